Context: an optimization exercise on an open-source flow, tuned for small area and a short achievable clock period. The choices shown serve that exercise and are no tape-out recipe. The RTL was checked by simulation tests, not by an equivalence proof against the original design. Order is by start time. A run may have started before the one above it ended, and the first run may already hold edits. Not every run is shown, and edits may drop behaviour that the tests do not exercise. In runs 10 to 18 the design's own scripts or RTL, not TritonCTS, make the clock network. The flow treats the clock pin as an ideal source. Dropping or thinning the clock tree relies on that and would not hold on a real chip. No activity file was given, so power comes from the tool's default toggle rates.

==> flow/design.v <==
`timescale 1ns/100ps
package kws_pre_pkg;
  typedef logic [31:0]        word_t;          
  typedef logic signed [15:0] sample_t;        
  typedef logic [11:0]        addr_t;          
  localparam int unsigned n_coef     = 64;     
  localparam int unsigned coef_idx_w = 6;
  localparam int unsigned fifo_depth = 8;      
  localparam int unsigned fifo_ptr_w = 3;      
  localparam int unsigned count_w    = 4;      
  localparam int unsigned shift_w    = 4;
  typedef logic [coef_idx_w-1:0] coef_idx_t;
  typedef logic [count_w-1:0]    count_t;
  localparam logic [1:0] htrans_nonseq = 2'b10;
  localparam logic [1:0] htrans_seq    = 2'b11;
  localparam addr_t ctrl_addr   = 12'h000;
  localparam addr_t status_addr = 12'h004;
  localparam addr_t data_addr   = 12'h008;     
  localparam addr_t result_addr = 12'h00C;     
  localparam addr_t coef_base   = 12'h100;     
  localparam int unsigned ctrl_enable_bit = 0;
  localparam int unsigned ctrl_clear_bit  = 1;    
  localparam int unsigned ctrl_shift_lsb  = 4;
  localparam int unsigned ctrl_len_lsb    = 16;   
  localparam int unsigned status_in_lsb    = 0;
  localparam int unsigned status_out_lsb   = 8;
  localparam int unsigned status_ovf_bit   = 16;
  localparam int unsigned result_valid_bit = 31;
  localparam int unsigned result_last_bit  = 30;
  typedef struct packed {
    logic       hsel;
    addr_t      haddr;
    logic [1:0] htrans;
    logic       hwrite;
    word_t      hwdata;
    logic       hready_in;
  } ahb_req_t;
  typedef struct packed {
    logic  strobe;    
    logic  write;
    addr_t addr;
    word_t wdata;
  } reg_acc_t;
  typedef struct packed {
    logic      strobe;
    coef_idx_t index;
    sample_t   value;
  } coef_wr_t;
  typedef struct packed {
    logic               enable;
    logic [shift_w-1:0] shift;
    coef_idx_t          frame_len;
  } pre_cfg_t;
  typedef struct packed {
    sample_t value;
    logic    last;    
  } result_t;
endpackage
`timescale 1ns/100ps
module ahb_slave_port (
  input  logic                  hclk0,
  input  logic                  hrst_b0,
  input  kws_pre_pkg::ahb_req_t ahb_req,
  output kws_pre_pkg::reg_acc_t reg_acc
);
  logic               accept;        
  logic               dphase_q;      
  logic               write_q;
  kws_pre_pkg::addr_t addr_q;
  always_comb begin
    accept = ahb_req.hsel & ahb_req.hready_in &
             ((ahb_req.htrans == kws_pre_pkg::htrans_nonseq) |
              (ahb_req.htrans == kws_pre_pkg::htrans_seq));    
  end
  always_ff @(posedge hclk0 or negedge hrst_b0) begin
    if (!hrst_b0) begin
      dphase_q <= 1'b0;
    end else begin
      dphase_q <= accept;                                    
    end
  end
  always_ff @(posedge hclk0) begin
    if (accept) begin
      write_q <= ahb_req.hwrite;                             
      addr_q  <= ahb_req.haddr;
    end
  end
  always_comb begin
    reg_acc.strobe = dphase_q;
    reg_acc.write  = write_q;
    reg_acc.addr   = addr_q;
    reg_acc.wdata  = ahb_req.hwdata;                         
  end
endmodule
`timescale 1ns/100ps
module pre_regs (
  input  logic                  hclk0,
  input  logic                  hrst_b0,
  input  kws_pre_pkg::reg_acc_t reg_acc,
  output kws_pre_pkg::word_t    hrdata,
  output kws_pre_pkg::pre_cfg_t cfg,
  output kws_pre_pkg::coef_wr_t coef_wr,
  output logic                  sample_push,
  output kws_pre_pkg::sample_t  sample_data,
  input  logic                  in_full,
  input  kws_pre_pkg::count_t   in_count,
  output logic                  result_pop,
  input  kws_pre_pkg::result_t  result,
  input  kws_pre_pkg::count_t   out_count,
  input  logic                  out_empty
);
  logic               wr_acc;         
  logic               rd_acc;         
  logic               ctrl_wr;
  logic               data_wr;
  logic               coef_sel;       
  logic               overflow_q;     
  kws_pre_pkg::word_t ctrl_word;
  kws_pre_pkg::word_t status_word;
  kws_pre_pkg::word_t result_word;
  always_comb begin
    wr_acc   = reg_acc.strobe & reg_acc.write;
    rd_acc   = reg_acc.strobe & ~reg_acc.write;
    ctrl_wr  = wr_acc & (reg_acc.addr == kws_pre_pkg::ctrl_addr);
    data_wr  = wr_acc & (reg_acc.addr == kws_pre_pkg::data_addr);
    coef_sel = (reg_acc.addr[11:8] == kws_pre_pkg::coef_base[11:8]);    
    coef_wr.strobe = wr_acc & coef_sel;
    coef_wr.index  = reg_acc.addr[7:2];                     
    coef_wr.value  = reg_acc.wdata[15:0];
    sample_push = data_wr & ~in_full;                       
    sample_data = reg_acc.wdata[15:0];
    result_pop  = rd_acc & (reg_acc.addr == kws_pre_pkg::result_addr) & ~out_empty;
  end
  always_ff @(posedge hclk0 or negedge hrst_b0) begin
    if (!hrst_b0) begin
      cfg        <= '0;
      overflow_q <= 1'b0;
    end else begin
      if (ctrl_wr) begin
        cfg.enable    <= reg_acc.wdata[kws_pre_pkg::ctrl_enable_bit];
        cfg.shift     <= reg_acc.wdata[kws_pre_pkg::ctrl_shift_lsb +: kws_pre_pkg::shift_w];
        cfg.frame_len <= reg_acc.wdata[kws_pre_pkg::ctrl_len_lsb +: kws_pre_pkg::coef_idx_w];
      end
      if (data_wr && in_full) begin
        overflow_q <= 1'b1;
      end else if (ctrl_wr && reg_acc.wdata[kws_pre_pkg::ctrl_clear_bit]) begin
        overflow_q <= 1'b0;                                 
      end
    end
  end
  always_comb begin
    ctrl_word = '0;
    ctrl_word[kws_pre_pkg::ctrl_enable_bit] = cfg.enable;
    ctrl_word[kws_pre_pkg::ctrl_shift_lsb +: kws_pre_pkg::shift_w] = cfg.shift;
    ctrl_word[kws_pre_pkg::ctrl_len_lsb +: kws_pre_pkg::coef_idx_w] = cfg.frame_len;
    status_word = '0;
    status_word[kws_pre_pkg::status_in_lsb +: kws_pre_pkg::count_w]  = in_count;
    status_word[kws_pre_pkg::status_out_lsb +: kws_pre_pkg::count_w] = out_count;
    status_word[kws_pre_pkg::status_ovf_bit] = overflow_q;
    result_word = '0;                                       
    if (!out_empty) begin
      result_word[kws_pre_pkg::result_valid_bit] = 1'b1;
      result_word[kws_pre_pkg::result_last_bit]  = result.last;
      result_word[kws_pre_pkg::result_last_bit-1:0] =
        {{(kws_pre_pkg::result_last_bit - 16){result.value[15]}}, result.value};    
    end
  end
  always_ff @(posedge hclk0) begin
    if (rd_acc) begin
      case (reg_acc.addr)
        kws_pre_pkg::ctrl_addr:   hrdata <= ctrl_word;
        kws_pre_pkg::status_addr: hrdata <= status_word;
        kws_pre_pkg::result_addr: hrdata <= result_word;    
        default:                  hrdata <= '0;             
      endcase
    end
  end
endmodule
`timescale 1ns/100ps
module coef_ram (
  input  logic                   hclk0,
  input  kws_pre_pkg::coef_wr_t  coef_wr,
  input  kws_pre_pkg::coef_idx_t rd_index,
  output kws_pre_pkg::sample_t   rd_value
);
  kws_pre_pkg::sample_t mem [kws_pre_pkg::n_coef];
  always_ff @(posedge hclk0) begin
    if (coef_wr.strobe) begin
      mem[coef_wr.index] <= coef_wr.value;            
    end
  end
  always_ff @(posedge hclk0) begin
    rd_value <= mem[rd_index];                        
  end
endmodule
`timescale 1ns/100ps
module stream_fifo #(
  parameter int unsigned width = 16
) (
  input  logic                hclk0,
  input  logic                hrst_b0,
  input  logic                push,
  input  logic [width-1:0]    push_data,
  input  logic                pop,
  output logic [width-1:0]    pop_data,
  output logic                full,
  output logic                empty,
  output kws_pre_pkg::count_t count
);
  logic [width-1:0]                     mem [kws_pre_pkg::fifo_depth];
  logic [kws_pre_pkg::fifo_ptr_w-1:0]   wr_ptr;       
  logic [kws_pre_pkg::fifo_ptr_w-1:0]   rd_ptr;
  always_ff @(posedge hclk0 or negedge hrst_b0) begin
    if (!hrst_b0) begin
      wr_ptr <= '0;
      rd_ptr <= '0;
      count  <= '0;
    end else begin
      if (push) begin
        wr_ptr <= wr_ptr + 1'b1;
      end
      if (pop) begin
        rd_ptr <= rd_ptr + 1'b1;
      end
      case ({push, pop})
        2'b10:   count <= count + 1'b1;
        2'b01:   count <= count - 1'b1;
        default: count <= count;                       
      endcase
    end
  end
  always_ff @(posedge hclk0) begin
    if (push) begin
      mem[wr_ptr] <= push_data;
    end
  end
  always_comb begin
    pop_data = mem[rd_ptr];                            
    full     = (count == kws_pre_pkg::count_t'(kws_pre_pkg::fifo_depth));
    empty    = (count == '0);
  end
endmodule
`timescale 1ns/100ps
module window_engine (
  input  logic                   hclk0,
  input  logic                   hrst_b0,
  input  kws_pre_pkg::pre_cfg_t  cfg,
  input  kws_pre_pkg::sample_t   in_data,
  input  logic                   in_empty,
  output logic                   in_pop,
  output kws_pre_pkg::coef_idx_t coef_index,
  input  kws_pre_pkg::sample_t   coef_value,
  input  kws_pre_pkg::count_t    out_count,
  output logic                   out_push,
  output kws_pre_pkg::result_t   out_data
);
  kws_pre_pkg::coef_idx_t frame_idx;    
  logic                   frame_end;
  logic [4:0]             occupancy;    
  logic                   s1_valid;
  kws_pre_pkg::sample_t   s1_sample;
  logic                   s1_last;
  logic signed [31:0]     product;
  logic signed [31:0]     shifted;
  kws_pre_pkg::sample_t   saturated;
  always_comb begin
    occupancy  = out_count + s1_valid + out_push;
    frame_end  = (frame_idx == cfg.frame_len);
    in_pop     = cfg.enable & ~in_empty &
                 (occupancy < 5'(kws_pre_pkg::fifo_depth));    
    coef_index = frame_idx;                                    
  end
  always_ff @(posedge hclk0 or negedge hrst_b0) begin
    if (!hrst_b0) begin
      frame_idx <= '0;
      s1_valid  <= 1'b0;
    end else begin
      s1_valid <= in_pop;
      if (!cfg.enable) begin
        frame_idx <= '0;                                       
      end else if (in_pop) begin
        frame_idx <= frame_end ? '0 : frame_idx + 1'b1;
      end
    end
  end
  always_ff @(posedge hclk0) begin
    if (in_pop) begin
      s1_sample <= in_data;
      s1_last   <= frame_end;                                  
    end
  end
  always_comb begin
    product = s1_sample * coef_value;                          
    shifted = product >>> cfg.shift;                           
    if (shifted[31:15] == {17{shifted[31]}}) begin
      saturated = shifted[15:0];                               
    end else if (shifted[31]) begin
      saturated = 16'sh8000;                                   
    end else begin
      saturated = 16'sh7FFF;                                   
    end
  end
  always_ff @(posedge hclk0 or negedge hrst_b0) begin
    if (!hrst_b0) begin
      out_push <= 1'b0;
    end else begin
      out_push <= s1_valid;                                    
    end
  end
  always_ff @(posedge hclk0) begin
    if (s1_valid) begin
      out_data.value <= saturated;
      out_data.last  <= s1_last;
    end
  end
endmodule
`timescale 1ns/100ps
module kws_preprocess_top (
  input  logic                  hclk0,
  input  logic                  hrst_b0,
  input  logic                  hsel,
  input  logic [11:0]           haddr,
  input  logic [1:0]            htrans,
  input  logic                  hwrite,
  input  logic [31:0]           hwdata,
  input  logic                  hready_in,
  output logic [31:0]           hrdata
);
  kws_pre_pkg::ahb_req_t  ahb_req;        
  kws_pre_pkg::reg_acc_t  reg_acc;        
  kws_pre_pkg::pre_cfg_t  cfg;
  kws_pre_pkg::coef_wr_t  coef_wr;
  logic                   sample_push;
  kws_pre_pkg::sample_t   sample_data;
  logic                   in_full;
  logic                   in_empty;
  kws_pre_pkg::count_t    in_count;
  logic                   in_pop;
  kws_pre_pkg::sample_t   in_data;        
  kws_pre_pkg::coef_idx_t coef_index;
  kws_pre_pkg::sample_t   coef_value;
  logic                   out_push;
  kws_pre_pkg::result_t   out_data;
  logic                   result_pop;
  kws_pre_pkg::result_t   result;         
  kws_pre_pkg::count_t    out_count;
  logic                   out_empty;
  always_comb begin
    ahb_req.hsel      = hsel;
    ahb_req.haddr     = haddr;
    ahb_req.htrans    = htrans;
    ahb_req.hwrite    = hwrite;
    ahb_req.hwdata    = hwdata;
    ahb_req.hready_in = hready_in;
  end
  ahb_slave_port u_port (
    .hclk0   (hclk0),
    .hrst_b0 (hrst_b0),
    .ahb_req (ahb_req),
    .reg_acc (reg_acc)
  );
  pre_regs u_regs (
    .hclk0       (hclk0),
    .hrst_b0     (hrst_b0),
    .reg_acc     (reg_acc),
    .hrdata      (hrdata),
    .cfg         (cfg),
    .coef_wr     (coef_wr),
    .sample_push (sample_push),
    .sample_data (sample_data),
    .in_full     (in_full),
    .in_count    (in_count),
    .result_pop  (result_pop),
    .result      (result),
    .out_count   (out_count),
    .out_empty   (out_empty)
  );
  coef_ram u_coef (
    .hclk0    (hclk0),
    .coef_wr  (coef_wr),
    .rd_index (coef_index),
    .rd_value (coef_value)
  );
  stream_fifo #(.width(16)) u_in_fifo (
    .hclk0     (hclk0),
    .hrst_b0   (hrst_b0),
    .push      (sample_push),
    .push_data (sample_data),
    .pop       (in_pop),
    .pop_data  (in_data),
    .full      (in_full),
    .empty     (in_empty),
    .count     (in_count)
  );
  window_engine u_engine (
    .hclk0      (hclk0),
    .hrst_b0    (hrst_b0),
    .cfg        (cfg),
    .in_data    (in_data),
    .in_empty   (in_empty),
    .in_pop     (in_pop),
    .coef_index (coef_index),
    .coef_value (coef_value),
    .out_count  (out_count),
    .out_push   (out_push),
    .out_data   (out_data)
  );
  stream_fifo #(.width(17)) u_out_fifo (
    .hclk0     (hclk0),
    .hrst_b0   (hrst_b0),
    .push      (out_push),
    .push_data (out_data),
    .pop       (result_pop),
    .pop_data  (result),
    .full      (),
    .empty     (out_empty),
    .count     (out_count)
  );
endmodule
==> flow/run.sh <==
#!/bin/bash
# synth_recipe.tcl (not shown) runs the flow's synth.tcl, then flattens the netlist and writes it again
# the make line also repeats each setting of config.mk as NAME=value (left out here)
make -C /OpenROAD-flow-scripts/flow DESIGN_CONFIG=/design/flow/config.mk WORK_HOME=/design/flow/orfs CLKGATE_MAP_FILE= SYNTH_SCRIPT=/design/flow/synth_recipe.tcl finish
==> flow/config.mk <==
export PLATFORM = sky130hd
export DESIGN_NAME = kws_preprocess_top
export DESIGN_NICKNAME = kws_preprocess_top
export VERILOG_FILES = /design/flow/design.v
export SDC_FILE = /design/flow/constraint.sdc
export NUM_CORES = 4
export LEC_CHECK = 0
export CAP_MARGIN = 20
export CORE_MARGIN = 2
export CORE_UTILIZATION = 40
export SLEW_MARGIN = 20
==> flow/constraint.sdc <==
create_clock -name core_clock -period 10.0 [get_ports {hclk0}]
set_input_delay 2.0000 -clock core_clock [delete_from_list [all_inputs] [get_ports {hclk0}]]
set_output_delay 2.0000 -clock core_clock [all_outputs]
set_load 0.01 [all_outputs]
==> flow_summary.json, run 1 <==
{
  "r2r_start": "u_coef.rd_value[1]",
  "start_kind": "flip-flop",
  "worstReg2RegEnd": "u_engine.out_data[14]",
  "whs_endpoint": "u_engine.out_data[0]",
  "die_area_um2": 168800,
  "ant_nets": 0,
  "drive_gt1_share_pct": 18.08,
  "cts_num_sinks": 1416,
  "wl_per_cell_um": 24.15,
  "grt_overflow_total": 0,
  "post_cts_resize_count": 0,
  "power.density_nw_per_um2": 159.0,
  "period_minus_slack_ns": 9.063,
  "hold_slack_ns": 0.4170,
  "initial_utilization_pct": 40.22,
  "yosys_register_bits": 1416,
  "post_cts_buffers": 0,
  "cts_root_buf": "clkbuf_16",
  "cts_tree": "done",
  "clkSlewWorstSetupHoldPaths_ns": 0.06,
  "ir_worst_vdd_uv": 165.2,
  "via_per_inst": 5.458,
  "worst_slew_pin_slew_ns": 1.097,
  "post-dp-hpwl_um": 97970,
  "finalSetupViolations": 0,
  "yosysUniqueCellTypes": 84,
  "grt_pass1_vias": 35890,
  "chipHeight_um": 410.8,
  "tns_ns": 0,
  "synth.area.top_cells": "edfxtp_1 62%, mux4_2 10%, fa_1 8.0%, mux2i_1 2.2%, ha_1 1.8%",
  "crit_fanout": 16,
  "path_class": "flip-flop to flip-flop",
  "skew_ns": 0.05839,
  "route.vias.total": 34960,
  "max_slew_margin_pct": 26.59,
  "whs_path_depth": 0,
  "synth_edf_count": 1359,
  "ff2ff_setup_slack_ns": 0.94,
  "clock_path_buffers": 3,
  "seq_area_um2": 42170,
  "power.leakage_nw": 24.33,
  "required_ns": 10.58,
  "core_um2": 164600,
  "hp-class": "flip-flop to flip-flop",
  "async_flop_share_pct": 2.895,
  "setup_slack_ns": 0.9370,
  "finalPower_w": 0.01184,
  "synthFlopType": "edfxtp_1",
  "rows": 149,
  "crit_buf_inv": 3,
  "drtIter0Drc": 3069,
  "hold_start": "u_engine.s1_last",
  "cp-end-kind": "flip-flop",
  "first_pass_iters": 7,
  "yosys_warnings": 7,
  "die_w_um": 410.8,
  "synth_top_cell_by_area": "edfxtp_1",
  "cts_made_buffers": 144,
  "clock_latency_ns": 0.77,
  "finalHoldViolCount": 0,
  "slew_viol_final": 0,
  "synthCells": 3958,
  "path_common_cell": "fa_1",
  "num-nets-final": 4507,
  "max_freq_ghz": 0.1103,
  "ys_seq_area_share_pct": 63.67,
  "period_share_pct": 90.63,
  "maxCapViolCount": 0,
  "crit_family": "adder cells",
  "boundaryPins": 83,
  "place.gp.congestion": 0.8858,
  "route.detailed.drc": 0,
  "antenna_found_initial": 2,
  "crit_chain": "nand2_1, inv_1, fa_1, fa_1, inv_1, fa_1, fa_1, fa_1, fa_1, inv_1, ha_1, nand2_1, o21ai_2, nor4_1, a211oi_1, o221ai_1, a222oi_1, a21bo_2, o2bb2ai_1, or4b_1, nand2b_1, o31ai_4, o31a_1",
  "rsz0062_at_grt": "false",
  "grt_pass1_wl_um": 233600,
  "place_ws_ns": 1.013,
  "netlist_area_um2": 66210,
  "synth_top_area_share_pct": 61.64,
  "wirelength_um": 154700,
  "io_buffer_count": 71,
  "instances_no_fill": 6406,
  "crit_slowest_cell": "dfxtp_1",
  "holdBufCountCts": 0,
  "arrival_ns": 9.64,
  "multi_input_area_um2": 22290,
  "synth_fp_nets": 4367,
  "grtUsageTotal_pct": 18.47,
  "num-fill-cells": 14160,
  "htreeDepth": 4,
  "critPathMaxStageDelay_ns": 0.82,
  "grt_max_degree": 152,
  "status": "finished clean",
  "r2r.worst_path.cells": 23,
  "dpl.cell_count": 6140,
  "postSynthAreaPerCell_um2": 16.73,
  "areaGrowthSynthToFinish_pct": 12.47
}
[report_power, final]
group	switching [W]	total, W	internal, W
combinational	0.0000989	0.000121	0.0000219
clock	0.00229	0.00523	0.00294
sequential	0.00000593	0.00649	0.00649
[cells in the final DEF, fill, tap and decap left out, types with 11 or more instances in the layout]
cell,n
edfxtp_1,1359
mux4_2,304
fa_1,264
inv_1,261
nand2_1,243
nor2_1,162
mux2i_1,147
clkbuf_16,146
a21oi_1,133
buf_4,130
and2_1,110
ha_1,94
o21ai_0,88
mux2_2,66
clkdlybuf4s50_1,54
clkbuf_1,39
o22ai_1,38
o221ai_1,38
xnor2_1,34
dfrtp_1,34
clkinv_1,28
nand2b_1,25
nor3_1,25
nand3_1,24
o211ai_1,23
clkinv_2,18
a211oi_1,17
xor2_1,17
buf_2,17
o31a_1,16
dfxtp_1,16
o21a_1,14
a21o_1,14
nand4_1,14
and3_1,12
nor4_1,11
[stage by stage]
step	instance area, um^2	util [%]
6_report	74470	45.24
5_1_grt	74460	45.23
4_1_cts	74450	45.23
3_5_place_dp	69830	42.42
3_3_place_gp	69830	42.42
2_1_floorplan	66210	-
[logic make-up after synthesis]
group / after synthesis / share of synthesized area [%]
adders and majority gates: 358 / 9.759
muxes: 518 / 13.71
and+or+nand+nor: 676 / 4.779
AOI/OAI and AO/OA: 465 / 4.658
buffers and inverters: 474 / 2.750
DFF: 1416 / 63.67
xor gates and xnor gates: 51 / 0.6747
[state kept, by name, summed over array words and instances, names as in the netlist, 11 cells and up]
| signal | cells |
|---|---|
| u_coef.mem | 1024 |
| u_coef.rd_value | 16 |
| u_engine.out_data | 17 |
| u_engine.s1_sample | 16 |
| u_in_fifo.mem | 128 |
| u_out_fifo.mem | 136 |
| u_port.addr_q | 12 |
| u_regs.cfg | 11 |
| u_regs.hrdata | 24 |
[how the worst max path moves through the flow]
| stage | start | to | cells past startpoint |
|---|---|---|---|
| global placement | u_coef.rd_value[1] | u_engine.out_data[8] | 23 |
| floorplan | u_engine.s1_sample[15] | u_engine.out_data[10] | 26 |
| finish | u_coef.rd_value[1] | u_engine.out_data[14] | 23 |
| detailed placement | u_coef.rd_value[1] | u_engine.out_data[7] | 23 |
| CTS | u_coef.rd_value[1] | u_engine.out_data[14] | 23 |
| global route | u_coef.rd_value[1] | u_engine.out_data[13] | 22 |
[cell type report]
cell class	instances	area share (%)
Clock inverter	74	1.035
Antenna cell	2	0.006721
Clock buffer	189	5.177
Inverter	265	1.336
Tap cell	2189	3.678
Timing Repair Buffer	203	2.204
Multi-Input combinational cell	2068	29.93
Sequential cell	1416	56.63
[cells in the mapped netlist, drive strengths merged, types with 41 or more instances]
cell and number:
edfxtp 1359, mux4 304, fa 264, inv 264
nand2 244, nor2 165, clkbuf 158, mux2i 147
a21oi 134, and2 110, o21ai 95, ha 94
mux2 67, buf 51, dfrtp 41
[per-layer routing]
layer	routed length [um]	track usage, %	vias to the layer above	share of wire (%)
li1	-	-	15370	-
met1	66640	25.46	18400	43
met2	76480	30.74	1003	49
met3	8239	2.680	185	5.3
met4	3366	4.951	0	2.2
met5	0	0	-	0
==> run 2: changes to the inputs <==
==> flow/design.v (replaced) <==
`timescale 1ns/100ps
package kws_pre_pkg;
  typedef logic [31:0]        word_t;          
  typedef logic signed [15:0] sample_t;        
  typedef logic [11:0]        addr_t;          
  localparam int unsigned n_coef     = 64;     
  localparam int unsigned coef_idx_w = 6;
  localparam int unsigned fifo_depth = 8;      
  localparam int unsigned fifo_ptr_w = 3;      
  localparam int unsigned count_w    = 4;      
  localparam int unsigned shift_w    = 4;
  typedef logic [coef_idx_w-1:0] coef_idx_t;
  typedef logic [count_w-1:0]    count_t;
  localparam addr_t ctrl_addr   = 12'h000;
  localparam addr_t status_addr = 12'h004;
  localparam addr_t data_addr   = 12'h008;     
  localparam addr_t result_addr = 12'h00C;     
  typedef struct packed {
    logic      wr_ctrl;
    logic      wr_data;
    logic      wr_coef;
    logic      rd_ctrl;
    logic      rd_status;
    logic      rd_result;
    coef_idx_t coef_idx;
  } reg_acc_t;
  typedef struct packed {
    logic               enable;
    logic [shift_w-1:0] shift;
    coef_idx_t          frame_len;
  } pre_cfg_t;
  typedef struct packed {
    sample_t value;
    logic    last;    
  } result_t;
endpackage
`timescale 1ns/100ps
module ahb_slave_port (
  input  logic                  hclk0,
  input  logic                  hrst_b0,
  input  logic                  hsel,
  input  logic [11:0]           haddr,
  input  logic [1:0]            htrans,
  input  logic                  hwrite,
  input  logic                  hready_in,
  output kws_pre_pkg::reg_acc_t reg_acc
);
  logic accept;      
  logic wr, rd;
  always_comb begin
    accept = hsel & hready_in & htrans[1];
    wr     = accept & hwrite;
    rd     = accept & ~hwrite;
  end
  always_ff @(posedge hclk0 or negedge hrst_b0) begin
    if (!hrst_b0) begin
      reg_acc.wr_ctrl   <= 1'b0;
      reg_acc.wr_data   <= 1'b0;
      reg_acc.wr_coef   <= 1'b0;
      reg_acc.rd_result <= 1'b0;
    end else begin
      reg_acc.wr_ctrl   <= wr & (haddr == kws_pre_pkg::ctrl_addr);
      reg_acc.wr_data   <= wr & (haddr == kws_pre_pkg::data_addr);
      reg_acc.wr_coef   <= wr & (haddr[11:8] == 4'h1);
      reg_acc.rd_result <= rd & (haddr == kws_pre_pkg::result_addr);
    end
  end
  always_ff @(posedge hclk0) begin
    reg_acc.rd_ctrl   <= rd & (haddr == kws_pre_pkg::ctrl_addr);
    reg_acc.rd_status <= rd & (haddr == kws_pre_pkg::status_addr);
    reg_acc.coef_idx  <= haddr[7:2];
  end
endmodule
`timescale 1ns/100ps
module pre_regs (
  input  logic                   hclk0,
  input  logic                   hrst_b0,
  input  kws_pre_pkg::reg_acc_t  reg_acc,
  input  logic [31:0]            hwdata,
  output kws_pre_pkg::word_t     hrdata,
  output kws_pre_pkg::pre_cfg_t  cfg,
  output logic                   sample_push,
  input  logic                   in_full,
  input  kws_pre_pkg::count_t    in_count,
  output logic                   result_pop,
  input  kws_pre_pkg::result_t   result,
  input  kws_pre_pkg::count_t    out_count,
  input  logic                   out_empty
);
  logic               overflow_q;     
  kws_pre_pkg::word_t rd_word;
  always_comb begin
    sample_push = reg_acc.wr_data & ~in_full;               
    result_pop  = reg_acc.rd_result & ~out_empty;
  end
  always_ff @(posedge hclk0 or negedge hrst_b0) begin
    if (!hrst_b0) begin
      cfg        <= '0;
      overflow_q <= 1'b0;
    end else begin
      if (reg_acc.wr_ctrl) begin
        cfg.enable    <= hwdata[0];
        cfg.shift     <= hwdata[7:4];
        cfg.frame_len <= hwdata[21:16];
      end
      if (reg_acc.wr_data && in_full) begin
        overflow_q <= 1'b1;
      end else if (reg_acc.wr_ctrl && hwdata[1]) begin
        overflow_q <= 1'b0;                                 
      end
    end
  end
  always_comb begin
    rd_word = '0;
    if (reg_acc.rd_ctrl) begin
      rd_word[0]     = cfg.enable;
      rd_word[7:4]   = cfg.shift;
      rd_word[21:16] = cfg.frame_len;
    end
    if (reg_acc.rd_status) begin
      rd_word[3:0]   = in_count;
      rd_word[11:8]  = out_count;
      rd_word[16]    = overflow_q;
    end
    if (reg_acc.rd_result && !out_empty) begin
      rd_word[31]    = 1'b1;
      rd_word[30]    = result.last;
      rd_word[29:0]  = {{14{result.value[15]}}, result.value};    
    end
  end
  always_ff @(posedge hclk0) begin
    hrdata <= rd_word;
  end
endmodule
`timescale 1ns/100ps
module coef_ram (
  input  logic                   hclk0,
  input  logic                   wr_en,
  input  kws_pre_pkg::coef_idx_t wr_index,
  input  kws_pre_pkg::sample_t   wr_value,
  input  kws_pre_pkg::coef_idx_t rd_index,
  output kws_pre_pkg::sample_t   rd_value
);
  kws_pre_pkg::sample_t mem [kws_pre_pkg::n_coef];
  always_ff @(posedge hclk0) begin
    if (wr_en) begin
      mem[wr_index] <= wr_value;
    end
  end
  always_ff @(posedge hclk0) begin
    rd_value <= mem[rd_index];
  end
endmodule
`timescale 1ns/100ps
module stream_fifo #(
  parameter int unsigned width = 16
) (
  input  logic                hclk0,
  input  logic                hrst_b0,
  input  logic                push,
  input  logic [width-1:0]    push_data,
  input  logic                pop,
  output logic [width-1:0]    pop_data,
  output logic                full,
  output logic                empty,
  output kws_pre_pkg::count_t count
);
  logic [width-1:0]                     mem [kws_pre_pkg::fifo_depth];
  logic [kws_pre_pkg::fifo_ptr_w-1:0]   wr_ptr;
  logic [kws_pre_pkg::fifo_ptr_w-1:0]   rd_ptr;
  always_ff @(posedge hclk0 or negedge hrst_b0) begin
    if (!hrst_b0) begin
      wr_ptr <= '0;
      rd_ptr <= '0;
      count  <= '0;
    end else begin
      if (push) begin
        wr_ptr <= wr_ptr + 1'b1;
      end
      if (pop) begin
        rd_ptr <= rd_ptr + 1'b1;
      end
      if (push != pop) begin
        count <= push ? count + 1'b1 : count - 1'b1;
      end
    end
  end
  always_ff @(posedge hclk0) begin
    if (push) begin
      mem[wr_ptr] <= push_data;
    end
  end
  always_comb begin
    pop_data = mem[rd_ptr];
    full     = count[3];                                
    empty    = (count == '0);
  end
endmodule
`timescale 1ns/100ps
module window_engine (
  input  logic                   hclk0,
  input  logic                   hrst_b0,
  input  kws_pre_pkg::pre_cfg_t  cfg,
  input  kws_pre_pkg::sample_t   in_data,
  input  logic                   in_empty,
  output logic                   in_pop,
  output kws_pre_pkg::coef_idx_t coef_index,
  input  kws_pre_pkg::sample_t   coef_value,
  input  kws_pre_pkg::count_t    out_count,
  output logic                   out_push,
  output kws_pre_pkg::result_t   out_data
);
  kws_pre_pkg::coef_idx_t frame_idx;    
  logic                   frame_end;
  logic [4:0]             occupancy;    
  logic                   s1_valid;
  kws_pre_pkg::sample_t   s1_sample;
  logic                   s1_last;
  logic [31:0]            pp_sum, pp_carry;
  logic                   s2_valid;
  logic [31:0]            s2_sum, s2_carry;
  logic [3:0]             s2_shift;
  logic                   s2_last;
  logic signed [31:0]     product;
  logic signed [31:0]     shifted;
  kws_pre_pkg::sample_t   saturated;
  always_comb begin
    occupancy  = out_count + s1_valid + s2_valid;
    frame_end  = (frame_idx == cfg.frame_len);
    in_pop     = cfg.enable & ~in_empty & (occupancy < 5'(kws_pre_pkg::fifo_depth));
    coef_index = frame_idx;
  end
  always_ff @(posedge hclk0 or negedge hrst_b0) begin
    if (!hrst_b0) begin
      frame_idx <= '0;
      s1_valid  <= 1'b0;
      s2_valid  <= 1'b0;
    end else begin
      s1_valid <= in_pop;
      s2_valid <= s1_valid;
      if (!cfg.enable) begin
        frame_idx <= '0;
      end else if (in_pop) begin
        frame_idx <= frame_end ? '0 : frame_idx + 1'b1;
      end
    end
  end
  always_ff @(posedge hclk0) begin
    s1_sample <= in_data;
    s1_last   <= frame_end;
    s2_sum    <= pp_sum;
    s2_carry  <= pp_carry;
    s2_shift  <= cfg.shift;
    s2_last   <= s1_last;
  end
  kws_mul_csa u_mul (
    .x       (s1_sample),
    .y       (coef_value),
    .sum_o   (pp_sum),
    .carry_o (pp_carry)
  );
  always_comb begin
    product = s2_sum + s2_carry;
    shifted = product >>> s2_shift;
    if (shifted[31:15] == {17{shifted[31]}}) begin
      saturated = shifted[15:0];
    end else if (shifted[31]) begin
      saturated = 16'sh8000;
    end else begin
      saturated = 16'sh7FFF;
    end
    out_push       = s2_valid;
    out_data.value = saturated;
    out_data.last  = s2_last;
  end
endmodule
module kws_mul_csa (
  input  logic [15:0] x,         
  input  logic [15:0] y,         
  output logic [31:0] sum_o,
  output logic [31:0] carry_o
);
  logic [7:0] neg, one, two;
  logic [16:0] pp0;
  logic [16:0] pp1;
  logic [16:0] pp2;
  logic [16:0] pp3;
  logic [16:0] pp4;
  logic [16:0] pp5;
  logic [16:0] pp6;
  logic [16:0] pp7;
  assign neg[0] = y[1];
  assign one[0] = y[0] ^ 1'b0;
  assign two[0] = (y[1] & ~y[0] & ~1'b0) | (~y[1] & y[0] & 1'b0);
  assign pp0[0] = (one[0] & x[0]) ^ neg[0];
  assign pp0[1] = ((one[0] & x[1]) | (two[0] & x[0])) ^ neg[0];
  assign pp0[2] = ((one[0] & x[2]) | (two[0] & x[1])) ^ neg[0];
  assign pp0[3] = ((one[0] & x[3]) | (two[0] & x[2])) ^ neg[0];
  assign pp0[4] = ((one[0] & x[4]) | (two[0] & x[3])) ^ neg[0];
  assign pp0[5] = ((one[0] & x[5]) | (two[0] & x[4])) ^ neg[0];
  assign pp0[6] = ((one[0] & x[6]) | (two[0] & x[5])) ^ neg[0];
  assign pp0[7] = ((one[0] & x[7]) | (two[0] & x[6])) ^ neg[0];
  assign pp0[8] = ((one[0] & x[8]) | (two[0] & x[7])) ^ neg[0];
  assign pp0[9] = ((one[0] & x[9]) | (two[0] & x[8])) ^ neg[0];
  assign pp0[10] = ((one[0] & x[10]) | (two[0] & x[9])) ^ neg[0];
  assign pp0[11] = ((one[0] & x[11]) | (two[0] & x[10])) ^ neg[0];
  assign pp0[12] = ((one[0] & x[12]) | (two[0] & x[11])) ^ neg[0];
  assign pp0[13] = ((one[0] & x[13]) | (two[0] & x[12])) ^ neg[0];
  assign pp0[14] = ((one[0] & x[14]) | (two[0] & x[13])) ^ neg[0];
  assign pp0[15] = ((one[0] & x[15]) | (two[0] & x[14])) ^ neg[0];
  assign pp0[16] = ((one[0] & x[15]) | (two[0] & x[15])) ^ neg[0];
  assign neg[1] = y[3];
  assign one[1] = y[2] ^ y[1];
  assign two[1] = (y[3] & ~y[2] & ~y[1]) | (~y[3] & y[2] & y[1]);
  assign pp1[0] = (one[1] & x[0]) ^ neg[1];
  assign pp1[1] = ((one[1] & x[1]) | (two[1] & x[0])) ^ neg[1];
  assign pp1[2] = ((one[1] & x[2]) | (two[1] & x[1])) ^ neg[1];
  assign pp1[3] = ((one[1] & x[3]) | (two[1] & x[2])) ^ neg[1];
  assign pp1[4] = ((one[1] & x[4]) | (two[1] & x[3])) ^ neg[1];
  assign pp1[5] = ((one[1] & x[5]) | (two[1] & x[4])) ^ neg[1];
  assign pp1[6] = ((one[1] & x[6]) | (two[1] & x[5])) ^ neg[1];
  assign pp1[7] = ((one[1] & x[7]) | (two[1] & x[6])) ^ neg[1];
  assign pp1[8] = ((one[1] & x[8]) | (two[1] & x[7])) ^ neg[1];
  assign pp1[9] = ((one[1] & x[9]) | (two[1] & x[8])) ^ neg[1];
  assign pp1[10] = ((one[1] & x[10]) | (two[1] & x[9])) ^ neg[1];
  assign pp1[11] = ((one[1] & x[11]) | (two[1] & x[10])) ^ neg[1];
  assign pp1[12] = ((one[1] & x[12]) | (two[1] & x[11])) ^ neg[1];
  assign pp1[13] = ((one[1] & x[13]) | (two[1] & x[12])) ^ neg[1];
  assign pp1[14] = ((one[1] & x[14]) | (two[1] & x[13])) ^ neg[1];
  assign pp1[15] = ((one[1] & x[15]) | (two[1] & x[14])) ^ neg[1];
  assign pp1[16] = ((one[1] & x[15]) | (two[1] & x[15])) ^ neg[1];
  assign neg[2] = y[5];
  assign one[2] = y[4] ^ y[3];
  assign two[2] = (y[5] & ~y[4] & ~y[3]) | (~y[5] & y[4] & y[3]);
  assign pp2[0] = (one[2] & x[0]) ^ neg[2];
  assign pp2[1] = ((one[2] & x[1]) | (two[2] & x[0])) ^ neg[2];
  assign pp2[2] = ((one[2] & x[2]) | (two[2] & x[1])) ^ neg[2];
  assign pp2[3] = ((one[2] & x[3]) | (two[2] & x[2])) ^ neg[2];
  assign pp2[4] = ((one[2] & x[4]) | (two[2] & x[3])) ^ neg[2];
  assign pp2[5] = ((one[2] & x[5]) | (two[2] & x[4])) ^ neg[2];
  assign pp2[6] = ((one[2] & x[6]) | (two[2] & x[5])) ^ neg[2];
  assign pp2[7] = ((one[2] & x[7]) | (two[2] & x[6])) ^ neg[2];
  assign pp2[8] = ((one[2] & x[8]) | (two[2] & x[7])) ^ neg[2];
  assign pp2[9] = ((one[2] & x[9]) | (two[2] & x[8])) ^ neg[2];
  assign pp2[10] = ((one[2] & x[10]) | (two[2] & x[9])) ^ neg[2];
  assign pp2[11] = ((one[2] & x[11]) | (two[2] & x[10])) ^ neg[2];
  assign pp2[12] = ((one[2] & x[12]) | (two[2] & x[11])) ^ neg[2];
  assign pp2[13] = ((one[2] & x[13]) | (two[2] & x[12])) ^ neg[2];
  assign pp2[14] = ((one[2] & x[14]) | (two[2] & x[13])) ^ neg[2];
  assign pp2[15] = ((one[2] & x[15]) | (two[2] & x[14])) ^ neg[2];
  assign pp2[16] = ((one[2] & x[15]) | (two[2] & x[15])) ^ neg[2];
  assign neg[3] = y[7];
  assign one[3] = y[6] ^ y[5];
  assign two[3] = (y[7] & ~y[6] & ~y[5]) | (~y[7] & y[6] & y[5]);
  assign pp3[0] = (one[3] & x[0]) ^ neg[3];
  assign pp3[1] = ((one[3] & x[1]) | (two[3] & x[0])) ^ neg[3];
  assign pp3[2] = ((one[3] & x[2]) | (two[3] & x[1])) ^ neg[3];
  assign pp3[3] = ((one[3] & x[3]) | (two[3] & x[2])) ^ neg[3];
  assign pp3[4] = ((one[3] & x[4]) | (two[3] & x[3])) ^ neg[3];
  assign pp3[5] = ((one[3] & x[5]) | (two[3] & x[4])) ^ neg[3];
  assign pp3[6] = ((one[3] & x[6]) | (two[3] & x[5])) ^ neg[3];
  assign pp3[7] = ((one[3] & x[7]) | (two[3] & x[6])) ^ neg[3];
  assign pp3[8] = ((one[3] & x[8]) | (two[3] & x[7])) ^ neg[3];
  assign pp3[9] = ((one[3] & x[9]) | (two[3] & x[8])) ^ neg[3];
  assign pp3[10] = ((one[3] & x[10]) | (two[3] & x[9])) ^ neg[3];
  assign pp3[11] = ((one[3] & x[11]) | (two[3] & x[10])) ^ neg[3];
  assign pp3[12] = ((one[3] & x[12]) | (two[3] & x[11])) ^ neg[3];
  assign pp3[13] = ((one[3] & x[13]) | (two[3] & x[12])) ^ neg[3];
  assign pp3[14] = ((one[3] & x[14]) | (two[3] & x[13])) ^ neg[3];
  assign pp3[15] = ((one[3] & x[15]) | (two[3] & x[14])) ^ neg[3];
  assign pp3[16] = ((one[3] & x[15]) | (two[3] & x[15])) ^ neg[3];
  assign neg[4] = y[9];
  assign one[4] = y[8] ^ y[7];
  assign two[4] = (y[9] & ~y[8] & ~y[7]) | (~y[9] & y[8] & y[7]);
  assign pp4[0] = (one[4] & x[0]) ^ neg[4];
  assign pp4[1] = ((one[4] & x[1]) | (two[4] & x[0])) ^ neg[4];
  assign pp4[2] = ((one[4] & x[2]) | (two[4] & x[1])) ^ neg[4];
  assign pp4[3] = ((one[4] & x[3]) | (two[4] & x[2])) ^ neg[4];
  assign pp4[4] = ((one[4] & x[4]) | (two[4] & x[3])) ^ neg[4];
  assign pp4[5] = ((one[4] & x[5]) | (two[4] & x[4])) ^ neg[4];
  assign pp4[6] = ((one[4] & x[6]) | (two[4] & x[5])) ^ neg[4];
  assign pp4[7] = ((one[4] & x[7]) | (two[4] & x[6])) ^ neg[4];
  assign pp4[8] = ((one[4] & x[8]) | (two[4] & x[7])) ^ neg[4];
  assign pp4[9] = ((one[4] & x[9]) | (two[4] & x[8])) ^ neg[4];
  assign pp4[10] = ((one[4] & x[10]) | (two[4] & x[9])) ^ neg[4];
  assign pp4[11] = ((one[4] & x[11]) | (two[4] & x[10])) ^ neg[4];
  assign pp4[12] = ((one[4] & x[12]) | (two[4] & x[11])) ^ neg[4];
  assign pp4[13] = ((one[4] & x[13]) | (two[4] & x[12])) ^ neg[4];
  assign pp4[14] = ((one[4] & x[14]) | (two[4] & x[13])) ^ neg[4];
  assign pp4[15] = ((one[4] & x[15]) | (two[4] & x[14])) ^ neg[4];
  assign pp4[16] = ((one[4] & x[15]) | (two[4] & x[15])) ^ neg[4];
  assign neg[5] = y[11];
  assign one[5] = y[10] ^ y[9];
  assign two[5] = (y[11] & ~y[10] & ~y[9]) | (~y[11] & y[10] & y[9]);
  assign pp5[0] = (one[5] & x[0]) ^ neg[5];
  assign pp5[1] = ((one[5] & x[1]) | (two[5] & x[0])) ^ neg[5];
  assign pp5[2] = ((one[5] & x[2]) | (two[5] & x[1])) ^ neg[5];
  assign pp5[3] = ((one[5] & x[3]) | (two[5] & x[2])) ^ neg[5];
  assign pp5[4] = ((one[5] & x[4]) | (two[5] & x[3])) ^ neg[5];
  assign pp5[5] = ((one[5] & x[5]) | (two[5] & x[4])) ^ neg[5];
  assign pp5[6] = ((one[5] & x[6]) | (two[5] & x[5])) ^ neg[5];
  assign pp5[7] = ((one[5] & x[7]) | (two[5] & x[6])) ^ neg[5];
  assign pp5[8] = ((one[5] & x[8]) | (two[5] & x[7])) ^ neg[5];
  assign pp5[9] = ((one[5] & x[9]) | (two[5] & x[8])) ^ neg[5];
  assign pp5[10] = ((one[5] & x[10]) | (two[5] & x[9])) ^ neg[5];
  assign pp5[11] = ((one[5] & x[11]) | (two[5] & x[10])) ^ neg[5];
  assign pp5[12] = ((one[5] & x[12]) | (two[5] & x[11])) ^ neg[5];
  assign pp5[13] = ((one[5] & x[13]) | (two[5] & x[12])) ^ neg[5];
  assign pp5[14] = ((one[5] & x[14]) | (two[5] & x[13])) ^ neg[5];
  assign pp5[15] = ((one[5] & x[15]) | (two[5] & x[14])) ^ neg[5];
  assign pp5[16] = ((one[5] & x[15]) | (two[5] & x[15])) ^ neg[5];
  assign neg[6] = y[13];
  assign one[6] = y[12] ^ y[11];
  assign two[6] = (y[13] & ~y[12] & ~y[11]) | (~y[13] & y[12] & y[11]);
  assign pp6[0] = (one[6] & x[0]) ^ neg[6];
  assign pp6[1] = ((one[6] & x[1]) | (two[6] & x[0])) ^ neg[6];
  assign pp6[2] = ((one[6] & x[2]) | (two[6] & x[1])) ^ neg[6];
  assign pp6[3] = ((one[6] & x[3]) | (two[6] & x[2])) ^ neg[6];
  assign pp6[4] = ((one[6] & x[4]) | (two[6] & x[3])) ^ neg[6];
  assign pp6[5] = ((one[6] & x[5]) | (two[6] & x[4])) ^ neg[6];
  assign pp6[6] = ((one[6] & x[6]) | (two[6] & x[5])) ^ neg[6];
  assign pp6[7] = ((one[6] & x[7]) | (two[6] & x[6])) ^ neg[6];
  assign pp6[8] = ((one[6] & x[8]) | (two[6] & x[7])) ^ neg[6];
  assign pp6[9] = ((one[6] & x[9]) | (two[6] & x[8])) ^ neg[6];
  assign pp6[10] = ((one[6] & x[10]) | (two[6] & x[9])) ^ neg[6];
  assign pp6[11] = ((one[6] & x[11]) | (two[6] & x[10])) ^ neg[6];
  assign pp6[12] = ((one[6] & x[12]) | (two[6] & x[11])) ^ neg[6];
  assign pp6[13] = ((one[6] & x[13]) | (two[6] & x[12])) ^ neg[6];
  assign pp6[14] = ((one[6] & x[14]) | (two[6] & x[13])) ^ neg[6];
  assign pp6[15] = ((one[6] & x[15]) | (two[6] & x[14])) ^ neg[6];
  assign pp6[16] = ((one[6] & x[15]) | (two[6] & x[15])) ^ neg[6];
  assign neg[7] = y[15];
  assign one[7] = y[14] ^ y[13];
  assign two[7] = (y[15] & ~y[14] & ~y[13]) | (~y[15] & y[14] & y[13]);
  assign pp7[0] = (one[7] & x[0]) ^ neg[7];
  assign pp7[1] = ((one[7] & x[1]) | (two[7] & x[0])) ^ neg[7];
  assign pp7[2] = ((one[7] & x[2]) | (two[7] & x[1])) ^ neg[7];
  assign pp7[3] = ((one[7] & x[3]) | (two[7] & x[2])) ^ neg[7];
  assign pp7[4] = ((one[7] & x[4]) | (two[7] & x[3])) ^ neg[7];
  assign pp7[5] = ((one[7] & x[5]) | (two[7] & x[4])) ^ neg[7];
  assign pp7[6] = ((one[7] & x[6]) | (two[7] & x[5])) ^ neg[7];
  assign pp7[7] = ((one[7] & x[7]) | (two[7] & x[6])) ^ neg[7];
  assign pp7[8] = ((one[7] & x[8]) | (two[7] & x[7])) ^ neg[7];
  assign pp7[9] = ((one[7] & x[9]) | (two[7] & x[8])) ^ neg[7];
  assign pp7[10] = ((one[7] & x[10]) | (two[7] & x[9])) ^ neg[7];
  assign pp7[11] = ((one[7] & x[11]) | (two[7] & x[10])) ^ neg[7];
  assign pp7[12] = ((one[7] & x[12]) | (two[7] & x[11])) ^ neg[7];
  assign pp7[13] = ((one[7] & x[13]) | (two[7] & x[12])) ^ neg[7];
  assign pp7[14] = ((one[7] & x[14]) | (two[7] & x[13])) ^ neg[7];
  assign pp7[15] = ((one[7] & x[15]) | (two[7] & x[14])) ^ neg[7];
  assign pp7[16] = ((one[7] & x[15]) | (two[7] & x[15])) ^ neg[7];
  logic s0, c0;
  assign s0 = pp0[10] ^ pp1[8];
  assign c0 = pp0[10] & pp1[8];
  logic s1, c1;
  assign s1 = pp0[11] ^ pp1[9];
  assign c1 = pp0[11] & pp1[9];
  logic s2, c2;
  assign s2 = pp0[12] ^ pp1[10] ^ pp2[8];
  assign c2 = (pp0[12] & pp1[10]) | (pp0[12] & pp2[8]) | (pp1[10] & pp2[8]);
  logic s3, c3;
  assign s3 = pp3[6] ^ pp4[4];
  assign c3 = pp3[6] & pp4[4];
  logic s4, c4;
  assign s4 = pp0[13] ^ pp1[11] ^ pp2[9];
  assign c4 = (pp0[13] & pp1[11]) | (pp0[13] & pp2[9]) | (pp1[11] & pp2[9]);
  logic s5, c5;
  assign s5 = pp3[7] ^ pp4[5];
  assign c5 = pp3[7] & pp4[5];
  logic s6, c6;
  assign s6 = pp0[14] ^ pp1[12] ^ pp2[10];
  assign c6 = (pp0[14] & pp1[12]) | (pp0[14] & pp2[10]) | (pp1[12] & pp2[10]);
  logic s7, c7;
  assign s7 = pp3[8] ^ pp4[6] ^ pp5[4];
  assign c7 = (pp3[8] & pp4[6]) | (pp3[8] & pp5[4]) | (pp4[6] & pp5[4]);
  logic s8, c8;
  assign s8 = pp6[2] ^ pp7[0];
  assign c8 = pp6[2] & pp7[0];
  logic s9, c9;
  assign s9 = pp0[15] ^ pp1[13] ^ pp2[11];
  assign c9 = (pp0[15] & pp1[13]) | (pp0[15] & pp2[11]) | (pp1[13] & pp2[11]);
  logic s10, c10;
  assign s10 = pp3[9] ^ pp4[7] ^ pp5[5];
  assign c10 = (pp3[9] & pp4[7]) | (pp3[9] & pp5[5]) | (pp4[7] & pp5[5]);
  logic s11, c11;
  assign s11 = pp6[3] ^ pp7[1];
  assign c11 = pp6[3] & pp7[1];
  logic s12, c12;
  assign s12 = pp0[16] ^ pp1[14] ^ pp2[12];
  assign c12 = (pp0[16] & pp1[14]) | (pp0[16] & pp2[12]) | (pp1[14] & pp2[12]);
  logic s13, c13;
  assign s13 = pp3[10] ^ pp4[8] ^ pp5[6];
  assign c13 = (pp3[10] & pp4[8]) | (pp3[10] & pp5[6]) | (pp4[8] & pp5[6]);
  logic s14, c14;
  assign s14 = pp6[4] ^ pp7[2];
  assign c14 = pp6[4] & pp7[2];
  logic s15, c15;
  assign s15 = pp0[16] ^ pp1[15] ^ pp2[13];
  assign c15 = (pp0[16] & pp1[15]) | (pp0[16] & pp2[13]) | (pp1[15] & pp2[13]);
  logic s16, c16;
  assign s16 = pp3[11] ^ pp4[9] ^ pp5[7];
  assign c16 = (pp3[11] & pp4[9]) | (pp3[11] & pp5[7]) | (pp4[9] & pp5[7]);
  logic s17, c17;
  assign s17 = pp6[5] ^ pp7[3];
  assign c17 = pp6[5] & pp7[3];
  logic s18, c18;
  assign s18 = ~pp0[16] ^ ~pp1[16] ^ pp2[14];
  assign c18 = (~pp0[16] & ~pp1[16]) | (~pp0[16] & pp2[14]) | (~pp1[16] & pp2[14]);
  logic s19, c19;
  assign s19 = pp3[12] ^ pp4[10] ^ pp5[8];
  assign c19 = (pp3[12] & pp4[10]) | (pp3[12] & pp5[8]) | (pp4[10] & pp5[8]);
  logic s20, c20;
  assign s20 = pp6[6] ^ pp7[4];
  assign c20 = pp6[6] & pp7[4];
  logic s21, c21;
  assign s21 = 1'b1 ^ pp2[15] ^ pp3[13];
  assign c21 = (1'b1 & pp2[15]) | (1'b1 & pp3[13]) | (pp2[15] & pp3[13]);
  logic s22, c22;
  assign s22 = pp4[11] ^ pp5[9] ^ pp6[7];
  assign c22 = (pp4[11] & pp5[9]) | (pp4[11] & pp6[7]) | (pp5[9] & pp6[7]);
  logic s23, c23;
  assign s23 = ~pp2[16] ^ pp3[14] ^ pp4[12];
  assign c23 = (~pp2[16] & pp3[14]) | (~pp2[16] & pp4[12]) | (pp3[14] & pp4[12]);
  logic s24, c24;
  assign s24 = 1'b1 ^ pp3[15];
  assign c24 = 1'b1 & pp3[15];
  logic s25, c25;
  assign s25 = pp0[6] ^ pp1[4];
  assign c25 = pp0[6] & pp1[4];
  logic s26, c26;
  assign s26 = pp0[7] ^ pp1[5];
  assign c26 = pp0[7] & pp1[5];
  logic s27, c27;
  assign s27 = pp0[8] ^ pp1[6] ^ pp2[4];
  assign c27 = (pp0[8] & pp1[6]) | (pp0[8] & pp2[4]) | (pp1[6] & pp2[4]);
  logic s28, c28;
  assign s28 = pp3[2] ^ pp4[0];
  assign c28 = pp3[2] & pp4[0];
  logic s29, c29;
  assign s29 = pp0[9] ^ pp1[7] ^ pp2[5];
  assign c29 = (pp0[9] & pp1[7]) | (pp0[9] & pp2[5]) | (pp1[7] & pp2[5]);
  logic s30, c30;
  assign s30 = pp3[3] ^ pp4[1];
  assign c30 = pp3[3] & pp4[1];
  logic s31, c31;
  assign s31 = pp2[6] ^ pp3[4] ^ pp4[2];
  assign c31 = (pp2[6] & pp3[4]) | (pp2[6] & pp4[2]) | (pp3[4] & pp4[2]);
  logic s32, c32;
  assign s32 = pp5[0] ^ neg[5] ^ s0;
  assign c32 = (pp5[0] & neg[5]) | (pp5[0] & s0) | (neg[5] & s0);
  logic s33, c33;
  assign s33 = pp2[7] ^ pp3[5] ^ pp4[3];
  assign c33 = (pp2[7] & pp3[5]) | (pp2[7] & pp4[3]) | (pp3[5] & pp4[3]);
  logic s34, c34;
  assign s34 = pp5[1] ^ c0 ^ s1;
  assign c34 = (pp5[1] & c0) | (pp5[1] & s1) | (c0 & s1);
  logic s35, c35;
  assign s35 = pp5[2] ^ pp6[0] ^ neg[6];
  assign c35 = (pp5[2] & pp6[0]) | (pp5[2] & neg[6]) | (pp6[0] & neg[6]);
  logic s36, c36;
  assign s36 = c1 ^ s2 ^ s3;
  assign c36 = (c1 & s2) | (c1 & s3) | (s2 & s3);
  logic s37, c37;
  assign s37 = pp5[3] ^ pp6[1] ^ c2;
  assign c37 = (pp5[3] & pp6[1]) | (pp5[3] & c2) | (pp6[1] & c2);
  logic s38, c38;
  assign s38 = c3 ^ s4 ^ s5;
  assign c38 = (c3 & s4) | (c3 & s5) | (s4 & s5);
  logic s39, c39;
  assign s39 = neg[7] ^ c4 ^ c5;
  assign c39 = (neg[7] & c4) | (neg[7] & c5) | (c4 & c5);
  logic s40, c40;
  assign s40 = s6 ^ s7 ^ s8;
  assign c40 = (s6 & s7) | (s6 & s8) | (s7 & s8);
  logic s41, c41;
  assign s41 = c6 ^ c7 ^ c8;
  assign c41 = (c6 & c7) | (c6 & c8) | (c7 & c8);
  logic s42, c42;
  assign s42 = s9 ^ s10 ^ s11;
  assign c42 = (s9 & s10) | (s9 & s11) | (s10 & s11);
  logic s43, c43;
  assign s43 = c9 ^ c10 ^ c11;
  assign c43 = (c9 & c10) | (c9 & c11) | (c10 & c11);
  logic s44, c44;
  assign s44 = s12 ^ s13 ^ s14;
  assign c44 = (s12 & s13) | (s12 & s14) | (s13 & s14);
  logic s45, c45;
  assign s45 = c12 ^ c13 ^ c14;
  assign c45 = (c12 & c13) | (c12 & c14) | (c13 & c14);
  logic s46, c46;
  assign s46 = s15 ^ s16 ^ s17;
  assign c46 = (s15 & s16) | (s15 & s17) | (s16 & s17);
  logic s47, c47;
  assign s47 = c15 ^ c16 ^ c17;
  assign c47 = (c15 & c16) | (c15 & c17) | (c16 & c17);
  logic s48, c48;
  assign s48 = s18 ^ s19 ^ s20;
  assign c48 = (s18 & s19) | (s18 & s20) | (s19 & s20);
  logic s49, c49;
  assign s49 = pp7[5] ^ c18 ^ c19;
  assign c49 = (pp7[5] & c18) | (pp7[5] & c19) | (c18 & c19);
  logic s50, c50;
  assign s50 = c20 ^ s21 ^ s22;
  assign c50 = (c20 & s21) | (c20 & s22) | (s21 & s22);
  logic s51, c51;
  assign s51 = pp5[10] ^ pp6[8] ^ pp7[6];
  assign c51 = (pp5[10] & pp6[8]) | (pp5[10] & pp7[6]) | (pp6[8] & pp7[6]);
  logic s52, c52;
  assign s52 = c21 ^ c22 ^ s23;
  assign c52 = (c21 & c22) | (c21 & s23) | (c22 & s23);
  logic s53, c53;
  assign s53 = pp4[13] ^ pp5[11] ^ pp6[9];
  assign c53 = (pp4[13] & pp5[11]) | (pp4[13] & pp6[9]) | (pp5[11] & pp6[9]);
  logic s54, c54;
  assign s54 = pp7[7] ^ c23 ^ s24;
  assign c54 = (pp7[7] & c23) | (pp7[7] & s24) | (c23 & s24);
  logic s55, c55;
  assign s55 = ~pp3[16] ^ pp4[14] ^ pp5[12];
  assign c55 = (~pp3[16] & pp4[14]) | (~pp3[16] & pp5[12]) | (pp4[14] & pp5[12]);
  logic s56, c56;
  assign s56 = pp6[10] ^ pp7[8] ^ c24;
  assign c56 = (pp6[10] & pp7[8]) | (pp6[10] & c24) | (pp7[8] & c24);
  logic s57, c57;
  assign s57 = 1'b1 ^ pp4[15] ^ pp5[13];
  assign c57 = (1'b1 & pp4[15]) | (1'b1 & pp5[13]) | (pp4[15] & pp5[13]);
  logic s58, c58;
  assign s58 = pp6[11] ^ pp7[9];
  assign c58 = pp6[11] & pp7[9];
  logic s59, c59;
  assign s59 = ~pp4[16] ^ pp5[14] ^ pp6[12];
  assign c59 = (~pp4[16] & pp5[14]) | (~pp4[16] & pp6[12]) | (pp5[14] & pp6[12]);
  logic s60, c60;
  assign s60 = 1'b1 ^ pp5[15];
  assign c60 = 1'b1 & pp5[15];
  logic s61, c61;
  assign s61 = pp0[4] ^ pp1[2];
  assign c61 = pp0[4] & pp1[2];
  logic s62, c62;
  assign s62 = pp0[5] ^ pp1[3];
  assign c62 = pp0[5] & pp1[3];
  logic s63, c63;
  assign s63 = pp2[2] ^ pp3[0] ^ neg[3];
  assign c63 = (pp2[2] & pp3[0]) | (pp2[2] & neg[3]) | (pp3[0] & neg[3]);
  logic s64, c64;
  assign s64 = pp2[3] ^ pp3[1] ^ c25;
  assign c64 = (pp2[3] & pp3[1]) | (pp2[3] & c25) | (pp3[1] & c25);
  logic s65, c65;
  assign s65 = neg[4] ^ c26 ^ s27;
  assign c65 = (neg[4] & c26) | (neg[4] & s27) | (c26 & s27);
  logic s66, c66;
  assign s66 = c27 ^ c28 ^ s29;
  assign c66 = (c27 & c28) | (c27 & s29) | (c28 & s29);
  logic s67, c67;
  assign s67 = c29 ^ c30 ^ s31;
  assign c67 = (c29 & c30) | (c29 & s31) | (c30 & s31);
  logic s68, c68;
  assign s68 = c31 ^ c32 ^ s33;
  assign c68 = (c31 & c32) | (c31 & s33) | (c32 & s33);
  logic s69, c69;
  assign s69 = c33 ^ c34 ^ s35;
  assign c69 = (c33 & c34) | (c33 & s35) | (c34 & s35);
  logic s70, c70;
  assign s70 = c35 ^ c36 ^ s37;
  assign c70 = (c35 & c36) | (c35 & s37) | (c36 & s37);
  logic s71, c71;
  assign s71 = c37 ^ c38 ^ s39;
  assign c71 = (c37 & c38) | (c37 & s39) | (c38 & s39);
  logic s72, c72;
  assign s72 = c39 ^ c40 ^ s41;
  assign c72 = (c39 & c40) | (c39 & s41) | (c40 & s41);
  logic s73, c73;
  assign s73 = c41 ^ c42 ^ s43;
  assign c73 = (c41 & c42) | (c41 & s43) | (c42 & s43);
  logic s74, c74;
  assign s74 = c43 ^ c44 ^ s45;
  assign c74 = (c43 & c44) | (c43 & s45) | (c44 & s45);
  logic s75, c75;
  assign s75 = c45 ^ c46 ^ s47;
  assign c75 = (c45 & c46) | (c45 & s47) | (c46 & s47);
  logic s76, c76;
  assign s76 = c47 ^ c48 ^ s49;
  assign c76 = (c47 & c48) | (c47 & s49) | (c48 & s49);
  logic s77, c77;
  assign s77 = c49 ^ c50 ^ s51;
  assign c77 = (c49 & c50) | (c49 & s51) | (c50 & s51);
  logic s78, c78;
  assign s78 = c51 ^ c52 ^ s53;
  assign c78 = (c51 & c52) | (c51 & s53) | (c52 & s53);
  logic s79, c79;
  assign s79 = c53 ^ c54 ^ s55;
  assign c79 = (c53 & c54) | (c53 & s55) | (c54 & s55);
  logic s80, c80;
  assign s80 = c55 ^ c56 ^ s57;
  assign c80 = (c55 & c56) | (c55 & s57) | (c56 & s57);
  logic s81, c81;
  assign s81 = pp7[10] ^ c57 ^ c58;
  assign c81 = (pp7[10] & c57) | (pp7[10] & c58) | (c57 & c58);
  logic s82, c82;
  assign s82 = pp6[13] ^ pp7[11] ^ c59;
  assign c82 = (pp6[13] & pp7[11]) | (pp6[13] & c59) | (pp7[11] & c59);
  logic s83, c83;
  assign s83 = ~pp5[16] ^ pp6[14] ^ pp7[12];
  assign c83 = (~pp5[16] & pp6[14]) | (~pp5[16] & pp7[12]) | (pp6[14] & pp7[12]);
  logic s84, c84;
  assign s84 = 1'b1 ^ pp6[15];
  assign c84 = 1'b1 & pp6[15];
  logic s85, c85;
  assign s85 = pp0[2] ^ pp1[0];
  assign c85 = pp0[2] & pp1[0];
  logic s86, c86;
  assign s86 = pp0[3] ^ pp1[1];
  assign c86 = pp0[3] & pp1[1];
  logic s87, c87;
  assign s87 = pp2[0] ^ neg[2] ^ s61;
  assign c87 = (pp2[0] & neg[2]) | (pp2[0] & s61) | (neg[2] & s61);
  logic s88, c88;
  assign s88 = pp2[1] ^ c61 ^ s62;
  assign c88 = (pp2[1] & c61) | (pp2[1] & s62) | (c61 & s62);
  logic s89, c89;
  assign s89 = s25 ^ c62 ^ s63;
  assign c89 = (s25 & c62) | (s25 & s63) | (c62 & s63);
  logic s90, c90;
  assign s90 = s26 ^ c63 ^ s64;
  assign c90 = (s26 & c63) | (s26 & s64) | (c63 & s64);
  logic s91, c91;
  assign s91 = s28 ^ c64 ^ s65;
  assign c91 = (s28 & c64) | (s28 & s65) | (c64 & s65);
  logic s92, c92;
  assign s92 = s30 ^ c65 ^ s66;
  assign c92 = (s30 & c65) | (s30 & s66) | (c65 & s66);
  logic s93, c93;
  assign s93 = s32 ^ c66 ^ s67;
  assign c93 = (s32 & c66) | (s32 & s67) | (c66 & s67);
  logic s94, c94;
  assign s94 = s34 ^ c67 ^ s68;
  assign c94 = (s34 & c67) | (s34 & s68) | (c67 & s68);
  logic s95, c95;
  assign s95 = s36 ^ c68 ^ s69;
  assign c95 = (s36 & c68) | (s36 & s69) | (c68 & s69);
  logic s96, c96;
  assign s96 = s38 ^ c69 ^ s70;
  assign c96 = (s38 & c69) | (s38 & s70) | (c69 & s70);
  logic s97, c97;
  assign s97 = s40 ^ c70 ^ s71;
  assign c97 = (s40 & c70) | (s40 & s71) | (c70 & s71);
  logic s98, c98;
  assign s98 = s42 ^ c71 ^ s72;
  assign c98 = (s42 & c71) | (s42 & s72) | (c71 & s72);
  logic s99, c99;
  assign s99 = s44 ^ c72 ^ s73;
  assign c99 = (s44 & c72) | (s44 & s73) | (c72 & s73);
  logic s100, c100;
  assign s100 = s46 ^ c73 ^ s74;
  assign c100 = (s46 & c73) | (s46 & s74) | (c73 & s74);
  logic s101, c101;
  assign s101 = s48 ^ c74 ^ s75;
  assign c101 = (s48 & c74) | (s48 & s75) | (c74 & s75);
  logic s102, c102;
  assign s102 = s50 ^ c75 ^ s76;
  assign c102 = (s50 & c75) | (s50 & s76) | (c75 & s76);
  logic s103, c103;
  assign s103 = s52 ^ c76 ^ s77;
  assign c103 = (s52 & c76) | (s52 & s77) | (c76 & s77);
  logic s104, c104;
  assign s104 = s54 ^ c77 ^ s78;
  assign c104 = (s54 & c77) | (s54 & s78) | (c77 & s78);
  logic s105, c105;
  assign s105 = s56 ^ c78 ^ s79;
  assign c105 = (s56 & c78) | (s56 & s79) | (c78 & s79);
  logic s106, c106;
  assign s106 = s58 ^ c79 ^ s80;
  assign c106 = (s58 & c79) | (s58 & s80) | (c79 & s80);
  logic s107, c107;
  assign s107 = s59 ^ c80 ^ s81;
  assign c107 = (s59 & c80) | (s59 & s81) | (c80 & s81);
  logic s108, c108;
  assign s108 = s60 ^ c81 ^ s82;
  assign c108 = (s60 & c81) | (s60 & s82) | (c81 & s82);
  logic s109, c109;
  assign s109 = c60 ^ c82 ^ s83;
  assign c109 = (c60 & c82) | (c60 & s83) | (c82 & s83);
  logic s110, c110;
  assign s110 = pp7[13] ^ c83 ^ s84;
  assign c110 = (pp7[13] & c83) | (pp7[13] & s84) | (c83 & s84);
  logic s111, c111;
  assign s111 = ~pp6[16] ^ pp7[14] ^ c84;
  assign c111 = (~pp6[16] & pp7[14]) | (~pp6[16] & c84) | (pp7[14] & c84);
  logic s112, c112;
  assign s112 = 1'b1 ^ pp7[15];
  assign c112 = 1'b1 & pp7[15];
  assign sum_o[0] = pp0[0];
  assign carry_o[0] = neg[0];
  assign sum_o[1] = pp0[1];
  assign carry_o[1] = 1'b0;
  assign sum_o[2] = neg[1];
  assign carry_o[2] = s85;
  assign sum_o[3] = c85;
  assign carry_o[3] = s86;
  assign sum_o[4] = c86;
  assign carry_o[4] = s87;
  assign sum_o[5] = c87;
  assign carry_o[5] = s88;
  assign sum_o[6] = c88;
  assign carry_o[6] = s89;
  assign sum_o[7] = c89;
  assign carry_o[7] = s90;
  assign sum_o[8] = c90;
  assign carry_o[8] = s91;
  assign sum_o[9] = c91;
  assign carry_o[9] = s92;
  assign sum_o[10] = c92;
  assign carry_o[10] = s93;
  assign sum_o[11] = c93;
  assign carry_o[11] = s94;
  assign sum_o[12] = c94;
  assign carry_o[12] = s95;
  assign sum_o[13] = c95;
  assign carry_o[13] = s96;
  assign sum_o[14] = c96;
  assign carry_o[14] = s97;
  assign sum_o[15] = c97;
  assign carry_o[15] = s98;
  assign sum_o[16] = c98;
  assign carry_o[16] = s99;
  assign sum_o[17] = c99;
  assign carry_o[17] = s100;
  assign sum_o[18] = c100;
  assign carry_o[18] = s101;
  assign sum_o[19] = c101;
  assign carry_o[19] = s102;
  assign sum_o[20] = c102;
  assign carry_o[20] = s103;
  assign sum_o[21] = c103;
  assign carry_o[21] = s104;
  assign sum_o[22] = c104;
  assign carry_o[22] = s105;
  assign sum_o[23] = c105;
  assign carry_o[23] = s106;
  assign sum_o[24] = c106;
  assign carry_o[24] = s107;
  assign sum_o[25] = c107;
  assign carry_o[25] = s108;
  assign sum_o[26] = c108;
  assign carry_o[26] = s109;
  assign sum_o[27] = c109;
  assign carry_o[27] = s110;
  assign sum_o[28] = c110;
  assign carry_o[28] = s111;
  assign sum_o[29] = c111;
  assign carry_o[29] = s112;
  assign sum_o[30] = ~pp7[16];
  assign carry_o[30] = c112;
  assign sum_o[31] = 1'b1;
  assign carry_o[31] = 1'b0;
endmodule
`timescale 1ns/100ps
module kws_preprocess_top (
  input  logic                  hclk0,
  input  logic                  hrst_b0,
  input  logic                  hsel,
  input  logic [11:0]           haddr,
  input  logic [1:0]            htrans,
  input  logic                  hwrite,
  input  logic [31:0]           hwdata,
  input  logic                  hready_in,
  output logic [31:0]           hrdata
);
  kws_pre_pkg::reg_acc_t  reg_acc;
  kws_pre_pkg::pre_cfg_t  cfg;
  logic                   sample_push;
  logic                   in_full;
  logic                   in_empty;
  kws_pre_pkg::count_t    in_count;
  logic                   in_pop;
  kws_pre_pkg::sample_t   in_data;
  kws_pre_pkg::coef_idx_t coef_index;
  kws_pre_pkg::sample_t   coef_value;
  logic                   out_push;
  kws_pre_pkg::result_t   out_data;
  logic                   result_pop;
  kws_pre_pkg::result_t   result;
  kws_pre_pkg::count_t    out_count;
  logic                   out_empty;
  ahb_slave_port u_port (
    .hclk0     (hclk0),
    .hrst_b0   (hrst_b0),
    .hsel      (hsel),
    .haddr     (haddr),
    .htrans    (htrans),
    .hwrite    (hwrite),
    .hready_in (hready_in),
    .reg_acc   (reg_acc)
  );
  pre_regs u_regs (
    .hclk0       (hclk0),
    .hrst_b0     (hrst_b0),
    .reg_acc     (reg_acc),
    .hwdata      (hwdata),
    .hrdata      (hrdata),
    .cfg         (cfg),
    .sample_push (sample_push),
    .in_full     (in_full),
    .in_count    (in_count),
    .result_pop  (result_pop),
    .result      (result),
    .out_count   (out_count),
    .out_empty   (out_empty)
  );
  coef_ram u_coef (
    .hclk0    (hclk0),
    .wr_en    (reg_acc.wr_coef),
    .wr_index (reg_acc.coef_idx),
    .wr_value (hwdata[15:0]),
    .rd_index (coef_index),
    .rd_value (coef_value)
  );
  stream_fifo #(.width(16)) u_in_fifo (
    .hclk0     (hclk0),
    .hrst_b0   (hrst_b0),
    .push      (sample_push),
    .push_data (hwdata[15:0]),
    .pop       (in_pop),
    .pop_data  (in_data),
    .full      (in_full),
    .empty     (in_empty),
    .count     (in_count)
  );
  window_engine u_engine (
    .hclk0      (hclk0),
    .hrst_b0    (hrst_b0),
    .cfg        (cfg),
    .in_data    (in_data),
    .in_empty   (in_empty),
    .in_pop     (in_pop),
    .coef_index (coef_index),
    .coef_value (coef_value),
    .out_count  (out_count),
    .out_push   (out_push),
    .out_data   (out_data)
  );
  stream_fifo #(.width(17)) u_out_fifo (
    .hclk0     (hclk0),
    .hrst_b0   (hrst_b0),
    .push      (out_push),
    .push_data (out_data),
    .pop       (result_pop),
    .pop_data  (result),
    .full      (),
    .empty     (out_empty),
    .count     (out_count)
  );
endmodule
==> flow_summary.json, run 2 <==
{
  "cp-end-kind": "flip-flop",
  "hp-class": "flip-flop to flip-flop",
  "clock_path_buffers": 3,
  "maxCapViolCount": 0,
  "ff2ff_setup_slack_ns": 4.54,
  "synthCells": 4008,
  "final_cell_mix": "1288 x edfxtp_1, 403 x mux4_2, 244 x nand2_1, 198 x nor2_1, 196 x a21oi_1",
  "die_area_um2": 165800,
  "cts_root_buf": "clkbuf_16",
  "io_buffer_count": 71,
  "synthTopCellsByCount": "1288 x edfxtp_1, 403 x mux4_2, 256 x nor2_1",
  "period_minus_slack_ns": 5.459,
  "grt_pass1_vias": 35520,
  "synth_edf_count": 1288,
  "arrival_ns": 5.93,
  "status": "finished clean",
  "grt_overflow_total": 0,
  "rows": 147,
  "path_class": "flip-flop to flip-flop",
  "p_comb_share_pct": 0.9,
  "max_slew_margin_pct": 23.13,
  "post_cts_resize_count": 0,
  "num-fill-cells": 13790,
  "areaGrowthSynthToFinish_pct": 12.68,
  "async_flop_share_pct": 3.008,
  "wirelength_um": 156800,
  "htreeDepth": 4,
  "skew_ns": 0.08212,
  "clock_latency_ns": 0.79,
  "seq_power_share_pct": 54.7,
  "r2r.worst_path.cells": 13,
  "top_regs": "u_coef.mem: 1024 flops, u_out_fifo.mem: 136 flops, u_in_fifo.mem: 128 flops",
  "synth_top_area_share_pct": 59.48,
  "finalSetupViolations": 0,
  "grtUsageTotal_pct": 18.82,
  "synth.area.top_cells": "edfxtp_1 59%, mux4_2 14%, dfxtp_1 4.0%, fa_1 2.7%, dfrtp_1 1.7%",
  "first_pass_iters": 6,
  "finalHoldViolCount": 0,
  "cts_tree": "done",
  "cts_made_buffers": 147,
  "worst_slew_pin_slew_ns": 1.153,
  "post-dp-hpwl_um": 94940,
  "initial_utilization_pct": 40.41,
  "via_per_inst": 5.646,
  "crit_fanout": 27,
  "grt_pass1_wl_um": 234700,
  "die_w_um": 407.2,
  "multi_input_area_um2": 21150,
  "swShare_pct": 20.27,
  "whs_path_depth": 0,
  "synth_fp_nets": 4207,
  "grt_max_degree": 139,
  "largest_register_ffs": 1024,
  "route.detailed.drc": 0,
  "postSynthAreaPerCell_um2": 16.22,
  "tns_ns": 0,
  "antenna_found_initial": 3,
  "yosysUniqueCellTypes": 86,
  "clkSlewWorstSetupHoldPaths_ns": 0.06,
  "boundaryPins": 83,
  "num-nets-final": 4270,
  "rsz0062_at_grt": "false",
  "yosys_register_bits": 1463,
  "finalCoreUtilization_pct": 45.53,
  "synth_top_cell_by_area": "edfxtp_1",
  "internal-power_w": 0.009662,
  "holdBufCountCts": 0,
  "yosys_warnings": 6,
  "slew_viol_final": 0,
  "r2r_start": "u_engine.s2_carry[10]",
  "wl_per_cell_um": 24.67,
  "p_switching_w": 0.002457,
  "place.gp.congestion": 0.8411,
  "ant_nets": 0,
  "route.vias.total": 35880,
  "mostFrequentLayoutCell": "edfxtp_1",
  "netlist_area_um2": 65030,
  "power.leakage_nw": 23.57,
  "post_cts_buffers": 0,
  "power.density_nw_per_um2": 165.4,
  "p_clk_share_pct": 44.3,
  "whs_endpoint": "u_engine.s2_last",
  "worstReg2RegEnd": "u_out_fifo.mem[0][14]",
  "synthFlopType": "edfxtp_1",
  "cts_num_sinks": 1463,
  "start_kind": "flip-flop",
  "core_um2": 160900,
  "hold_start": "u_engine.s1_last",
  "required_ns": 10.47,
  "ir_worst_vdd_uv": 165.0,
  "period_share_pct": 54.59,
  "ys_seq_area_share_pct": 65.20,
  "drive_gt1_share_pct": 21.79,
  "chipHeight_um": 407.2,
  "max_freq_ghz": 0.1832,
  "regMostFlops": "u_coef.mem",
  "drtIter0Drc": 3393,
  "seq_area_um2": 42430,
  "synth_most_common_cell": "edfxtp_1"
}
## run 2: changes by cell type in the layout (fill, tap and decap cells not counted), moves of 71 or more
cell,delta
inv_1,-149
mux4_2,+99
fa_1,-177
edfxtp_1,-71
and2_1,-95
dfxtp_1,+109
mux2i_1,-74
## run 2: area by class of cell
cell class                 instances  area share [%]
sequential                      1463           57.90
multi-input combinational       2120           28.86
clock buffer                     187           5.266
tap                             2160           3.688
timing repair buffer             222           2.440
clock inverter                    81           1.228
inverter                         117          0.5994
antenna                            4         0.01366
## run 2: how the worst max path moves through the flow
stage | from | to | depth (start not counted)
detailed placement | u_engine.s2_carry[10] | u_out_fifo.mem[4][12] | 13
finish | u_engine.s2_carry[10] | u_out_fifo.mem[0][14] | 13
global placement | u_engine.s2_carry[10] | u_out_fifo.mem[4][13] | 13
floorplan | u_engine.s2_carry[24] | u_out_fifo.mem[0][10] | 17
global route | u_engine.s2_carry[10] | u_out_fifo.mem[7][12] | 13
CTS | u_engine.s2_carry[10] | u_out_fifo.mem[7][12] | 13
## run 2: worst max-delay path, stage by stage (launching register included)
cell	delay, ns
dfxtp_1	0.30
ha_1	0.46
nand4_1	0.23
nor3_1	0.31
a211oi_2	0.10
o211ai_1	0.37
a41o_1	0.51
inv_1	0.45
a22o_1	0.36
o31ai_1	0.38
o21ai_0	0.15
o32a_1	0.38
nor2_4	0.47
mux2i_1	0.71
## run 2: power by group through the flow
stage | Combinational [W] | Sequential (W) | Clock, W
finish | 0.000112 | 0.00663 | 0.00537
global route | 0.000122 | 0.00663 | 0.00571
CTS | 0.000112 | 0.00663 | 0.00548
detailed placement | 0.000112 | 0.00676 | 0
global placement | 0.000107 | 0.00676 | 0
floorplan | 0.00000997 | 0.00676 | 0
## run 2: cell families (layout without fill, tap and decap cells)
logic type,after synthesis,in the layout,share of synthesized area [%]
mux,521,521,15.86
compound gates,648,648,6.255
xor+xnor,73,73,0.9832
other cells,0,4,0
fa+ha+maj,186,186,4.437
simple gates,692,692,4.691
flops,1463,1463,65.20
buf+inv,425,607,2.571
## run 2: metrics by stage
| stage | instance area [um^2] | setup WS [ns] | hold slack (ns) | cells | total power (W) |
|---|---|---|---|---|---|
| final | 73270 | 4.541 | 0.3416 | 6354 | 0.01212 |
| after global routing | 73260 | 4.229 | 0.3447 | 6350 | 0.01246 |
| after CTS | 73260 | 4.594 | 0.3366 | 6350 | 0.01223 |
| after detailed placement | 68500 | 4.578 | 0.3598 | 6082 | 0.006876 |
| after global placement | 68490 | 4.702 | 0.3690 | 6082 | 0.006870 |
| after floorplan | 65030 | 5.893 | 0.3096 | 4008 | 0.006771 |
## run 2: per-layer routing
layer	track usage [%]	share of wire (%)
met1	26.55	43
met2	31.06	49
met3	2.413	5.6
met4	4.705	1.9
met5	0	0.011
==> run 3: changes to the inputs <==
--- a/flow/design.v
+++ b/flow/design.v
@@ -138,17 +138,30 @@
   input  logic                   wr_en,
   input  kws_pre_pkg::coef_idx_t wr_index,
   input  kws_pre_pkg::sample_t   wr_value,
-  input  kws_pre_pkg::coef_idx_t rd_index,
+  input  logic [7:0]             rd_lo,       
+  input  logic [7:0]             rd_hi,       
   output kws_pre_pkg::sample_t   rd_value
 );
   kws_pre_pkg::sample_t mem [kws_pre_pkg::n_coef];
+  kws_pre_pkg::sample_t grp [8];
+  kws_pre_pkg::sample_t rd_mux;
   always_ff @(posedge hclk0) begin
     if (wr_en) begin
       mem[wr_index] <= wr_value;
     end
   end
+  always_comb begin
+    rd_mux = '0;
+    for (int h = 0; h < 8; h++) begin
+      grp[h] = '0;
+      for (int l = 0; l < 8; l++) begin
+        grp[h] = grp[h] | (mem[8*h+l] & {16{rd_lo[l]}});
+      end
+      rd_mux = rd_mux | (grp[h] & {16{rd_hi[h]}});
+    end
+  end
   always_ff @(posedge hclk0) begin
-    rd_value <= mem[rd_index];
+    rd_value <= rd_mux;
   end
 endmodule
 `timescale 1ns/100ps
@@ -196,6 +209,53 @@
     empty    = (count == '0);
   end
 endmodule
+module result_queue (
+  input  logic                hclk0,
+  input  logic                hrst_b0,
+  input  logic                push,
+  input  logic [16:0]         push_data,
+  input  logic                pop,
+  output logic [16:0]         pop_data,
+  output logic                empty,
+  output kws_pre_pkg::count_t count
+);
+  logic [16:0] mem [kws_pre_pkg::fifo_depth];
+  logic [2:0]  wr_ptr;
+  logic [2:0]  rd_ptr;
+  logic        st_valid;
+  logic [2:0]  st_ptr;
+  logic [16:0] st_data;
+  always_ff @(posedge hclk0 or negedge hrst_b0) begin
+    if (!hrst_b0) begin
+      wr_ptr   <= '0;
+      rd_ptr   <= '0;
+      count    <= '0;
+      st_valid <= 1'b0;
+    end else begin
+      st_valid <= push;
+      if (push) begin
+        wr_ptr <= wr_ptr + 1'b1;
+      end
+      if (pop) begin
+        rd_ptr <= rd_ptr + 1'b1;
+      end
+      if (push != pop) begin
+        count <= push ? count + 1'b1 : count - 1'b1;
+      end
+    end
+  end
+  always_ff @(posedge hclk0) begin
+    st_data <= push_data;
+    st_ptr  <= wr_ptr;
+    if (st_valid) begin
+      mem[st_ptr] <= st_data;
+    end
+  end
+  always_comb begin
+    pop_data = (st_valid && st_ptr == rd_ptr) ? st_data : mem[rd_ptr];
+    empty    = (count == '0);
+  end
+endmodule
 `timescale 1ns/100ps
 module window_engine (
   input  logic                   hclk0,
@@ -204,13 +264,15 @@
   input  kws_pre_pkg::sample_t   in_data,
   input  logic                   in_empty,
   output logic                   in_pop,
-  output kws_pre_pkg::coef_idx_t coef_index,
+  output logic [7:0]             coef_lo,
+  output logic [7:0]             coef_hi,
   input  kws_pre_pkg::sample_t   coef_value,
   input  kws_pre_pkg::count_t    out_count,
   output logic                   out_push,
   output kws_pre_pkg::result_t   out_data
 );
-  kws_pre_pkg::coef_idx_t frame_idx;    
+  logic [7:0]             fi_lo;
+  logic [7:0]             fi_hi;
   logic                   frame_end;
   logic [4:0]             occupancy;    
   logic                   s1_valid;
@@ -221,27 +283,35 @@
   logic [31:0]            s2_sum, s2_carry;
   logic [3:0]             s2_shift;
   logic                   s2_last;
-  logic signed [31:0]     product;
-  logic signed [31:0]     shifted;
+  logic [31:0]            product;
+  logic [15:0]            shifted;      
+  logic [15:0]            keep;         
+  logic                   fits;
   kws_pre_pkg::sample_t   saturated;
   always_comb begin
-    occupancy  = out_count + s1_valid + s2_valid;
-    frame_end  = (frame_idx == cfg.frame_len);
-    in_pop     = cfg.enable & ~in_empty & (occupancy < 5'(kws_pre_pkg::fifo_depth));
-    coef_index = frame_idx;
+    occupancy = out_count + s1_valid + s2_valid;
+    frame_end = fi_lo[cfg.frame_len[2:0]] & fi_hi[cfg.frame_len[5:3]];
+    in_pop    = cfg.enable & ~in_empty & (occupancy < 5'(kws_pre_pkg::fifo_depth));
+    coef_lo   = fi_lo;
+    coef_hi   = fi_hi;
   end
   always_ff @(posedge hclk0 or negedge hrst_b0) begin
     if (!hrst_b0) begin
-      frame_idx <= '0;
-      s1_valid  <= 1'b0;
-      s2_valid  <= 1'b0;
+      fi_lo    <= 8'h01;
+      fi_hi    <= 8'h01;
+      s1_valid <= 1'b0;
+      s2_valid <= 1'b0;
     end else begin
       s1_valid <= in_pop;
       s2_valid <= s1_valid;
-      if (!cfg.enable) begin
-        frame_idx <= '0;
+      if (!cfg.enable || (in_pop && frame_end)) begin
+        fi_lo <= 8'h01;
+        fi_hi <= 8'h01;
       end else if (in_pop) begin
-        frame_idx <= frame_end ? '0 : frame_idx + 1'b1;
+        fi_lo <= {fi_lo[6:0], fi_lo[7]};
+        if (fi_lo[7]) begin
+          fi_hi <= {fi_hi[6:0], fi_hi[7]};
+        end
       end
     end
   end
@@ -261,13 +331,15 @@
   );
   always_comb begin
     product = s2_sum + s2_carry;
-    shifted = product >>> s2_shift;
-    if (shifted[31:15] == {17{shifted[31]}}) begin
-      saturated = shifted[15:0];
-    end else if (shifted[31]) begin
-      saturated = 16'sh8000;
+    shifted = 16'(product[30:0] >> s2_shift);
+    for (int j = 0; j < 16; j++) begin
+      keep[j] = (j >= s2_shift) ? (product[15+j] ~^ product[31]) : 1'b1;
+    end
+    fits = &keep;
+    if (fits) begin
+      saturated = shifted;
     end else begin
-      saturated = 16'sh7FFF;
+      saturated = product[31] ? 16'sh8000 : 16'sh7FFF;
     end
     out_push       = s2_valid;
     out_data.value = saturated;
@@ -873,7 +945,8 @@
   kws_pre_pkg::count_t    in_count;
   logic                   in_pop;
   kws_pre_pkg::sample_t   in_data;
-  kws_pre_pkg::coef_idx_t coef_index;
+  logic [7:0]             coef_lo;
+  logic [7:0]             coef_hi;
   kws_pre_pkg::sample_t   coef_value;
   logic                   out_push;
   kws_pre_pkg::result_t   out_data;
@@ -911,7 +984,8 @@
     .wr_en    (reg_acc.wr_coef),
     .wr_index (reg_acc.coef_idx),
     .wr_value (hwdata[15:0]),
-    .rd_index (coef_index),
+    .rd_lo    (coef_lo),
+    .rd_hi    (coef_hi),
     .rd_value (coef_value)
   );
   stream_fifo #(.width(16)) u_in_fifo (
@@ -932,20 +1006,20 @@
     .in_data    (in_data),
     .in_empty   (in_empty),
     .in_pop     (in_pop),
-    .coef_index (coef_index),
+    .coef_lo    (coef_lo),
+    .coef_hi    (coef_hi),
     .coef_value (coef_value),
     .out_count  (out_count),
     .out_push   (out_push),
     .out_data   (out_data)
   );
-  stream_fifo #(.width(17)) u_out_fifo (
+  result_queue u_out_fifo (
     .hclk0     (hclk0),
     .hrst_b0   (hrst_b0),
     .push      (out_push),
     .push_data (out_data),
     .pop       (result_pop),
     .pop_data  (result),
-    .full      (),
     .empty     (out_empty),
     .count     (out_count)
   );
==> flow_summary.json, run 3 <==
{
  "htreeDepth": 4,
  "core_um2": 158200,
  "top_regs": "u_coef.mem: 1024 flops, u_out_fifo.mem: 136 flops, u_in_fifo.mem: 128 flops",
  "antenna_found_initial": 5,
  "synthFlopType": "edfxtp_1",
  "grt_pass1_vias": 38150,
  "finalPower_w": 0.01267,
  "synthTopCellsByCount": "1288 x edfxtp_1, 608 x a22oi_1, 300 x clkbuf_1",
  "yosysUniqueCellTypes": 79,
  "first_pass_iters": 6,
  "worstReg2RegEnd": "u_engine.s2_carry[18]",
  "yosys_register_bits": 1494,
  "hold_start": "u_engine.s2_last",
  "drtIter0Drc": 5438,
  "synth_top_cell_by_area": "edfxtp_1",
  "grt_max_degree": 103,
  "route.detailed.drc": 0,
  "dpl.cell_count": 6397,
  "ir_worst_vdd_uv": 166.6,
  "instances_no_fill": 6681,
  "skew_ns": 0.06474,
  "holdBufCountCts": 0,
  "wl_per_cell_um": 26.48,
  "yosys_warnings": 7,
  "max_freq_ghz": 0.2171,
  "post_cts_resize_count": 0,
  "post-dp-hpwl_um": 101700,
  "worst_slew_pin_slew_ns": 1.233,
  "maxCapViolCount": 0,
  "required_ns": 10.62,
  "via_per_inst": 5.956,
  "synth_most_common_cell": "edfxtp_1",
  "grtUsageTotal_pct": 21.42,
  "postSynthAreaPerCell_um2": 14.18,
  "wirelength_um": 176900,
  "status": "finished clean",
  "power.leakage_nw": 23.49,
  "start_kind": "flip-flop",
  "rows": 146,
  "regMostFlops": "u_coef.mem",
  "whs_endpoint": "u_out_fifo.st_data[0]",
  "path_class": "flip-flop to flip-flop",
  "power.density_nw_per_um2": 176.3,
  "final_cell_mix": "1288 x edfxtp_1, 608 x a22oi_1, 236 x nand2_1, 223 x nor2_1, 207 x a21oi_1",
  "hp-class": "flip-flop to flip-flop",
  "drive_gt1_share_pct": 12.42,
  "rsz0062_at_grt": "false",
  "ff2ff_setup_slack_ns": 5.39,
  "cp-end-kind": "flip-flop",
  "period_share_pct": 46.06,
  "finalHoldViolCount": 0,
  "cts_tree": "done",
  "startpoint": "u_coef.rd_value[2]",
  "synthCells": 4486,
  "boundaryPins": 83,
  "initial_utilization_pct": 40.21,
  "cts_num_sinks": 1494,
  "r2r.worst_path.cells": 10,
  "clock_latency_ns": 0.81,
  "period_minus_slack_ns": 4.606,
  "grt_pass1_wl_um": 258700,
  "num-nets-final": 4681,
  "cts_made_buffers": 154,
  "mostFrequentLayoutCell": "edfxtp_1",
  "arrival_ns": 5.23,
  "die_area_um2": 162200,
  "whs_path_depth": 0,
  "synth_top_area_share_pct": 60.80,
  "grt_overflow_total": 0,
  "tns_ns": 0,
  "io_buffer_count": 71,
  "place.gp.congestion": 0.8675,
  "chipHeight_um": 402.8,
  "areaGrowthSynthToFinish_pct": 12.99,
  "ys_seq_area_share_pct": 67.72,
  "synth.area.top_cells": "edfxtp_1 61%, a22oi_1 7.2%, dfxtp_1 4.8%, fa_1 2.7%, mux4_2 2.7%",
  "async_flop_share_pct": 3.681,
  "die_w_um": 402.8,
  "clock_path_buffers": 3,
  "cts_root_buf": "clkbuf_16",
  "synth_fp_nets": 4684,
  "post_cts_buffers": 0,
  "crit_fanout": 34,
  "r2r_start": "u_coef.rd_value[2]",
  "finalCoreUtilization_pct": 45.43,
  "synth_edf_count": 1288,
  "finalSetupViolations": 0,
  "netlist_area_um2": 63610,
  "ant_nets": 0,
  "route.vias.total": 39790,
  "largest_register_ffs": 1024,
  "max_slew_margin_pct": 17.56,
  "slew_viol_final": 0,
  "clkSlewWorstSetupHoldPaths_ns": 0.06,
  "num-fill-cells": 13910
}
run 3: changes by cell type after synthesis, moves of 20 or more:
cell | before | now
a22oi_1 | 22 | 608
mux4_2 | 403 | 76
buf_1 | 74 | 47
dfxtp_1 | 131 | 151
clkbuf_1 | 211 | 300
o22ai_1 | 55 | 34
nand4_1 | 13 | 152
run 3: layout make-up:
type / instances / area [um^2] / share of cell area (%)
multi-input combinational: 2501 / 18850 / 26.23
clock inverter: 85 / 982.2 / 1.367
antenna: 2 / 5.005 / 0.006964
inverter: 131 / 491.7 / 0.6842
tap: 2072 / 2592 / 3.607
timing repair buffer: 201 / 1689 / 2.350
sequential: 1494 / 43120 / 60.00
clock buffer: 195 / 4140 / 5.761
run 3: metrics by stage:
stage	setup WS [ns]	area, um^2	hold WS (ns)
2_1_floorplan	6.302	63610	0.3096
3_3_place_gp	5.540	66620	0.3179
3_5_place_dp	5.520	66650	0.3288
4_1_cts	5.491	71770	0.3026
5_1_grt	5.166	71870	0.3037
6_report	5.394	71870	0.2992
run 3: cells by family (layout without fill, tap and decap cells):
| group | Yosys count | in the layout | share of synthesized area (%) |
|---|---|---|---|
| AOI/OAI and AO/OA | 1235 | 1235 | 13.24 |
| xor gates and xnor gates | 72 | 72 | 0.9913 |
| adders and majority gates | 175 | 175 | 4.359 |
| buffers and inverters | 491 | 612 | 2.974 |
| DFF | 1494 | 1494 | 67.72 |
| muxes | 188 | 188 | 4.589 |
| other | 0 | 2 | 0 |
| and+or+nand+nor | 831 | 831 | 6.123 |
run 3: how the worst max path moves through the flow:
stage,end,cells past startpoint,slack [ns]
floorplan,u_out_fifo.st_data[10],14,6.30
global placement,u_engine.s2_sum[19],10,5.54
detailed placement,u_engine.s2_sum[19],10,5.52
CTS,u_engine.s2_carry[18],10,5.49
global route,u_engine.s2_carry[18],10,5.17
finish,u_engine.s2_carry[18],10,5.39
run 3: power breakdown:
part | total [W] | internal, W | leakage, nW | switching [W]
clock network | 0.00576 | 0.00328 | 2.48 | 0.00248
registers | 0.00676 | 0.00676 | 13.6 | 0.00000542
logic | 0.000151 | 0.0000280 | 7.41 | 0.000123
run 3: per-layer routing:
metal | wire length (um) | track usage, %
met2 | 81630 | 33.34
met1 | 75430 | 30.65
met3 | 15130 | 3.906
met5 | 13 | 0
met4 | 4737 | 6.512
run 3: worst max-delay path, stage by stage (launching register included):
cell and delay [ns]:
dfxtp_1 0.31, buf_4 0.33, inv_1 0.41, nor2_1 0.93, a21oi_1 0.17, o221ai_1 0.34, fa_1 0.52, fa_1 0.47
fa_1 0.51, inv_1 0.05, fa_1 0.43
==> run 4: changes to the inputs <==
--- a/flow/config.mk
+++ b/flow/config.mk
@@ -8,4 +8,5 @@
 export CAP_MARGIN = 20
 export CORE_MARGIN = 2
 export CORE_UTILIZATION = 40
+export SETUP_SLACK_MARGIN = 5
 export SLEW_MARGIN = 20
==> flow_summary.json, run 4 <==
{
  "placed_area_um2": 66650,
  "cts_made_buffers": 154,
  "wl_per_cell_um": 26.48,
  "cts_tree": "done",
  "r2r_start": "u_coef.rd_value[2]",
  "chipHeight_um": 402.8,
  "crit_chain": "buf_4, inv_1, nor2_1, a21oi_1, o221ai_1, fa_1, fa_1, fa_1, inv_1, fa_1",
  "drtIter0Drc": 5438,
  "synth_top_cell_by_area": "edfxtp_1",
  "io_buffer_count": 71,
  "finalCoreUtilization_pct": 45.43,
  "max_freq_ghz": 0.2171,
  "slew_viol_final": 0,
  "die_w_um": 402.8,
  "areaGrowthSynthToFinish_pct": 12.99,
  "period_minus_slack_ns": 4.606,
  "cts_root_buf": "clkbuf_16",
  "r2r.worst_path.cells": 10,
  "via_per_inst": 5.956,
  "power.density_nw_per_um2": 176.3,
  "synth_top_area_share_pct": 60.80,
  "whs_endpoint": "u_out_fifo.st_data[0]",
  "synthTopCellsByCount": "1288 x edfxtp_1, 608 x a22oi_1, 300 x clkbuf_1",
  "initial_utilization_pct": 40.21,
  "yosys_warnings": 7,
  "post_cts_resize_count": 0,
  "wirelength_um": 176900,
  "route.vias.total": 39790,
  "cp-end-kind": "flip-flop",
  "ir_worst_vdd_uv": 166.6,
  "finalPower_w": 0.01267,
  "status": "finished clean",
  "finalSetupViolations": 0,
  "arrival_ns": 5.23,
  "hp-class": "flip-flop to flip-flop",
  "crit_family": "adder cells",
  "regMostFlops": "u_coef.mem",
  "rsz0062_at_grt": "false",
  "period_share_pct": 46.06,
  "grtUsageTotal_pct": 21.42,
  "synth_edf_count": 1288,
  "top_regs": "u_coef.mem: 1024 flops, u_out_fifo.mem: 136 flops, u_in_fifo.mem: 128 flops",
  "clock_latency_ns": 0.81,
  "final_cell_mix": "1288 x edfxtp_1, 608 x a22oi_1, 236 x nand2_1, 223 x nor2_1, 207 x a21oi_1",
  "tns_ns": 0,
  "async_flop_share_pct": 3.681,
  "worst_slew_pin_slew_ns": 1.233,
  "synth_fp_nets": 4684,
  "max_slew_margin_pct": 17.56,
  "crit_fanout": 34,
  "final_cell_area_um2": 71870,
  "grt_pass1_wl_um": 258700,
  "netlist_area_um2": 63610,
  "synthFlopType": "edfxtp_1",
  "drive_gt1_share_pct": 12.42,
  "place.gp.congestion": 0.8675,
  "synth_most_common_cell": "edfxtp_1",
  "yosys_register_bits": 1494,
  "grt_overflow_total": 0,
  "holdBufCountCts": 0,
  "busiest_layer": "met2",
  "core_um2": 158200,
  "worstReg2RegEnd": "u_engine.s2_carry[18]",
  "grt_pass1_vias": 38150,
  "required_ns": 10.62,
  "cts_num_sinks": 1494,
  "htreeDepth": 4,
  "skew_ns": 0.06474,
  "first_pass_iters": 6,
  "clkSlewWorstSetupHoldPaths_ns": 0.06,
  "mostFrequentLayoutCell": "edfxtp_1",
  "critPathMaxStageDelay_ns": 0.93,
  "maxCapViolCount": 0,
  "clock_path_buffers": 3,
  "num-nets-final": 4681,
  "synth.area.top_cells": "edfxtp_1 61%, a22oi_1 7.2%, dfxtp_1 4.8%, fa_1 2.7%, mux4_2 2.7%",
  "ff2ff_setup_slack_ns": 5.39,
  "crit_buf_inv": 3,
  "hold_start": "u_engine.s2_last",
  "rows": 146,
  "post_cts_buffers": 0,
  "path_common_cell": "fa_1",
  "setup_slack_ns": 5.394,
  "die_area_um2": 162200,
  "largest_register_ffs": 1024,
  "use_met1_pct": 30.65,
  "crit_slowest_cell": "nor2_1",
  "grt_max_degree": 103,
  "start_kind": "flip-flop",
  "gr-usage-met2_pct": 33.34,
  "grt_util_met3_pct": 3.906,
  "boundaryPins": 83,
  "antenna_found_initial": 5,
  "finalHoldViolCount": 0,
  "ys_seq_area_share_pct": 67.72,
  "synthCells": 4486,
  "postSynthAreaPerCell_um2": 14.18,
  "place_ws_ns": 5.520,
  "route.detailed.drc": 0,
  "whs_path_depth": 0,
  "ant_nets": 0,
  "power.leakage_nw": 23.49,
  "path_class": "flip-flop to flip-flop",
  "yosysUniqueCellTypes": 79,
  "post-dp-hpwl_um": 101700
}
## run 4: power breakdown
part / switching (W) / internal (W) / total (W) / leakage, nW
Combinational: 0.000123 / 0.0000280 / 0.000151 / 7.41
Sequential: 0.00000542 / 0.00676 / 0.00676 / 13.6
Clock: 0.00248 / 0.00328 / 0.00576 / 2.48
## run 4: layer usage
metal | vias to the layer above | routed length, um
li1 | 17530 | -
met1 | 20190 | 75430
met2 | 1769 | 81630
met3 | 295 | 15130
met4 | 2 | 4737
met5 | - | 13
## run 4: final cells by class
class	instances	area (um^2)
well taps	2072	2592
flip-flops and latches	1494	43120
clock buffers	195	4140
inverters	131	491.7
clock inverters	85	982.2
multi-input cells	2501	18850
repair buffers	201	1689
fillers	13910	86330
diodes	2	5.005
## run 4: worst max path at each step
stage	start	end	slack, ns	cells past startpoint
after floorplan	u_engine.s2_carry[0]	u_out_fifo.st_data[10]	6.30	14
after global placement	u_coef.rd_value[2]	u_engine.s2_sum[19]	5.54	10
after detailed placement	u_coef.rd_value[2]	u_engine.s2_sum[19]	5.52	10
after CTS	u_coef.rd_value[2]	u_engine.s2_carry[18]	5.49	10
after global routing	u_coef.rd_value[2]	u_engine.s2_carry[18]	5.17	10
final	u_coef.rd_value[2]	u_engine.s2_carry[18]	5.39	10
## run 4: cell families (layout without fill, tap and decap cells)
family	count (synthesis)	count (layout)	share of synthesized area [%]
AO/OA/AOI/OAI	1235	1235	13.24
adder cells (fa/ha/maj)	175	175	4.359
multiplexers	188	188	4.589
flip-flops	1494	1494	67.72
XOR/XNOR	72	72	0.9913
buffers and inverters	491	612	2.974
other	0	2	0
AND/OR/NAND/NOR	831	831	6.123
## run 4: stage by stage
stage	std cells	hold slack [ns]
after floorplan	4486	0.3096
after global placement	6395	0.3179
after detailed placement	6397	0.3288
after CTS	6677	0.3026
after global routing	6679	0.3037
final	6681	0.2992
## run 4: worst register-to-register path, stage by stage, from the launching register on
cell and delay [ns]:
dfxtp_1 0.31, buf_4 0.33, inv_1 0.42, nor2_1 0.94
a21oi_1 0.18, o221ai_1 0.34, fa_1 0.52, fa_1 0.47
fa_1 0.51, inv_1 0.05, fa_1 0.43
==> run 5: changes to the inputs <==
==> flow/flow/run.sh (new file) <==
#!/bin/bash
# Standard layout, with timing repair aimed below the clock period:
# repair_timing works on every path with less than SETUP_SLACK_MARGIN slack.
set -euo pipefail
bash standard.sh SETUP_SLACK_MARGIN=6.5 finish > standard_flow.log 2>&1
==> flow/standard.sh (new file) <==
#!/bin/bash
# synth_recipe.tcl (not shown) runs the flow's synth.tcl, then flattens the netlist and writes it again
# the make line also repeats each setting of config.mk as NAME=value (left out here)
make -C /OpenROAD-flow-scripts/flow DESIGN_CONFIG=/design/flow/config.mk WORK_HOME=/design/flow/orfs CLKGATE_MAP_FILE= SYNTH_SCRIPT=/design/flow/synth_recipe.tcl "${@:-finish}"
--- a/flow/config.mk
+++ b/flow/config.mk
@@ -8,5 +8,4 @@
 export CAP_MARGIN = 20
 export CORE_MARGIN = 2
 export CORE_UTILIZATION = 40
-export SETUP_SLACK_MARGIN = 5
 export SLEW_MARGIN = 20
removed: flow/run.sh
==> flow_summary.json, run 5 <==
{
  "synth_top_area_share_pct": 60.80,
  "final_cell_mix": "1288 x edfxtp_1, 607 x a22oi_1, 233 x nand2_1, 216 x nor2_1, 197 x a21oi_1",
  "synthTopCellsByCount": "1288 x edfxtp_1, 608 x a22oi_1, 300 x clkbuf_1",
  "wl_per_cell_um": 26.22,
  "grt_pass1_vias": 38320,
  "synth_fp_nets": 4684,
  "maxCapViolCount": 0,
  "num-nets-final": 4756,
  "finalPower_w": 0.01254,
  "drive_gt1_share_pct": 16.14,
  "htreeDepth": 4,
  "ys_seq_area_share_pct": 67.72,
  "place.gp.congestion": 0.8814,
  "finalHoldViolCount": 0,
  "async_flop_share_pct": 3.681,
  "synth_edf_count": 1288,
  "max_slew_margin_pct": 22.71,
  "synth_top_cell_by_area": "edfxtp_1",
  "max_freq_ghz": 0.2609,
  "skew_ns": 0.03024,
  "cts_tree": "done",
  "arrival_ns": 4.47,
  "synth_xor_area_share_pct": 0.9913,
  "areaGrowthSynthToFinish_pct": 15.38,
  "power.density_nw_per_um2": 170.8,
  "finalSetupViolations": 0,
  "cp-end-kind": "flip-flop",
  "required_ns": 10.64,
  "synthCells": 4486,
  "worst_slew_pin_slew_ns": 1.156,
  "top_regs": "u_coef.mem: 1024 flops, u_out_fifo.mem: 136 flops, u_in_fifo.mem: 128 flops",
  "boundaryPins": 83,
  "ant_nets": 0,
  "mostFrequentLayoutCell": "edfxtp_1",
  "drtIter0Drc": 5072,
  "hp-class": "flip-flop to flip-flop",
  "power.leakage_nw": 24.24,
  "synth-compound-area-share_pct": 13.24,
  "chipHeight_um": 402.8,
  "tns_ns": 0,
  "die_area_um2": 162200,
  "holdBufCountCts": 0,
  "regMostFlops": "u_coef.mem",
  "rsz0062_at_grt": "true",
  "grtUsageTotal_pct": 21.40,
  "cts_num_sinks": 1494,
  "clock_latency_ns": 0.78,
  "synthFlopType": "edfxtp_1",
  "clkSlewWorstSetupHoldPaths_ns": 0.06,
  "netlist_area_um2": 63610,
  "wirelength_um": 177200,
  "yosys_register_bits": 1494,
  "core_um2": 158200,
  "antenna_found_initial": 9,
  "period_minus_slack_ns": 3.833,
  "crit_fanout": 8,
  "route.detailed.drc": 0,
  "largest_register_ffs": 1024,
  "grt_overflow_total": 0,
  "die_w_um": 402.8,
  "post-dp-hpwl_um": 100300,
  "initial_utilization_pct": 40.21,
  "cts_made_buffers": 153,
  "grt_max_degree": 100,
  "synth_comb_area_leader": "compound AO/OA/AOI/OAI gates",
  "grt_pass1_wl_um": 258600,
  "synth_most_common_cell": "edfxtp_1",
  "period_share_pct": 38.33,
  "yosys_warnings": 7,
  "cts_root_buf": "clkbuf_16",
  "start_kind": "flip-flop",
  "synth-simple-area-share_pct": 6.123,
  "status": "finished clean",
  "route.vias.total": 40100,
  "io_buffer_count": 71,
  "synth_mux_area_share_pct": 4.589,
  "synth_fa_ha_area_share_pct": 4.359,
  "first_pass_iters": 6,
  "ir_worst_vdd_uv": 180.2,
  "postSynthAreaPerCell_um2": 14.18,
  "yosysUniqueCellTypes": 79,
  "finalCoreUtilization_pct": 46.39,
  "rows": 146,
  "via_per_inst": 5.933,
  "synth.area.top_cells": "edfxtp_1 61%, a22oi_1 7.2%, dfxtp_1 4.8%, fa_1 2.7%, mux4_2 2.7%",
  "clock_path_buffers": 3,
  "slew_viol_final": 0,
  "path_class": "flip-flop to flip-flop"
}
## run 5: cell counts after synthesis
Identical to the previous run, type by type.
## run 5: logic make-up (layout without fill, tap and decap cells)
group / count (synthesis) / in the layout
mux: 188 / 188
flops: 1494 / 1494
buf+inv: 491 / 689
simple gates: 831 / 831
compound gates: 1235 / 1236
xor+xnor: 72 / 72
fa+ha+maj: 175 / 175
other cells: 0 / 2
## run 5: power breakdown
group	switching [W]	total, W	internal [W]
Combinational	0.000122	0.000152	0.0000305
Clock	0.00241	0.00562	0.00321
Sequential	0.00000744	0.00676	0.00675
Total	0.00254	0.0125	0.00999
## run 5: per-stage QoR
stage | worst slack [ns] | hold WS, ns | std cells | cell area, um^2
final | 6.167 | 0.3268 | 6759 | 73400
after global routing | 6.075 | 0.3318 | 6758 | 73390
after CTS | 6.194 | 0.3267 | 6729 | 72680
after detailed placement | 5.198 | 0.3136 | 6401 | 66690
after global placement | 5.281 | 0.3144 | 6400 | 66660
after floorplan | 6.383 | 0.3096 | 4486 | 63660
## run 5: what timing repair did
action                     in CTS  in global routing
setup buffers                  35                 21
gates resized for setup       154                 99
setup endpoints to repair      95                 34
pin swaps                       8                 33
gates cloned                   11                  2
## run 5: worst paths after layout
path	start	to	slack, ns	cells past startpoint
hold / removal	u_engine.s1_last	u_engine.s2_last	0.33	0
min in group asynchronous	hrst_b0	u_in_fifo.wr_ptr[0]	1.42	2
setup / recovery	u_engine.s2_carry[6]	u_out_fifo.st_data[8]	6.17	14
max in group asynchronous	hrst_b0	u_engine.fi_lo[2]	7.86	2
setup reg to reg	u_engine.s2_carry[6]	u_out_fifo.st_data[8]	6.17	14
hold reg to reg	u_engine.s1_last	u_engine.s2_last	0.33	0
## run 5: final cells by class
type / count / area [um^2]
well taps: 2072 / 2592
inverters: 131 / 553.0
clock buffers: 210 / 4198
repair inverters: 1 / 5.005
flip-flops and latches: 1494 / 43160
clock inverters: 72 / 813.3
fillers: 13700 / 84800
repair buffers: 275 / 2680
diodes: 2 / 5.005
multi-input cells: 2502 / 19390
## run 5: critical path, cell delays in order (launching register included)
cell and delay [ns]:
dfxtp_2 0.33, ha_4 0.26, a21o_1 0.17, a221o_1 0.36
a221oi_4 0.36, o31a_1 0.26, o21ai_4 0.07, buf_6 0.14
or3_4 0.39, a32oi_4 0.27, a21oi_2 0.10, o311ai_4 0.34
nand4_4 0.18, buf_12 0.19, mux2_4 0.29
## run 5: layer usage
layer	up-vias	wire, um	global-route usage (%)
met4	10	4465	5.493
met3	272	16140	3.775
met2	1846	79110	32.53
met1	20290	77410	31.81
met5	-	67	0
li1	17680	-	-
==> run 6: changes to the inputs <==
==> flow/flow/run.sh (replaced) <==
#!/bin/bash
# Standard layout, with timing repair aimed below the clock period:
# repair_timing works on every path with less than SETUP_SLACK_MARGIN slack.
set -euo pipefail
bash standard.sh SETUP_SLACK_MARGIN=7.0 finish > standard_flow.log 2>&1
==> flow_summary.json, run 6 <==
{
  "async_flop_share_pct": 3.681,
  "cts_num_sinks": 1494,
  "crit_fanout": 8,
  "path_class": "flip-flop to flip-flop",
  "yosysUniqueCellTypes": 79,
  "clock_path_buffers": 3,
  "grt_max_degree": 92,
  "mostFrequentLayoutCell": "edfxtp_1",
  "top_regs": "u_coef.mem: 1024 flops, u_out_fifo.mem: 136 flops, u_in_fifo.mem: 128 flops",
  "required_ns": 10.68,
  "finalSetupViolations": 0,
  "place.gp.congestion": 0.8890,
  "hold_start": "u_engine.s1_last",
  "ff2ff_setup_slack_ns": 6.21,
  "wl_per_cell_um": 26.95,
  "r2r.worst_path.cells": 14,
  "post-dp-hpwl_um": 101100,
  "final_cell_mix": "1288 x edfxtp_1, 603 x a22oi_1, 227 x nand2_1, 205 x nor2_1, 188 x buf_4",
  "drive_gt1_share_pct": 21.77,
  "worstReg2RegEnd": "u_out_fifo.st_data[9]",
  "instances_no_fill": 6842,
  "dpl.cell_count": 6405,
  "ant_nets": 0,
  "drtIter0Drc": 5202,
  "num-nets-final": 4851,
  "rsz0062_at_grt": "true",
  "power.density_nw_per_um2": 165.0,
  "finalHoldViolCount": 0,
  "clock_latency_ns": 0.81,
  "die_w_um": 402.8,
  "tns_ns": 0,
  "synth_most_common_cell": "edfxtp_1",
  "finalPower_w": 0.01245,
  "netlist_area_um2": 63610,
  "synth.area.top_cells": "edfxtp_1 61%, a22oi_1 7.2%, dfxtp_1 4.8%, fa_1 2.7%, mux4_2 2.7%",
  "setup_slack_ns": 6.211,
  "worst_slew_pin_slew_ns": 1.213,
  "boundaryPins": 83,
  "hp-class": "flip-flop to flip-flop",
  "rows": 146,
  "whs_endpoint": "u_engine.s2_last",
  "htreeDepth": 4,
  "synthFlopType": "edfxtp_1",
  "start_kind": "flip-flop",
  "cts_root_buf": "clkbuf_16",
  "maxCapViolCount": 0,
  "skew_ns": 0.06093,
  "status": "finished clean",
  "core_um2": 158200,
  "route.detailed.drc": 0,
  "first_pass_iters": 7,
  "slew_viol_final": 0,
  "synthCells": 4486,
  "ys_seq_area_share_pct": 67.72,
  "max_freq_ghz": 0.2639,
  "period_minus_slack_ns": 3.789,
  "route.vias.total": 41090,
  "io_buffer_count": 71,
  "synth_top_cell_by_area": "edfxtp_1",
  "grt_pass1_wl_um": 267300,
  "areaGrowthSynthToFinish_pct": 18.63,
  "yosys_register_bits": 1494,
  "synthTopCellsByCount": "1288 x edfxtp_1, 608 x a22oi_1, 300 x clkbuf_1",
  "chipHeight_um": 402.8,
  "grt_pass1_vias": 39240,
  "whs_path_depth": 0,
  "synth_edf_count": 1288,
  "holdBufCountCts": 0,
  "ir_worst_vdd_uv": 143.5,
  "initial_utilization_pct": 40.21,
  "cts_tree": "done",
  "die_area_um2": 162200,
  "largest_register_ffs": 1024,
  "antenna_found_initial": 2,
  "cts_made_buffers": 152,
  "yosys_warnings": 7,
  "clkSlewWorstSetupHoldPaths_ns": 0.06,
  "arrival_ns": 4.47,
  "regMostFlops": "u_coef.mem",
  "place_ws_ns": 5.245,
  "wirelength_um": 184400,
  "postSynthAreaPerCell_um2": 14.18,
  "power.leakage_nw": 24.99,
  "grtUsageTotal_pct": 22.20,
  "grt_overflow_total": 0,
  "via_per_inst": 6.006,
  "cp-end-kind": "flip-flop",
  "r2r_start": "u_engine.s2_carry[8]",
  "max_slew_margin_pct": 18.92,
  "synth_top_area_share_pct": 60.80,
  "period_share_pct": 37.89,
  "synth_fp_nets": 4684
}
==> run 6: cells by family (layout without fill, tap and decap cells) <==
family / after synthesis / count (layout) / synth area share (%)
buffers and inverters: 491 / 771 / 2.974
DFF: 1494 / 1494 / 67.72
other: 0 / 1 / 0
adders and majority gates: 175 / 175 / 4.359
and+or+nand+nor: 831 / 833 / 6.123
muxes: 188 / 188 / 4.589
AOI/OAI and AO/OA: 1235 / 1236 / 13.24
xor gates and xnor gates: 72 / 72 / 0.9913
==> run 6: through the flow <==
stage / cell area, um^2 / util [%] / hold WS (ns)
6_report: 75460 / 47.70 / 0.3462
5_1_grt: 75460 / 47.70 / 0.3533
4_1_cts: 74670 / 47.20 / 0.3504
3_5_place_dp: 66910 / 42.29 / 0.3366
3_3_place_gp: 66860 / 42.27 / 0.3392
2_1_floorplan: 64180 / - / 0.3096
==> run 6: area by class of cell <==
class	count	area [um^2]
fill	13450	82740
sequential	1494	43210
multi-input combinational	2504	20020
timing repair buffer	369	4160
clock buffer	202	4053
tap	2072	2592
clock inverter	68	814.5
inverter	131	603.1
timing repair inverter	1	5.005
antenna	1	2.502
==> run 6: worst max path at each step <==
stage	start	end
after global placement	u_engine.s2_carry[9]	u_out_fifo.st_data[8]
final	u_engine.s2_carry[8]	u_out_fifo.st_data[9]
after detailed placement	u_engine.s2_carry[9]	u_out_fifo.st_data[8]
after global routing	u_engine.s2_carry[6]	u_out_fifo.st_data[9]
after CTS	u_engine.s2_carry[8]	u_out_fifo.st_data[9]
after floorplan	u_engine.s2_carry[9]	u_out_fifo.st_data[10]
==> run 6: metal layers <==
| metal | vias up | routed length [um] | global-route usage (%) |
|---|---|---|---|
| met3 | 366 | 17610 | 4.711 |
| met5 | - | 0 | 0 |
| met1 | 20760 | 77740 | 31.82 |
| met4 | 0 | 5877 | 6.820 |
| li1 | 17870 | - | - |
| met2 | 2097 | 83180 | 33.95 |
==> run 6: worst max-delay path, cell delays in order (launching register included) <==
cell and delay, ns:
dfxtp_2 0.32, ha_4 0.25, a21o_1 0.18, a221o_1 0.36, a221oi_4 0.41, o31a_1 0.26, o21ai_4 0.08, buf_6 0.14
or3_4 0.39, a32oi_4 0.20, a21oi_2 0.10, o311ai_4 0.25, nand4_4 0.20, buf_12 0.20, mux2_4 0.29
==> run 6: where the power goes <==
part,switching [W],internal (W),total [W]
Combinational,0.000122,0.0000314,0.000154
Sequential,0.00000683,0.00675,0.00676
Clock,0.00242,0.00312,0.00554
==> run 6: timing repair <==
item                                    CTS  global route
setup buffers                           100            31
gates cloned                             34             1
resized for setup                       499           128
pin swaps                               101            51
endpoints found under the setup margin  265           185
==> run 7: changes to the inputs <==
--- a/flow/design.v
+++ b/flow/design.v
@@ -144,25 +144,21 @@
 );
   kws_pre_pkg::sample_t mem [kws_pre_pkg::n_coef];
   kws_pre_pkg::sample_t grp [8];
-  kws_pre_pkg::sample_t rd_mux;
   always_ff @(posedge hclk0) begin
     if (wr_en) begin
       mem[wr_index] <= wr_value;
     end
   end
   always_comb begin
-    rd_mux = '0;
+    rd_value = '0;
     for (int h = 0; h < 8; h++) begin
       grp[h] = '0;
       for (int l = 0; l < 8; l++) begin
         grp[h] = grp[h] | (mem[8*h+l] & {16{rd_lo[l]}});
       end
-      rd_mux = rd_mux | (grp[h] & {16{rd_hi[h]}});
+      rd_value = rd_value | (grp[h] & {16{rd_hi[h]}});
     end
   end
-  always_ff @(posedge hclk0) begin
-    rd_value <= rd_mux;
-  end
 endmodule
 `timescale 1ns/100ps
 module stream_fifo #(
@@ -210,21 +206,29 @@
   end
 endmodule
 module result_queue (
-  input  logic                hclk0,
-  input  logic                hrst_b0,
-  input  logic                push,
-  input  logic [16:0]         push_data,
-  input  logic                pop,
-  output logic [16:0]         pop_data,
-  output logic                empty,
-  output kws_pre_pkg::count_t count
+  input  logic                 hclk0,
+  input  logic                 hrst_b0,
+  input  logic                 push,
+  input  logic [31:0]          push_prod,
+  input  logic [3:0]           push_shift,
+  input  logic                 push_last,
+  input  logic                 pop,
+  output kws_pre_pkg::result_t pop_data,
+  output logic                 empty,
+  output kws_pre_pkg::count_t  count
 );
-  logic [16:0] mem [kws_pre_pkg::fifo_depth];
-  logic [2:0]  wr_ptr;
-  logic [2:0]  rd_ptr;
-  logic        st_valid;
-  logic [2:0]  st_ptr;
-  logic [16:0] st_data;
+  logic [16:0]          mem [kws_pre_pkg::fifo_depth];    
+  logic [2:0]           wr_ptr;
+  logic [2:0]           rd_ptr;
+  logic                 st_valid;
+  logic [2:0]           st_ptr;
+  logic [31:0]          st_prod;
+  logic [3:0]           st_shift;
+  logic                 st_last;
+  logic [15:0]          shifted;      
+  logic [15:0]          keep;         
+  logic [15:0]          st_value;
+  logic [16:0]          st_data;
   always_ff @(posedge hclk0 or negedge hrst_b0) begin
     if (!hrst_b0) begin
       wr_ptr   <= '0;
@@ -244,9 +248,23 @@
       end
     end
   end
+  always_comb begin
+    shifted = 16'(st_prod[30:0] >> st_shift);
+    for (int j = 0; j < 16; j++) begin
+      keep[j] = (j >= st_shift) ? (st_prod[15+j] ~^ st_prod[31]) : 1'b1;
+    end
+    if (&keep) begin
+      st_value = shifted;
+    end else begin
+      st_value = st_prod[31] ? 16'h8000 : 16'h7FFF;
+    end
+    st_data = {st_value, st_last};
+  end
   always_ff @(posedge hclk0) begin
-    st_data <= push_data;
-    st_ptr  <= wr_ptr;
+    st_prod  <= push_prod;
+    st_shift <= push_shift;
+    st_last  <= push_last;
+    st_ptr   <= wr_ptr;
     if (st_valid) begin
       mem[st_ptr] <= st_data;
     end
@@ -267,31 +285,28 @@
   output logic [7:0]             coef_lo,
   output logic [7:0]             coef_hi,
   input  kws_pre_pkg::sample_t   coef_value,
-  input  kws_pre_pkg::count_t    out_count,
+  input  logic                   result_pop,
   output logic                   out_push,
-  output kws_pre_pkg::result_t   out_data
+  output logic [31:0]            out_prod,     
+  output logic [3:0]             out_shift,
+  output logic                   out_last
 );
   logic [7:0]             fi_lo;
   logic [7:0]             fi_hi;
   logic                   frame_end;
-  logic [4:0]             occupancy;    
+  kws_pre_pkg::count_t    occupancy;    
   logic                   s1_valid;
   kws_pre_pkg::sample_t   s1_sample;
+  logic [7:0]             s1_neg, s1_one, s1_two;
   logic                   s1_last;
   logic [31:0]            pp_sum, pp_carry;
   logic                   s2_valid;
   logic [31:0]            s2_sum, s2_carry;
   logic [3:0]             s2_shift;
   logic                   s2_last;
-  logic [31:0]            product;
-  logic [15:0]            shifted;      
-  logic [15:0]            keep;         
-  logic                   fits;
-  kws_pre_pkg::sample_t   saturated;
   always_comb begin
-    occupancy = out_count + s1_valid + s2_valid;
     frame_end = fi_lo[cfg.frame_len[2:0]] & fi_hi[cfg.frame_len[5:3]];
-    in_pop    = cfg.enable & ~in_empty & (occupancy < 5'(kws_pre_pkg::fifo_depth));
+    in_pop    = cfg.enable & ~in_empty & ~occupancy[3];
     coef_lo   = fi_lo;
     coef_hi   = fi_hi;
   end
@@ -299,9 +314,13 @@
     if (!hrst_b0) begin
       fi_lo    <= 8'h01;
       fi_hi    <= 8'h01;
-      s1_valid <= 1'b0;
-      s2_valid <= 1'b0;
+      s1_valid  <= 1'b0;
+      s2_valid  <= 1'b0;
+      occupancy <= '0;
     end else begin
+      if (in_pop != result_pop) begin
+        occupancy <= in_pop ? occupancy + 1'b1 : occupancy - 1'b1;
+      end
       s1_valid <= in_pop;
       s2_valid <= s1_valid;
       if (!cfg.enable || (in_pop && frame_end)) begin
@@ -317,6 +336,12 @@
   end
   always_ff @(posedge hclk0) begin
     s1_sample <= in_data;
+    for (int i = 0; i < 8; i++) begin
+      s1_neg[i] <= coef_value[2*i+1];
+      s1_one[i] <= coef_value[2*i] ^ ((i == 0) ? 1'b0 : coef_value[2*i-1]);
+      s1_two[i] <= ( coef_value[2*i+1] & ~coef_value[2*i] & ~((i == 0) ? 1'b0 : coef_value[2*i-1])) |
+                   (~coef_value[2*i+1] &  coef_value[2*i] &  ((i == 0) ? 1'b0 : coef_value[2*i-1]));
+    end
     s1_last   <= frame_end;
     s2_sum    <= pp_sum;
     s2_carry  <= pp_carry;
@@ -325,30 +350,24 @@
   end
   kws_mul_csa u_mul (
     .x       (s1_sample),
-    .y       (coef_value),
+    .neg_i   (s1_neg),
+    .one_i   (s1_one),
+    .two_i   (s1_two),
     .sum_o   (pp_sum),
     .carry_o (pp_carry)
   );
   always_comb begin
-    product = s2_sum + s2_carry;
-    shifted = 16'(product[30:0] >> s2_shift);
-    for (int j = 0; j < 16; j++) begin
-      keep[j] = (j >= s2_shift) ? (product[15+j] ~^ product[31]) : 1'b1;
-    end
-    fits = &keep;
-    if (fits) begin
-      saturated = shifted;
-    end else begin
-      saturated = product[31] ? 16'sh8000 : 16'sh7FFF;
-    end
-    out_push       = s2_valid;
-    out_data.value = saturated;
-    out_data.last  = s2_last;
+    out_push  = s2_valid;
+    out_prod  = s2_sum + s2_carry;
+    out_shift = s2_shift;
+    out_last  = s2_last;
   end
 endmodule
 module kws_mul_csa (
   input  logic [15:0] x,         
-  input  logic [15:0] y,         
+  input  logic [7:0]  neg_i,     
+  input  logic [7:0]  one_i,
+  input  logic [7:0]  two_i,
   output logic [31:0] sum_o,
   output logic [31:0] carry_o
 );
@@ -361,9 +380,9 @@
   logic [16:0] pp5;
   logic [16:0] pp6;
   logic [16:0] pp7;
-  assign neg[0] = y[1];
-  assign one[0] = y[0] ^ 1'b0;
-  assign two[0] = (y[1] & ~y[0] & ~1'b0) | (~y[1] & y[0] & 1'b0);
+  assign neg[0] = neg_i[0];
+  assign one[0] = one_i[0];
+  assign two[0] = two_i[0];
   assign pp0[0] = (one[0] & x[0]) ^ neg[0];
   assign pp0[1] = ((one[0] & x[1]) | (two[0] & x[0])) ^ neg[0];
   assign pp0[2] = ((one[0] & x[2]) | (two[0] & x[1])) ^ neg[0];
@@ -381,9 +400,9 @@
   assign pp0[14] = ((one[0] & x[14]) | (two[0] & x[13])) ^ neg[0];
   assign pp0[15] = ((one[0] & x[15]) | (two[0] & x[14])) ^ neg[0];
   assign pp0[16] = ((one[0] & x[15]) | (two[0] & x[15])) ^ neg[0];
-  assign neg[1] = y[3];
-  assign one[1] = y[2] ^ y[1];
-  assign two[1] = (y[3] & ~y[2] & ~y[1]) | (~y[3] & y[2] & y[1]);
+  assign neg[1] = neg_i[1];
+  assign one[1] = one_i[1];
+  assign two[1] = two_i[1];
   assign pp1[0] = (one[1] & x[0]) ^ neg[1];
   assign pp1[1] = ((one[1] & x[1]) | (two[1] & x[0])) ^ neg[1];
   assign pp1[2] = ((one[1] & x[2]) | (two[1] & x[1])) ^ neg[1];
@@ -401,9 +420,9 @@
   assign pp1[14] = ((one[1] & x[14]) | (two[1] & x[13])) ^ neg[1];
   assign pp1[15] = ((one[1] & x[15]) | (two[1] & x[14])) ^ neg[1];
   assign pp1[16] = ((one[1] & x[15]) | (two[1] & x[15])) ^ neg[1];
-  assign neg[2] = y[5];
-  assign one[2] = y[4] ^ y[3];
-  assign two[2] = (y[5] & ~y[4] & ~y[3]) | (~y[5] & y[4] & y[3]);
+  assign neg[2] = neg_i[2];
+  assign one[2] = one_i[2];
+  assign two[2] = two_i[2];
   assign pp2[0] = (one[2] & x[0]) ^ neg[2];
   assign pp2[1] = ((one[2] & x[1]) | (two[2] & x[0])) ^ neg[2];
   assign pp2[2] = ((one[2] & x[2]) | (two[2] & x[1])) ^ neg[2];
@@ -421,9 +440,9 @@
   assign pp2[14] = ((one[2] & x[14]) | (two[2] & x[13])) ^ neg[2];
   assign pp2[15] = ((one[2] & x[15]) | (two[2] & x[14])) ^ neg[2];
   assign pp2[16] = ((one[2] & x[15]) | (two[2] & x[15])) ^ neg[2];
-  assign neg[3] = y[7];
-  assign one[3] = y[6] ^ y[5];
-  assign two[3] = (y[7] & ~y[6] & ~y[5]) | (~y[7] & y[6] & y[5]);
+  assign neg[3] = neg_i[3];
+  assign one[3] = one_i[3];
+  assign two[3] = two_i[3];
   assign pp3[0] = (one[3] & x[0]) ^ neg[3];
   assign pp3[1] = ((one[3] & x[1]) | (two[3] & x[0])) ^ neg[3];
   assign pp3[2] = ((one[3] & x[2]) | (two[3] & x[1])) ^ neg[3];
@@ -441,9 +460,9 @@
   assign pp3[14] = ((one[3] & x[14]) | (two[3] & x[13])) ^ neg[3];
   assign pp3[15] = ((one[3] & x[15]) | (two[3] & x[14])) ^ neg[3];
   assign pp3[16] = ((one[3] & x[15]) | (two[3] & x[15])) ^ neg[3];
-  assign neg[4] = y[9];
-  assign one[4] = y[8] ^ y[7];
-  assign two[4] = (y[9] & ~y[8] & ~y[7]) | (~y[9] & y[8] & y[7]);
+  assign neg[4] = neg_i[4];
+  assign one[4] = one_i[4];
+  assign two[4] = two_i[4];
   assign pp4[0] = (one[4] & x[0]) ^ neg[4];
   assign pp4[1] = ((one[4] & x[1]) | (two[4] & x[0])) ^ neg[4];
   assign pp4[2] = ((one[4] & x[2]) | (two[4] & x[1])) ^ neg[4];
@@ -461,9 +480,9 @@
   assign pp4[14] = ((one[4] & x[14]) | (two[4] & x[13])) ^ neg[4];
   assign pp4[15] = ((one[4] & x[15]) | (two[4] & x[14])) ^ neg[4];
   assign pp4[16] = ((one[4] & x[15]) | (two[4] & x[15])) ^ neg[4];
-  assign neg[5] = y[11];
-  assign one[5] = y[10] ^ y[9];
-  assign two[5] = (y[11] & ~y[10] & ~y[9]) | (~y[11] & y[10] & y[9]);
+  assign neg[5] = neg_i[5];
+  assign one[5] = one_i[5];
+  assign two[5] = two_i[5];
   assign pp5[0] = (one[5] & x[0]) ^ neg[5];
   assign pp5[1] = ((one[5] & x[1]) | (two[5] & x[0])) ^ neg[5];
   assign pp5[2] = ((one[5] & x[2]) | (two[5] & x[1])) ^ neg[5];
@@ -481,9 +500,9 @@
   assign pp5[14] = ((one[5] & x[14]) | (two[5] & x[13])) ^ neg[5];
   assign pp5[15] = ((one[5] & x[15]) | (two[5] & x[14])) ^ neg[5];
   assign pp5[16] = ((one[5] & x[15]) | (two[5] & x[15])) ^ neg[5];
-  assign neg[6] = y[13];
-  assign one[6] = y[12] ^ y[11];
-  assign two[6] = (y[13] & ~y[12] & ~y[11]) | (~y[13] & y[12] & y[11]);
+  assign neg[6] = neg_i[6];
+  assign one[6] = one_i[6];
+  assign two[6] = two_i[6];
   assign pp6[0] = (one[6] & x[0]) ^ neg[6];
   assign pp6[1] = ((one[6] & x[1]) | (two[6] & x[0])) ^ neg[6];
   assign pp6[2] = ((one[6] & x[2]) | (two[6] & x[1])) ^ neg[6];
@@ -501,9 +520,9 @@
   assign pp6[14] = ((one[6] & x[14]) | (two[6] & x[13])) ^ neg[6];
   assign pp6[15] = ((one[6] & x[15]) | (two[6] & x[14])) ^ neg[6];
   assign pp6[16] = ((one[6] & x[15]) | (two[6] & x[15])) ^ neg[6];
-  assign neg[7] = y[15];
-  assign one[7] = y[14] ^ y[13];
-  assign two[7] = (y[15] & ~y[14] & ~y[13]) | (~y[15] & y[14] & y[13]);
+  assign neg[7] = neg_i[7];
+  assign one[7] = one_i[7];
+  assign two[7] = two_i[7];
   assign pp7[0] = (one[7] & x[0]) ^ neg[7];
   assign pp7[1] = ((one[7] & x[1]) | (two[7] & x[0])) ^ neg[7];
   assign pp7[2] = ((one[7] & x[2]) | (two[7] & x[1])) ^ neg[7];
@@ -949,7 +968,9 @@
   logic [7:0]             coef_hi;
   kws_pre_pkg::sample_t   coef_value;
   logic                   out_push;
-  kws_pre_pkg::result_t   out_data;
+  logic [31:0]            out_prod;
+  logic [3:0]             out_shift;
+  logic                   out_last;
   logic                   result_pop;
   kws_pre_pkg::result_t   result;
   kws_pre_pkg::count_t    out_count;
@@ -1009,15 +1030,19 @@
     .coef_lo    (coef_lo),
     .coef_hi    (coef_hi),
     .coef_value (coef_value),
-    .out_count  (out_count),
+    .result_pop (result_pop),
     .out_push   (out_push),
-    .out_data   (out_data)
+    .out_prod   (out_prod),
+    .out_shift  (out_shift),
+    .out_last   (out_last)
   );
   result_queue u_out_fifo (
     .hclk0     (hclk0),
     .hrst_b0   (hrst_b0),
-    .push      (out_push),
-    .push_data (out_data),
+    .push       (out_push),
+    .push_prod  (out_prod),
+    .push_shift (out_shift),
+    .push_last  (out_last),
     .pop       (result_pop),
     .pop_data  (result),
     .empty     (out_empty),
--- a/flow/config.mk
+++ b/flow/config.mk
@@ -7,5 +7,7 @@
 export LEC_CHECK = 0
 export CAP_MARGIN = 20
 export CORE_MARGIN = 2
-export CORE_UTILIZATION = 40
+export CORE_UTILIZATION = 60
+export CTS_CLUSTER_DIAMETER = 60
+export CTS_CLUSTER_SIZE = 30
 export SLEW_MARGIN = 20
==> flow_summary.json, run 7 <==
{
  "period_share_pct": 33.18,
  "top_regs": "u_coef.mem: 1024 flops, u_out_fifo.mem: 136 flops, u_in_fifo.mem: 128 flops",
  "die_w_um": 324.0,
  "cp-end-kind": "primary output",
  "postSynthAreaPerCell_um2": 16.16,
  "via_per_inst": 6.692,
  "drtIter0Drc": 4735,
  "finalSetupViolations": 0,
  "path_class": "flip-flop to primary output",
  "start_kind": "flip-flop",
  "internal-power_w": 0.009258,
  "rsz0062_at_grt": "true",
  "initial_utilization_pct": 60.47,
  "antenna_found_initial": 3,
  "instances_no_fill": 5422,
  "period_minus_slack_ns": 3.318,
  "hp-class": "flip-flop to flip-flop",
  "yosysUniqueCellTypes": 75,
  "io_buffer_count": 71,
  "chipHeight_um": 324.0,
  "netlist_area_um2": 61440,
  "critPathMaxStageDelay_ns": 0.37,
  "tns_ns": 0,
  "first_pass_iters": 5,
  "boundaryPins": 83,
  "route.detailed.drc": 0,
  "crit_fanout": 6,
  "grt_overflow_total": 0,
  "post-dp-hpwl_um": 93660,
  "htreeDepth": 3,
  "async_flop_share_pct": 3.866,
  "core_um2": 101600,
  "path_common_cell": "buf_6",
  "synth_fp_nets": 4001,
  "route.vias.total": 36280,
  "cp-endpoint": "hrdata[15]",
  "wl_per_cell_um": 31.07,
  "dpl.cell_count": 5106,
  "yosys_register_bits": 1526,
  "place.gp.congestion": 0.8536,
  "rows": 117,
  "grt_pass1_vias": 35410,
  "cts_root_buf": "clkbuf_16",
  "ys_seq_area_share_pct": 71.20,
  "status": "finished clean",
  "max_freq_ghz": 0.3014,
  "worst_slew_pin_slew_ns": 1.137,
  "p_clk_share_pct": 41.0,
  "cts_made_buffers": 111,
  "power.leakage_nw": 22.99,
  "arrival_ns": 1.32,
  "r2r_start": "u_engine.s2_sum[12]",
  "cts_tree": "done",
  "crit_buf_inv": 2,
  "synthFlopType": "edfxtp_1",
  "grt_pass1_wl_um": 238600,
  "whs_path_depth": 0,
  "num-nets-final": 4155,
  "clock_path_buffers": 3,
  "holdBufCountCts": 0,
  "crit_slowest_cell": "dfxtp_4",
  "synth_top_cell_by_area": "edfxtp_1",
  "synth_top_area_share_pct": 62.96,
  "cts_num_sinks": 1526,
  "r2r.worst_path.cells": 10,
  "clock_latency_ns": 0.75,
  "die_area_um2": 105000,
  "areaGrowthSynthToFinish_pct": 14.08,
  "wirelength_um": 168500,
  "swShare_pct": 22.35,
  "synthTopCellsByCount": "1288 x edfxtp_1, 665 x a22oi_1, 210 x clkbuf_1",
  "synth_most_common_cell": "edfxtp_1",
  "grt_max_degree": 99,
  "mostFrequentLayoutCell": "edfxtp_1",
  "final_cell_mix": "1288 x edfxtp_1, 642 x a22oi_1, 186 x buf_4, 126 x nor2_1, 122 x clkbuf_16",
  "regMostFlops": "u_coef.mem",
  "p_comb_share_pct": 1.3,
  "hold_start": "u_engine.s2_shift[0]",
  "drive_gt1_share_pct": 20.04,
  "max_slew_margin_pct": 23.95,
  "required_ns": 8.00,
  "cp_num_cells": 2,
  "ant_nets": 0,
  "worstReg2RegEnd": "u_out_fifo.st_prod[29]",
  "crit_chain": "buf_6, buf_6",
  "ir_worst_vdd_uv": 143.3,
  "yosys_warnings": 7,
  "skew_ns": 0.05017,
  "synthCells": 3801,
  "slew_viol_final": 0,
  "seq_power_share_pct": 57.7,
  "startpoint": "u_regs.hrdata[29]",
  "crit_family": "flip-flops",
  "finalHoldViolCount": 0,
  "grtUsageTotal_pct": 31.57,
  "power.density_nw_per_um2": 170.1,
  "ff2ff_setup_slack_ns": 6.98,
  "synth_edf_count": 1288,
  "clkSlewWorstSetupHoldPaths_ns": 0.08,
  "largest_register_ffs": 1024,
  "p_switching_w": 0.002665,
  "maxCapViolCount": 0,
  "synth.area.top_cells": "edfxtp_1 63%, a22oi_1 8.1%, dfxtp_1 5.8%, mux4_2 3.0%, fa_1 2.9%"
}
-- run 7: cell count changes in the layout (fill, tap and decap cells not counted), moves of 75 or more --
cell     change
nor2_1      -79
xnor2_1     +76
nand2_1    -148
a21oi_1    -122
o21ai_0     -75
-- run 7: worst min-delay path by stage --
stage	end	slack, ns
after detailed placement	u_out_fifo.st_last	0.31
after CTS	u_out_fifo.st_shift[3]	0.33
after floorplan	u_engine.s2_last	0.31
after global placement	u_engine.s2_last	0.31
final	u_out_fifo.st_shift[0]	0.33
after global routing	u_out_fifo.st_shift[2]	0.34
-- run 7: power groups by stage --
stage                     logic [W]  clock network, W  registers [W]
after floorplan           0.0000306                 0        0.00703
after global placement     0.000136                 0        0.00703
after detailed placement   0.000144                 0        0.00703
after CTS                  0.000148           0.00495        0.00688
after global routing       0.000160           0.00519        0.00688
final                      0.000151           0.00489        0.00688
-- run 7: cells by family after synthesis --
group	synth area share, %
xor gates and xnor gates	2.680
and+or+nand+nor	3.499
muxes	4.815
AOI/OAI and AO/OA	11.27
DFF	71.20
buffers and inverters	2.409
adders and majority gates	4.126
-- run 7: area by class of cell --
type / count / area (um^2)
sequential: 1526 / 43930
fill: 6748 / 31510
multi-input combinational: 1896 / 16860
timing repair buffer: 316 / 3069
clock buffer: 119 / 2914
tap: 1368 / 1712
clock inverter: 91 / 1209
inverter: 104 / 394.1
antenna: 2 / 5.005
-- run 7: metal layers --
metal / GRT usage, % / vias to the layer above / part of all wire (%)
met5: 0 / - / 0.0077
met4: 12.72 / 2 / 4.1
met3: 4.071 / 298 / 8.7
met2: 51.91 / 1956 / 49
met1: 43.24 / 18670 / 38
li1: - / 15360 / -
-- run 7: timing repair --
| action | CTS | global route |
|---|---|---|
| cloned | 5 | 6 |
| endpoints found under the hold margin | 0 | 0 |
| endpoints found under the setup margin | 279 | 183 |
| resized for setup | 315 | 102 |
| setup buffers | 47 | 46 |
| pin swaps | 14 | 43 |
-- run 7: stage by stage --
stage / hold WS, ns / utilization, % / power [W] / worst slack (ns) / instance area, um^2
CTS: 0.3314 / 68.03 / 0.01198 / 6.644 / 69110
finish: 0.3294 / 68.99 / 0.01192 / 6.682 / 70090
detailed placement: 0.3147 / 62.86 / 0.007178 / 6.349 / 63860
floorplan: 0.3096 / - / 0.007057 / 6.967 / 61520
global placement: 0.3150 / 62.86 / 0.007170 / 6.358 / 63860
global route: 0.3353 / 68.98 / 0.01223 / 6.648 / 70080
==> run 8: changes to the inputs <==
==> flow/flow/run.sh (replaced) <==
#!/bin/bash
# Standard layout, with timing repair aimed below the clock period:
# repair_timing works on every path with less than SETUP_SLACK_MARGIN slack.
set -euo pipefail
bash standard.sh SETUP_SLACK_MARGIN=6.75 finish > standard_flow.log 2>&1
--- a/flow/config.mk
+++ b/flow/config.mk
@@ -8,6 +8,6 @@
 export CAP_MARGIN = 20
 export CORE_MARGIN = 2
 export CORE_UTILIZATION = 60
-export CTS_CLUSTER_DIAMETER = 60
+export CTS_CLUSTER_DIAMETER = 80
 export CTS_CLUSTER_SIZE = 30
 export SLEW_MARGIN = 20
==> flow_summary.json, run 8 <==
{
  "chipHeight_um": 324.0,
  "synth_mux_area_share_pct": 4.815,
  "route.detailed.drc": 0,
  "synth_top_area_share_pct": 62.96,
  "power.density_nw_per_um2": 152.6,
  "finalSetupViolations": 0,
  "hold_start": "u_engine.s2_shift[0]",
  "dpl.cell_count": 5104,
  "first_pass_iters": 5,
  "grt_pass1_wl_um": 230600,
  "ff2ff_setup_slack_ns": 6.79,
  "die_w_um": 324.0,
  "ir_worst_vdd_uv": 153.8,
  "skew_ns": 0.03671,
  "max_slew_margin_pct": 28.10,
  "clock_latency_ns": 0.74,
  "top_regs": "u_coef.mem: 1024 flops, u_out_fifo.mem: 136 flops, u_in_fifo.mem: 128 flops",
  "die_area_um2": 105000,
  "r2r.worst_path.cells": 7,
  "synth_comb_area_leader": "compound AO/OA/AOI/OAI gates",
  "synth-compound-area-share_pct": 11.27,
  "netlist_area_um2": 61440,
  "io_buffer_count": 71,
  "initial_utilization_pct": 60.47,
  "maxCapViolCount": 0,
  "synth_most_common_cell": "edfxtp_1",
  "clkSlewWorstSetupHoldPaths_ns": 0.10,
  "cts_tree": "done",
  "htreeDepth": 2,
  "arrival_ns": 1.31,
  "placed_area_um2": 63830,
  "core_um2": 101600,
  "crit_buf_inv": 2,
  "instances_no_fill": 5224,
  "wl_per_cell_um": 30.49,
  "hp-class": "flip-flop to flip-flop",
  "yosysUniqueCellTypes": 75,
  "route.vias.total": 34730,
  "power.leakage_nw": 21.17,
  "worstReg2RegEnd": "u_engine.s2_carry[19]",
  "setup_slack_ns": 6.685,
  "cp-end-kind": "primary output",
  "path_class": "flip-flop to primary output",
  "rows": 117,
  "cts_root_buf": "clkbuf_16",
  "crit_slowest_cell": "dfxtp_4",
  "boundaryPins": 83,
  "synthCells": 3801,
  "r2r_start": "u_engine.s1_two[3]",
  "whs_endpoint": "u_out_fifo.st_shift[0]",
  "tns_ns": 0,
  "critPathMaxStageDelay_ns": 0.37,
  "via_per_inst": 6.649,
  "grt_max_degree": 98,
  "start_kind": "flip-flop",
  "slew_viol_final": 0,
  "crit_fanout": 5,
  "yosys_warnings": 7,
  "place_ws_ns": 6.125,
  "ant_nets": 0,
  "place.gp.congestion": 0.8633,
  "drtIter0Drc": 4279,
  "synth.area.top_cells": "edfxtp_1 63%, a22oi_1 8.1%, dfxtp_1 5.8%, mux4_2 3.0%, fa_1 2.9%",
  "synthTopCellsByCount": "1288 x edfxtp_1, 665 x a22oi_1, 210 x clkbuf_1",
  "synth_fa_ha_area_share_pct": 4.126,
  "max_freq_ghz": 0.3017,
  "rsz0062_at_grt": "true",
  "antenna_found_initial": 7,
  "crit_chain": "buf_12, buf_6",
  "synth_edf_count": 1288,
  "cts_num_sinks": 1526,
  "whs_path_depth": 0,
  "grt_pass1_vias": 34510,
  "drive_gt1_share_pct": 13.39,
  "final_cell_mix": "1288 x edfxtp_1, 658 x a22oi_1, 140 x buf_4, 137 x dfxtp_1, 135 x nor2_1",
  "mostFrequentLayoutCell": "edfxtp_1",
  "largest_register_ffs": 1024,
  "areaGrowthSynthToFinish_pct": 7.521,
  "period_share_pct": 33.15,
  "post-dp-hpwl_um": 92600,
  "required_ns": 8.00,
  "crit_family": "flip-flops",
  "holdBufCountCts": 0,
  "synth_fp_nets": 4001,
  "postSynthAreaPerCell_um2": 16.16,
  "final_cell_area_um2": 66060,
  "finalHoldViolCount": 0,
  "synth-simple-area-share_pct": 3.499,
  "grt_overflow_total": 0,
  "wirelength_um": 159300,
  "synth_top_cell_by_area": "edfxtp_1",
  "yosys_register_bits": 1526,
  "synth_xor_area_share_pct": 2.680,
  "async_flop_share_pct": 3.866,
  "period_minus_slack_ns": 3.315,
  "grtUsageTotal_pct": 30.34,
  "worst_slew_pin_slew_ns": 1.074,
  "cp_num_cells": 2,
  "clock_path_buffers": 3,
  "num-nets-final": 4014,
  "synthFlopType": "edfxtp_1",
  "finalPower_w": 0.01008,
  "cts_made_buffers": 60,
  "ys_seq_area_share_pct": 71.20,
  "regMostFlops": "u_coef.mem",
  "status": "finished clean"
}
## run 8: changes by cell type in the layout (fill, tap and decap cells not counted), sizes merged
| cell | delta |
|---|---|
| clkbuf | -43 |
| buf | -77 |
| o21ai | -1 |
| clkinvlp | -4 |
| bufinv | -1 |
| clkinv | -27 |
| diode | -1 |
| inv | -41 |
| bufbuf | -3 |
## run 8: what timing repair did
item	4_1_cts	5_1_grt
gates cloned	0	0
setup endpoints to repair	178	120
setup buffers	6	10
gates resized for setup	217	40
pin swaps	0	4
## run 8: cell families (layout without fill, tap and decap cells)
family                     count (synthesis)  after routing
AOI/OAI and AO/OA                        940            940
xor gates and xnor gates                 188            188
adders and majority gates                150            150
buffers and inverters                    380            434
DFF                                     1526           1526
muxes                                    188            188
other                                      0              1
and+or+nand+nor                          429            429
## run 8: worst max-delay path by stage
stage	end	from	slack [ns]
floorplan	u_engine.s2_carry[15]	u_engine.s1_neg[5]	6.77
global placement	u_engine.s1_two[4]	u_engine.fi_lo[2]	6.13
detailed placement	u_engine.s1_two[4]	u_engine.fi_lo[2]	6.13
CTS	hrdata[22]	u_regs.hrdata[29]	6.64
global route	hrdata[22]	u_regs.hrdata[29]	6.64
finish	hrdata[23]	u_regs.hrdata[29]	6.69
## run 8: cell type report
| class | count | area (um^2) |
|---|---|---|
| repair buffers | 227 | 1827 |
| flip-flops and latches | 1526 | 43860 |
| clock buffers | 85 | 1637 |
| diodes | 1 | 2.502 |
| clock inverters | 18 | 173.9 |
| well taps | 1368 | 1712 |
| multi-input cells | 1895 | 16450 |
| fillers | 7225 | 35540 |
| inverters | 104 | 394.1 |
## run 8: power breakdown
| group | total [W] | internal (W) | switching, W |
|---|---|---|---|
| sequential | 0.00689 | 0.00687 | 0.0000124 |
| combinational | 0.000145 | 0.0000310 | 0.000114 |
| clock | 0.00305 | 0.00118 | 0.00187 |
## run 8: per-layer routing
| layer | routed length, um | global-route usage (%) | vias up |
|---|---|---|---|
| met5 | 39 | 0 | - |
| met1 | 62430 | 40.88 | 17950 |
| li1 | - | - | 14950 |
| met3 | 11890 | 3.646 | 260 |
| met4 | 6256 | 11.21 | 6 |
| met2 | 78660 | 51.29 | 1564 |
## run 8: through the flow
stage               util (%)  hold slack (ns)
global placement       62.83           0.3132
floorplan                  -           0.3096
CTS                    64.80           0.3343
global route           65.02           0.3490
detailed placement     62.83           0.3127
finish                 65.02           0.3323
==> run 9: changes to the inputs <==
--- a/flow/config.mk
+++ b/flow/config.mk
@@ -8,6 +8,6 @@
 export CAP_MARGIN = 20
 export CORE_MARGIN = 2
 export CORE_UTILIZATION = 60
-export CTS_CLUSTER_DIAMETER = 80
-export CTS_CLUSTER_SIZE = 30
+export CTS_CLUSTER_DIAMETER = 70
+export CTS_CLUSTER_SIZE = 35
 export SLEW_MARGIN = 20
==> flow_summary.json, run 9 <==
{
  "status": "finished clean",
  "grt_max_degree": 98,
  "p_switching_w": 0.002288,
  "synth_top_cell_by_area": "edfxtp_1",
  "seq_power_share_pct": 63.6,
  "max_freq_ghz": 0.3048,
  "first_pass_iters": 6,
  "grt_overflow_total": 0,
  "period_minus_slack_ns": 3.280,
  "route.detailed.drc": 0,
  "wirelength_um": 160100,
  "antenna_found_initial": 5,
  "arrival_ns": 1.28,
  "required_ns": 8.00,
  "skew_ns": 0.04242,
  "drtIter0Drc": 4236,
  "worst_slew_pin_slew_ns": 1.035,
  "synthTopCellsByCount": "1288 x edfxtp_1, 665 x a22oi_1, 210 x clkbuf_1",
  "p_comb_share_pct": 1.3,
  "finalHoldViolCount": 0,
  "via_per_inst": 6.648,
  "slew_viol_final": 0,
  "tns_ns": 0,
  "boundaryPins": 83,
  "maxCapViolCount": 0,
  "post-dp-hpwl_um": 92600,
  "drive_gt1_share_pct": 14.75,
  "io_buffer_count": 71,
  "crit_buf_inv": 2,
  "max_slew_margin_pct": 30.74,
  "initial_utilization_pct": 60.47,
  "async_flop_share_pct": 3.866,
  "synth_fp_nets": 4001,
  "grt_pass1_vias": 34700,
  "largest_register_ffs": 1024,
  "place.gp.congestion": 0.8633,
  "clkSlewWorstSetupHoldPaths_ns": 0.10,
  "synth_top_area_share_pct": 62.96,
  "areaGrowthSynthToFinish_pct": 9.055,
  "core_um2": 101600,
  "placed_area_um2": 63830,
  "yosysUniqueCellTypes": 75,
  "rsz0062_at_grt": "true",
  "power.leakage_nw": 21.58,
  "crit_family": "flip-flops",
  "num-fill-cells": 7096,
  "yosys_register_bits": 1526,
  "power.density_nw_per_um2": 161.7,
  "cts_tree": "done",
  "ir_worst_vdd_uv": 195.8,
  "synth_most_common_cell": "edfxtp_1",
  "critPathMaxStageDelay_ns": 0.36,
  "synth_edf_count": 1288,
  "die_area_um2": 105000,
  "swShare_pct": 21.12,
  "clock_latency_ns": 0.71,
  "finalSetupViolations": 0,
  "synthCells": 3801,
  "crit_fanout": 4,
  "ys_seq_area_share_pct": 71.20,
  "cts_made_buffers": 72,
  "crit_chain": "buf_6, buf_2",
  "synth.area.top_cells": "edfxtp_1 63%, a22oi_1 8.1%, dfxtp_1 5.8%, mux4_2 3.0%, fa_1 2.9%",
  "crit_slowest_cell": "dfxtp_4",
  "top_regs": "u_coef.mem: 1024 flops, u_out_fifo.mem: 136 flops, u_in_fifo.mem: 128 flops",
  "route.vias.total": 34930,
  "yosys_warnings": 7,
  "grt_pass1_wl_um": 231500,
  "period_share_pct": 32.80,
  "internal-power_w": 0.008546,
  "wl_per_cell_um": 30.46,
  "final_cell_mix": "1288 x edfxtp_1, 658 x a22oi_1, 141 x buf_4, 135 x nor2_1, 135 x dfxtp_1",
  "grtUsageTotal_pct": 30.51,
  "mostFrequentLayoutCell": "edfxtp_1",
  "hp-class": "flip-flop to flip-flop",
  "start_kind": "flip-flop",
  "chipHeight_um": 324.0,
  "path_class": "flip-flop to primary output",
  "clock_path_buffers": 3,
  "regMostFlops": "u_coef.mem",
  "p_clk_share_pct": 35.1,
  "rows": 117,
  "htreeDepth": 3,
  "ant_nets": 0,
  "die_w_um": 324.0,
  "postSynthAreaPerCell_um2": 16.16,
  "synthFlopType": "edfxtp_1",
  "cts_root_buf": "clkbuf_16",
  "cp-end-kind": "primary output",
  "hold_slack_ns": 0.3304,
  "final_cell_area_um2": 67000,
  "cts_num_sinks": 1526,
  "num-nets-final": 4027,
  "netlist_area_um2": 61440
}
==> run 9: cell counts after synthesis <==
Identical to the previous run, type by type.
==> run 9: final timing paths <==
check	startpoint	cells past startpoint	slack (ns)	end
worst max register to register	u_engine.s1_two[3]	7	6.77	u_engine.s2_carry[19]
worst max-delay path	u_regs.hrdata[29]	2	6.72	hrdata[23]
worst min register to register	u_engine.s2_shift[0]	0	0.33	u_out_fifo.st_shift[0]
worst min-delay path	u_engine.s2_shift[0]	0	0.33	u_out_fifo.st_shift[0]
max in group asynchronous	hrst_b0	2	7.93	u_out_fifo.rd_ptr[0]
min in group asynchronous	hrst_b0	2	1.48	u_engine.fi_lo[1]
==> run 9: final cells by class <==
class	instances	area [um^2]	area share [%]
Tap cell	1368	1712	2.555
Timing Repair Buffer	228	1828	2.728
Multi-Input combinational cell	1895	16460	24.57
Antenna cell	1	2.502	0.003735
Clock buffer	79	1913	2.855
Inverter	104	394.1	0.5883
Clock inverter	54	827.0	1.234
Sequential cell	1526	43860	65.47
==> run 9: kinds of logic (layout without fill, tap and decap cells) <==
logic type / count (synthesis) / after routing / share of synthesized area [%]
buf+inv: 380 / 465 / 2.409
simple gates: 429 / 429 / 3.499
other cells: 0 / 1 / 0
compound gates: 940 / 940 / 11.27
flops: 1526 / 1526 / 71.20
xor+xnor: 188 / 188 / 2.680
mux: 188 / 188 / 4.815
fa+ha+maj: 150 / 150 / 4.126
==> run 9: metrics by stage <==
stage                     worst slack [ns]  instances  util [%]  total power [W]
after global routing                 6.691       5254     65.94          0.01113
after CTS                            6.672       5244     65.67          0.01090
final                                6.720       5255     65.95          0.01083
after floorplan                      6.767       3801         -         0.007057
after detailed placement             6.125       5104     62.83         0.007177
after global placement               6.129       5104     62.83         0.007170
==> run 9: repair_timing <==
action / in CTS / in global routing
gates resized for setup: 199 / 54
hold buffers: 0 / 0
setup buffers: 7 / 10
cloned: 0 / 0
pin swaps: 0 / 4
setup endpoints to repair: 178 / 125
==> run 9: power by group through the flow <==
stage	logic, W	clock network (W)	registers, W
final	0.000145	0.00380	0.00689
after global routing	0.000156	0.00408	0.00689
after CTS	0.000144	0.00387	0.00689
after detailed placement	0.000143	0	0.00703
after global placement	0.000136	0	0.00703
after floorplan	0.0000306	0	0.00703
==> run 9: per-layer routing <==
layer	share of wire [%]	vias to the layer above	track usage, %
met4	4.0	6	11.60
met3	7.7	266	4.289
met1	39	18080	40.76
met2	49	1573	51.34
li1	-	15010	-
met5	0.021	-	0
==> run 10: changes to the inputs <==
==> flow/flow/run.sh (replaced) <==
#!/bin/bash
# Standard layout with two changes:
#  - the clock tree is built by flow/manual_cts.tcl (sourced as the PRE_CTS_TCL
#    hook; it takes the place of TritonCTS): a balanced two-level tree of
#    clkbuf_16, four roots on the clock port, each driving the leaf buffers of
#    one quarter of the core;
#  - timing repair is aimed below the clock period: repair_timing works on
#    every path with less than SETUP_SLACK_MARGIN slack.
set -euo pipefail
bash standard.sh SETUP_SLACK_MARGIN=6.9 PRE_CTS_TCL="$PWD/flow/manual_cts.tcl" finish > standard_flow.log 2>&1
==> flow/flow/manual_cts.tcl (new file) <==
# Hook sourced before clock_tree_synthesis (PRE_CTS_TCL): replaces TritonCTS
# with a two-level clock tree. The clock port drives NROOT root buffers (one
# per region of the core); each root drives the leaf buffers of its region,
# and each leaf buffer drives a cluster of about equal size of nearby flops.
rename clock_tree_synthesis tritoncts_clock_tree_synthesis

proc kws_split {items key n} {
  # split items ({x y ...} lists) into n groups of about equal size by key
  set s [lsort -real -index $key $items]
  set len [llength $s]
  set out {}
  for {set i 0} {$i < $n} {incr i} {
    set a [expr {($i * $len) / $n}]
    set b [expr {(($i + 1) * $len) / $n - 1}]
    lappend out [lrange $s $a $b]
  }
  return $out
}

proc kws_centroid {items} {
  set sx 0.0; set sy 0.0
  foreach it $items { set sx [expr {$sx + [lindex $it 0]}]; set sy [expr {$sy + [lindex $it 1]}] }
  set n [llength $items]
  return [list [expr {int($sx / $n)}] [expr {int($sy / $n)}]]
}

proc clock_tree_synthesis {args} {
  set rx [expr {[info exists ::env(KWS_ROOT_X)] ? $::env(KWS_ROOT_X) : 2}]
  set ry [expr {[info exists ::env(KWS_ROOT_Y)] ? $::env(KWS_ROOT_Y) : 2}]
  set lx [expr {[info exists ::env(KWS_LEAF_X)] ? $::env(KWS_LEAF_X) : 3}]
  set ly [expr {[info exists ::env(KWS_LEAF_Y)] ? $::env(KWS_LEAF_Y) : 5}]
  set root_cell [expr {[info exists ::env(KWS_ROOT_CELL)] ? $::env(KWS_ROOT_CELL) : "sky130_fd_sc_hd__clkbuf_16"}]
  set leaf_cell [expr {[info exists ::env(KWS_LEAF_CELL)] ? $::env(KWS_LEAF_CELL) : "sky130_fd_sc_hd__clkbuf_16"}]
  set db [ord::get_db]
  set block [ord::get_db_block]
  set clk [$block findNet hclk0]
  $clk setSigType CLOCK
  set rmaster [$db findMaster $root_cell]
  set lmaster [$db findMaster $leaf_cell]
  # sinks: every instance pin on the clock net
  set sinks {}
  foreach it [$clk getITerms] {
    set xy [$it getAvgXY]
    if {[lindex $xy 0] == 0} {
      set inst [$it getInst]
      set bb [$inst getBBox]
      set xy [list 1 [expr {([$bb xMin] + [$bb xMax]) / 2}] [expr {([$bb yMin] + [$bb yMax]) / 2}]]
    }
    lappend sinks [list [lindex $xy 1] [lindex $xy 2] $it]
  }
  puts "manual cts: [llength $sinks] sinks, roots ${rx}x${ry}, leaves per root ${lx}x${ly}"
  set r 0; set l 0
  foreach col [kws_split $sinks 0 $rx] {
    foreach region [kws_split $col 1 $ry] {
      set rname "clkroot_$r"
      set rnet [odb::dbNet_create $block "${rname}_net"]
      $rnet setSigType CLOCK
      set leaves {}
      foreach lcol [kws_split $region 0 $lx] {
        foreach cl [kws_split $lcol 1 $ly] {
          if {[llength $cl] == 0} continue
          set c [kws_centroid $cl]
          set lname "clkleaf_$l"
          set linst [odb::dbInst_create $block $lmaster $lname]
          $linst setLocation [lindex $c 0] [lindex $c 1]
          $linst setPlacementStatus PLACED
          set lnet [odb::dbNet_create $block "${lname}_net"]
          $lnet setSigType CLOCK
          foreach s $cl {
            set it [lindex $s 2]
            $it disconnect
            $it connect $lnet
          }
          [$linst findITerm X] connect $lnet
          [$linst findITerm A] connect $rnet
          lappend leaves [list [lindex $c 0] [lindex $c 1]]
          incr l
        }
      }
      set c [kws_centroid $leaves]
      set rinst [odb::dbInst_create $block $rmaster $rname]
      $rinst setLocation [lindex $c 0] [lindex $c 1]
      $rinst setPlacementStatus PLACED
      [$rinst findITerm X] connect $rnet
      [$rinst findITerm A] connect $clk
      incr r
    }
  }
  puts "manual cts: $r roots, $l leaves"
  global_connect
  set_propagated_clock [all_clocks]
}
--- a/flow/config.mk
+++ b/flow/config.mk
@@ -8,6 +8,4 @@
 export CAP_MARGIN = 20
 export CORE_MARGIN = 2
 export CORE_UTILIZATION = 60
-export CTS_CLUSTER_DIAMETER = 70
-export CTS_CLUSTER_SIZE = 35
 export SLEW_MARGIN = 20
==> flow_summary.json, run 10 <==
{
  "status": "finished clean",
  "synth_edf_count": 1288,
  "grtUsageTotal_pct": 29.84,
  "netlist_area_um2": 61440,
  "rsz0062_at_grt": "true",
  "max_freq_ghz": 0.3143,
  "worstReg2RegEnd": "u_out_fifo.st_prod[29]",
  "grt_overflow_total": 0,
  "post-dp-hpwl_um": 91380,
  "finalSetupViolations": 0,
  "place.gp.congestion": 0.8388,
  "async_flop_share_pct": 3.866,
  "required_ns": 8.00,
  "via_per_inst": 6.734,
  "chipHeight_um": 324.0,
  "r2r.worst_path.cells": 10,
  "clkSlewWorstSetupHoldPaths_ns": 0.10,
  "period_minus_slack_ns": 3.182,
  "synth_fp_nets": 4001,
  "slew_viol_final": 0,
  "synth_most_common_cell": "edfxtp_1",
  "r2r_start": "u_engine.s2_sum[12]",
  "yosys_warnings": 7,
  "skew_ns": 0.03582,
  "regMostFlops": "u_coef.mem",
  "yosys_register_bits": 1526,
  "worst_slew_pin_slew_ns": 1.138,
  "route.vias.total": 35050,
  "first_pass_iters": 7,
  "ant_nets": 0,
  "yosysUniqueCellTypes": 75,
  "boundaryPins": 83,
  "power.density_nw_per_um2": 148.9,
  "grt_max_degree": 93,
  "die_w_um": 324.0,
  "synth_top_area_share_pct": 62.96,
  "core_um2": 101600,
  "synthFlopType": "edfxtp_1",
  "tns_ns": 0,
  "rows": 117,
  "die_area_um2": 105000,
  "synthTopCellsByCount": "1288 x edfxtp_1, 665 x a22oi_1, 210 x clkbuf_1",
  "areaGrowthSynthToFinish_pct": 8.427,
  "final_cell_mix": "1288 x edfxtp_1, 656 x a22oi_1, 140 x buf_4, 134 x dfxtp_1, 132 x nor2_1",
  "mostFrequentLayoutCell": "edfxtp_1",
  "ff2ff_setup_slack_ns": 6.90,
  "drtIter0Drc": 4463,
  "start_kind": "flip-flop",
  "io_buffer_count": 71,
  "crit_fanout": 5,
  "num_antenna_cells": 0,
  "whs_path_depth": 0,
  "cp-end-kind": "primary output",
  "top_regs": "u_coef.mem: 1024 flops, u_out_fifo.mem: 136 flops, u_in_fifo.mem: 128 flops",
  "initial_utilization_pct": 60.47,
  "period_share_pct": 31.82,
  "wirelength_um": 161300,
  "path_class": "flip-flop to primary output",
  "ys_seq_area_share_pct": 71.20,
  "ir_worst_vdd_uv": 171.2,
  "finalHoldViolCount": 0,
  "postSynthAreaPerCell_um2": 16.16,
  "hold_start": "u_engine.s2_shift[0]",
  "grt_pass1_wl_um": 228100,
  "synth.area.top_cells": "edfxtp_1 63%, a22oi_1 8.1%, dfxtp_1 5.8%, mux4_2 3.0%, fa_1 2.9%",
  "antenna_found_initial": 0,
  "max_slew_margin_pct": 24.03,
  "drive_gt1_share_pct": 13.81,
  "whs_endpoint": "u_out_fifo.st_shift[0]",
  "grt_pass1_vias": 33880,
  "clock_latency_ns": 0.50,
  "hold_slack_ns": 0.3305,
  "wl_per_cell_um": 30.99,
  "largest_register_ffs": 1024,
  "power.leakage_nw": 21.30,
  "hp-class": "flip-flop to flip-flop",
  "synthCells": 3801,
  "holdBufCountCts": 0,
  "arrival_ns": 1.18,
  "maxCapViolCount": 0,
  "route.detailed.drc": 0,
  "synth_top_cell_by_area": "edfxtp_1",
  "num-nets-final": 4039
}
run 10: area by class of cell:
| type | instances | area, um^2 |
|---|---|---|
| well taps | 1368 | 1712 |
| plain buffers | 64 | 1602 |
| fillers | 7150 | 34980 |
| inverters | 104 | 394.1 |
| multi-input cells | 1895 | 16660 |
| repair buffers | 248 | 2364 |
| flip-flops and latches | 1526 | 43890 |
run 10: logic make-up after synthesis:
logic type | Yosys count | share of synthesized area (%)
buffers and inverters | 380 | 2.409
flip-flops | 1526 | 71.20
multiplexers | 188 | 4.815
AND/OR/NAND/NOR | 429 | 3.499
XOR/XNOR | 188 | 2.680
adder cells (fa/ha/maj) | 150 | 4.126
AO/OA/AOI/OAI | 940 | 11.27
run 10: worst max-delay path by stage:
stage                             startpoint               endpoint  slack [ns]  depth (start not counted)
after floorplan           u_engine.s1_one[3]  u_engine.s2_carry[18]        6.90                          9
after global placement     u_engine.fi_lo[1]     u_engine.s1_two[5]        6.38                         10
after detailed placement  u_engine.s1_neg[4]  u_engine.s2_carry[19]        6.36                          7
after CTS                  u_regs.hrdata[29]             hrdata[24]        6.79                          3
after global routing       u_regs.hrdata[29]             hrdata[24]        6.79                          3
final                      u_regs.hrdata[29]             hrdata[24]        6.82                          3
run 10: per-layer routing:
layer  up-vias  wire [um]  global-route usage, %
met5         -          0                      0
met4         0       6245                  9.609
met3       267      13540                  3.084
met2      1728      78770                  49.88
met1     18060      62750                  41.72
li1      15000          -                      -
run 10: worst max-delay path: stages, from the launching register on:
cell and delay (ns):
dfxtp_4 0.36, buf_6 0.11, buf_12 0.12, buf_6 0.11
run 10: stage by stage:
stage,util (%),setup WS (ns),std cells,total power [W],instance area [um^2]
floorplan,-,6.903,3801,0.007057,61450
global placement,62.79,6.384,5093,0.007169,63790
detailed placement,62.79,6.364,5093,0.007178,63790
CTS,64.96,6.787,5178,0.009946,66000
global route,65.57,6.786,5205,0.01015,66610
finish,65.57,6.818,5205,0.009920,66610
run 10: power breakdown:
part | internal, W | switching (W) | leakage (nW)
registers | 0.00687 | 0.0000116 | 13.9
clock network | 0.00114 | 0.00175 | 0.789
logic | 0.0000317 | 0.000116 | 6.60
run 10: repair_timing:
| action | in CTS | in global routing |
|---|---|---|
| setup endpoints to repair | 227 | 134 |
| cloned | 0 | 5 |
| resized for setup | 188 | 72 |
| pin swaps | 14 | 14 |
| setup buffers | 21 | 21 |
==> run 11: changes to the inputs <==
==> flow/flow/run.sh (replaced) <==
#!/bin/bash
# Standard layout with two changes:
#  - the clock tree is built by flow/manual_cts.tcl (sourced as the PRE_CTS_TCL
#    hook; it takes the place of TritonCTS): a balanced two-level tree of
#    clkbuf_16, four roots on the clock port, each driving the leaf buffers of
#    one quarter of the core;
#  - timing repair is aimed below the clock period: repair_timing works on
#    every path with less than SETUP_SLACK_MARGIN slack, resizing and swapping
#    gates (unbuffer,sizeup,swap,clone) rather than adding buffers.
set -euo pipefail
bash standard.sh SETUP_SLACK_MARGIN=7.1 SETUP_MOVE_SEQUENCE=unbuffer,sizeup,swap,clone PRE_CTS_TCL="$PWD/flow/manual_cts.tcl" finish > standard_flow.log 2>&1
==> flow_summary.json, run 11 <==
{
  "wl_per_cell_um": 32.43,
  "route.detailed.drc": 0,
  "grtUsageTotal_pct": 30.86,
  "ant_nets": 0,
  "hold_start": "u_engine.s2_shift[0]",
  "max_freq_ghz": 0.3145,
  "drtIter0Drc": 5036,
  "antenna_found_initial": 4,
  "crit_buf_inv": 2,
  "crit_slowest_cell": "a221oi_4",
  "boundaryPins": 83,
  "chipHeight_um": 324.0,
  "worstReg2RegEnd": "u_regs.hrdata[11]",
  "grt_max_degree": 131,
  "critPathMaxStageDelay_ns": 0.55,
  "num-fill-cells": 6942,
  "cp-end-kind": "flip-flop",
  "synth_most_common_cell": "edfxtp_1",
  "ys_seq_area_share_pct": 71.20,
  "netlist_area_um2": 61440,
  "path_class": "flip-flop to flip-flop",
  "io_buffer_count": 71,
  "synth_edf_count": 1288,
  "grt_pass1_vias": 34710,
  "rows": 117,
  "mostFrequentLayoutCell": "edfxtp_1",
  "period_minus_slack_ns": 3.179,
  "finalSetupViolations": 0,
  "arrival_ns": 3.61,
  "required_ns": 10.43,
  "yosysUniqueCellTypes": 75,
  "whs_endpoint": "u_out_fifo.st_shift[0]",
  "crit_family": "compound AO/OA/AOI/OAI gates",
  "post-dp-hpwl_um": 89610,
  "clock_latency_ns": 0.50,
  "slew_viol_final": 0,
  "place_ws_ns": 6.385,
  "max_slew_margin_pct": 19.12,
  "initial_utilization_pct": 60.47,
  "ff2ff_setup_slack_ns": 6.82,
  "regMostFlops": "u_coef.mem",
  "skew_ns": 0.02283,
  "clkSlewWorstSetupHoldPaths_ns": 0.10,
  "worst_slew_pin_slew_ns": 1.213,
  "synth_fp_nets": 4001,
  "synth.area.top_cells": "edfxtp_1 63%, a22oi_1 8.1%, dfxtp_1 5.8%, mux4_2 3.0%, fa_1 2.9%",
  "ir_worst_vdd_uv": 180.6,
  "r2r_start": "u_out_fifo.st_shift[2]",
  "finalPower_w": 0.009912,
  "whs_path_depth": 0,
  "setup_slack_ns": 6.821,
  "grt_overflow_total": 0,
  "die_area_um2": 105000,
  "route.vias.total": 35690,
  "start_kind": "flip-flop",
  "rsz0062_at_grt": "true",
  "num-nets-final": 4043,
  "yosys_warnings": 7,
  "crit_chain": "buf_12, nand2_4, a2111o_1, o21ai_2, nand3_1, a211o_1, a221oi_4, clkbuf_16, o211ai_1, o21ai_2, a221o_1",
  "synthTopCellsByCount": "1288 x edfxtp_1, 665 x a22oi_1, 210 x clkbuf_1",
  "status": "finished clean",
  "via_per_inst": 6.850,
  "yosys_register_bits": 1526,
  "maxCapViolCount": 0,
  "place.gp.congestion": 0.8384,
  "holdBufCountCts": 0,
  "areaGrowthSynthToFinish_pct": 10.22,
  "r2r.worst_path.cells": 11,
  "drive_gt1_share_pct": 17.60,
  "die_w_um": 324.0,
  "wirelength_um": 169000,
  "hp-class": "flip-flop to flip-flop",
  "top_regs": "u_coef.mem: 1024 flops, u_out_fifo.mem: 136 flops, u_in_fifo.mem: 128 flops",
  "path_common_cell": "o21ai_2",
  "grt_pass1_wl_um": 234800,
  "period_share_pct": 31.79,
  "synth_top_cell_by_area": "edfxtp_1",
  "largest_register_ffs": 1024,
  "first_pass_iters": 6,
  "synthFlopType": "edfxtp_1",
  "power.leakage_nw": 21.60,
  "finalHoldViolCount": 0,
  "power.density_nw_per_um2": 146.4,
  "core_um2": 101600,
  "async_flop_share_pct": 3.866,
  "final_cell_mix": "1288 x edfxtp_1, 630 x a22oi_1, 130 x nor2_1, 120 x dfxtp_1, 116 x xnor2_1",
  "tns_ns": 0,
  "postSynthAreaPerCell_um2": 16.16,
  "crit_fanout": 9,
  "synthCells": 3801,
  "synth_top_area_share_pct": 62.96
}
-- run 11: cell counts after synthesis --
Identical to the previous run, type by type.
-- run 11: worst max path at each step --
stage | to | depth (start not counted) | start
finish | u_regs.hrdata[11] | 11 | u_out_fifo.st_shift[2]
global route | u_regs.hrdata[13] | 11 | u_out_fifo.st_shift[1]
CTS | u_out_fifo.st_prod[29] | 10 | u_engine.s2_carry[8]
detailed placement | u_engine.s2_carry[19] | 8 | u_engine.s1_one[2]
global placement | u_engine.s2_carry[19] | 8 | u_engine.s1_one[2]
floorplan | u_engine.s2_carry[19] | 9 | u_engine.s1_sample[15]
-- run 11: power by group --
part / internal (W) / total (W) / switching (W)
clock: 0.00114 / 0.00288 / 0.00174
combinational: 0.0000323 / 0.000151 / 0.000119
sequential: 0.00687 / 0.00688 / 0.00000918
-- run 11: kinds of logic (layout without fill, tap and decap cells) --
| kind of cell | count (synthesis) | in the layout | share of synthesized area [%] |
|---|---|---|---|
| XOR/XNOR | 188 | 188 | 2.680 |
| adder cells (fa/ha/maj) | 150 | 150 | 4.126 |
| flip-flops | 1526 | 1526 | 71.20 |
| AO/OA/AOI/OAI | 940 | 943 | 11.27 |
| multiplexers | 188 | 199 | 4.815 |
| AND/OR/NAND/NOR | 429 | 429 | 3.499 |
| other | 0 | 2 | 0 |
| buffers and inverters | 380 | 406 | 2.409 |
-- run 11: what timing repair did --
| action | CTS | global route |
|---|---|---|
| hold endpoints to repair | 0 | 0 |
| setup buffers | 0 | 0 |
| gates resized for setup | 363 | 122 |
| pin swaps | 45 | 74 |
| gates cloned | 27 | 23 |
| setup endpoints to repair | 256 | 226 |
-- run 11: area by class of cell --
cell class	instances	area (um^2)	share of cell area, %
flip-flops and latches	1526	43920	64.86
multi-input cells	1909	17320	25.58
repair buffers	237	2755	4.069
well taps	1368	1712	2.528
plain buffers	64	1602	2.365
inverters	104	394.1	0.5820
repair inverters	1	7.507	0.01109
diodes	2	5.005	0.007391
-- run 11: routing by layer --
layer	wire [um]	up-vias	track usage, %
li1	-	15020	-
met1	64460	18370	42.40
met2	81490	1974	51.42
met3	15430	327	3.371
met5	36	-	0
met4	7590	4	11.71
-- run 11: per-stage QoR --
step | cell area, um^2 | hold slack (ns) | instances | utilization (%)
after floorplan | 61660 | 0.3096 | 3801 | -
after global placement | 63910 | 0.3128 | 5095 | 62.91
after detailed placement | 63910 | 0.3143 | 5095 | 62.91
after CTS | 66880 | 0.3333 | 5186 | 65.83
after global routing | 67710 | 0.3352 | 5209 | 66.65
final | 67720 | 0.3321 | 5211 | 66.65
==> run 12: changes to the inputs <==
--- a/flow/flow/run.sh
+++ b/flow/flow/run.sh
@@ -8,4 +8,4 @@
 #    every path with less than SETUP_SLACK_MARGIN slack, resizing and swapping
 #    gates (unbuffer,sizeup,swap,clone) rather than adding buffers.
 set -euo pipefail
-bash standard.sh SETUP_SLACK_MARGIN=7.1 SETUP_MOVE_SEQUENCE=unbuffer,sizeup,swap,clone PRE_CTS_TCL="$PWD/flow/manual_cts.tcl" finish > standard_flow.log 2>&1
+bash standard.sh SETUP_SLACK_MARGIN=7.25 SETUP_MOVE_SEQUENCE=unbuffer,sizeup,swap,clone PRE_CTS_TCL="$PWD/flow/manual_cts.tcl" finish > standard_flow.log 2>&1
==> flow_summary.json, run 12 <==
{
  "clock_latency_ns": 0.52,
  "synth.area.top_cells": "edfxtp_1 63%, a22oi_1 8.1%, dfxtp_1 5.8%, mux4_2 3.0%, fa_1 2.9%",
  "p_clk_share_pct": 29.2,
  "synthCells": 3801,
  "multi_input_area_um2": 17660,
  "crit_chain": "ha_4, and2_4, a22o_1, or2_1, a221o_1, o2111a_2, o31a_1, o31ai_4, or4b_1, o311ai_1",
  "finalCoreUtilization_pct": 67.21,
  "core_um2": 101600,
  "synth_most_common_cell": "edfxtp_1",
  "num-nets-final": 4048,
  "p_switching_w": 0.001886,
  "yosys_warnings": 7,
  "grt_pass1_wl_um": 242200,
  "die_area_um2": 105000,
  "drtIter0Drc": 4375,
  "first_pass_iters": 8,
  "crit_fanout": 6,
  "required_ns": 10.39,
  "rsz0062_at_grt": "true",
  "boundaryPins": 83,
  "yosys_register_bits": 1526,
  "antenna_found_initial": 2,
  "rows": 117,
  "slew_viol_final": 0,
  "grtUsageTotal_pct": 32.21,
  "post_cts_buffers": 0,
  "critPathMaxStageDelay_ns": 0.47,
  "io_buffer_count": 71,
  "initial_utilization_pct": 60.47,
  "synth_top_area_share_pct": 62.96,
  "post-dp-hpwl_um": 91670,
  "via_per_inst": 6.837,
  "cp-end-kind": "flip-flop",
  "route.vias.total": 35660,
  "max_slew_margin_pct": 8.402,
  "yosysUniqueCellTypes": 75,
  "power.leakage_nw": 21.74,
  "netlist_area_um2": 61440,
  "synth_edf_count": 1288,
  "ys_seq_area_share_pct": 71.20,
  "power.density_nw_per_um2": 145.4,
  "maxCapViolCount": 0,
  "async_flop_share_pct": 3.866,
  "start_kind": "flip-flop",
  "grt_max_degree": 74,
  "ant_nets": 0,
  "finalHoldViolCount": 0,
  "seq_power_share_pct": 69.3,
  "grt_pass1_vias": 34810,
  "synth_fp_nets": 4001,
  "place.gp.congestion": 0.8358,
  "p_comb_share_pct": 1.5,
  "internal-power_w": 0.008042,
  "ir_worst_vdd_uv": 203.9,
  "skew_ns": 0.05465,
  "crit_slowest_cell": "or4b_1",
  "top_regs": "u_coef.mem: 1024 flops, u_out_fifo.mem: 136 flops, u_in_fifo.mem: 128 flops",
  "mostFrequentLayoutCell": "edfxtp_1",
  "die_w_um": 324.0,
  "hold_slack_ns": 0.3321,
  "regMostFlops": "u_coef.mem",
  "num-fill-cells": 6895,
  "finalSetupViolations": 0,
  "worst_slew_pin_slew_ns": 1.374,
  "final_cell_mix": "1288 x edfxtp_1, 588 x a22oi_1, 131 x nor2_1, 131 x dfxtp_1",
  "period_minus_slack_ns": 3.203,
  "synthFlopType": "edfxtp_1",
  "holdBufCountCts": 0,
  "synth_top_cell_by_area": "edfxtp_1",
  "largest_register_ffs": 1024,
  "synthTopCellsByCount": "1288 x edfxtp_1, 665 x a22oi_1, 210 x clkbuf_1",
  "arrival_ns": 3.59,
  "postSynthAreaPerCell_um2": 16.16,
  "seq_area_um2": 43910,
  "path_class": "flip-flop to flip-flop",
  "tns_ns": 0,
  "swShare_pct": 18.99,
  "chipHeight_um": 324.0,
  "areaGrowthSynthToFinish_pct": 11.15,
  "hp-class": "flip-flop to flip-flop",
  "max_freq_ghz": 0.3122,
  "wirelength_um": 171500,
  "route.detailed.drc": 0,
  "grt_overflow_total": 0,
  "drive_gt1_share_pct": 19.53,
  "wl_per_cell_um": 32.88,
  "clkSlewWorstSetupHoldPaths_ns": 0.12,
  "status": "finished clean",
  "period_share_pct": 32.03
}
-- run 12: cell counts after synthesis --
No cell type changed its count.
-- run 12: kinds of logic (layout without fill, tap and decap cells) --
| family | after synthesis | in the layout | share of synthesized area [%] |
|---|---|---|---|
| DFF | 1526 | 1526 | 71.20 |
| AOI/OAI and AO/OA | 940 | 940 | 11.27 |
| and+or+nand+nor | 429 | 429 | 3.499 |
| buffers and inverters | 380 | 419 | 2.409 |
| xor gates and xnor gates | 188 | 188 | 2.680 |
| muxes | 188 | 194 | 4.815 |
| adders and majority gates | 150 | 150 | 4.126 |
| other | 0 | 1 | 0 |
-- run 12: cell type report --
cell class                      instances  area share (%)
Buffer                                 64           2.345
Timing Repair Buffer                  251           4.398
Tap cell                             1368           2.507
Multi-Input combinational cell       1901           25.87
Inverter                              104          0.5827
Antenna cell                            1        0.003665
Sequential cell                      1526           64.30
-- run 12: final timing paths --
| path | from | to | slack [ns] | depth (start not counted) |
|---|---|---|---|---|
| hold / removal | u_engine.s2_shift[1] | u_out_fifo.st_shift[1] | 0.33 | 0 |
| max in group asynchronous | hrst_b0 | u_engine.fi_lo[3] | 7.72 | 2 |
| min in group asynchronous | hrst_b0 | u_regs.cfg[2] | 1.69 | 2 |
| hold reg to reg | u_engine.s2_shift[1] | u_out_fifo.st_shift[1] | 0.33 | 0 |
| setup reg to reg | u_engine.s2_carry[13] | u_out_fifo.st_prod[29] | 6.80 | 10 |
| setup / recovery | u_engine.s2_carry[13] | u_out_fifo.st_prod[29] | 6.80 | 10 |
-- run 12: power by group through the flow --
stage	combinational (W)	sequential, W	clock, W
2_1_floorplan	0.0000313	0.00703	0
3_5_place_dp	0.000145	0.00703	0
4_1_cts	0.000148	0.00688	0.00291
6_report	0.000152	0.00688	0.00289
5_1_grt	0.000162	0.00688	0.00312
3_3_place_gp	0.000138	0.00703	0
-- run 12: repair_timing --
action	CTS	global route
hold endpoints to repair	0	0
pin swaps	102	71
endpoints found under the setup margin	274	220
gates resized for setup	440	90
cloned	38	7
-- run 12: metrics by stage --
stage	instances	setup slack, ns	cell area, um^2	total power [W]
floorplan	3801	7.077	62140	0.007058
detailed placement	5105	6.117	64210	0.007178
global route	5214	6.676	68280	0.01016
global placement	5105	6.217	64210	0.007170
CTS	5207	6.819	67750	0.009941
finish	5215	6.797	68290	0.009928
-- run 12: layer usage --
layer | track usage (%) | part of all wire, %
met3 | 4.495 | 9.3
met5 | 0 | 0.030
met2 | 53.85 | 49
met4 | 13.09 | 5.0
met1 | 43.03 | 37
-- run 12: critical path, delay by kind of cell, from the launching register on --
family,cells,cell delay (ns)
compound gates,6,1.59
fa+ha+maj,1,0.25
flops,1,0.35
simple gates,3,0.89
==> run 13: changes to the inputs <==
--- a/flow/design.v
+++ b/flow/design.v
@@ -209,8 +209,9 @@
   input  logic                 hclk0,
   input  logic                 hrst_b0,
   input  logic                 push,
-  input  logic [31:0]          push_prod,
-  input  logic [3:0]           push_shift,
+  input  logic [15:0]          push_value,
+  input  logic                 push_fits,
+  input  logic                 push_sign,
   input  logic                 push_last,
   input  logic                 pop,
   output kws_pre_pkg::result_t pop_data,
@@ -222,11 +223,10 @@
   logic [2:0]           rd_ptr;
   logic                 st_valid;
   logic [2:0]           st_ptr;
-  logic [31:0]          st_prod;
-  logic [3:0]           st_shift;
+  logic [15:0]          st_shifted;
+  logic                 st_fits;
+  logic                 st_sign;
   logic                 st_last;
-  logic [15:0]          shifted;      
-  logic [15:0]          keep;         
   logic [15:0]          st_value;
   logic [16:0]          st_data;
   always_ff @(posedge hclk0 or negedge hrst_b0) begin
@@ -249,22 +249,19 @@
     end
   end
   always_comb begin
-    shifted = 16'(st_prod[30:0] >> st_shift);
-    for (int j = 0; j < 16; j++) begin
-      keep[j] = (j >= st_shift) ? (st_prod[15+j] ~^ st_prod[31]) : 1'b1;
-    end
-    if (&keep) begin
-      st_value = shifted;
+    if (st_fits) begin
+      st_value = st_shifted;
     end else begin
-      st_value = st_prod[31] ? 16'h8000 : 16'h7FFF;
+      st_value = st_sign ? 16'h8000 : 16'h7FFF;
     end
     st_data = {st_value, st_last};
   end
   always_ff @(posedge hclk0) begin
-    st_prod  <= push_prod;
-    st_shift <= push_shift;
-    st_last  <= push_last;
-    st_ptr   <= wr_ptr;
+    st_shifted <= push_value;
+    st_fits    <= push_fits;
+    st_sign    <= push_sign;
+    st_last    <= push_last;
+    st_ptr     <= wr_ptr;
     if (st_valid) begin
       mem[st_ptr] <= st_data;
     end
@@ -287,8 +284,9 @@
   input  kws_pre_pkg::sample_t   coef_value,
   input  logic                   result_pop,
   output logic                   out_push,
-  output logic [31:0]            out_prod,     
-  output logic [3:0]             out_shift,
+  output logic [15:0]            out_shift_val,
+  output logic                   out_fits,
+  output logic                   out_sign,
   output logic                   out_last
 );
   logic [7:0]             fi_lo;
@@ -304,6 +302,8 @@
   logic [31:0]            s2_sum, s2_carry;
   logic [3:0]             s2_shift;
   logic                   s2_last;
+  logic [31:0]            product;
+  logic [15:0]            keep;         
   always_comb begin
     frame_end = fi_lo[cfg.frame_len[2:0]] & fi_hi[cfg.frame_len[5:3]];
     in_pop    = cfg.enable & ~in_empty & ~occupancy[3];
@@ -357,9 +357,14 @@
     .carry_o (pp_carry)
   );
   always_comb begin
+    product   = s2_sum + s2_carry;
+    out_shift_val = 16'(product[30:0] >> s2_shift);    
+    for (int j = 0; j < 16; j++) begin
+      keep[j] = (j >= s2_shift) ? (product[15+j] ~^ product[31]) : 1'b1;
+    end
     out_push  = s2_valid;
-    out_prod  = s2_sum + s2_carry;
-    out_shift = s2_shift;
+    out_fits  = &keep;                                   
+    out_sign  = product[31];
     out_last  = s2_last;
   end
 endmodule
@@ -968,8 +973,9 @@
   logic [7:0]             coef_hi;
   kws_pre_pkg::sample_t   coef_value;
   logic                   out_push;
-  logic [31:0]            out_prod;
-  logic [3:0]             out_shift;
+  logic [15:0]            out_shift_val;
+  logic                   out_fits;
+  logic                   out_sign;
   logic                   out_last;
   logic                   result_pop;
   kws_pre_pkg::result_t   result;
@@ -1032,16 +1038,18 @@
     .coef_value (coef_value),
     .result_pop (result_pop),
     .out_push   (out_push),
-    .out_prod   (out_prod),
-    .out_shift  (out_shift),
+    .out_shift_val (out_shift_val),
+    .out_fits   (out_fits),
+    .out_sign   (out_sign),
     .out_last   (out_last)
   );
   result_queue u_out_fifo (
     .hclk0     (hclk0),
     .hrst_b0   (hrst_b0),
     .push       (out_push),
-    .push_prod  (out_prod),
-    .push_shift (out_shift),
+    .push_value (out_shift_val),
+    .push_fits  (out_fits),
+    .push_sign  (out_sign),
     .push_last  (out_last),
     .pop       (result_pop),
     .pop_data  (result),
--- a/flow/flow/run.sh
+++ b/flow/flow/run.sh
@@ -8,4 +8,4 @@
 #    every path with less than SETUP_SLACK_MARGIN slack, resizing and swapping
 #    gates (unbuffer,sizeup,swap,clone) rather than adding buffers.
 set -euo pipefail
-bash standard.sh SETUP_SLACK_MARGIN=7.25 SETUP_MOVE_SEQUENCE=unbuffer,sizeup,swap,clone PRE_CTS_TCL="$PWD/flow/manual_cts.tcl" finish > standard_flow.log 2>&1
+bash standard.sh SETUP_SLACK_MARGIN=7.1 SETUP_MOVE_SEQUENCE=unbuffer,sizeup,swap,clone PRE_CTS_TCL="$PWD/flow/manual_cts.tcl" finish > standard_flow.log 2>&1
==> flow_summary.json, run 13 <==
{
  "clock_latency_ns": 0.49,
  "yosysUniqueCellTypes": 79,
  "route.vias.total": 35950,
  "ir_worst_vdd_uv": 151.9,
  "initial_utilization_pct": 60.49,
  "period_minus_slack_ns": 3.133,
  "postSynthAreaPerCell_um2": 15.86,
  "yosys_warnings": 7,
  "hp-class": "flip-flop to flip-flop",
  "grtUsageTotal_pct": 30.64,
  "rsz0062_at_grt": "true",
  "rows": 117,
  "finalCoreUtilization_pct": 66.28,
  "antenna_found_initial": 5,
  "power.leakage_nw": 21.81,
  "regMostFlops": "u_coef.mem",
  "path_class": "flip-flop to flip-flop",
  "arrival_ns": 3.57,
  "top_regs": "u_coef.mem: 1024 flops, u_out_fifo.mem: 136 flops, u_in_fifo.mem: 128 flops",
  "num-fill-cells": 6956,
  "post-dp-hpwl_um": 93370,
  "clkSlewWorstSetupHoldPaths_ns": 0.10,
  "tns_ns": 0,
  "die_w_um": 324.3,
  "drtIter0Drc": 5079,
  "synthFlopType": "edfxtp_1",
  "period_share_pct": 31.33,
  "synth_top_area_share_pct": 62.85,
  "num_antenna_cells": 0,
  "areaGrowthSynthToFinish_pct": 9.570,
  "finalSetupViolations": 0,
  "drive_gt1_share_pct": 17.33,
  "maxCapViolCount": 0,
  "final_cell_mix": "1288 x edfxtp_1, 643 x a22oi_1, 131 x nand4_1, 127 x nor2_1, 121 x buf_4",
  "synthTopCellsByCount": "1288 x edfxtp_1, 677 x a22oi_1, 209 x clkbuf_1",
  "synth_fp_nets": 4081,
  "place.gp.congestion": 0.8510,
  "synth.area.top_cells": "edfxtp_1 63%, a22oi_1 8.3%, dfxtp_1 5.2%, mux4_2 2.9%, fa_1 2.9%",
  "worst_slew_pin_slew_ns": 1.172,
  "grt_pass1_wl_um": 235000,
  "max_slew_margin_pct": 21.85,
  "yosys_register_bits": 1508,
  "num-nets-final": 4097,
  "route.detailed.drc": 0,
  "post_cts_buffers": 0,
  "holdBufCountCts": 0,
  "chipHeight_um": 324.3,
  "dpl.cell_count": 5171,
  "crit_fanout": 8,
  "start_kind": "flip-flop",
  "required_ns": 10.43,
  "finalHoldViolCount": 0,
  "mostFrequentLayoutCell": "edfxtp_1",
  "synth_most_common_cell": "edfxtp_1",
  "via_per_inst": 6.831,
  "largest_register_ffs": 1024,
  "wirelength_um": 166400,
  "grt_pass1_vias": 34980,
  "power.density_nw_per_um2": 145.7,
  "ant_nets": 0,
  "boundaryPins": 83,
  "status": "finished clean",
  "max_freq_ghz": 0.3192,
  "die_area_um2": 105100,
  "netlist_area_um2": 61540,
  "slew_viol_final": 0,
  "cp-end-kind": "flip-flop",
  "grt_max_degree": 74,
  "synthCells": 3881,
  "synth_edf_count": 1288,
  "ys_seq_area_share_pct": 70.49,
  "hold_slack_ns": 0.3645,
  "async_flop_share_pct": 3.912,
  "first_pass_iters": 6,
  "skew_ns": 0.02365,
  "core_um2": 101700,
  "instances_no_fill": 5263,
  "io_buffer_count": 71,
  "synth_top_cell_by_area": "edfxtp_1",
  "grt_overflow_total": 0,
  "wl_per_cell_um": 31.62
}
[run 13: cell types whose count changed after synthesis, sizes merged, moves of 6 or more]
cell | before | now
nand2 | 80 | 114
xor2 | 64 | 79
nand3 | 13 | 36
a221o | 17 | 2
buf | 66 | 77
o21ai | 59 | 75
a22oi | 665 | 678
nand4 | 115 | 131
nor2 | 138 | 132
a21oi | 67 | 80
a41oi | 23 | 14
xnor2 | 124 | 117
dfxtp | 179 | 161
a21o | 23 | 30
[run 13: path summary, 6_finish.rpt]
check                      slack, ns                    end  depth (start not counted)          startpoint
max                             6.87  u_engine.s2_carry[17]                          7  u_engine.s1_neg[4]
min in group asynchronous       1.72          u_regs.cfg[9]                          2             hrst_b0
min                             0.36       u_engine.s2_last                          0    u_engine.s1_last
max in group asynchronous       7.60      u_engine.fi_lo[2]                          2             hrst_b0
max reg2reg                     6.87  u_engine.s2_carry[17]                          7  u_engine.s1_neg[4]
min reg2reg                     0.36       u_engine.s2_last                          0    u_engine.s1_last
[run 13: final cells by class]
| cell class | instances | area (um^2) | area share (%) |
|---|---|---|---|
| Multi-Input combinational cell | 1983 | 17610 | 26.11 |
| Inverter | 105 | 402.9 | 0.5975 |
| Timing Repair Buffer | 234 | 2546 | 3.776 |
| Timing Repair inverter | 1 | 7.507 | 0.01113 |
| Tap cell | 1368 | 1712 | 2.538 |
| Buffer | 64 | 1602 | 2.375 |
| Sequential cell | 1508 | 43550 | 64.59 |
[run 13: kinds of logic after synthesis]
| kind of cell | Yosys count | share of synthesized area, % |
|---|---|---|
| adder cells (fa/ha/maj) | 149 | 4.103 |
| buffers and inverters | 391 | 2.478 |
| multiplexers | 185 | 4.696 |
| AND/OR/NAND/NOR | 493 | 4.034 |
| XOR/XNOR | 197 | 2.840 |
| flip-flops | 1508 | 70.49 |
| AO/OA/AOI/OAI | 958 | 11.36 |
[run 13: critical path, cell delays in order (launching register included)]
cell and delay [ns]:
dfxtp_4 0.49, clkinvlp_4 0.37, xnor2_2 0.28, fa_2 0.49, fa_2 0.35, fa_1 0.51
inv_2 0.05, fa_2 0.52
[run 13: metal layers]
layer / GRT usage, % / vias up / routed length [um]
li1: - / 15210 / -
met1: 45.42 / 18500 / 67340
met2: 49.22 / 1971 / 77710
met3: 3.848 / 263 / 16440
met4: 7.027 / 2 / 4903
met5: 0 / - / 10
[run 13: per-stage QoR]
step / total power, W / setup WS (ns) / instance area, um^2
4_1_cts: 0.009853 / 6.892 / 66580
3_3_place_gp: 0.007098 / 6.418 / 63930
3_5_place_dp: 0.007106 / 6.361 / 63930
6_report: 0.009825 / 6.867 / 67430
2_1_floorplan: 0.006987 / 7.076 / 61750
5_1_grt: 0.01007 / 6.768 / 67430
[run 13: timing repair]
action | in CTS | in global routing
resized for setup | 352 | 126
endpoints found under the setup margin | 108 | 108
endpoints found under the hold margin | 0 | 0
gates cloned | 11 | 17
pin swaps | 59 | 62
[run 13: power breakdown]
| part | internal, W | leakage [nW] | switching [W] |
|---|---|---|---|
| clock | 0.00114 | 0.789 | 0.00172 |
| combinational | 0.0000358 | 7.26 | 0.000125 |
| sequential | 0.00680 | 13.8 | 0.00000714 |
==> run 14: changes to the inputs <==
==> flow/flow/run.sh (replaced) <==
#!/bin/bash
# Standard layout with two changes:
#  - the clock tree is built by flow/manual_cts.tcl (sourced as the PRE_CTS_TCL
#    hook; it takes the place of TritonCTS): a balanced two-level tree of
#    clkbuf_16, four roots on the clock port, each driving the leaf buffers of
#    one quarter of the core;
#  - timing repair is aimed below the clock period: repair_timing works on
#    every path with less than SETUP_SLACK_MARGIN slack.
set -euo pipefail
bash standard.sh SETUP_SLACK_MARGIN=6.9 PRE_CTS_TCL="$PWD/flow/manual_cts.tcl" finish > standard_flow.log 2>&1
==> flow_summary.json, run 14 <==
{
  "slew_viol_final": 0,
  "maxCapViolCount": 0,
  "grtUsageTotal_pct": 30.08,
  "yosys_warnings": 7,
  "ant_nets": 0,
  "period_share_pct": 31.76,
  "rows": 117,
  "skew_ns": 0.03237,
  "whs_path_depth": 0,
  "yosysUniqueCellTypes": 79,
  "synth_top_area_share_pct": 62.85,
  "tns_ns": 0,
  "cp-end-kind": "primary output",
  "wl_per_cell_um": 30.45,
  "synthFlopType": "edfxtp_1",
  "crit_fanout": 3,
  "largest_register_ffs": 1024,
  "instances_no_fill": 5278,
  "initial_utilization_pct": 60.49,
  "mostFrequentLayoutCell": "edfxtp_1",
  "synth_top_cell_by_area": "edfxtp_1",
  "hold_slack_ns": 0.3572,
  "first_pass_iters": 6,
  "r2r.worst_path.cells": 8,
  "synthTopCellsByCount": "1288 x edfxtp_1, 677 x a22oi_1, 209 x clkbuf_1",
  "io_buffer_count": 71,
  "rsz0062_at_grt": "true",
  "synth_most_common_cell": "edfxtp_1",
  "grt_pass1_vias": 34850,
  "hold_start": "u_engine.s1_last",
  "route.vias.total": 35590,
  "boundaryPins": 83,
  "period_minus_slack_ns": 3.176,
  "status": "finished clean",
  "synth.area.top_cells": "edfxtp_1 63%, a22oi_1 8.3%, dfxtp_1 5.2%, mux4_2 2.9%, fa_1 2.9%",
  "synthCells": 3881,
  "max_slew_margin_pct": 28.94,
  "r2r_start": "u_engine.fi_lo[0]",
  "ff2ff_setup_slack_ns": 6.93,
  "async_flop_share_pct": 3.912,
  "crit_slowest_cell": "dfxtp_4",
  "die_area_um2": 105100,
  "finalHoldViolCount": 0,
  "ir_worst_vdd_uv": 143.4,
  "wirelength_um": 160700,
  "placed_area_um2": 63830,
  "synth_fp_nets": 4081,
  "core_um2": 101700,
  "clkSlewWorstSetupHoldPaths_ns": 0.10,
  "drtIter0Drc": 4657,
  "synth_edf_count": 1288,
  "num-nets-final": 4111,
  "top_regs": "u_coef.mem: 1024 flops, u_out_fifo.mem: 136 flops, u_in_fifo.mem: 128 flops",
  "worst_slew_pin_slew_ns": 1.066,
  "power.leakage_nw": 21.65,
  "startpoint": "u_regs.hrdata[29]",
  "yosys_register_bits": 1508,
  "final_cell_mix": "1288 x edfxtp_1, 670 x a22oi_1, 163 x buf_4, 131 x nand4_1, 129 x nor2_1",
  "via_per_inst": 6.743,
  "ys_seq_area_share_pct": 70.49,
  "worstReg2RegEnd": "u_engine.s1_two[4]",
  "grt_pass1_wl_um": 231200,
  "critPathMaxStageDelay_ns": 0.37,
  "final_cell_area_um2": 66620,
  "required_ns": 8.00,
  "regMostFlops": "u_coef.mem",
  "die_w_um": 324.3,
  "grt_max_degree": 100,
  "path_common_cell": "buf_6",
  "start_kind": "flip-flop",
  "whs_endpoint": "u_engine.s2_last",
  "netlist_area_um2": 61540,
  "crit_chain": "buf_6, buf_6, buf_6",
  "drive_gt1_share_pct": 14.61,
  "areaGrowthSynthToFinish_pct": 8.246,
  "post-dp-hpwl_um": 91490,
  "hp-class": "flip-flop to flip-flop",
  "num-fill-cells": 7160,
  "finalSetupViolations": 0,
  "postSynthAreaPerCell_um2": 15.86,
  "dpl.cell_count": 5164,
  "antenna_found_initial": 7,
  "grt_overflow_total": 0,
  "arrival_ns": 1.18,
  "clock_latency_ns": 0.50,
  "chipHeight_um": 324.3,
  "route.detailed.drc": 0,
  "path_class": "flip-flop to primary output",
  "power.density_nw_per_um2": 147.6,
  "max_freq_ghz": 0.3149,
  "place.gp.congestion": 0.8376
}
-- run 14: cell counts after synthesis --
Identical to the previous run, type by type.
-- run 14: final cells by class --
class | instances | area, um^2 | share of cell area [%]
Buffer | 64 | 1602 | 2.404
Tap cell | 1368 | 1712 | 2.569
Antenna cell | 1 | 2.502 | 0.003756
Sequential cell | 1508 | 43550 | 65.37
Timing Repair Buffer | 250 | 2092 | 3.140
Multi-Input combinational cell | 1982 | 17260 | 25.91
Inverter | 105 | 404.1 | 0.6067
-- run 14: worst max-delay path by stage --
stage                            endpoint  slack, ns  depth (start not counted)
finish                         hrdata[24]       6.82                          3
global route                   hrdata[28]       6.78                          3
CTS                            hrdata[28]       6.80                          3
floorplan           u_engine.s2_carry[18]       6.90                          9
detailed placement     u_engine.s1_two[4]       6.07                          8
global placement       u_engine.s1_two[4]       6.06                          8
-- run 14: cells by family after synthesis --
kind of cell    after synthesis  synth area share, %
simple gates                493                4.034
buf+inv                     391                2.478
fa+ha+maj                   149                4.103
flops                      1508                70.49
xor+xnor                    197                2.840
mux                         185                4.696
compound gates              958                11.36
-- run 14: worst max-delay path: cells and delay by family, from the launching register on --
kind	cells	cell delay, ns
DFF	1	0.37
buffers and inverters	3	0.34
-- run 14: repair_timing --
| action | 4_1_cts | 5_1_grt |
|---|---|---|
| resized for setup | 189 | 98 |
| setup buffers | 22 | 27 |
| endpoints found under the setup margin | 89 | 69 |
| pin swaps | 15 | 27 |
| hold buffers | 0 | 0 |
-- run 14: where the power goes --
| part | internal (W) | switching (W) | total [W] |
|---|---|---|---|
| combinational | 0.0000371 | 0.000125 | 0.000162 |
| clock | 0.00114 | 0.00173 | 0.00287 |
| sequential | 0.00680 | 0.00000703 | 0.00680 |
| total | 0.00797 | 0.00186 | 0.00983 |
-- run 14: metal layers --
metal  track usage, %  vias to the layer above  wire length (um)
li1                 -                    15210                 -
met1            44.67                    18300             66690
met2            47.64                     1839             74740
met3            4.221                      239             14770
met4            7.418                        4              4474
met5                0                        -                36
-- run 14: per-stage QoR --
step                utilization [%]  total power, W  setup slack [ns]
CTS                           64.89        0.009871             6.801
global placement              62.73        0.007099             6.064
floorplan                         -        0.006987             6.903
global route                  65.48         0.01007             6.784
finish                        65.48        0.009832             6.824
detailed placement            62.73        0.007107             6.075
==> run 15: changes to the inputs <==
--- a/flow/flow/run.sh
+++ b/flow/flow/run.sh
@@ -7,4 +7,4 @@
 #  - timing repair is aimed below the clock period: repair_timing works on
 #    every path with less than SETUP_SLACK_MARGIN slack.
 set -euo pipefail
-bash standard.sh SETUP_SLACK_MARGIN=6.9 PRE_CTS_TCL="$PWD/flow/manual_cts.tcl" finish > standard_flow.log 2>&1
+bash standard.sh SETUP_SLACK_MARGIN=7.0 PRE_CTS_TCL="$PWD/flow/manual_cts.tcl" finish > standard_flow.log 2>&1
==> flow_summary.json, run 15 <==
{
  "max_slew_margin_pct": 20.23,
  "rows": 117,
  "maxCapViolCount": 0,
  "clkSlewWorstSetupHoldPaths_ns": 0.10,
  "largest_register_ffs": 1024,
  "crit_chain": "buf_6, buf_6",
  "crit_family": "flip-flops",
  "synth_most_common_cell": "edfxtp_1",
  "ant_nets": 0,
  "finalSetupViolations": 0,
  "io_buffer_count": 71,
  "skew_ns": 0.03992,
  "yosys_register_bits": 1508,
  "holdBufCountCts": 0,
  "hp-class": "flip-flop to flip-flop",
  "regMostFlops": "u_coef.mem",
  "initial_utilization_pct": 60.49,
  "max_freq_ghz": 0.3240,
  "synth_top_cell_by_area": "edfxtp_1",
  "first_pass_iters": 8,
  "power.density_nw_per_um2": 146.4,
  "start_kind": "flip-flop",
  "place.gp.congestion": 0.8420,
  "synthFlopType": "edfxtp_1",
  "path_common_cell": "buf_6",
  "ys_seq_area_share_pct": 70.49,
  "synthTopCellsByCount": "1288 x edfxtp_1, 677 x a22oi_1, 209 x clkbuf_1",
  "worst_slew_pin_slew_ns": 1.197,
  "tns_ns": 0,
  "post-dp-hpwl_um": 92450,
  "mostFrequentLayoutCell": "edfxtp_1",
  "synth_top_area_share_pct": 62.85,
  "path_class": "flip-flop to primary output",
  "drive_gt1_share_pct": 17.02,
  "synthCells": 3881,
  "crit_slowest_cell": "dfxtp_4",
  "grt_overflow_total": 0,
  "dpl.cell_count": 5172,
  "crit_buf_inv": 2,
  "synth_fp_nets": 4081,
  "final_cell_mix": "1288 x edfxtp_1, 651 x a22oi_1, 184 x buf_4, 131 x nand4_1, 127 x nor2_1",
  "status": "finished clean",
  "synth.area.top_cells": "edfxtp_1 63%, a22oi_1 8.3%, dfxtp_1 5.2%, mux4_2 2.9%, fa_1 2.9%",
  "grtUsageTotal_pct": 29.88,
  "postSynthAreaPerCell_um2": 15.86,
  "grt_max_degree": 105,
  "ir_worst_vdd_uv": 182.3,
  "route.vias.total": 35770,
  "route.detailed.drc": 0,
  "boundaryPins": 83,
  "die_w_um": 324.3,
  "num-fill-cells": 7061,
  "finalHoldViolCount": 0,
  "drtIter0Drc": 4818,
  "cp-end-kind": "primary output",
  "clock_latency_ns": 0.50,
  "required_ns": 8.00,
  "async_flop_share_pct": 3.912,
  "grt_pass1_wl_um": 229400,
  "num-nets-final": 4150,
  "synth_edf_count": 1288,
  "crit_fanout": 4,
  "period_minus_slack_ns": 3.086,
  "instances_no_fill": 5317,
  "core_um2": 101700,
  "critPathMaxStageDelay_ns": 0.37,
  "top_regs": "u_coef.mem: 1024 flops, u_out_fifo.mem: 136 flops, u_in_fifo.mem: 128 flops",
  "antenna_found_initial": 5,
  "grt_pass1_vias": 34370,
  "period_share_pct": 30.86,
  "wl_per_cell_um": 30.59,
  "arrival_ns": 1.09,
  "yosysUniqueCellTypes": 79,
  "areaGrowthSynthToFinish_pct": 9.143,
  "rsz0062_at_grt": "true",
  "netlist_area_um2": 61540,
  "via_per_inst": 6.727,
  "die_area_um2": 105100,
  "slew_viol_final": 0,
  "wirelength_um": 162700,
  "yosys_warnings": 7,
  "power.leakage_nw": 21.89,
  "chipHeight_um": 324.3
}
run 15: cell count changes in the layout (fill, tap and decap cells not counted), moves of 11 or more:
cell and delta:
a22oi_2 +19, buf_4 +21, a22oi_1 -19, dlygate4sd2_1 -11, buf_2 +21
run 15: cell type report:
type                       count  area (um^2)  share of cell area, %
antenna                        1        2.502               0.003726
buffer                        64         1602                  2.384
inverter                     105        400.4                 0.5961
multi-input combinational   1982        17430                  25.95
sequential                  1508        43560                  64.85
tap                         1368         1712                  2.548
timing repair buffer         289         2464                  3.668
run 15: worst paths after layout:
check	startpoint	end	slack, ns	cells after the start
setup / recovery	u_regs.hrdata[29]	hrdata[22]	6.91	2
hold / removal	u_engine.s1_last	u_engine.s2_last	0.36	0
setup reg to reg	u_engine.s2_carry[21]	u_out_fifo.st_shifted[15]	7.01	9
hold reg to reg	u_engine.s1_last	u_engine.s2_last	0.36	0
max in group asynchronous	hrst_b0	u_engine.fi_lo[7]	7.59	2
min in group asynchronous	hrst_b0	u_in_fifo.rd_ptr[1]	1.71	2
run 15: where the power goes:
group	leakage [nW]	switching (W)	internal, W	total [W]
combinational	7.34	0.000127	0.0000381	0.000165
clock	0.789	0.00173	0.00114	0.00287
sequential	13.8	0.00000665	0.00680	0.00680
run 15: cells by family (layout without fill, tap and decap cells):
family,after synthesis,in the layout,share of synthesized area [%]
XOR/XNOR,197,197,2.840
AO/OA/AOI/OAI,958,958,11.36
adder cells (fa/ha/maj),149,149,4.103
multiplexers,185,185,4.696
buffers and inverters,391,458,2.478
flip-flops,1508,1508,70.49
AND/OR/NAND/NOR,493,493,4.034
other,0,1,0
run 15: stage by stage:
| stage | setup slack [ns] | power (W) | utilization, % | area (um^2) | hold slack (ns) |
|---|---|---|---|---|---|
| finish | 6.914 | 0.009833 | 66.02 | 67170 | 0.3593 |
| global route | 6.881 | 0.01006 | 66.02 | 67170 | 0.3615 |
| CTS | 6.892 | 0.009852 | 65.15 | 66290 | 0.3588 |
| detailed placement | 6.345 | 0.007106 | 62.78 | 63880 | 0.3386 |
| global placement | 6.374 | 0.007099 | 62.78 | 63880 | 0.3389 |
| floorplan | 7.000 | 0.006987 | - | 61620 | 0.3096 |
run 15: per-layer routing:
layer | routed length, um | GRT usage, % | vias up
li1 | - | - | 15280
met1 | 67610 | 44.83 | 18370
met2 | 75070 | 47.79 | 1882
met3 | 15380 | 3.486 | 231
met4 | 4602 | 6.471 | 0
met5 | 0 | 0 | -
run 15: timing repair:
| item | 4_1_cts | 5_1_grt |
|---|---|---|
| hold endpoints to repair | 0 | 0 |
| setup endpoints to repair | 111 | 61 |
| pin swaps | 23 | 32 |
| gates resized for setup | 311 | 92 |
| setup buffers | 30 | 49 |
| cloned | 0 | 1 |
==> run 16: changes to the inputs <==
--- a/flow/design.v
+++ b/flow/design.v
@@ -176,18 +176,18 @@
 );
   logic [width-1:0]                     mem [kws_pre_pkg::fifo_depth];
   logic [kws_pre_pkg::fifo_ptr_w-1:0]   wr_ptr;
-  logic [kws_pre_pkg::fifo_ptr_w-1:0]   rd_ptr;
+  logic [kws_pre_pkg::fifo_depth-1:0]   rd_sel;       
   always_ff @(posedge hclk0 or negedge hrst_b0) begin
     if (!hrst_b0) begin
       wr_ptr <= '0;
-      rd_ptr <= '0;
+      rd_sel <= 8'h01;
       count  <= '0;
     end else begin
       if (push) begin
         wr_ptr <= wr_ptr + 1'b1;
       end
       if (pop) begin
-        rd_ptr <= rd_ptr + 1'b1;
+        rd_sel <= {rd_sel[6:0], rd_sel[7]};
       end
       if (push != pop) begin
         count <= push ? count + 1'b1 : count - 1'b1;
@@ -200,7 +200,10 @@
     end
   end
   always_comb begin
-    pop_data = mem[rd_ptr];
+    pop_data = '0;
+    for (int i = 0; i < kws_pre_pkg::fifo_depth; i++) begin
+      pop_data = pop_data | (mem[i] & {width{rd_sel[i]}});
+    end
     full     = count[3];                                
     empty    = (count == '0);
   end
@@ -220,7 +223,8 @@
 );
   logic [16:0]          mem [kws_pre_pkg::fifo_depth];    
   logic [2:0]           wr_ptr;
-  logic [2:0]           rd_ptr;
+  logic [7:0]           rd_sel;       
+  logic [16:0]          head;
   logic                 st_valid;
   logic [2:0]           st_ptr;
   logic [15:0]          st_shifted;
@@ -232,7 +236,7 @@
   always_ff @(posedge hclk0 or negedge hrst_b0) begin
     if (!hrst_b0) begin
       wr_ptr   <= '0;
-      rd_ptr   <= '0;
+      rd_sel   <= 8'h01;
       count    <= '0;
       st_valid <= 1'b0;
     end else begin
@@ -241,7 +245,7 @@
         wr_ptr <= wr_ptr + 1'b1;
       end
       if (pop) begin
-        rd_ptr <= rd_ptr + 1'b1;
+        rd_sel <= {rd_sel[6:0], rd_sel[7]};
       end
       if (push != pop) begin
         count <= push ? count + 1'b1 : count - 1'b1;
@@ -267,7 +271,11 @@
     end
   end
   always_comb begin
-    pop_data = (st_valid && st_ptr == rd_ptr) ? st_data : mem[rd_ptr];
+    head = '0;
+    for (int i = 0; i < 8; i++) begin
+      head = head | (mem[i] & {17{rd_sel[i]}});
+    end
+    pop_data = (st_valid && rd_sel[st_ptr]) ? st_data : head;
     empty    = (count == '0);
   end
 endmodule
==> flow_summary.json, run 16 <==
{
  "path_class": "flip-flop to flip-flop",
  "ir_worst_vdd_uv": 175.2,
  "boundaryPins": 83,
  "setup_slack_ns": 6.858,
  "rows": 117,
  "crit_family": "compound AO/OA/AOI/OAI gates",
  "regMostFlops": "u_coef.mem",
  "num-nets-final": 4230,
  "chipHeight_um": 323.5,
  "period_share_pct": 31.42,
  "synth_fp_nets": 4167,
  "mostFrequentLayoutCell": "edfxtp_1",
  "ant_nets": 0,
  "worst_slew_pin_slew_ns": 1.104,
  "status": "finished clean",
  "synthTopCellsByCount": "1288 x edfxtp_1, 759 x a22oi_1, 255 x clkbuf_1",
  "synthCells": 3969,
  "power.density_nw_per_um2": 146.5,
  "cp-end-kind": "flip-flop",
  "grt_overflow_total": 0,
  "post-dp-hpwl_um": 93730,
  "hp-class": "flip-flop to flip-flop",
  "synth_most_common_cell": "edfxtp_1",
  "drtIter0Drc": 4591,
  "netlist_area_um2": 61230,
  "tns_ns": 0,
  "route.vias.total": 36220,
  "final_cell_mix": "1288 x edfxtp_1, 739 x a22oi_1, 200 x buf_4, 141 x nand2_1, 141 x nand4_1",
  "clock_latency_ns": 0.50,
  "rsz0062_at_grt": "true",
  "grt_pass1_vias": 35630,
  "grt_max_degree": 116,
  "yosys_warnings": 7,
  "via_per_inst": 6.709,
  "async_flop_share_pct": 4.545,
  "drive_gt1_share_pct": 15.58,
  "required_ns": 10.40,
  "slew_viol_final": 0,
  "yosysUniqueCellTypes": 79,
  "maxCapViolCount": 0,
  "synth.area.top_cells": "edfxtp_1 63%, a22oi_1 9.3%, dfxtp_1 5.3%, fa_1 2.9%, dfrtp_1 2.7%",
  "postSynthAreaPerCell_um2": 15.43,
  "initial_utilization_pct": 60.36,
  "skew_ns": 0.03498,
  "place_ws_ns": 6.188,
  "synth_top_cell_by_area": "edfxtp_1",
  "crit_buf_inv": 1,
  "hold_slack_ns": 0.3394,
  "crit_chain": "ha_4, a31oi_4, o21ai_2, a311o_2, a41oi_4, a31o_4, o41a_4, buf_4, xnor2_1, maj3_1, a21oi_2, nor4b_4",
  "max_freq_ghz": 0.3183,
  "start_kind": "flip-flop",
  "critPathMaxStageDelay_ns": 0.41,
  "clkSlewWorstSetupHoldPaths_ns": 0.10,
  "grt_pass1_wl_um": 234300,
  "die_w_um": 323.5,
  "largest_register_ffs": 1024,
  "core_um2": 101400,
  "arrival_ns": 3.54,
  "yosys_register_bits": 1518,
  "wirelength_um": 164200,
  "first_pass_iters": 6,
  "die_area_um2": 104600,
  "finalHoldViolCount": 0,
  "finalSetupViolations": 0,
  "wl_per_cell_um": 30.41,
  "crit_fanout": 7,
  "antenna_found_initial": 5,
  "power.leakage_nw": 21.56,
  "crit_slowest_cell": "o41a_4",
  "io_buffer_count": 71,
  "synthFlopType": "edfxtp_1",
  "areaGrowthSynthToFinish_pct": 9.674,
  "place.gp.congestion": 0.8873,
  "grtUsageTotal_pct": 30.55,
  "top_regs": "u_coef.mem: 1024 flops, u_out_fifo.mem: 136 flops, u_in_fifo.mem: 128 flops",
  "synth_top_area_share_pct": 63.17,
  "route.detailed.drc": 0,
  "synth_edf_count": 1288,
  "max_slew_margin_pct": 26.41,
  "period_minus_slack_ns": 3.142,
  "ys_seq_area_share_pct": 71.26
}
-- run 16: cell count changes after synthesis, sizes merged, moves of 26 or more --
cell / previous run / this run
mux4: 79 / 19
clkbuf: 209 / 255
nand2: 114 / 144
a22oi: 678 / 759
mux2i: 66 / 37
a22o: 19 / 45
-- run 16: repair_timing --
action                     in CTS  in global routing
setup buffers                  36                 59
resized for setup             352                107
setup endpoints to repair     116                 71
hold buffers                    0                  0
cloned                          0                  0
pin swaps                      43                 41
-- run 16: cells by family after synthesis --
logic type / after synthesis / share of synthesized area, %
fa+ha+maj: 148 / 4.099
simple gates: 517 / 4.248
buf+inv: 412 / 2.595
flops: 1518 / 71.26
xor+xnor: 193 / 2.773
mux: 82 / 1.782
compound gates: 1099 / 13.24
-- run 16: final cells by class --
| class | count | area [um^2] |
|---|---|---|
| antenna | 1 | 2.502 |
| buffer | 64 | 1602 |
| fill | 7064 | 34300 |
| inverter | 105 | 397.9 |
| multi-input combinational | 2039 | 17150 |
| sequential | 1518 | 43800 |
| tap | 1368 | 1712 |
| timing repair buffer | 304 | 2489 |
-- run 16: path summary, 6_finish.rpt --
kind                                         start                  to  slack [ns]  cells after the start
max in group asynchronous                  hrst_b0   u_engine.fi_lo[2]        7.66                      1
min in group asynchronous                  hrst_b0       u_regs.cfg[3]        1.65                      1
worst max register to register  u_engine.s2_sum[2]  u_out_fifo.st_fits        6.86                     12
worst min register to register    u_engine.s1_last    u_engine.s2_last        0.34                      0
worst min-delay path              u_engine.s1_last    u_engine.s2_last        0.34                      0
worst max-delay path            u_engine.s2_sum[2]  u_out_fifo.st_fits        6.86                     12
-- run 16: routing by layer --
metal	part of all wire [%]	track usage [%]	routed length [um]	vias to the layer above
met4	4.2	10.68	6813	4
met5	0.016	0	27	-
li1	-	-	-	15660
met1	38	40.00	61950	18410
met3	7.7	2.799	12690	302
met2	50	53.75	82690	1856
-- run 16: power by group --
part	internal [W]	switching [W]
sequential	0.00683	0.00000803
combinational	0.0000275	0.000107
clock	0.00114	0.00172
total	0.00800	0.00184
-- run 16: per-stage QoR --
| step | cells | total power [W] | cell area, um^2 | utilization, % |
|---|---|---|---|---|
| after floorplan | 3969 | 0.007009 | 61310 | - |
| after global placement | 5239 | 0.007114 | 63580 | 62.67 |
| after detailed placement | 5239 | 0.007122 | 63580 | 62.67 |
| after CTS | 5339 | 0.009867 | 66190 | 65.25 |
| after global routing | 5398 | 0.01009 | 67150 | 66.19 |
| final | 5399 | 0.009840 | 67150 | 66.19 |
-- run 16: worst register-to-register path, delay by kind of cell (launching register included) --
family	cells	cell delay [ns]
adder cells (fa/ha/maj)	2	0.52
AO/OA/AOI/OAI	7	1.48
XOR/XNOR	1	0.23
AND/OR/NAND/NOR	1	0.31
flip-flops	1	0.34
buffers and inverters	1	0.16
==> run 17: changes to the inputs <==
--- a/flow/design.v
+++ b/flow/design.v
@@ -176,18 +176,18 @@
 );
   logic [width-1:0]                     mem [kws_pre_pkg::fifo_depth];
   logic [kws_pre_pkg::fifo_ptr_w-1:0]   wr_ptr;
-  logic [kws_pre_pkg::fifo_depth-1:0]   rd_sel;       
+  logic [kws_pre_pkg::fifo_ptr_w-1:0]   rd_ptr;
   always_ff @(posedge hclk0 or negedge hrst_b0) begin
     if (!hrst_b0) begin
       wr_ptr <= '0;
-      rd_sel <= 8'h01;
+      rd_ptr <= '0;
       count  <= '0;
     end else begin
       if (push) begin
         wr_ptr <= wr_ptr + 1'b1;
       end
       if (pop) begin
-        rd_sel <= {rd_sel[6:0], rd_sel[7]};
+        rd_ptr <= rd_ptr + 1'b1;
       end
       if (push != pop) begin
         count <= push ? count + 1'b1 : count - 1'b1;
@@ -200,10 +200,7 @@
     end
   end
   always_comb begin
-    pop_data = '0;
-    for (int i = 0; i < kws_pre_pkg::fifo_depth; i++) begin
-      pop_data = pop_data | (mem[i] & {width{rd_sel[i]}});
-    end
+    pop_data = mem[rd_ptr];
     full     = count[3];                                
     empty    = (count == '0);
   end
@@ -223,8 +220,7 @@
 );
   logic [16:0]          mem [kws_pre_pkg::fifo_depth];    
   logic [2:0]           wr_ptr;
-  logic [7:0]           rd_sel;       
-  logic [16:0]          head;
+  logic [2:0]           rd_ptr;
   logic                 st_valid;
   logic [2:0]           st_ptr;
   logic [15:0]          st_shifted;
@@ -236,7 +232,7 @@
   always_ff @(posedge hclk0 or negedge hrst_b0) begin
     if (!hrst_b0) begin
       wr_ptr   <= '0;
-      rd_sel   <= 8'h01;
+      rd_ptr   <= '0;
       count    <= '0;
       st_valid <= 1'b0;
     end else begin
@@ -245,7 +241,7 @@
         wr_ptr <= wr_ptr + 1'b1;
       end
       if (pop) begin
-        rd_sel <= {rd_sel[6:0], rd_sel[7]};
+        rd_ptr <= rd_ptr + 1'b1;
       end
       if (push != pop) begin
         count <= push ? count + 1'b1 : count - 1'b1;
@@ -271,11 +267,7 @@
     end
   end
   always_comb begin
-    head = '0;
-    for (int i = 0; i < 8; i++) begin
-      head = head | (mem[i] & {17{rd_sel[i]}});
-    end
-    pop_data = (st_valid && rd_sel[st_ptr]) ? st_data : head;
+    pop_data = (st_valid && st_ptr == rd_ptr) ? st_data : mem[rd_ptr];
     empty    = (count == '0);
   end
 endmodule
--- a/flow/flow/manual_cts.tcl
+++ b/flow/flow/manual_cts.tcl
@@ -17,6 +17,19 @@
   return $out
 }
 
+proc kws_kd {items n} {
+  # recursive bisection along the longer side into n groups (n a power of two)
+  if {$n <= 1} { return [list $items] }
+  set xs [lmap it $items {lindex $it 0}]
+  set ys [lmap it $items {lindex $it 1}]
+  set dx [expr {[tcl::mathfunc::max {*}$xs] - [tcl::mathfunc::min {*}$xs]}]
+  set dy [expr {[tcl::mathfunc::max {*}$ys] - [tcl::mathfunc::min {*}$ys]}]
+  set key [expr {$dx >= $dy ? 0 : 1}]
+  set halves [kws_split $items $key 2]
+  set h [expr {$n / 2}]
+  return [concat [kws_kd [lindex $halves 0] $h] [kws_kd [lindex $halves 1] $h]]
+}
+
 proc kws_centroid {items} {
   set sx 0.0; set sy 0.0
   foreach it $items { set sx [expr {$sx + [lindex $it 0]}]; set sy [expr {$sy + [lindex $it 1]}] }
@@ -25,10 +38,8 @@
 }
 
 proc clock_tree_synthesis {args} {
-  set rx [expr {[info exists ::env(KWS_ROOT_X)] ? $::env(KWS_ROOT_X) : 2}]
-  set ry [expr {[info exists ::env(KWS_ROOT_Y)] ? $::env(KWS_ROOT_Y) : 2}]
-  set lx [expr {[info exists ::env(KWS_LEAF_X)] ? $::env(KWS_LEAF_X) : 3}]
-  set ly [expr {[info exists ::env(KWS_LEAF_Y)] ? $::env(KWS_LEAF_Y) : 5}]
+  set nroot [expr {[info exists ::env(KWS_ROOTS)] ? $::env(KWS_ROOTS) : 4}]
+  set nleaf [expr {[info exists ::env(KWS_LEAVES)] ? $::env(KWS_LEAVES) : 16}]
   set root_cell [expr {[info exists ::env(KWS_ROOT_CELL)] ? $::env(KWS_ROOT_CELL) : "sky130_fd_sc_hd__clkbuf_16"}]
   set leaf_cell [expr {[info exists ::env(KWS_LEAF_CELL)] ? $::env(KWS_LEAF_CELL) : "sky130_fd_sc_hd__clkbuf_16"}]
   set db [ord::get_db]
@@ -48,16 +59,16 @@
     }
     lappend sinks [list [lindex $xy 1] [lindex $xy 2] $it]
   }
-  puts "manual cts: [llength $sinks] sinks, roots ${rx}x${ry}, leaves per root ${lx}x${ly}"
+  puts "manual cts: [llength $sinks] sinks, $nroot roots, $nleaf leaves per root"
   set r 0; set l 0
-  foreach col [kws_split $sinks 0 $rx] {
-    foreach region [kws_split $col 1 $ry] {
+  foreach region [kws_kd $sinks $nroot] {
+    if {1} {
       set rname "clkroot_$r"
       set rnet [odb::dbNet_create $block "${rname}_net"]
       $rnet setSigType CLOCK
       set leaves {}
-      foreach lcol [kws_split $region 0 $lx] {
-        foreach cl [kws_split $lcol 1 $ly] {
+      foreach cl [kws_kd $region $nleaf] {
+        if {1} {
           if {[llength $cl] == 0} continue
           set c [kws_centroid $cl]
           set lname "clkleaf_$l"
==> flow_summary.json, run 17 <==
{
  "status": "finished clean",
  "die_area_um2": 105100,
  "worst_slew_pin_slew_ns": 1.180,
  "netlist_area_um2": 61540,
  "synthCells": 3881,
  "num-fill-cells": 7056,
  "place.gp.congestion": 0.8420,
  "regMostFlops": "u_coef.mem",
  "hold_slack_ns": 0.3596,
  "synthTopCellsByCount": "1288 x edfxtp_1, 677 x a22oi_1, 209 x clkbuf_1",
  "drtIter0Drc": 4706,
  "power.leakage_nw": 21.93,
  "finalSetupViolations": 0,
  "synth_top_cell_by_area": "edfxtp_1",
  "final_cell_mix": "1288 x edfxtp_1, 651 x a22oi_1, 182 x buf_4, 131 x nand4_1, 128 x nor2_1",
  "grt_max_degree": 105,
  "grt_pass1_vias": 34490,
  "async_flop_share_pct": 3.912,
  "die_w_um": 324.3,
  "wirelength_um": 163100,
  "crit_buf_inv": 2,
  "num-nets-final": 4153,
  "maxCapViolCount": 0,
  "crit_fanout": 4,
  "ys_seq_area_share_pct": 70.49,
  "largest_register_ffs": 1024,
  "period_minus_slack_ns": 3.097,
  "cp-end-kind": "primary output",
  "synthFlopType": "edfxtp_1",
  "via_per_inst": 6.760,
  "crit_slowest_cell": "dfxtp_4",
  "hp-class": "flip-flop to flip-flop",
  "rsz0062_at_grt": "true",
  "core_um2": 101700,
  "synth_most_common_cell": "edfxtp_1",
  "required_ns": 8.00,
  "boundaryPins": 83,
  "crit_chain": "buf_6, buf_6",
  "skew_ns": 0.04827,
  "wl_per_cell_um": 30.65,
  "antenna_found_initial": 5,
  "ant_nets": 0,
  "start_kind": "flip-flop",
  "clkSlewWorstSetupHoldPaths_ns": 0.09,
  "yosys_register_bits": 1508,
  "finalHoldViolCount": 0,
  "power.density_nw_per_um2": 147.4,
  "grtUsageTotal_pct": 29.88,
  "drive_gt1_share_pct": 17.06,
  "finalCoreUtilization_pct": 66.10,
  "synth_edf_count": 1288,
  "yosysUniqueCellTypes": 79,
  "crit_family": "flip-flops",
  "postSynthAreaPerCell_um2": 15.86,
  "grt_overflow_total": 0,
  "final_cell_area_um2": 67250,
  "rows": 117,
  "holdBufCountCts": 0,
  "synth.area.top_cells": "edfxtp_1 63%, a22oi_1 8.3%, dfxtp_1 5.2%, mux4_2 2.9%, fa_1 2.9%",
  "yosys_warnings": 7,
  "io_buffer_count": 71,
  "clock_latency_ns": 0.53,
  "route.detailed.drc": 0,
  "synth_top_area_share_pct": 62.85,
  "placed_area_um2": 63880,
  "route.vias.total": 35970,
  "period_share_pct": 30.97,
  "chipHeight_um": 324.3,
  "tns_ns": 0,
  "grt_pass1_wl_um": 229600,
  "ir_worst_vdd_uv": 179.2,
  "max_slew_margin_pct": 21.36,
  "synth_fp_nets": 4081,
  "critPathMaxStageDelay_ns": 0.37,
  "top_regs": "u_coef.mem: 1024 flops, u_out_fifo.mem: 136 flops, u_in_fifo.mem: 128 flops",
  "areaGrowthSynthToFinish_pct": 9.273,
  "path_common_cell": "buf_6",
  "path_class": "flip-flop to primary output",
  "max_freq_ghz": 0.3229,
  "slew_viol_final": 0,
  "first_pass_iters": 6,
  "mostFrequentLayoutCell": "edfxtp_1",
  "arrival_ns": 1.10,
  "initial_utilization_pct": 60.49,
  "post-dp-hpwl_um": 92450
}
## run 17: cell types whose count changed in the layout (fill, tap and decap cells not counted), moves of 10 or more
cell      previous run  this run
a221oi_1            19         0
a22o_1              45        19
a22oi_1            739       651
a41oi_1             28        14
buf_4              200       182
dfrtp_1             58        48
mux2_2              26        40
mux2i_1             33        65
mux4_2              19        79
nand2_1            141       114
nand4_1            141       131
nor2_1             106       128
o21ai_0             37        53
## run 17: cell type report
cell class	count	area (um^2)	share of cell area [%]
flip-flops and latches	1508	43560	64.77
multi-input cells	1982	17440	25.93
repair buffers	288	2435	3.621
well taps	1368	1712	2.545
plain buffers	68	1702	2.530
inverters	105	401.6	0.5972
diodes	2	5.005	0.007442
## run 17: cell families after synthesis
| group | after synthesis | share of synthesized area, % |
|---|---|---|
| adder cells (fa/ha/maj) | 149 | 4.103 |
| XOR/XNOR | 197 | 2.840 |
| flip-flops | 1508 | 70.49 |
| buffers and inverters | 391 | 2.478 |
| AO/OA/AOI/OAI | 958 | 11.36 |
| multiplexers | 185 | 4.696 |
| AND/OR/NAND/NOR | 493 | 4.034 |
## run 17: what timing repair did
item                                    4_1_cts  5_1_grt
setup buffers                                30       48
pin swaps                                    25       32
endpoints found under the setup margin      109       63
gates cloned                                  0        1
gates resized for setup                     316       90
## run 17: path summary, 6_finish.rpt
path                                        startpoint                    end  slack [ns]  cells past startpoint
worst max register to register  u_engine.s1_sample[11]  u_engine.s2_carry[18]        6.97                      8
min in group asynchronous                      hrst_b0    u_in_fifo.rd_ptr[1]        1.67                      2
worst min register to register        u_engine.s1_last       u_engine.s2_last        0.36                      0
max in group asynchronous                      hrst_b0      u_engine.fi_lo[1]        7.59                      2
worst max-delay path                 u_regs.hrdata[29]             hrdata[22]        6.90                      2
worst min-delay path                  u_engine.s1_last       u_engine.s2_last        0.36                      0
## run 17: worst reg2reg max path: stages, from the launching register on
cell	delay, ns
dfxtp_4	0.45
clkbuf_4	0.24
a22oi_2	0.07
xor2_1	0.17
fa_1	0.46
fa_1	0.49
fa_1	0.52
inv_1	0.05
fa_1	0.46
## run 17: routing by layer
metal | global-route usage (%) | wire [um] | up-vias
met5 | 0 | 12 | -
li1 | - | - | 15300
met2 | 47.66 | 75610 | 1904
met3 | 3.760 | 16130 | 242
met1 | 44.62 | 66990 | 18520
met4 | 6.780 | 4325 | 2
## run 17: through the flow
step / instances / power (W) / worst slack [ns]
CTS: 5270 / 0.009940 / 6.881
global placement: 5172 / 0.007099 / 6.374
detailed placement: 5172 / 0.007106 / 6.345
global route: 5319 / 0.01016 / 6.861
floorplan: 3881 / 0.006987 / 7.000
finish: 5321 / 0.009913 / 6.903
## run 17: where the power goes
part | switching [W] | internal [W]
Combinational | 0.000127 | 0.0000389
Sequential | 0.00000658 | 0.00680
Clock | 0.00174 | 0.00120
==> run 18: changes to the inputs <==
--- a/flow/flow/manual_cts.tcl
+++ b/flow/flow/manual_cts.tcl
@@ -17,19 +17,6 @@
   return $out
 }
 
-proc kws_kd {items n} {
-  # recursive bisection along the longer side into n groups (n a power of two)
-  if {$n <= 1} { return [list $items] }
-  set xs [lmap it $items {lindex $it 0}]
-  set ys [lmap it $items {lindex $it 1}]
-  set dx [expr {[tcl::mathfunc::max {*}$xs] - [tcl::mathfunc::min {*}$xs]}]
-  set dy [expr {[tcl::mathfunc::max {*}$ys] - [tcl::mathfunc::min {*}$ys]}]
-  set key [expr {$dx >= $dy ? 0 : 1}]
-  set halves [kws_split $items $key 2]
-  set h [expr {$n / 2}]
-  return [concat [kws_kd [lindex $halves 0] $h] [kws_kd [lindex $halves 1] $h]]
-}
-
 proc kws_centroid {items} {
   set sx 0.0; set sy 0.0
   foreach it $items { set sx [expr {$sx + [lindex $it 0]}]; set sy [expr {$sy + [lindex $it 1]}] }
@@ -38,8 +25,10 @@
 }
 
 proc clock_tree_synthesis {args} {
-  set nroot [expr {[info exists ::env(KWS_ROOTS)] ? $::env(KWS_ROOTS) : 4}]
-  set nleaf [expr {[info exists ::env(KWS_LEAVES)] ? $::env(KWS_LEAVES) : 16}]
+  set rx [expr {[info exists ::env(KWS_ROOT_X)] ? $::env(KWS_ROOT_X) : 2}]
+  set ry [expr {[info exists ::env(KWS_ROOT_Y)] ? $::env(KWS_ROOT_Y) : 2}]
+  set lx [expr {[info exists ::env(KWS_LEAF_X)] ? $::env(KWS_LEAF_X) : 3}]
+  set ly [expr {[info exists ::env(KWS_LEAF_Y)] ? $::env(KWS_LEAF_Y) : 5}]
   set root_cell [expr {[info exists ::env(KWS_ROOT_CELL)] ? $::env(KWS_ROOT_CELL) : "sky130_fd_sc_hd__clkbuf_16"}]
   set leaf_cell [expr {[info exists ::env(KWS_LEAF_CELL)] ? $::env(KWS_LEAF_CELL) : "sky130_fd_sc_hd__clkbuf_16"}]
   set db [ord::get_db]
@@ -59,16 +48,16 @@
     }
     lappend sinks [list [lindex $xy 1] [lindex $xy 2] $it]
   }
-  puts "manual cts: [llength $sinks] sinks, $nroot roots, $nleaf leaves per root"
+  puts "manual cts: [llength $sinks] sinks, roots ${rx}x${ry}, leaves per root ${lx}x${ly}"
   set r 0; set l 0
-  foreach region [kws_kd $sinks $nroot] {
-    if {1} {
+  foreach col [kws_split $sinks 0 $rx] {
+    foreach region [kws_split $col 1 $ry] {
       set rname "clkroot_$r"
       set rnet [odb::dbNet_create $block "${rname}_net"]
       $rnet setSigType CLOCK
       set leaves {}
-      foreach cl [kws_kd $region $nleaf] {
-        if {1} {
+      foreach lcol [kws_split $region 0 $lx] {
+        foreach cl [kws_split $lcol 1 $ly] {
           if {[llength $cl] == 0} continue
           set c [kws_centroid $cl]
           set lname "clkleaf_$l"
--- a/flow/config.mk
+++ b/flow/config.mk
@@ -7,5 +7,5 @@
 export LEC_CHECK = 0
 export CAP_MARGIN = 20
 export CORE_MARGIN = 2
-export CORE_UTILIZATION = 60
+export CORE_UTILIZATION = 66
 export SLEW_MARGIN = 20
==> flow_summary.json, run 18 <==
{
  "yosys_warnings": 7,
  "arrival_ns": 1.11,
  "grt_max_degree": 91,
  "clkSlewWorstSetupHoldPaths_ns": 0.10,
  "period_minus_slack_ns": 3.105,
  "required_ns": 8.00,
  "finalHoldViolCount": 0,
  "finalSetupViolations": 0,
  "netlist_area_um2": 61540,
  "drtIter0Drc": 5501,
  "synthCells": 3881,
  "mostFrequentLayoutCell": "edfxtp_1",
  "dpl.cell_count": 5051,
  "holdBufCountCts": 0,
  "slew_viol_final": 0,
  "synthFlopType": "edfxtp_1",
  "final_cell_mix": "1288 x edfxtp_1, 660 x a22oi_1, 182 x buf_4, 131 x nand4_1, 129 x nor2_1",
  "crit_fanout": 4,
  "clock_latency_ns": 0.50,
  "top_regs": "u_coef.mem: 1024 flops, u_out_fifo.mem: 136 flops, u_in_fifo.mem: 128 flops",
  "wirelength_um": 158100,
  "power.density_nw_per_um2": 146.7,
  "synth_most_common_cell": "edfxtp_1",
  "synth.area.top_cells": "edfxtp_1 63%, a22oi_1 8.3%, dfxtp_1 5.2%, mux4_2 2.9%, fa_1 2.9%",
  "synthTopCellsByCount": "1288 x edfxtp_1, 677 x a22oi_1, 209 x clkbuf_1",
  "synth_top_area_share_pct": 62.85,
  "finalPower_w": 0.009822,
  "initial_utilization_pct": 66.24,
  "max_freq_ghz": 0.3221,
  "tns_ns": 0,
  "period_share_pct": 31.05,
  "rows": 112,
  "route.vias.total": 35960,
  "synth_edf_count": 1288,
  "postSynthAreaPerCell_um2": 15.86,
  "route.detailed.drc": 0,
  "grt_pass1_vias": 34810,
  "max_slew_margin_pct": 14.88,
  "crit_slowest_cell": "dfxtp_4",
  "path_class": "flip-flop to primary output",
  "start_kind": "flip-flop",
  "instances_no_fill": 5193,
  "yosys_register_bits": 1508,
  "worst_slew_pin_slew_ns": 1.277,
  "antenna_found_initial": 2,
  "grtUsageTotal_pct": 32.20,
  "die_w_um": 309.4,
  "async_flop_share_pct": 3.912,
  "areaGrowthSynthToFinish_pct": 8.787,
  "ir_worst_vdd_uv": 180.2,
  "setup_slack_ns": 6.895,
  "die_area_um2": 95710,
  "crit_buf_inv": 2,
  "grt_pass1_wl_um": 226700,
  "synth_top_cell_by_area": "edfxtp_1",
  "path_common_cell": "buf_6",
  "power.leakage_nw": 21.85,
  "critPathMaxStageDelay_ns": 0.37,
  "via_per_inst": 6.925,
  "first_pass_iters": 6,
  "crit_chain": "buf_6, buf_6",
  "io_buffer_count": 71,
  "maxCapViolCount": 0,
  "core_um2": 92910,
  "boundaryPins": 83,
  "num-nets-final": 4141,
  "hp-class": "flip-flop to flip-flop",
  "skew_ns": 0.03579,
  "grt_overflow_total": 0,
  "synth_fp_nets": 4081,
  "ff2ff_setup_slack_ns": 7.01,
  "largest_register_ffs": 1024,
  "post-dp-hpwl_um": 90590,
  "final_cell_area_um2": 66950,
  "placed_area_um2": 63720,
  "cp-end-kind": "primary output",
  "place_ws_ns": 6.243,
  "drive_gt1_share_pct": 17.11,
  "status": "finished clean",
  "ys_seq_area_share_pct": 70.49,
  "yosysUniqueCellTypes": 79,
  "chipHeight_um": 309.4,
  "wl_per_cell_um": 30.45,
  "regMostFlops": "u_coef.mem",
  "num_antenna_cells": 0,
  "place.gp.congestion": 0.8607,
  "crit_family": "flip-flops",
  "rsz0062_at_grt": "true",
  "ant_nets": 0
}
## run 18: cell counts after synthesis
No cell type changed its count.
## run 18: repair_timing
| item | CTS | global route |
|---|---|---|
| pin swaps | 32 | 51 |
| endpoints found under the setup margin | 97 | 59 |
| setup buffers | 26 | 52 |
| resized for setup | 304 | 103 |
| hold endpoints to repair | 0 | 0 |
## run 18: area by class of cell
class / instances / area (um^2)
sequential: 1508 / 43570
fill: 5845 / 25960
multi-input combinational: 1982 / 17480
timing repair buffer: 280 / 2333
buffer: 64 / 1602
tap: 1254 / 1569
inverter: 105 / 405.4
## run 18: logic make-up (layout without fill, tap and decap cells)
kind of cell / after synthesis / after routing / share of synthesized area, %
compound gates: 958 / 958 / 11.36
xor+xnor: 197 / 197 / 2.840
fa+ha+maj: 149 / 149 / 4.103
buf+inv: 391 / 449 / 2.478
flops: 1508 / 1508 / 70.49
mux: 185 / 185 / 4.696
simple gates: 493 / 493 / 4.034
## run 18: worst paths after layout
kind / endpoint / from / depth (start not counted)
min in group asynchronous: u_out_fifo.rd_ptr[2] / hrst_b0 / 2
hold / removal: u_engine.s2_last / u_engine.s1_last / 0
setup / recovery: hrdata[28] / u_regs.hrdata[29] / 2
hold reg to reg: u_engine.s2_last / u_engine.s1_last / 0
max in group asynchronous: u_engine.fi_lo[3] / hrst_b0 / 2
setup reg to reg: u_engine.s1_two[1] / u_engine.fi_lo[1] / 8
## run 18: stage by stage
stage	hold slack (ns)	util (%)
detailed placement	0.3339	68.59
global route	0.3635	72.06
CTS	0.3547	71.14
floorplan	0.3096	-
finish	0.3594	72.06
global placement	0.3372	68.58
## run 18: report_power, final
part | internal (W) | total, W | switching (W)
registers | 0.00680 | 0.00680 | 0.00000517
clock network | 0.00114 | 0.00285 | 0.00172
logic | 0.0000388 | 0.000166 | 0.000128
total | 0.00797 | 0.00982 | 0.00185
## run 18: layer usage
| metal | vias up | routed length (um) | global-route usage (%) |
|---|---|---|---|
| met3 | 254 | 16590 | 4.160 |
| met1 | 18210 | 62890 | 48.36 |
| met5 | - | 42 | 0 |
| met2 | 2221 | 73820 | 50.66 |
| li1 | 15270 | - | - |
| met4 | 4 | 4783 | 8.817 |

-- re-timing with driven ports --
No port has a modelled driver above. Below, the same layouts with a new extraction and two added sets of constraints.
Step 1: set_driving_cell puts a clkbuf_16 on hclk0 and a buf_2 on each other input, an assumption about the parent block.
Step 2 also shifts input and output timing later by t, the mid clock arrival at the registers, as if the neighbouring blocks saw the same clock.
a / b / c = ideal / step 1 / step 2; a / b = the first two.
| run | t, ns | setup WS [ns] | latest minus earliest clock arrival (ns) | worst register clock-pin slew, ns | worst slew at a driven data input, ns |
|---|---|---|---|---|---|
| run 1 | 0.826 | 0.937 / 0.937 / 0.937 | 0.067 / 0.066 | 0.06 / 0.06 | 0.04 |
| run 2 | 0.827 | 4.541 / 4.541 / 4.541 | 0.085 / 0.085 | 0.06 / 0.06 | 0.04 |
| run 3 | 0.853 | 5.394 / 5.394 / 5.394 | 0.071 / 0.071 | 0.07 / 0.07 | 0.04 |
| run 4 | 0.853 | 5.394 / 5.394 / 5.394 | 0.071 / 0.071 | 0.07 / 0.07 | 0.04 |
| run 5 | 0.839 | 6.167 / 6.167 / 6.167 | 0.030 / 0.030 | 0.06 / 0.06 | 0.07 |
| run 6 | 0.857 | 6.211 / 6.211 / 6.211 | 0.064 / 0.063 | 0.06 / 0.06 | 0.04 |
| run 7 | 0.785 | 6.682 / 6.612 / 6.538 | 0.062 / 0.061 | 0.10 / 0.10 | 0.14 |
| run 8 | 0.780 | 6.685 / 6.615 / 6.639 | 0.054 / 0.055 | 0.12 / 0.12 | 0.04 |
| run 9 | 0.745 | 6.720 / 6.651 / 6.628 | 0.064 / 0.064 | 0.12 / 0.12 | 0.04 |
| run 10 | 0.639 | 6.818 / 6.662 / 6.700 | 0.038 / 0.039 | 0.11 / 0.11 | 0.04 |
| run 11 | 0.641 | 6.821 / 6.798 / 6.698 | 0.029 / 0.029 | 0.10 / 0.10 | 0.04 |
| run 12 | 0.650 | 6.797 / 6.797 / 6.757 | 0.060 / 0.060 | 0.12 / 0.12 | 0.05 |
| run 13 | 0.622 | 6.867 / 6.812 / 6.650 | 0.027 / 0.026 | 0.10 / 0.10 | 0.04 |
| run 14 | 0.639 | 6.824 / 6.666 / 6.560 | 0.038 / 0.038 | 0.11 / 0.11 | 0.07 |
| run 15 | 0.632 | 6.914 / 6.759 / 6.657 | 0.042 / 0.042 | 0.10 / 0.10 | 0.04 |
| run 16 | 0.640 | 6.858 / 6.755 / 6.680 | 0.035 / 0.036 | 0.10 / 0.10 | 0.04 |
| run 17 | 0.660 | 6.903 / 6.744 / 6.646 | 0.052 / 0.052 | 0.11 / 0.11 | 0.04 |
| run 18 | 0.637 | 6.895 / 6.742 / 6.584 | 0.041 / 0.041 | 0.11 / 0.11 | 0.04 |
After both steps every run listed still meets setup and hold. The setup slack of run 18, which loses most, moves by -0.153 ns with the drivers and by -0.311 ns with both steps.
